Source: an optimization exercise on an open RTL-to-GDS flow (aim: a short achievable clock period and few clock cycles). Production flows keep margins and buffers that such runs may drop.
At most, simulation tests tie the RTL to the original design; equivalence was not proved.
Order is by start time. A run may have started before the one above it ended, and the first run may already hold edits.
The series may have gaps, and a smaller design here may also do less where the tests do not look.
The RTL of run 2 was laid out without a check of its function.
Power and IR drop assume default switching activity.

`flow/run.sh`:
```
#!/bin/bash
# synth_recipe.tcl (not shown) runs the flow's synth.tcl, then flattens the netlist and writes it again
# the make line also repeats each setting of config.mk as NAME=value (left out here)
make -C /OpenROAD-flow-scripts/flow DESIGN_CONFIG=/design/flow/config.mk WORK_HOME=/design/flow/orfs CLKGATE_MAP_FILE= SYNTH_SCRIPT=/design/flow/synth_recipe.tcl finish
```
`flow/config.mk`:
```
export PLATFORM = sky130hd
export DESIGN_NAME = computer
export DESIGN_NICKNAME = computer
export VERILOG_FILES = /design/flow/design.v
export SDC_FILE = /design/flow/constraint.sdc
export NUM_CORES = 4
export LEC_CHECK = 0
export CAP_MARGIN = 20
export CORE_MARGIN = 2
export CORE_UTILIZATION = 40
export SLEW_MARGIN = 20
```
`flow/constraint.sdc`:
```
create_clock -name core_clock -period 40.0 [get_ports {clk}]
set_input_delay 8.0000 -clock core_clock [delete_from_list [all_inputs] [get_ports {clk}]]
set_output_delay 8.0000 -clock core_clock [all_outputs]
set_load 0.01 [all_outputs]
```
`flow/design.v`:
```
package alu_pkg;
    localparam int word_w = 16;
    typedef logic [word_w-1:0] word_t;
    typedef enum logic [3:0] {
        alu_add  = 4'h0,
        alu_sub  = 4'h1,
        alu_mul  = 4'h2,
        alu_div  = 4'h3,
        alu_shl  = 4'h4,
        alu_shr  = 4'h5,
        alu_rol  = 4'h6,
        alu_ror  = 4'h7,
        alu_and  = 4'h8,
        alu_or   = 4'h9,
        alu_xor  = 4'ha,
        alu_nor  = 4'hb,
        alu_nand = 4'hc,
        alu_xnor = 4'hd,
        alu_gt   = 4'he,
        alu_eq   = 4'hf
    } alu_op_t;
endpackage
package isa_pkg;
    localparam int opcode_w = 4;
    localparam int addr_field_w = 12;
    localparam int imm_w = 8;
    typedef enum logic [opcode_w-1:0] {
        op_lda  = 4'h1,
        op_sta  = 4'h2,
        op_add  = 4'h3,
        op_sub  = 4'h4,
        op_jmp  = 4'h5,
        op_jz   = 4'h6,
        op_alui = 4'h7,
        op_out  = 4'h8,
        op_hlt  = 4'h9
    } opcode_t;
    typedef struct packed {
        opcode_t                 opcode;
        logic [addr_field_w-1:0] addr;
    } mem_form_t;
    typedef struct packed {
        opcode_t            opcode;
        logic [3:0]         alu_op;
        logic [imm_w-1:0]   imm;
    } op_form_t;
    typedef union packed {
        mem_form_t mem_form;
        op_form_t  op_form;
    } instr_t;
endpackage
`timescale 1ns/1ps
import alu_pkg::*;
module alu (
    input  logic [3:0]       opcode,
    input  alu_pkg::word_t   operand1,
    input  alu_pkg::word_t   operand2,
    output alu_pkg::word_t   result
);
    logic div_by_zero;
    assign div_by_zero = (operand2 == '0);
    always_comb begin
        case (opcode)
            alu_add:  result = operand1 + operand2;
            alu_sub:  result = operand1 - operand2;
            alu_mul:  result = operand1 * operand2;
            alu_div:  result = div_by_zero ? '1 : operand1 / operand2;
            alu_shl:  result = operand1 << 1;
            alu_shr:  result = operand1 >> 1;
            alu_rol:  result = {operand1[word_w-2:0], operand1[word_w-1]};
            alu_ror:  result = {operand1[0], operand1[word_w-1:1]};
            alu_and:  result = operand1 & operand2;
            alu_or:   result = operand1 | operand2;
            alu_xor:  result = operand1 ^ operand2;
            alu_nor:  result = ~(operand1 | operand2);
            alu_nand: result = ~(operand1 & operand2);
            alu_xnor: result = ~(operand1 ^ operand2);
            alu_gt:   result = (operand1 > operand2) ? {{(word_w-1){1'b0}}, 1'b1} : '0;
            alu_eq:   result = (operand1 == operand2) ? {{(word_w-1){1'b0}}, 1'b1} : '0;
            default:  result = '0;
        endcase
    end
endmodule
`timescale 1ns/1ps
import alu_pkg::*;
module main_memory #(
    parameter int addr_w = 8
) (
    input  logic              clk,
    input  logic [addr_w-1:0] addr,
    input  alu_pkg::word_t    wdata,
    input  logic              we,
    input  logic              prog_we,
    input  logic [addr_w-1:0] prog_addr,
    input  alu_pkg::word_t    prog_data,
    output alu_pkg::word_t    rdata
);
    localparam int depth = 2 ** addr_w;
    logic [word_w-1:0] mem [0:depth-1];
    always_ff @(posedge clk) begin
        if (prog_we) begin
            mem[prog_addr] <= prog_data;
        end else if (we) begin
            mem[addr] <= wdata;
        end else begin
            rdata <= mem[addr];
        end
    end
endmodule
`timescale 1ns/1ps
import alu_pkg::*;
import isa_pkg::*;
module datapath #(
    parameter int addr_w = 8
) (
    input  logic              clk,
    input  logic              rst_n,
    input  logic              start,
    input  logic              pc_load,
    input  logic              pc_inc,
    input  logic              mar_from_pc,
    input  logic              mar_from_ir,
    input  logic              mbr_load,
    input  logic              ir_load,
    input  logic              acc_load,
    input  logic              acc_from_mem,
    input  logic              mem_we,
    input  alu_pkg::word_t    mem_rdata,
    input  alu_pkg::word_t    alu_result,
    output logic [addr_w-1:0] mem_addr,
    output alu_pkg::word_t    mem_wdata,
    output alu_pkg::word_t    alu_a,
    output alu_pkg::word_t    alu_b,
    output logic [3:0]        alu_sel,
    output isa_pkg::instr_t   ir,
    output alu_pkg::word_t    acc,
    output alu_pkg::word_t    pc,
    output logic              acc_zero
);
    logic [addr_w-1:0] mar;
    alu_pkg::word_t             mbr;
    alu_pkg::word_t             mbr_fwd;
    alu_pkg::word_t             jump_target;
    assign jump_target = {{(word_w-addr_field_w){1'b0}}, ir.mem_form.addr};
    assign mbr_fwd = mbr_load ? mem_rdata : mbr;
    always_ff @(posedge clk or negedge rst_n) begin
        if (!rst_n) begin
            pc <= '0;
        end else if (start) begin
            pc <= '0;
        end else if (pc_load) begin
            pc <= jump_target;
        end else if (pc_inc) begin
            pc <= pc + {{(word_w-1){1'b0}}, 1'b1};
        end
    end
    always_ff @(posedge clk or negedge rst_n) begin
        if (!rst_n) begin
            mar <= '0;
        end else if (mar_from_ir) begin
            mar <= ir.mem_form.addr[addr_w-1:0];
        end else if (mar_from_pc) begin
            mar <= pc[addr_w-1:0];
        end
    end
    always_ff @(posedge clk or negedge rst_n) begin
        if (!rst_n) begin
            mbr <= '0;
        end else if (mbr_load) begin
            mbr <= mem_rdata;
        end else if (mem_we) begin
            mbr <= acc;
        end
    end
    always_ff @(posedge clk or negedge rst_n) begin
        if (!rst_n) begin
            ir <= '0;
        end else if (ir_load) begin
            ir <= mem_rdata;
        end
    end
    always_ff @(posedge clk or negedge rst_n) begin
        if (!rst_n) begin
            acc <= '0;
        end else if (start) begin
            acc <= '0;
        end else if (acc_load) begin
            acc <= acc_from_mem ? mbr_fwd : alu_result;
        end
    end
    always_comb begin
        case (ir.op_form.opcode)
            op_alui: begin
                alu_sel = ir.op_form.alu_op;
                alu_b   = {{(word_w-imm_w){1'b0}}, ir.op_form.imm};
            end
            op_sub: begin
                alu_sel = alu_sub;
                alu_b   = mbr_fwd;
            end
            default: begin
                alu_sel = alu_add;
                alu_b   = mbr_fwd;
            end
        endcase
    end
    assign alu_a     = acc;
    assign mem_addr  = mar;
    assign mem_wdata = acc;
    assign acc_zero  = (acc == '0);
endmodule
`timescale 1ns/1ps
import isa_pkg::*;
module control_unit (
    input  logic            clk,
    input  logic            rst_n,
    input  logic            start,
    input  isa_pkg::instr_t ir,
    input  logic            acc_zero,
    output logic            pc_load,
    output logic            pc_inc,
    output logic            mar_from_pc,
    output logic            mar_from_ir,
    output logic            mbr_load,
    output logic            ir_load,
    output logic            acc_load,
    output logic            acc_from_mem,
    output logic            mem_we,
    output logic            out_valid,
    output logic            halted
);
    localparam logic [2:0] idle       = 3'd0;
    localparam logic [2:0] fetch_addr = 3'd1;
    localparam logic [2:0] fetch_read = 3'd2;
    localparam logic [2:0] decode     = 3'd3;
    localparam logic [2:0] exec_addr  = 3'd4;
    localparam logic [2:0] exec_read  = 3'd5;
    localparam logic [2:0] exec_write = 3'd6;
    localparam logic [2:0] halt       = 3'd7;
    logic [2:0] state;
    logic [2:0] next_state;
    logic [opcode_w-1:0] opcode;
    assign opcode = ir.mem_form.opcode;
    always_ff @(posedge clk or negedge rst_n) begin
        if (!rst_n) begin
            state <= idle;
        end else begin
            state <= next_state;
        end
    end
    always_comb begin
        pc_load      = 1'b0;
        pc_inc       = 1'b0;
        mar_from_pc  = 1'b0;
        mar_from_ir  = 1'b0;
        mbr_load     = 1'b0;
        ir_load      = 1'b0;
        acc_load     = 1'b0;
        acc_from_mem = 1'b0;
        mem_we       = 1'b0;
        out_valid    = 1'b0;
        next_state   = state;
        case (state)
            fetch_addr: begin
                mar_from_pc = 1'b1;
                next_state  = fetch_read;
            end
            fetch_read: next_state = decode;
            decode: begin
                mbr_load   = 1'b1;
                ir_load    = 1'b1;
                pc_inc     = 1'b1;
                next_state = exec_addr;
            end
            exec_addr: begin
                next_state = fetch_addr;
                case (opcode)
                    op_lda, op_add, op_sub: begin
                        mar_from_ir = 1'b1;
                        next_state  = exec_read;
                    end
                    op_sta: begin
                        mar_from_ir = 1'b1;
                        next_state  = exec_write;
                    end
                    op_jmp:  pc_load = 1'b1;
                    op_jz:   pc_load = acc_zero;
                    op_alui: acc_load = 1'b1;
                    op_out:  out_valid = 1'b1;
                    op_hlt:  next_state = halt;
                    default: next_state = fetch_addr;
                endcase
            end
            exec_read: next_state = exec_write;
            exec_write: begin
                if (opcode == op_sta) begin
                    mem_we = 1'b1;
                end else begin
                    mbr_load     = 1'b1;
                    acc_load     = 1'b1;
                    acc_from_mem = (opcode == op_lda);
                end
                next_state = fetch_addr;
            end
            default: next_state = state;
        endcase
        if (start) begin
            next_state = fetch_addr;
        end
    end
    assign halted = (state == halt);
endmodule
`timescale 1ns/1ps
import alu_pkg::*;
import isa_pkg::*;
module computer #(
    parameter int addr_w = 8
) (
    input  logic              clk,
    input  logic              rst_n,
    input  logic              start,
    input  logic              prog_we,
    input  logic [addr_w-1:0] prog_addr,
    input  alu_pkg::word_t    prog_data,
    output logic              halted,
    output logic              out_valid,
    output alu_pkg::word_t    out_data,
    output alu_pkg::word_t    acc,
    output alu_pkg::word_t    pc
);
    logic pc_load;
    logic pc_inc;
    logic mar_from_pc;
    logic mar_from_ir;
    logic mbr_load;
    logic ir_load;
    logic acc_load;
    logic acc_from_mem;
    logic mem_we;
    isa_pkg::instr_t ir;
    logic   acc_zero;
    logic [addr_w-1:0] mem_addr;
    alu_pkg::word_t             mem_wdata;
    alu_pkg::word_t             mem_rdata;
    alu_pkg::word_t   alu_a;
    alu_pkg::word_t   alu_b;
    alu_pkg::word_t   alu_result;
    logic [3:0]       alu_sel;
    assign out_data = acc;
    control_unit control_unit_inst (
        .clk          (clk),
        .rst_n        (rst_n),
        .start        (start),
        .ir           (ir),
        .acc_zero     (acc_zero),
        .pc_load      (pc_load),
        .pc_inc       (pc_inc),
        .mar_from_pc  (mar_from_pc),
        .mar_from_ir  (mar_from_ir),
        .mbr_load     (mbr_load),
        .ir_load      (ir_load),
        .acc_load     (acc_load),
        .acc_from_mem (acc_from_mem),
        .mem_we       (mem_we),
        .out_valid    (out_valid),
        .halted       (halted)
    );
    datapath #(
        .addr_w (addr_w)
    ) datapath_inst (
        .clk          (clk),
        .rst_n        (rst_n),
        .start        (start),
        .pc_load      (pc_load),
        .pc_inc       (pc_inc),
        .mar_from_pc  (mar_from_pc),
        .mar_from_ir  (mar_from_ir),
        .mbr_load     (mbr_load),
        .ir_load      (ir_load),
        .acc_load     (acc_load),
        .acc_from_mem (acc_from_mem),
        .mem_we       (mem_we),
        .mem_rdata    (mem_rdata),
        .alu_result   (alu_result),
        .mem_addr     (mem_addr),
        .mem_wdata    (mem_wdata),
        .alu_a        (alu_a),
        .alu_b        (alu_b),
        .alu_sel      (alu_sel),
        .ir           (ir),
        .acc          (acc),
        .pc           (pc),
        .acc_zero     (acc_zero)
    );
    alu alu_inst (
        .opcode   (alu_sel),
        .operand1 (alu_a),
        .operand2 (alu_b),
        .result   (alu_result)
    );
    main_memory #(
        .addr_w (addr_w)
    ) main_memory_inst (
        .clk       (clk),
        .addr      (mem_addr),
        .wdata     (mem_wdata),
        .we        (mem_we),
        .prog_we   (prog_we),
        .prog_addr (prog_addr),
        .prog_data (prog_data),
        .rdata     (mem_rdata)
    );
endmodule
```
==> out/summary.txt, run 1 <==
Core area -> 434,800 um^2
Worst path required time -> 40.82 ns
Unrepaired setup endpoints after global routing -> false
Pwr dens -> 72.19 nW/um^2
Post-synth EDFFs -> 4,112
R2R depth -> 136
Clk Latency, worst-skew pair -> 1.00 ns
Int Pwr -> 0.009340 W
Async SR Flop Fraction -> 1.791%
CP Launch Type -> register
Number of H-tree levels -> 5
Postcts setup bufs -> 0
Flop-to-flop setup slack -> 4.52 ns
Vert. Die Dim -> 664.9 um
Sequential cell area -> 125,400 um^2
Synthesis Warnings -> 4
Remaining Overflow, GRT -> 0
Gate Count Post-Synth -> 8,580
DR vias/cell -> 5.874
Final-report max-slew violation count -> 0
Commonest non-fill, non-tap cell in the layout -> edfxtp_1
Max-cap viol count -> 0
Slowest cell delay on critical path -> 0.95 ns
Crit share post-route -> 88.69%
Status -> timing/DRC/antenna clean
GRT Util Overall -> 20.87%
Nets -> 9,361
Inst Count DP -> 14,330
Final critical-path required period -> 35.48 ns
Die X -> 664.9 um
P&R area growth vs syn -> 13.27%
Final RePlAce weighted congestion -> 0.9373
Initial Util -> 40.18%
Clock Tree Buf Depth -> 4
CP startpoint -> control_unit_inst.state[2]
Vias in the first global route -> 88,610
FILL cells -> 36,130
Wire per inst -> 30.97 um
Detailed Route Iter0 Violations -> 10,780
Pre-antenna DRT Iters -> 5
Switching share of power -> 34.62%
Clock Power Share -> 26.4%
Share of layout cells above drive strength 1 -> 26.82%
Final core utilization -> 45.51%
CP Data Arrival Time -> 36.29 ns
Reg power frac -> 34.4%
CTS Buf Count -> 416
Drc violations -> 0
Port bufs -> 77
Hold Fails Final Rpt -> 0
CTS root buf -> clkbuf_16
Initial antenna violation count -> 42
Net Sw Power -> 0.004946 W
Syn Std Cell Area -> 174,700 um^2
I/O pin total -> 78
Non-Filler Instances -> 15,110
Largest net degree at the start of global routing -> 256
Die ar. -> 442,100 um^2
Post-synth top flop -> edfxtp_1
Min-Delay Path Class -> reg2reg
ANT nets after route -> 0
Worst-margin pin slew -> 1.207 ns
Setup violators final -> 0
CTS tree -> built
Hold path cells -> 2
Clock Skews -> 0.07388 ns
# clock sinks -> 4,187
Global-route wire length before repair -> 666.1 mm
Slew HR -> 19.52%
CP most frequent cell -> ha_1
Setup crit end kind -> register
Hold Slack -> 0.5394 ns
Critical R2R Launch -> control_unit_inst.state[2]
Site Rows -> 242
Yosys reg bits -> 4,187
Slowest-stage cell, CP -> dfrtp_1
Worst Path Max Fanout -> 39
LEAKAGE -> 61.44 nW
Hold_buf cts -> 0
Worst-path clk slew -> 0.06 ns
Commonest non-fill, non-tap cells in the layout -> edfxtp_1 (4,112), mux4_2 (1,360), nor2_1 (454)
# resized after CTS -> 0
Seq/Total Area, Yosys -> 71.75%
Setup WS pre-CTS -> 4.084 ns
Routed WL -> 467.9 mm
Setup WS post-layout -> 4.525 ns
Comb power frac -> 39.2%
Yosys cell types -> 94
DR vias -> 88,760
Fmax -> 0.02819 GHz
Setup Crit Path Kind -> reg2reg
R2r endpoint -> datapath_inst.acc[0]
Final HPWL DP -> 284.9 mm
Hold Path Sink -> datapath_inst.ir[8]
Syn Area/Cell -> 20.36 um^2
VDD IR max -> 0.1325 mV
HP Start -> datapath_inst.ir[8]
Fin Setup TNS -> 0 ns
Multi-input gate area -> 47,180 um^2
-- final cells by class --
cell class / instances / area share [%]
Clock inverter: 246 / 1.159
Sequential cell: 4187 / 63.36
Timing Repair Buffer: 509 / 2.168
Tap cell: 5734 / 3.625
Clock buffer: 510 / 5.476
Multi-Input combinational cell: 3721 / 23.84
Antenna cell: 18 / 0.02276
Inverter: 185 / 0.3509
-- cells in the mapped netlist, drive strengths merged, types with 34 or more instances --
master  count  area (um^2)
mux4     1360        30630
nor2      520         1954
dfrtp      75         1877
buf       117        513.0
xnor2      87        762.0
a21oi     164        839.6
nor3       80        421.7
o21a       34        255.2
edfxtp   4112       123500
a21o       57        427.9
nand3      48        245.2
fa         82         1642
o211ai     43        322.8
nand2     322         1209
inv       177        664.4
ha        231         2890
o21ai     132        660.6
a31oi      34        212.7
clkbuf    370         1389
xor2       45        394.1
-- per-stage QoR --
step	cell area, um^2	total power, W
after floorplan	174700	0.008958
after global placement	184500	0.01053
after detailed placement	184500	0.01057
after CTS	197600	0.01435
after global routing	197900	0.01502
final	197900	0.01429
-- flip-flops by register name (all words and copies together) (netlist names) --
| signal | count |
|---|---|
| main_memory_inst.mem | 4096 |
| datapath_inst.acc | 16 |
| datapath_inst.ir | 16 |
| datapath_inst.mbr | 16 |
| datapath_inst.pc | 16 |
| main_memory_inst.rdata | 16 |
| datapath_inst.mar | 8 |
| control_unit_inst.state | 3 |
-- metal layers --
| metal | global-route usage (%) | share of wire, % | up-vias |
|---|---|---|---|
| met3 | 3.321 | 7.8 | 722 |
| li1 | - | - | 36500 |
| met2 | 32.42 | 47 | 3887 |
| met5 | 0 | 0.0088 | - |
| met1 | 30.27 | 42 | 47640 |
| met4 | 6.910 | 3.6 | 6 |
-- worst max-delay path by stage --
| stage | end | cells past startpoint |
|---|---|---|
| 3_3_place_gp | datapath_inst.acc[0] | 132 |
| 6_report | datapath_inst.acc[0] | 136 |
| 3_5_place_dp | datapath_inst.acc[0] | 132 |
| 5_1_grt | datapath_inst.acc[0] | 136 |
| 4_1_cts | datapath_inst.acc[0] | 132 |
| 2_1_floorplan | datapath_inst.acc[0] | 138 |
-- critical path, delay by kind of cell (launching register included) --
| family | cells | cell delay (ns) |
|---|---|---|
| and+or+nand+nor | 50 | 12.12 |
| DFF | 1 | 0.95 |
| adders and majority gates | 15 | 4.62 |
| buffers and inverters | 3 | 0.48 |
| AOI/OAI and AO/OA | 65 | 15.83 |
| muxes | 3 | 1.28 |
-- power by group through the flow --
stage | Combinational (W) | Clock [W] | Sequential, W
detailed placement | 0.00556 | 0 | 0.00501
finish | 0.00559 | 0.00377 | 0.00492
floorplan | 0.00394 | 0 | 0.00502
CTS | 0.00559 | 0.00384 | 0.00492
global placement | 0.00553 | 0 | 0.00501
global route | 0.00609 | 0.00401 | 0.00492
-- logic make-up after synthesis --
family	count (synthesis)	share of synthesized area [%]
XOR/XNOR	133	0.6746
AO/OA/AOI/OAI	691	2.641
AND/OR/NAND/NOR	1184	3.069
multiplexers	1400	17.78
flip-flops	4187	71.75
buffers and inverters	672	1.486
adder cells (fa/ha/maj)	313	2.594
Testbench counts, summed over its fixed seeds: cycles 226,701.
==> run 2: changes to the inputs <==
==> flow/design.v (replaced) <==
package alu_pkg;
    localparam int word_w = 16;
    typedef logic [word_w-1:0] word_t;
    typedef enum logic [3:0] {
        alu_add  = 4'h0,
        alu_sub  = 4'h1,
        alu_mul  = 4'h2,
        alu_div  = 4'h3,
        alu_shl  = 4'h4,
        alu_shr  = 4'h5,
        alu_rol  = 4'h6,
        alu_ror  = 4'h7,
        alu_and  = 4'h8,
        alu_or   = 4'h9,
        alu_xor  = 4'ha,
        alu_nor  = 4'hb,
        alu_nand = 4'hc,
        alu_xnor = 4'hd,
        alu_gt   = 4'he,
        alu_eq   = 4'hf
    } alu_op_t;
endpackage
package isa_pkg;
    localparam int opcode_w = 4;
    localparam int addr_field_w = 12;
    localparam int imm_w = 8;
    typedef enum logic [opcode_w-1:0] {
        op_lda  = 4'h1,
        op_sta  = 4'h2,
        op_add  = 4'h3,
        op_sub  = 4'h4,
        op_jmp  = 4'h5,
        op_jz   = 4'h6,
        op_alui = 4'h7,
        op_out  = 4'h8,
        op_hlt  = 4'h9
    } opcode_t;
    typedef struct packed {
        opcode_t                 opcode;
        logic [addr_field_w-1:0] addr;
    } mem_form_t;
    typedef struct packed {
        opcode_t            opcode;
        logic [3:0]         alu_op;
        logic [imm_w-1:0]   imm;
    } op_form_t;
    typedef union packed {
        mem_form_t mem_form;
        op_form_t  op_form;
    } instr_t;
endpackage
`timescale 1ns/1ps
module alu #(
    parameter bit with_mul = 1'b1
) (
    input  logic        is_lda,
    input  logic        is_alui,
    input  logic        is_sub,
    input  logic [3:0]  aop,
    input  logic [7:0]  imm,
    input  logic [15:0] a,
    input  logic [15:0] m,
    output logic [15:0] result
);
    logic [15:0] b;
    logic        do_sub;
    logic [15:0] sum;
    logic [15:0] prod;
    logic [15:0] lres;
    assign b      = is_alui ? {8'd0, imm} : m;
    assign do_sub = is_alui ? (aop == 4'h1) : is_sub;
    assign sum    = a + (b ^ {16{do_sub}}) + {15'd0, do_sub};
    assign prod   = with_mul ? (a * {8'd0, imm}) : 16'd0;
    always_comb begin
        case (aop)
            4'h2:    lres = prod;
            4'h4:    lres = {a[14:0], 1'b0};
            4'h5:    lres = {1'b0, a[15:1]};
            4'h6:    lres = {a[14:0], a[15]};
            4'h7:    lres = {a[0], a[15:1]};
            4'h8:    lres = a & {8'd0, imm};
            4'h9:    lres = a | {8'd0, imm};
            4'ha:    lres = a ^ {8'd0, imm};
            4'hb:    lres = ~(a | {8'd0, imm});
            4'hc:    lres = ~(a & {8'd0, imm});
            4'hd:    lres = ~(a ^ {8'd0, imm});
            4'he:    lres = {15'd0, (a > {8'd0, imm})};
            4'hf:    lres = {15'd0, (a == {8'd0, imm})};
            default: lres = 16'd0;
        endcase
    end
    always_comb begin
        if (is_lda)
            result = m;
        else if (!is_alui || aop == 4'h0 || aop == 4'h1)
            result = sum;
        else
            result = lres;
    end
endmodule
module div_rom (
    input  logic [7:0]  d,
    output logic [16:0] m,
    output logic [3:0]  t
);
    always_comb begin
        case (d)
            8'd1: begin m = 17'd65536; t = 4'd0; end
            8'd2: begin m = 17'd32768; t = 4'd0; end
            8'd3: begin m = 17'd43691; t = 4'd1; end
            8'd4: begin m = 17'd16384; t = 4'd0; end
            8'd5: begin m = 17'd52429; t = 4'd2; end
            8'd6: begin m = 17'd43691; t = 4'd2; end
            8'd7: begin m = 17'd74899; t = 4'd3; end
            8'd8: begin m = 17'd8192; t = 4'd0; end
            8'd9: begin m = 17'd58255; t = 4'd3; end
            8'd10: begin m = 17'd52429; t = 4'd3; end
            8'd11: begin m = 17'd47663; t = 4'd3; end
            8'd12: begin m = 17'd43691; t = 4'd3; end
            8'd13: begin m = 17'd20165; t = 4'd2; end
            8'd14: begin m = 17'd74899; t = 4'd4; end
            8'd15: begin m = 17'd34953; t = 4'd3; end
            8'd16: begin m = 17'd4096; t = 4'd0; end
            8'd17: begin m = 17'd61681; t = 4'd4; end
            8'd18: begin m = 17'd58255; t = 4'd4; end
            8'd19: begin m = 17'd55189; t = 4'd4; end
            8'd20: begin m = 17'd52429; t = 4'd4; end
            8'd21: begin m = 17'd99865; t = 4'd5; end
            8'd22: begin m = 17'd47663; t = 4'd4; end
            8'd23: begin m = 17'd91181; t = 4'd5; end
            8'd24: begin m = 17'd43691; t = 4'd4; end
            8'd25: begin m = 17'd83887; t = 4'd5; end
            8'd26: begin m = 17'd20165; t = 4'd3; end
            8'd27: begin m = 17'd77673; t = 4'd5; end
            8'd28: begin m = 17'd74899; t = 4'd5; end
            8'd29: begin m = 17'd18079; t = 4'd3; end
            8'd30: begin m = 17'd34953; t = 4'd4; end
            8'd31: begin m = 17'd67651; t = 4'd5; end
            8'd32: begin m = 17'd2048; t = 4'd0; end
            8'd33: begin m = 17'd63551; t = 4'd5; end
            8'd34: begin m = 17'd61681; t = 4'd5; end
            8'd35: begin m = 17'd59919; t = 4'd5; end
            8'd36: begin m = 17'd58255; t = 4'd5; end
            8'd37: begin m = 17'd7085; t = 4'd2; end
            8'd38: begin m = 17'd55189; t = 4'd5; end
            8'd39: begin m = 17'd107547; t = 4'd6; end
            8'd40: begin m = 17'd52429; t = 4'd5; end
            8'd41: begin m = 17'd102301; t = 4'd6; end
            8'd42: begin m = 17'd99865; t = 4'd6; end
            8'd43: begin m = 17'd48771; t = 4'd5; end
            8'd44: begin m = 17'd47663; t = 4'd5; end
            8'd45: begin m = 17'd11651; t = 4'd3; end
            8'd46: begin m = 17'd91181; t = 4'd6; end
            8'd47: begin m = 17'd89241; t = 4'd6; end
            8'd48: begin m = 17'd43691; t = 4'd5; end
            8'd49: begin m = 17'd85599; t = 4'd6; end
            8'd50: begin m = 17'd83887; t = 4'd6; end
            8'd51: begin m = 17'd41121; t = 4'd5; end
            8'd52: begin m = 17'd20165; t = 4'd4; end
            8'd53: begin m = 17'd39569; t = 4'd5; end
            8'd54: begin m = 17'd77673; t = 4'd6; end
            8'd55: begin m = 17'd76261; t = 4'd6; end
            8'd56: begin m = 17'd74899; t = 4'd6; end
            8'd57: begin m = 17'd73585; t = 4'd6; end
            8'd58: begin m = 17'd18079; t = 4'd4; end
            8'd59: begin m = 17'd35545; t = 4'd5; end
            8'd60: begin m = 17'd34953; t = 4'd5; end
            8'd61: begin m = 17'd8595; t = 4'd3; end
            8'd62: begin m = 17'd67651; t = 4'd6; end
            8'd63: begin m = 17'd66577; t = 4'd6; end
            8'd64: begin m = 17'd1024; t = 4'd0; end
            8'd65: begin m = 17'd4033; t = 4'd2; end
            8'd66: begin m = 17'd63551; t = 4'd6; end
            8'd67: begin m = 17'd31301; t = 4'd5; end
            8'd68: begin m = 17'd61681; t = 4'd6; end
            8'd69: begin m = 17'd121575; t = 4'd7; end
            8'd70: begin m = 17'd59919; t = 4'd6; end
            8'd71: begin m = 17'd59075; t = 4'd6; end
            8'd72: begin m = 17'd58255; t = 4'd6; end
            8'd73: begin m = 17'd57457; t = 4'd6; end
            8'd74: begin m = 17'd7085; t = 4'd3; end
            8'd75: begin m = 17'd111849; t = 4'd7; end
            8'd76: begin m = 17'd55189; t = 4'd6; end
            8'd77: begin m = 17'd6809; t = 4'd3; end
            8'd78: begin m = 17'd107547; t = 4'd7; end
            8'd79: begin m = 17'd53093; t = 4'd6; end
            8'd80: begin m = 17'd52429; t = 4'd6; end
            8'd81: begin m = 17'd25891; t = 4'd5; end
            8'd82: begin m = 17'd102301; t = 4'd7; end
            8'd83: begin m = 17'd25267; t = 4'd5; end
            8'd84: begin m = 17'd99865; t = 4'd7; end
            8'd85: begin m = 17'd49345; t = 4'd6; end
            8'd86: begin m = 17'd48771; t = 4'd6; end
            8'd87: begin m = 17'd48211; t = 4'd6; end
            8'd88: begin m = 17'd47663; t = 4'd6; end
            8'd89: begin m = 17'd94255; t = 4'd7; end
            8'd90: begin m = 17'd11651; t = 4'd4; end
            8'd91: begin m = 17'd92183; t = 4'd7; end
            8'd92: begin m = 17'd91181; t = 4'd7; end
            8'd93: begin m = 17'd90201; t = 4'd7; end
            8'd94: begin m = 17'd89241; t = 4'd7; end
            8'd95: begin m = 17'd44151; t = 4'd6; end
            8'd96: begin m = 17'd43691; t = 4'd6; end
            8'd97: begin m = 17'd86481; t = 4'd7; end
            8'd98: begin m = 17'd85599; t = 4'd7; end
            8'd99: begin m = 17'd42367; t = 4'd6; end
            8'd100: begin m = 17'd83887; t = 4'd7; end
            8'd101: begin m = 17'd5191; t = 4'd3; end
            8'd102: begin m = 17'd41121; t = 4'd6; end
            8'd103: begin m = 17'd20361; t = 4'd5; end
            8'd104: begin m = 17'd20165; t = 4'd5; end
            8'd105: begin m = 17'd19973; t = 4'd5; end
            8'd106: begin m = 17'd39569; t = 4'd6; end
            8'd107: begin m = 17'd78399; t = 4'd7; end
            8'd108: begin m = 17'd77673; t = 4'd7; end
            8'd109: begin m = 17'd2405; t = 4'd2; end
            8'd110: begin m = 17'd76261; t = 4'd7; end
            8'd111: begin m = 17'd37787; t = 4'd6; end
            8'd112: begin m = 17'd74899; t = 4'd7; end
            8'd113: begin m = 17'd18559; t = 4'd5; end
            8'd114: begin m = 17'd73585; t = 4'd7; end
            8'd115: begin m = 17'd72945; t = 4'd7; end
            8'd116: begin m = 17'd18079; t = 4'd5; end
            8'd117: begin m = 17'd35849; t = 4'd6; end
            8'd118: begin m = 17'd35545; t = 4'd6; end
            8'd119: begin m = 17'd70493; t = 4'd7; end
            8'd120: begin m = 17'd34953; t = 4'd6; end
            8'd121: begin m = 17'd4333; t = 4'd3; end
            8'd122: begin m = 17'd8595; t = 4'd4; end
            8'd123: begin m = 17'd68201; t = 4'd7; end
            8'd124: begin m = 17'd67651; t = 4'd7; end
            8'd125: begin m = 17'd67109; t = 4'd7; end
            8'd126: begin m = 17'd66577; t = 4'd7; end
            8'd127: begin m = 17'd66053; t = 4'd7; end
            8'd128: begin m = 17'd512; t = 4'd0; end
            8'd129: begin m = 17'd16257; t = 4'd5; end
            8'd130: begin m = 17'd4033; t = 4'd3; end
            8'd131: begin m = 17'd16009; t = 4'd5; end
            8'd132: begin m = 17'd63551; t = 4'd7; end
            8'd133: begin m = 17'd63073; t = 4'd7; end
            8'd134: begin m = 17'd31301; t = 4'd6; end
            8'd135: begin m = 17'd31069; t = 4'd6; end
            8'd136: begin m = 17'd61681; t = 4'd7; end
            8'd137: begin m = 17'd61231; t = 4'd7; end
            8'd138: begin m = 17'd121575; t = 4'd8; end
            8'd139: begin m = 17'd30175; t = 4'd6; end
            8'd140: begin m = 17'd59919; t = 4'd7; end
            8'd141: begin m = 17'd29747; t = 4'd6; end
            8'd142: begin m = 17'd59075; t = 4'd7; end
            8'd143: begin m = 17'd29331; t = 4'd6; end
            8'd144: begin m = 17'd58255; t = 4'd7; end
            8'd145: begin m = 17'd57853; t = 4'd7; end
            8'd146: begin m = 17'd57457; t = 4'd7; end
            8'd147: begin m = 17'd28533; t = 4'd6; end
            8'd148: begin m = 17'd7085; t = 4'd4; end
            8'd149: begin m = 17'd14075; t = 4'd5; end
            8'd150: begin m = 17'd111849; t = 4'd8; end
            8'd151: begin m = 17'd27777; t = 4'd6; end
            8'd152: begin m = 17'd55189; t = 4'd7; end
            8'd153: begin m = 17'd13707; t = 4'd5; end
            8'd154: begin m = 17'd6809; t = 4'd4; end
            8'd155: begin m = 17'd108241; t = 4'd8; end
            8'd156: begin m = 17'd107547; t = 4'd8; end
            8'd157: begin m = 17'd53431; t = 4'd7; end
            8'd158: begin m = 17'd53093; t = 4'd7; end
            8'd159: begin m = 17'd52759; t = 4'd7; end
            8'd160: begin m = 17'd52429; t = 4'd7; end
            8'd161: begin m = 17'd104207; t = 4'd8; end
            8'd162: begin m = 17'd25891; t = 4'd6; end
            8'd163: begin m = 17'd6433; t = 4'd4; end
            8'd164: begin m = 17'd102301; t = 4'd8; end
            8'd165: begin m = 17'd101681; t = 4'd8; end
            8'd166: begin m = 17'd25267; t = 4'd6; end
            8'd167: begin m = 17'd100463; t = 4'd8; end
            8'd168: begin m = 17'd99865; t = 4'd8; end
            8'd169: begin m = 17'd49637; t = 4'd7; end
            8'd170: begin m = 17'd49345; t = 4'd7; end
            8'd171: begin m = 17'd98113; t = 4'd8; end
            8'd172: begin m = 17'd48771; t = 4'd7; end
            8'd173: begin m = 17'd96979; t = 4'd8; end
            8'd174: begin m = 17'd48211; t = 4'd7; end
            8'd175: begin m = 17'd47935; t = 4'd7; end
            8'd176: begin m = 17'd47663; t = 4'd7; end
            8'd177: begin m = 17'd94787; t = 4'd8; end
            8'd178: begin m = 17'd94255; t = 4'd8; end
            8'd179: begin m = 17'd2929; t = 4'd3; end
            8'd180: begin m = 17'd11651; t = 4'd5; end
            8'd181: begin m = 17'd23173; t = 4'd6; end
            8'd182: begin m = 17'd92183; t = 4'd8; end
            8'd183: begin m = 17'd2865; t = 4'd3; end
            8'd184: begin m = 17'd91181; t = 4'd8; end
            8'd185: begin m = 17'd1417; t = 4'd2; end
            8'd186: begin m = 17'd90201; t = 4'd8; end
            8'd187: begin m = 17'd44859; t = 4'd7; end
            8'd188: begin m = 17'd89241; t = 4'd8; end
            8'd189: begin m = 17'd88769; t = 4'd8; end
            8'd190: begin m = 17'd44151; t = 4'd7; end
            8'd191: begin m = 17'd2745; t = 4'd3; end
            8'd192: begin m = 17'd43691; t = 4'd7; end
            8'd193: begin m = 17'd86929; t = 4'd8; end
            8'd194: begin m = 17'd86481; t = 4'd8; end
            8'd195: begin m = 17'd43019; t = 4'd7; end
            8'd196: begin m = 17'd85599; t = 4'd8; end
            8'd197: begin m = 17'd21291; t = 4'd6; end
            8'd198: begin m = 17'd42367; t = 4'd7; end
            8'd199: begin m = 17'd21077; t = 4'd6; end
            8'd200: begin m = 17'd83887; t = 4'd8; end
            8'd201: begin m = 17'd41735; t = 4'd7; end
            8'd202: begin m = 17'd5191; t = 4'd4; end
            8'd203: begin m = 17'd82647; t = 4'd8; end
            8'd204: begin m = 17'd41121; t = 4'd7; end
            8'd205: begin m = 17'd81841; t = 4'd8; end
            8'd206: begin m = 17'd20361; t = 4'd6; end
            8'd207: begin m = 17'd40525; t = 4'd7; end
            8'd208: begin m = 17'd20165; t = 4'd6; end
            8'd209: begin m = 17'd40137; t = 4'd7; end
            8'd210: begin m = 17'd19973; t = 4'd6; end
            8'd211: begin m = 17'd39757; t = 4'd7; end
            8'd212: begin m = 17'd39569; t = 4'd7; end
            8'd213: begin m = 17'd78767; t = 4'd8; end
            8'd214: begin m = 17'd78399; t = 4'd8; end
            8'd215: begin m = 17'd39017; t = 4'd7; end
            8'd216: begin m = 17'd77673; t = 4'd8; end
            8'd217: begin m = 17'd77315; t = 4'd8; end
            8'd218: begin m = 17'd2405; t = 4'd3; end
            8'd219: begin m = 17'd76609; t = 4'd8; end
            8'd220: begin m = 17'd76261; t = 4'd8; end
            8'd221: begin m = 17'd18979; t = 4'd6; end
            8'd222: begin m = 17'd37787; t = 4'd7; end
            8'd223: begin m = 17'd75235; t = 4'd8; end
            8'd224: begin m = 17'd74899; t = 4'd8; end
            8'd225: begin m = 17'd37283; t = 4'd7; end
            8'd226: begin m = 17'd18559; t = 4'd6; end
            8'd227: begin m = 17'd73909; t = 4'd8; end
            8'd228: begin m = 17'd73585; t = 4'd8; end
            8'd229: begin m = 17'd4579; t = 4'd4; end
            8'd230: begin m = 17'd72945; t = 4'd8; end
            8'd231: begin m = 17'd72629; t = 4'd8; end
            8'd232: begin m = 17'd18079; t = 4'd6; end
            8'd233: begin m = 17'd36003; t = 4'd7; end
            8'd234: begin m = 17'd35849; t = 4'd7; end
            8'd235: begin m = 17'd71393; t = 4'd8; end
            8'd236: begin m = 17'd35545; t = 4'd7; end
            8'd237: begin m = 17'd35395; t = 4'd7; end
            8'd238: begin m = 17'd70493; t = 4'd8; end
            8'd239: begin m = 17'd35099; t = 4'd7; end
            8'd240: begin m = 17'd34953; t = 4'd7; end
            8'd241: begin m = 17'd4351; t = 4'd4; end
            8'd242: begin m = 17'd4333; t = 4'd4; end
            8'd243: begin m = 17'd69043; t = 4'd8; end
            8'd244: begin m = 17'd8595; t = 4'd5; end
            8'd245: begin m = 17'd68479; t = 4'd8; end
            8'd246: begin m = 17'd68201; t = 4'd8; end
            8'd247: begin m = 17'd16981; t = 4'd6; end
            8'd248: begin m = 17'd67651; t = 4'd8; end
            8'd249: begin m = 17'd67379; t = 4'd8; end
            8'd250: begin m = 17'd67109; t = 4'd8; end
            8'd251: begin m = 17'd33421; t = 4'd7; end
            8'd252: begin m = 17'd66577; t = 4'd8; end
            8'd253: begin m = 17'd33157; t = 4'd7; end
            8'd254: begin m = 17'd66053; t = 4'd8; end
            8'd255: begin m = 17'd32897; t = 4'd7; end
            default: begin m = 17'd0; t = 4'd0; end
        endcase
    end
endmodule
`timescale 1ns/1ps
module main_memory (
    input  logic        clk,
    input  logic        we,
    input  logic [7:0]  waddr,
    input  logic [15:0] wdata,
    input  logic [7:0]  faddr,
    output logic [63:0] fword,
    input  logic [7:0]  raddr0,
    output logic [15:0] rdata0,
    input  logic [7:0]  raddr1,
    output logic [15:0] rdata1,
    output logic [63:0] low_word
);
    logic [15:0] bank0 [0:63];
    logic [15:0] bank1 [0:63];
    logic [15:0] bank2 [0:63];
    logic [15:0] bank3 [0:63];
    always_ff @(posedge clk) begin
        if (we && waddr[1:0] == 2'd0) bank0[waddr[7:2]] <= wdata;
        if (we && waddr[1:0] == 2'd1) bank1[waddr[7:2]] <= wdata;
        if (we && waddr[1:0] == 2'd2) bank2[waddr[7:2]] <= wdata;
        if (we && waddr[1:0] == 2'd3) bank3[waddr[7:2]] <= wdata;
    end
    logic [5:0]  frow [4];
    logic [15:0] fb   [4];
    always_comb begin
        for (int b = 0; b < 4; b++) begin
            frow[b] = faddr[7:2] + ((b < faddr[1:0]) ? 6'd1 : 6'd0);
        end
    end
    assign fb[0] = bank0[frow[0]];
    assign fb[1] = bank1[frow[1]];
    assign fb[2] = bank2[frow[2]];
    assign fb[3] = bank3[frow[3]];
    always_comb begin
        for (int k = 0; k < 4; k++) begin
            fword[16*k +: 16] = fb[(faddr[1:0] + k) % 4];
        end
    end
    always_comb begin
        case (raddr0[1:0])
            2'd0: rdata0 = bank0[raddr0[7:2]];
            2'd1: rdata0 = bank1[raddr0[7:2]];
            2'd2: rdata0 = bank2[raddr0[7:2]];
            default: rdata0 = bank3[raddr0[7:2]];
        endcase
        case (raddr1[1:0])
            2'd0: rdata1 = bank0[raddr1[7:2]];
            2'd1: rdata1 = bank1[raddr1[7:2]];
            2'd2: rdata1 = bank2[raddr1[7:2]];
            default: rdata1 = bank3[raddr1[7:2]];
        endcase
    end
    assign low_word = {bank3[0], bank2[0], bank1[0], bank0[0]};
endmodule
`timescale 1ns/1ps
import alu_pkg::*;
import isa_pkg::*;
module computer #(
    parameter int addr_w = 8
) (
    input  logic              clk,
    input  logic              rst_n,
    input  logic              start,
    input  logic              prog_we,
    input  logic [addr_w-1:0] prog_addr,
    input  alu_pkg::word_t    prog_data,
    output logic              halted,
    output logic              out_valid,
    output alu_pkg::word_t    out_data,
    output alu_pkg::word_t    acc,
    output alu_pkg::word_t    pc
);
    localparam int W = 4;
    logic        pw_q;
    logic [7:0]  pa_q;
    logic [15:0] pd_q;
    logic        run_q;
    logic        halted_q;
    logic        ov_q;
    logic [15:0] od_q;
    logic [15:0] acc_q;
    logic [15:0] acco_q;
    logic [15:0] pc_q;
    logic [15:0] pco_q;
    logic [15:0] ir_q [W];
    logic        dph_q;
    assign halted    = halted_q;
    assign out_valid = ov_q;
    assign out_data  = od_q;
    assign acc       = acco_q;
    assign pc        = pco_q;
    logic [3:0] op   [W];
    logic [W-1:0] s_acc, s_mem, s_sta, s_jmp, s_jz, s_out, s_hlt, s_mul, s_div;
    always_comb begin
        for (int k = 0; k < W; k++) begin
            op[k]    = ir_q[k][15:12];
            s_mem[k] = (op[k] == op_lda) || (op[k] == op_add) || (op[k] == op_sub);
            s_acc[k] = s_mem[k] || (op[k] == op_alui);
            s_sta[k] = (op[k] == op_sta);
            s_jmp[k] = (op[k] == op_jmp);
            s_jz[k]  = (op[k] == op_jz);
            s_out[k] = (op[k] == op_out);
            s_hlt[k] = (op[k] == op_hlt);
            s_mul[k] = (op[k] == op_alui) && (ir_q[k][11:8] == 4'h2);
            s_div[k] = (op[k] == op_alui) && (ir_q[k][11:8] == 4'h3);
        end
    end
    logic [15:0] w0, w1;
    always_comb begin
        w0 = ir_q[W-1];
        w1 = ir_q[W-1];
        for (int k = W - 1; k >= 0; k--) begin
            if (s_acc[k]) begin
                w1 = w0;
                w0 = ir_q[k];
            end
        end
    end
    logic acc_zero;
    assign acc_zero = (acc_q == 16'd0);
    logic [2:0]  n;           
    logic [1:0]  nacc;        
    logic        g_sta;
    logic        g_sta_n;     
    logic [7:0]  g_sta_a;
    logic        g_out;
    logic [1:0]  g_out_n;
    logic        g_br;
    logic [11:0] g_tgt;
    logic        g_hlt;
    logic        g_div;
    logic       ok;
    logic       ended;
    logic [7:0] sa;
    always_comb begin
        n       = 3'd0;
        nacc    = 2'd0;
        g_sta   = 1'b0;
        g_sta_n = 1'b0;
        g_sta_a = 8'd0;
        g_out   = 1'b0;
        g_out_n = 2'd0;
        g_br    = 1'b0;
        g_tgt   = 12'd0;
        g_hlt   = 1'b0;
        g_div   = s_div[0];
        ended   = 1'b0;
        for (int k = 0; k < W; k++) begin
            sa = pc_q[7:0] + k;
            ok = !ended;
            if (k > 0) begin
                if (s_acc[k] && nacc == 2'd2) ok = 1'b0;
                if (s_mul[k] && nacc != 2'd0) ok = 1'b0;
                if (s_div[k]) ok = 1'b0;
                if (s_mem[k] && g_sta && ir_q[k][7:0] == g_sta_a) ok = 1'b0;
                if (s_sta[k] && (g_sta || nacc == 2'd2)) ok = 1'b0;
                if (s_out[k] && g_out) ok = 1'b0;
                if (s_jz[k] && nacc != 2'd0) ok = 1'b0;
                if (s_hlt[k] && g_out) ok = 1'b0;
                if (g_sta && sa == g_sta_a) ok = 1'b0;
            end
            if (!ok) begin
                ended = 1'b1;
            end else begin
                n = k + 1;
                if (s_sta[k]) begin
                    g_sta   = 1'b1;
                    g_sta_n = nacc[0];
                    g_sta_a = ir_q[k][7:0];
                end
                if (s_out[k]) begin
                    g_out   = 1'b1;
                    g_out_n = nacc;
                end
                if (s_acc[k]) nacc = nacc + 2'd1;
                if (s_jmp[k] || (s_jz[k] && acc_zero)) begin
                    g_br  = 1'b1;
                    g_tgt = ir_q[k][11:0];
                    ended = 1'b1;
                end
                if (s_hlt[k]) begin
                    g_hlt = 1'b1;
                    ended = 1'b1;
                end
                if (s_div[k]) ended = 1'b1;
            end
        end
    end
    logic        wr_en;
    logic [7:0]  wr_addr;
    logic [15:0] wr_data;
    logic [15:0] sta_data;
    logic [15:0] npc;
    logic [63:0] fword;
    logic [63:0] low_word;
    logic [15:0] rdata0, rdata1;
    logic        exec;
    assign exec = run_q && !(g_div && !div_ready);
    assign wr_en   = pw_q || (exec && g_sta);
    assign wr_addr = pw_q ? pa_q : g_sta_a;
    assign wr_data = pw_q ? pd_q : sta_data;
    main_memory main_memory_inst (
        .clk      (clk),
        .we       (wr_en),
        .waddr    (wr_addr),
        .wdata    (wr_data),
        .faddr    (npc[7:0]),
        .fword    (fword),
        .raddr0   (w0[7:0]),
        .rdata0   (rdata0),
        .raddr1   (w1[7:0]),
        .rdata1   (rdata1),
        .low_word (low_word)
    );
    logic [15:0] r0, r1;
    alu #(.with_mul(1'b1)) alu0 (
        .is_lda  (w0[15:12] == op_lda),
        .is_alui (w0[15:12] == op_alui),
        .is_sub  (w0[15:12] == op_sub),
        .aop     (w0[11:8]),
        .imm     (w0[7:0]),
        .a       (acc_q),
        .m       (rdata0),
        .result  (r0)
    );
    alu #(.with_mul(1'b0)) alu1 (
        .is_lda  (w1[15:12] == op_lda),
        .is_alui (w1[15:12] == op_alui),
        .is_sub  (w1[15:12] == op_sub),
        .aop     (w1[11:8]),
        .imm     (w1[7:0]),
        .a       (r0),
        .m       (rdata1),
        .result  (r1)
    );
    logic        div_ready;
    logic [7:0]  rom_in;
    logic [16:0] rom_m;
    logic [3:0]  rom_t;
    logic [16:0] m_q;
    logic [3:0]  t_q;
    logic        dz_q;
    logic        dvld_q;
    logic        dvld_next;
    logic [32:0] dprod;
    logic [16:0] dhigh;
    logic [15:0] div_res;
    assign div_ready = dvld_q || dph_q;
    always_comb begin
        rom_in    = ir_q[0][7:0];
        dvld_next = 1'b0;
        if (!(g_div && !div_ready)) begin
            for (int k = 1; k < W; k++) begin
                if (n == k) begin
                    rom_in    = ir_q[k][7:0];
                    dvld_next = s_div[k] && !g_br && !g_hlt
                                && !(g_sta && g_sta_a == pc_q[7:0] + k);
                end
            end
        end
    end
    div_rom div_rom_inst (
        .d (rom_in),
        .m (rom_m),
        .t (rom_t)
    );
    assign dprod   = acc_q * m_q;
    assign dhigh   = dprod[32:16] >> t_q;
    assign div_res = dz_q ? 16'hffff : dhigh[15:0];
    logic [15:0] acc_new;
    always_comb begin
        if (g_div)
            acc_new = div_res;
        else if (nacc == 2'd0)
            acc_new = acc_q;
        else if (nacc == 2'd1)
            acc_new = r0;
        else
            acc_new = r1;
    end
    assign sta_data = g_sta_n ? r0 : acc_q;
    logic [15:0] out_new;
    always_comb begin
        if (g_out_n == 2'd0)
            out_new = acc_q;
        else if (g_out_n == 2'd1)
            out_new = r0;
        else
            out_new = r1;
    end
    assign npc = g_br ? {4'd0, g_tgt} : (pc_q + {13'd0, exec ? n : 3'd0});
    logic [15:0] nir [W];
    logic [15:0] sir [W];
    always_comb begin
        for (int k = 0; k < W; k++) begin
            if (wr_en && wr_addr == npc[7:0] + k)
                nir[k] = wr_data;
            else
                nir[k] = fword[16*k +: 16];
            if (wr_en && wr_addr == k)
                sir[k] = wr_data;
            else
                sir[k] = low_word[16*k +: 16];
        end
    end
    always_ff @(posedge clk or negedge rst_n) begin
        if (!rst_n) begin
            pw_q <= 1'b0;
        end else begin
            pw_q <= prog_we;
        end
    end
    always_ff @(posedge clk) begin
        pa_q <= prog_addr;
        pd_q <= prog_data;
    end
    always_ff @(posedge clk) begin
        if (start) begin
            for (int k = 0; k < W; k++) ir_q[k] <= sir[k];
        end else begin
            for (int k = 0; k < W; k++) ir_q[k] <= nir[k];
        end
    end
    always_ff @(posedge clk or negedge rst_n) begin
        if (!rst_n) begin
            run_q    <= 1'b0;
            halted_q <= 1'b0;
            ov_q     <= 1'b0;
            acc_q    <= 16'd0;
            pc_q     <= 16'd0;
            dph_q    <= 1'b0;
            dvld_q   <= 1'b0;
        end else if (start) begin
            run_q    <= 1'b1;
            halted_q <= 1'b0;
            ov_q     <= 1'b0;
            acc_q    <= 16'd0;
            pc_q     <= 16'd0;
            dph_q    <= 1'b0;
            dvld_q   <= 1'b0;
        end else if (run_q) begin
            ov_q  <= exec && g_out;
            acc_q <= exec ? acc_new : acc_q;
            pc_q  <= npc;
            dph_q <= g_div && !div_ready;
            dvld_q <= exec && dvld_next;
            if (exec && g_hlt) begin
                run_q    <= 1'b0;
                halted_q <= 1'b1;
            end
        end else begin
            ov_q <= 1'b0;
        end
    end
    always_ff @(posedge clk or negedge rst_n) begin
        if (!rst_n) begin
            acco_q <= 16'd0;
            pco_q  <= 16'd0;
        end else if (!start && exec && g_hlt) begin
            acco_q <= acc_new;
            pco_q  <= npc;
        end
    end
    always_ff @(posedge clk) begin
        if (exec && g_out) od_q <= out_new;
        m_q  <= rom_m;
        t_q  <= rom_t;
        dz_q <= (rom_in == 8'd0);
    end
endmodule
==> flow/flow/run.sh (new file) <==
#!/bin/bash
set -o pipefail
cp standard.sh synth_recipe.tcl config.mk flow/ 2>/dev/null
export SETUP_SLACK_MARGIN=30
bash standard.sh > standard_sh.log 2>&1
==> flow/flow/synth_recipe.tcl (new file) <==
proc synth {args} { yosys synth -nofsm -noshare {*}$args }
source $::env(SCRIPTS_DIR)/synth.tcl
# left out here: clear keep_hierarchy, flatten, clean up, hide names made inside functions, write 1_2_yosys.v
==> flow/flow/config.mk (new file) <==
export PLATFORM = sky130hd
export DESIGN_NAME = computer
export DESIGN_NICKNAME = bench
export VERILOG_FILES = /design/flow/design.v
export SDC_FILE = /design/flow/constraint.sdc
export NUM_CORES = 4
export LEC_CHECK = 0
export ABC_CLOCK_PERIOD_IN_PS = 8000
export CAP_MARGIN = 20
export CORE_MARGIN = 2
export CORE_UTILIZATION = 55
export SLEW_MARGIN = 20
==> flow/flow/standard.sh (new file) <==
#!/bin/bash
# The standard flow's own layout of this design, on the ORFS make targets given (by default finish). After
# finish it leaves the final layout's DEF at /design/flow/out/final.def.
set -euo pipefail
make -C /OpenROAD-flow-scripts/flow DESIGN_CONFIG=/design/flow/config.mk WORK_HOME=/design/flow/orfs CLKGATE_MAP_FILE= SYNTH_SCRIPT=/design/flow/synth_recipe.tcl ABC_CLOCK_PERIOD_IN_PS=8000 CAP_MARGIN=20 CORE_MARGIN=2 CORE_UTILIZATION=55 SLEW_MARGIN=20 "${@:-finish}"
if [[ -f /design/flow/orfs/results/sky130hd/computer/base/6_final.odb ]]; then
  : # left out here: write the final layout as DEF
fi
==> flow/standard.sh (new file) <==
#!/bin/bash
# synth_recipe.tcl (not shown) runs the flow's synth.tcl, then flattens the netlist and writes it again
# the make line also repeats each setting of config.mk as NAME=value (left out here)
make -C /OpenROAD-flow-scripts/flow DESIGN_CONFIG=/design/flow/config.mk WORK_HOME=/design/flow/orfs CLKGATE_MAP_FILE= SYNTH_SCRIPT=/design/flow/synth_recipe.tcl "${@:-finish}"
--- a/flow/config.mk
+++ b/flow/config.mk
@@ -6,6 +6,7 @@
 export NUM_CORES = 4
 export LEC_CHECK = 0
+export ABC_CLOCK_PERIOD_IN_PS = 8000
 export CAP_MARGIN = 20
 export CORE_MARGIN = 2
-export CORE_UTILIZATION = 40
+export CORE_UTILIZATION = 55
 export SLEW_MARGIN = 20
removed: flow/run.sh
==> run 2 against run 1 <==
Net effect:
- the flow now stops in synthesis (1_2_yosys)
==> out/summary.txt, run 2 <==
Status -> stopped before the end (was timing/DRC/antenna clean)
Failed at -> synthesis (1_2_yosys)
Log Error -> ERROR: TCL interpreter returned an error: Source files actually used in the design:
Synthesis Warnings -> 11 (was 4)
==> run 3: changes to the inputs <==
==> flow/design.v (replaced) <==
package alu_pkg;
    localparam int word_w = 16;
    typedef logic [word_w-1:0] word_t;
    typedef enum logic [3:0] {
        alu_add  = 4'h0,
        alu_sub  = 4'h1,
        alu_mul  = 4'h2,
        alu_div  = 4'h3,
        alu_shl  = 4'h4,
        alu_shr  = 4'h5,
        alu_rol  = 4'h6,
        alu_ror  = 4'h7,
        alu_and  = 4'h8,
        alu_or   = 4'h9,
        alu_xor  = 4'ha,
        alu_nor  = 4'hb,
        alu_nand = 4'hc,
        alu_xnor = 4'hd,
        alu_gt   = 4'he,
        alu_eq   = 4'hf
    } alu_op_t;
endpackage
package isa_pkg;
    localparam int opcode_w = 4;
    localparam int addr_field_w = 12;
    localparam int imm_w = 8;
    typedef enum logic [opcode_w-1:0] {
        op_lda  = 4'h1,
        op_sta  = 4'h2,
        op_add  = 4'h3,
        op_sub  = 4'h4,
        op_jmp  = 4'h5,
        op_jz   = 4'h6,
        op_alui = 4'h7,
        op_out  = 4'h8,
        op_hlt  = 4'h9
    } opcode_t;
    typedef struct packed {
        opcode_t                 opcode;
        logic [addr_field_w-1:0] addr;
    } mem_form_t;
    typedef struct packed {
        opcode_t            opcode;
        logic [3:0]         alu_op;
        logic [imm_w-1:0]   imm;
    } op_form_t;
    typedef union packed {
        mem_form_t mem_form;
        op_form_t  op_form;
    } instr_t;
endpackage
`timescale 1ns/1ps
module alu #(
    parameter bit with_mul = 1'b1
) (
    input  logic        is_lda,
    input  logic        is_alui,
    input  logic        is_sub,
    input  logic [3:0]  aop,
    input  logic [7:0]  imm,
    input  logic [15:0] a,
    input  logic [15:0] m,
    output logic [15:0] result
);
    logic [15:0] b;
    logic        do_sub;
    logic [15:0] sum;
    logic [15:0] prod;
    logic [15:0] lres;
    assign b      = is_alui ? {8'd0, imm} : m;
    assign do_sub = is_alui ? (aop == 4'h1) : is_sub;
    assign sum    = a + (b ^ {16{do_sub}}) + {15'd0, do_sub};
    assign prod   = with_mul ? (a * {8'd0, imm}) : 16'd0;
    always_comb begin
        case (aop)
            4'h2:    lres = prod;
            4'h4:    lres = {a[14:0], 1'b0};
            4'h5:    lres = {1'b0, a[15:1]};
            4'h6:    lres = {a[14:0], a[15]};
            4'h7:    lres = {a[0], a[15:1]};
            4'h8:    lres = a & {8'd0, imm};
            4'h9:    lres = a | {8'd0, imm};
            4'ha:    lres = a ^ {8'd0, imm};
            4'hb:    lres = ~(a | {8'd0, imm});
            4'hc:    lres = ~(a & {8'd0, imm});
            4'hd:    lres = ~(a ^ {8'd0, imm});
            4'he:    lres = {15'd0, (a > {8'd0, imm})};
            4'hf:    lres = {15'd0, (a == {8'd0, imm})};
            default: lres = 16'd0;
        endcase
    end
    always_comb begin
        if (is_lda)
            result = m;
        else if (!is_alui || aop == 4'h0 || aop == 4'h1)
            result = sum;
        else
            result = lres;
    end
endmodule
module div_rom (
    input  logic [7:0]  d,
    output logic [16:0] m,
    output logic [3:0]  t
);
    logic [20:0] part [4];
    always_comb begin
        case (d[5:0])
            6'd1: part[0] = {4'd0, 17'd65536};
            6'd2: part[0] = {4'd0, 17'd32768};
            6'd3: part[0] = {4'd1, 17'd43691};
            6'd4: part[0] = {4'd0, 17'd16384};
            6'd5: part[0] = {4'd2, 17'd52429};
            6'd6: part[0] = {4'd2, 17'd43691};
            6'd7: part[0] = {4'd3, 17'd74899};
            6'd8: part[0] = {4'd0, 17'd8192};
            6'd9: part[0] = {4'd3, 17'd58255};
            6'd10: part[0] = {4'd3, 17'd52429};
            6'd11: part[0] = {4'd3, 17'd47663};
            6'd12: part[0] = {4'd3, 17'd43691};
            6'd13: part[0] = {4'd2, 17'd20165};
            6'd14: part[0] = {4'd4, 17'd74899};
            6'd15: part[0] = {4'd3, 17'd34953};
            6'd16: part[0] = {4'd0, 17'd4096};
            6'd17: part[0] = {4'd4, 17'd61681};
            6'd18: part[0] = {4'd4, 17'd58255};
            6'd19: part[0] = {4'd4, 17'd55189};
            6'd20: part[0] = {4'd4, 17'd52429};
            6'd21: part[0] = {4'd5, 17'd99865};
            6'd22: part[0] = {4'd4, 17'd47663};
            6'd23: part[0] = {4'd5, 17'd91181};
            6'd24: part[0] = {4'd4, 17'd43691};
            6'd25: part[0] = {4'd5, 17'd83887};
            6'd26: part[0] = {4'd3, 17'd20165};
            6'd27: part[0] = {4'd5, 17'd77673};
            6'd28: part[0] = {4'd5, 17'd74899};
            6'd29: part[0] = {4'd3, 17'd18079};
            6'd30: part[0] = {4'd4, 17'd34953};
            6'd31: part[0] = {4'd5, 17'd67651};
            6'd32: part[0] = {4'd0, 17'd2048};
            6'd33: part[0] = {4'd5, 17'd63551};
            6'd34: part[0] = {4'd5, 17'd61681};
            6'd35: part[0] = {4'd5, 17'd59919};
            6'd36: part[0] = {4'd5, 17'd58255};
            6'd37: part[0] = {4'd2, 17'd7085};
            6'd38: part[0] = {4'd5, 17'd55189};
            6'd39: part[0] = {4'd6, 17'd107547};
            6'd40: part[0] = {4'd5, 17'd52429};
            6'd41: part[0] = {4'd6, 17'd102301};
            6'd42: part[0] = {4'd6, 17'd99865};
            6'd43: part[0] = {4'd5, 17'd48771};
            6'd44: part[0] = {4'd5, 17'd47663};
            6'd45: part[0] = {4'd3, 17'd11651};
            6'd46: part[0] = {4'd6, 17'd91181};
            6'd47: part[0] = {4'd6, 17'd89241};
            6'd48: part[0] = {4'd5, 17'd43691};
            6'd49: part[0] = {4'd6, 17'd85599};
            6'd50: part[0] = {4'd6, 17'd83887};
            6'd51: part[0] = {4'd5, 17'd41121};
            6'd52: part[0] = {4'd4, 17'd20165};
            6'd53: part[0] = {4'd5, 17'd39569};
            6'd54: part[0] = {4'd6, 17'd77673};
            6'd55: part[0] = {4'd6, 17'd76261};
            6'd56: part[0] = {4'd6, 17'd74899};
            6'd57: part[0] = {4'd6, 17'd73585};
            6'd58: part[0] = {4'd4, 17'd18079};
            6'd59: part[0] = {4'd5, 17'd35545};
            6'd60: part[0] = {4'd5, 17'd34953};
            6'd61: part[0] = {4'd3, 17'd8595};
            6'd62: part[0] = {4'd6, 17'd67651};
            6'd63: part[0] = {4'd6, 17'd66577};
            default: part[0] = 21'd0;
        endcase
    end
    always_comb begin
        case (d[5:0])
            6'd0: part[1] = {4'd0, 17'd1024};
            6'd1: part[1] = {4'd2, 17'd4033};
            6'd2: part[1] = {4'd6, 17'd63551};
            6'd3: part[1] = {4'd5, 17'd31301};
            6'd4: part[1] = {4'd6, 17'd61681};
            6'd5: part[1] = {4'd7, 17'd121575};
            6'd6: part[1] = {4'd6, 17'd59919};
            6'd7: part[1] = {4'd6, 17'd59075};
            6'd8: part[1] = {4'd6, 17'd58255};
            6'd9: part[1] = {4'd6, 17'd57457};
            6'd10: part[1] = {4'd3, 17'd7085};
            6'd11: part[1] = {4'd7, 17'd111849};
            6'd12: part[1] = {4'd6, 17'd55189};
            6'd13: part[1] = {4'd3, 17'd6809};
            6'd14: part[1] = {4'd7, 17'd107547};
            6'd15: part[1] = {4'd6, 17'd53093};
            6'd16: part[1] = {4'd6, 17'd52429};
            6'd17: part[1] = {4'd5, 17'd25891};
            6'd18: part[1] = {4'd7, 17'd102301};
            6'd19: part[1] = {4'd5, 17'd25267};
            6'd20: part[1] = {4'd7, 17'd99865};
            6'd21: part[1] = {4'd6, 17'd49345};
            6'd22: part[1] = {4'd6, 17'd48771};
            6'd23: part[1] = {4'd6, 17'd48211};
            6'd24: part[1] = {4'd6, 17'd47663};
            6'd25: part[1] = {4'd7, 17'd94255};
            6'd26: part[1] = {4'd4, 17'd11651};
            6'd27: part[1] = {4'd7, 17'd92183};
            6'd28: part[1] = {4'd7, 17'd91181};
            6'd29: part[1] = {4'd7, 17'd90201};
            6'd30: part[1] = {4'd7, 17'd89241};
            6'd31: part[1] = {4'd6, 17'd44151};
            6'd32: part[1] = {4'd6, 17'd43691};
            6'd33: part[1] = {4'd7, 17'd86481};
            6'd34: part[1] = {4'd7, 17'd85599};
            6'd35: part[1] = {4'd6, 17'd42367};
            6'd36: part[1] = {4'd7, 17'd83887};
            6'd37: part[1] = {4'd3, 17'd5191};
            6'd38: part[1] = {4'd6, 17'd41121};
            6'd39: part[1] = {4'd5, 17'd20361};
            6'd40: part[1] = {4'd5, 17'd20165};
            6'd41: part[1] = {4'd5, 17'd19973};
            6'd42: part[1] = {4'd6, 17'd39569};
            6'd43: part[1] = {4'd7, 17'd78399};
            6'd44: part[1] = {4'd7, 17'd77673};
            6'd45: part[1] = {4'd2, 17'd2405};
            6'd46: part[1] = {4'd7, 17'd76261};
            6'd47: part[1] = {4'd6, 17'd37787};
            6'd48: part[1] = {4'd7, 17'd74899};
            6'd49: part[1] = {4'd5, 17'd18559};
            6'd50: part[1] = {4'd7, 17'd73585};
            6'd51: part[1] = {4'd7, 17'd72945};
            6'd52: part[1] = {4'd5, 17'd18079};
            6'd53: part[1] = {4'd6, 17'd35849};
            6'd54: part[1] = {4'd6, 17'd35545};
            6'd55: part[1] = {4'd7, 17'd70493};
            6'd56: part[1] = {4'd6, 17'd34953};
            6'd57: part[1] = {4'd3, 17'd4333};
            6'd58: part[1] = {4'd4, 17'd8595};
            6'd59: part[1] = {4'd7, 17'd68201};
            6'd60: part[1] = {4'd7, 17'd67651};
            6'd61: part[1] = {4'd7, 17'd67109};
            6'd62: part[1] = {4'd7, 17'd66577};
            6'd63: part[1] = {4'd7, 17'd66053};
            default: part[1] = 21'd0;
        endcase
    end
    always_comb begin
        case (d[5:0])
            6'd0: part[2] = {4'd0, 17'd512};
            6'd1: part[2] = {4'd5, 17'd16257};
            6'd2: part[2] = {4'd3, 17'd4033};
            6'd3: part[2] = {4'd5, 17'd16009};
            6'd4: part[2] = {4'd7, 17'd63551};
            6'd5: part[2] = {4'd7, 17'd63073};
            6'd6: part[2] = {4'd6, 17'd31301};
            6'd7: part[2] = {4'd6, 17'd31069};
            6'd8: part[2] = {4'd7, 17'd61681};
            6'd9: part[2] = {4'd7, 17'd61231};
            6'd10: part[2] = {4'd8, 17'd121575};
            6'd11: part[2] = {4'd6, 17'd30175};
            6'd12: part[2] = {4'd7, 17'd59919};
            6'd13: part[2] = {4'd6, 17'd29747};
            6'd14: part[2] = {4'd7, 17'd59075};
            6'd15: part[2] = {4'd6, 17'd29331};
            6'd16: part[2] = {4'd7, 17'd58255};
            6'd17: part[2] = {4'd7, 17'd57853};
            6'd18: part[2] = {4'd7, 17'd57457};
            6'd19: part[2] = {4'd6, 17'd28533};
            6'd20: part[2] = {4'd4, 17'd7085};
            6'd21: part[2] = {4'd5, 17'd14075};
            6'd22: part[2] = {4'd8, 17'd111849};
            6'd23: part[2] = {4'd6, 17'd27777};
            6'd24: part[2] = {4'd7, 17'd55189};
            6'd25: part[2] = {4'd5, 17'd13707};
            6'd26: part[2] = {4'd4, 17'd6809};
            6'd27: part[2] = {4'd8, 17'd108241};
            6'd28: part[2] = {4'd8, 17'd107547};
            6'd29: part[2] = {4'd7, 17'd53431};
            6'd30: part[2] = {4'd7, 17'd53093};
            6'd31: part[2] = {4'd7, 17'd52759};
            6'd32: part[2] = {4'd7, 17'd52429};
            6'd33: part[2] = {4'd8, 17'd104207};
            6'd34: part[2] = {4'd6, 17'd25891};
            6'd35: part[2] = {4'd4, 17'd6433};
            6'd36: part[2] = {4'd8, 17'd102301};
            6'd37: part[2] = {4'd8, 17'd101681};
            6'd38: part[2] = {4'd6, 17'd25267};
            6'd39: part[2] = {4'd8, 17'd100463};
            6'd40: part[2] = {4'd8, 17'd99865};
            6'd41: part[2] = {4'd7, 17'd49637};
            6'd42: part[2] = {4'd7, 17'd49345};
            6'd43: part[2] = {4'd8, 17'd98113};
            6'd44: part[2] = {4'd7, 17'd48771};
            6'd45: part[2] = {4'd8, 17'd96979};
            6'd46: part[2] = {4'd7, 17'd48211};
            6'd47: part[2] = {4'd7, 17'd47935};
            6'd48: part[2] = {4'd7, 17'd47663};
            6'd49: part[2] = {4'd8, 17'd94787};
            6'd50: part[2] = {4'd8, 17'd94255};
            6'd51: part[2] = {4'd3, 17'd2929};
            6'd52: part[2] = {4'd5, 17'd11651};
            6'd53: part[2] = {4'd6, 17'd23173};
            6'd54: part[2] = {4'd8, 17'd92183};
            6'd55: part[2] = {4'd3, 17'd2865};
            6'd56: part[2] = {4'd8, 17'd91181};
            6'd57: part[2] = {4'd2, 17'd1417};
            6'd58: part[2] = {4'd8, 17'd90201};
            6'd59: part[2] = {4'd7, 17'd44859};
            6'd60: part[2] = {4'd8, 17'd89241};
            6'd61: part[2] = {4'd8, 17'd88769};
            6'd62: part[2] = {4'd7, 17'd44151};
            6'd63: part[2] = {4'd3, 17'd2745};
            default: part[2] = 21'd0;
        endcase
    end
    always_comb begin
        case (d[5:0])
            6'd0: part[3] = {4'd7, 17'd43691};
            6'd1: part[3] = {4'd8, 17'd86929};
            6'd2: part[3] = {4'd8, 17'd86481};
            6'd3: part[3] = {4'd7, 17'd43019};
            6'd4: part[3] = {4'd8, 17'd85599};
            6'd5: part[3] = {4'd6, 17'd21291};
            6'd6: part[3] = {4'd7, 17'd42367};
            6'd7: part[3] = {4'd6, 17'd21077};
            6'd8: part[3] = {4'd8, 17'd83887};
            6'd9: part[3] = {4'd7, 17'd41735};
            6'd10: part[3] = {4'd4, 17'd5191};
            6'd11: part[3] = {4'd8, 17'd82647};
            6'd12: part[3] = {4'd7, 17'd41121};
            6'd13: part[3] = {4'd8, 17'd81841};
            6'd14: part[3] = {4'd6, 17'd20361};
            6'd15: part[3] = {4'd7, 17'd40525};
            6'd16: part[3] = {4'd6, 17'd20165};
            6'd17: part[3] = {4'd7, 17'd40137};
            6'd18: part[3] = {4'd6, 17'd19973};
            6'd19: part[3] = {4'd7, 17'd39757};
            6'd20: part[3] = {4'd7, 17'd39569};
            6'd21: part[3] = {4'd8, 17'd78767};
            6'd22: part[3] = {4'd8, 17'd78399};
            6'd23: part[3] = {4'd7, 17'd39017};
            6'd24: part[3] = {4'd8, 17'd77673};
            6'd25: part[3] = {4'd8, 17'd77315};
            6'd26: part[3] = {4'd3, 17'd2405};
            6'd27: part[3] = {4'd8, 17'd76609};
            6'd28: part[3] = {4'd8, 17'd76261};
            6'd29: part[3] = {4'd6, 17'd18979};
            6'd30: part[3] = {4'd7, 17'd37787};
            6'd31: part[3] = {4'd8, 17'd75235};
            6'd32: part[3] = {4'd8, 17'd74899};
            6'd33: part[3] = {4'd7, 17'd37283};
            6'd34: part[3] = {4'd6, 17'd18559};
            6'd35: part[3] = {4'd8, 17'd73909};
            6'd36: part[3] = {4'd8, 17'd73585};
            6'd37: part[3] = {4'd4, 17'd4579};
            6'd38: part[3] = {4'd8, 17'd72945};
            6'd39: part[3] = {4'd8, 17'd72629};
            6'd40: part[3] = {4'd6, 17'd18079};
            6'd41: part[3] = {4'd7, 17'd36003};
            6'd42: part[3] = {4'd7, 17'd35849};
            6'd43: part[3] = {4'd8, 17'd71393};
            6'd44: part[3] = {4'd7, 17'd35545};
            6'd45: part[3] = {4'd7, 17'd35395};
            6'd46: part[3] = {4'd8, 17'd70493};
            6'd47: part[3] = {4'd7, 17'd35099};
            6'd48: part[3] = {4'd7, 17'd34953};
            6'd49: part[3] = {4'd4, 17'd4351};
            6'd50: part[3] = {4'd4, 17'd4333};
            6'd51: part[3] = {4'd8, 17'd69043};
            6'd52: part[3] = {4'd5, 17'd8595};
            6'd53: part[3] = {4'd8, 17'd68479};
            6'd54: part[3] = {4'd8, 17'd68201};
            6'd55: part[3] = {4'd6, 17'd16981};
            6'd56: part[3] = {4'd8, 17'd67651};
            6'd57: part[3] = {4'd8, 17'd67379};
            6'd58: part[3] = {4'd8, 17'd67109};
            6'd59: part[3] = {4'd7, 17'd33421};
            6'd60: part[3] = {4'd8, 17'd66577};
            6'd61: part[3] = {4'd7, 17'd33157};
            6'd62: part[3] = {4'd8, 17'd66053};
            6'd63: part[3] = {4'd7, 17'd32897};
            default: part[3] = 21'd0;
        endcase
    end
    assign {t, m} = part[d[7:6]];
endmodule
`timescale 1ns/1ps
module main_memory (
    input  logic        clk,
    input  logic        we,
    input  logic [7:0]  waddr,
    input  logic [15:0] wdata,
    input  logic [7:0]  faddr,
    output logic [79:0] fword,
    input  logic [7:0]  raddr0,
    output logic [15:0] rdata0,
    input  logic [7:0]  raddr1,
    output logic [15:0] rdata1,
    output logic [79:0] low_word
);
    logic [15:0] bank0 [0:31];
    logic [15:0] bank1 [0:31];
    logic [15:0] bank2 [0:31];
    logic [15:0] bank3 [0:31];
    logic [15:0] bank4 [0:31];
    logic [15:0] bank5 [0:31];
    logic [15:0] bank6 [0:31];
    logic [15:0] bank7 [0:31];
    always_ff @(posedge clk) begin
        if (we && waddr[2:0] == 3'd0) bank0[waddr[7:3]] <= wdata;
        if (we && waddr[2:0] == 3'd1) bank1[waddr[7:3]] <= wdata;
        if (we && waddr[2:0] == 3'd2) bank2[waddr[7:3]] <= wdata;
        if (we && waddr[2:0] == 3'd3) bank3[waddr[7:3]] <= wdata;
        if (we && waddr[2:0] == 3'd4) bank4[waddr[7:3]] <= wdata;
        if (we && waddr[2:0] == 3'd5) bank5[waddr[7:3]] <= wdata;
        if (we && waddr[2:0] == 3'd6) bank6[waddr[7:3]] <= wdata;
        if (we && waddr[2:0] == 3'd7) bank7[waddr[7:3]] <= wdata;
    end
    logic [4:0]  frow [8];
    logic [15:0] fb   [8];
    always_comb begin
        for (int b = 0; b < 8; b++) begin
            frow[b] = faddr[7:3] + ((b < faddr[2:0]) ? 5'd1 : 5'd0);
        end
    end
    assign fb[0] = bank0[frow[0]];
    assign fb[1] = bank1[frow[1]];
    assign fb[2] = bank2[frow[2]];
    assign fb[3] = bank3[frow[3]];
    assign fb[4] = bank4[frow[4]];
    assign fb[5] = bank5[frow[5]];
    assign fb[6] = bank6[frow[6]];
    assign fb[7] = bank7[frow[7]];
    always_comb begin
        for (int k = 0; k < 5; k++) begin
            fword[16*k +: 16] = fb[(faddr[2:0] + k) % 8];
        end
    end
    function automatic logic [15:0] rd(input logic [7:0] a,
                                       input logic [15:0] w0, input logic [15:0] w1,
                                       input logic [15:0] w2, input logic [15:0] w3,
                                       input logic [15:0] w4, input logic [15:0] w5,
                                       input logic [15:0] w6, input logic [15:0] w7);
        case (a[2:0])
            3'd0:    rd = w0;
            3'd1:    rd = w1;
            3'd2:    rd = w2;
            3'd3:    rd = w3;
            3'd4:    rd = w4;
            3'd5:    rd = w5;
            3'd6:    rd = w6;
            default: rd = w7;
        endcase
    endfunction
    assign rdata0 = rd(raddr0, bank0[raddr0[7:3]], bank1[raddr0[7:3]], bank2[raddr0[7:3]],
                       bank3[raddr0[7:3]], bank4[raddr0[7:3]], bank5[raddr0[7:3]],
                       bank6[raddr0[7:3]], bank7[raddr0[7:3]]);
    assign rdata1 = rd(raddr1, bank0[raddr1[7:3]], bank1[raddr1[7:3]], bank2[raddr1[7:3]],
                       bank3[raddr1[7:3]], bank4[raddr1[7:3]], bank5[raddr1[7:3]],
                       bank6[raddr1[7:3]], bank7[raddr1[7:3]]);
    assign low_word = {bank4[0], bank3[0], bank2[0], bank1[0], bank0[0]};
endmodule
`timescale 1ns/1ps
import alu_pkg::*;
import isa_pkg::*;
module computer #(
    parameter int addr_w = 8
) (
    input  logic              clk,
    input  logic              rst_n,
    input  logic              start,
    input  logic              prog_we,
    input  logic [addr_w-1:0] prog_addr,
    input  alu_pkg::word_t    prog_data,
    output logic              halted,
    output logic              out_valid,
    output alu_pkg::word_t    out_data,
    output alu_pkg::word_t    acc,
    output alu_pkg::word_t    pc
);
    localparam int W = 5;
    logic        sb_v;
    logic [7:0]  sb_a;
    logic [15:0] sb_d;
    logic        run_q;
    logic        irv_q;       
    logic        halted_q;
    logic        ov_q;
    logic [15:0] od_q;
    logic [15:0] acc_q;
    logic [15:0] acco_q;
    logic [15:0] pc_q;
    logic [15:0] pco_q;
    logic [15:0] ir_q [W];
    logic [15:0] w0_q;        
    logic [15:0] w1_q;        
    logic        dph_q;
    assign halted    = halted_q;
    assign out_valid = ov_q;
    assign out_data  = od_q;
    assign acc       = acco_q;
    assign pc        = pco_q;
    function automatic logic is_acc_op(input logic [15:0] w);
        is_acc_op = (w[15:12] == op_lda) || (w[15:12] == op_add)
                 || (w[15:12] == op_sub) || (w[15:12] == op_alui);
    endfunction
    logic [W-1:0] s_acc, s_mem, s_sta, s_jmp, s_jz, s_out, s_hlt, s_mul, s_div;
    logic [W-1:0] same_q [W];
    logic [W-1:0] smc_q  [W];
    logic acc_zero;
    assign acc_zero = (acc_q == 16'd0);
    logic [2:0]  n;           
    logic [1:0]  nacc;        
    logic        g_sta;
    logic [1:0]  g_sta_n;     
    logic [7:0]  g_sta_a;
    logic        g_sta_post;  
    logic        g_out;
    logic [1:0]  g_out_n;
    logic        g_out_post;
    logic        g_br;
    logic [11:0] g_tgt;
    logic        g_hlt;
    logic        g_hlt_post;
    logic        g_div;
    logic        g_jz;        
    logic [1:0]  g_jz_n;      
    logic [11:0] g_jz_tgt;
    logic [W-1:0] fit;        
    logic [W-1:0] stop;       
    logic [W-1:0] inc;        
    logic [1:0]   nb [W];     
    always_comb begin
        for (int k = 0; k < W; k++) begin
            nb[k] = 2'd0;
            for (int i = 0; i < k; i++) begin
                if (s_acc[i] && nb[k] != 2'd2) nb[k] = nb[k] + 2'd1;
            end
        end
        for (int k = 0; k < W; k++) begin
            fit[k] = 1'b1;
            if (k > 0) begin
                if (s_acc[k] && nb[k] == 2'd2) fit[k] = 1'b0;
                if (s_mul[k] && nb[k] != 2'd0) fit[k] = 1'b0;
                if (s_div[k]) fit[k] = 1'b0;
            end
            for (int i = 0; i < k; i++) begin
                if (s_jz[i] && nb[i] != 2'd0 && (s_acc[k] || s_hlt[k])) fit[k] = 1'b0;
                if (s_sta[i] && s_mem[k] && same_q[i][k]) fit[k] = 1'b0;
                if (s_sta[i] && s_sta[k]) fit[k] = 1'b0;
                if (s_out[i] && (s_out[k] || s_hlt[k])) fit[k] = 1'b0;
                if (s_jz[i] && s_jz[k]) fit[k] = 1'b0;
                if (s_sta[i] && smc_q[i][k]) fit[k] = 1'b0;
            end
            stop[k] = s_jmp[k] || (s_jz[k] && nb[k] == 2'd0 && acc_zero) || s_hlt[k] || s_div[k];
        end
        for (int k = 0; k < W; k++) begin
            inc[k] = fit[k];
            for (int i = 0; i < k; i++) begin
                if (!fit[i] || stop[i]) inc[k] = 1'b0;
            end
        end
    end
    always_comb begin
        n          = 3'd0;
        nacc       = 2'd0;
        g_sta      = 1'b0;
        g_sta_n    = 2'd0;
        g_sta_a    = 8'd0;
        g_sta_post = 1'b0;
        g_out      = 1'b0;
        g_out_n    = 2'd0;
        g_out_post = 1'b0;
        g_br       = 1'b0;
        g_tgt      = 12'd0;
        g_hlt      = 1'b0;
        g_hlt_post = 1'b0;
        g_div      = s_div[0];
        g_jz       = 1'b0;
        g_jz_n     = 2'd0;
        g_jz_tgt   = 12'd0;
        for (int k = 0; k < W; k++) begin
            if (inc[k]) begin
                n = k + 1;
                if (s_acc[k]) nacc = nb[k] + 2'd1;
                if (s_sta[k]) begin
                    g_sta      = 1'b1;
                    g_sta_n    = nb[k];
                    g_sta_a    = ir_q[k][7:0];
                end
                if (s_out[k]) begin
                    g_out      = 1'b1;
                    g_out_n    = nb[k];
                end
                if (s_jz[k] && nb[k] != 2'd0) begin
                    g_jz     = 1'b1;
                    g_jz_n   = nb[k];
                    g_jz_tgt = ir_q[k][11:0];
                end
                if (s_jmp[k] || (s_jz[k] && nb[k] == 2'd0 && acc_zero)) begin
                    g_br  = 1'b1;
                    g_tgt = ir_q[k][11:0];
                end
                if (s_hlt[k]) g_hlt = 1'b1;
            end
        end
        for (int k = 0; k < W; k++) begin
            for (int i = 0; i < k; i++) begin
                if (inc[k] && s_jz[i] && nb[i] != 2'd0) begin
                    if (s_sta[k]) g_sta_post = 1'b1;
                    if (s_out[k]) g_out_post = 1'b1;
                    if (s_hlt[k]) g_hlt_post = 1'b1;
                end
            end
        end
    end
    logic [15:0] npc;
    logic [79:0] fword;
    logic [79:0] low_word;
    logic [15:0] mdata0, mdata1;
    logic [15:0] rdata0, rdata1;
    logic        exec;
    logic        div_ready;
    assign exec = run_q && irv_q && !(g_div && !div_ready);
    main_memory main_memory_inst (
        .clk      (clk),
        .we       (sb_v),
        .waddr    (sb_a),
        .wdata    (sb_d),
        .faddr    (npc[7:0]),
        .fword    (fword),
        .raddr0   (w0_q[7:0]),
        .rdata0   (mdata0),
        .raddr1   (w1_q[7:0]),
        .rdata1   (mdata1),
        .low_word (low_word)
    );
    assign rdata0 = (sb_v && sb_a == w0_q[7:0]) ? sb_d : mdata0;
    assign rdata1 = (sb_v && sb_a == w1_q[7:0]) ? sb_d : mdata1;
    logic [15:0] r0, r1;
    alu #(.with_mul(1'b1)) alu0 (
        .is_lda  (w0_q[15:12] == op_lda),
        .is_alui (w0_q[15:12] == op_alui),
        .is_sub  (w0_q[15:12] == op_sub),
        .aop     (w0_q[11:8]),
        .imm     (w0_q[7:0]),
        .a       (acc_q),
        .m       (rdata0),
        .result  (r0)
    );
    alu #(.with_mul(1'b0)) alu1 (
        .is_lda  (w1_q[15:12] == op_lda),
        .is_alui (w1_q[15:12] == op_alui),
        .is_sub  (w1_q[15:12] == op_sub),
        .aop     (w1_q[11:8]),
        .imm     (w1_q[7:0]),
        .a       (r0),
        .m       (rdata1),
        .result  (r1)
    );
    logic [7:0]  rom_in;
    logic [16:0] rom_m;
    logic [3:0]  rom_t;
    logic [16:0] m_q;
    logic [3:0]  t_q;
    logic        dz_q;
    logic        dvld_q;
    logic        dvld_next;
    logic [32:0] dprod;
    logic [16:0] dhigh;
    logic [15:0] div_res;
    assign div_ready = dvld_q || dph_q;
    always_comb begin
        rom_in    = ir_q[0][7:0];
        dvld_next = 1'b0;
        if (!(g_div && !div_ready)) begin
            for (int k = 1; k < W; k++) begin
                if (n == k) begin
                    rom_in    = ir_q[k][7:0];
                    dvld_next = s_div[k] && !g_br && !g_hlt && !g_jz
                                && !(g_sta && g_sta_a == pc_q[7:0] + k);
                end
            end
        end
    end
    div_rom div_rom_inst (
        .d (rom_in),
        .m (rom_m),
        .t (rom_t)
    );
    assign dprod   = acc_q * m_q;
    assign dhigh   = dprod[32:16] >> t_q;
    assign div_res = dz_q ? 16'hffff : dhigh[15:0];
    function automatic logic [15:0] pick(input logic [1:0] i, input logic [15:0] v0,
                                         input logic [15:0] v1, input logic [15:0] v2);
        if (i == 2'd0)
            pick = v0;
        else if (i == 2'd1)
            pick = v1;
        else
            pick = v2;
    endfunction
    logic jz_take;
    assign jz_take = exec && g_jz && ((g_jz_n == 2'd1) ? (r0 == 16'd0) : (r1 == 16'd0));
    logic [15:0] acc_new;
    always_comb begin
        if (g_div)
            acc_new = div_res;
        else
            acc_new = pick(nacc, acc_q, r0, r1);
    end
    logic [15:0] sta_data;
    logic [15:0] out_new;
    logic        sta_do;
    logic        out_do;
    logic        hlt_do;
    assign sta_data = pick(g_sta_n, acc_q, r0, r1);
    assign out_new  = pick(g_out_n, acc_q, r0, r1);
    assign sta_do   = exec && g_sta && !(g_sta_post && jz_take);
    assign out_do   = exec && g_out && !(g_out_post && jz_take);
    assign hlt_do   = exec && g_hlt;
    assign npc = (exec && g_br) ? {4'd0, g_tgt} : (pc_q + {13'd0, exec ? n : 3'd0});
    logic fetch_stale;
    always_comb begin
        fetch_stale = 1'b0;
        for (int k = 0; k < W; k++) begin
            if (g_sta && g_sta_a == npc[7:0] + k) fetch_stale = 1'b1;
        end
    end
    logic [15:0] nir [W];
    logic [15:0] sir [W];
    logic [15:0] xir [W];
    always_comb begin
        for (int k = 0; k < W; k++) begin
            if (sb_v && sb_a == npc[7:0] + k)
                nir[k] = sb_d;
            else
                nir[k] = fword[16*k +: 16];
            if (sb_v && sb_a == k)
                sir[k] = sb_d;
            else
                sir[k] = low_word[16*k +: 16];
            xir[k] = start ? sir[k] : nir[k];
        end
    end
    logic [15:0]  w0_next, w1_next;
    logic [7:0]   xfa;
    logic [W-1:0] x_acc, x_mem, x_sta, x_jmp, x_jz, x_out, x_hlt, x_mul, x_div;
    logic [W-1:0] x_same [W];
    logic [W-1:0] x_smc  [W];
    always_comb begin
        w0_next = xir[W-1];
        w1_next = xir[W-1];
        for (int k = W - 1; k >= 0; k--) begin
            if (is_acc_op(xir[k])) begin
                w1_next = w0_next;
                w0_next = xir[k];
            end
        end
        xfa = start ? 8'd0 : npc[7:0];
        for (int k = 0; k < W; k++) begin
            x_mem[k] = (xir[k][15:12] == op_lda) || (xir[k][15:12] == op_add)
                    || (xir[k][15:12] == op_sub);
            x_acc[k] = x_mem[k] || (xir[k][15:12] == op_alui);
            x_sta[k] = (xir[k][15:12] == op_sta);
            x_jmp[k] = (xir[k][15:12] == op_jmp);
            x_jz[k]  = (xir[k][15:12] == op_jz);
            x_out[k] = (xir[k][15:12] == op_out);
            x_hlt[k] = (xir[k][15:12] == op_hlt);
            x_mul[k] = (xir[k][15:12] == op_alui) && (xir[k][11:8] == 4'h2);
            x_div[k] = (xir[k][15:12] == op_alui) && (xir[k][11:8] == 4'h3);
        end
        for (int i = 0; i < W; i++) begin
            for (int k = 0; k < W; k++) begin
                x_same[i][k] = (i < k) && (xir[i][7:0] == xir[k][7:0]);
                x_smc[i][k]  = (i < k) && (xir[i][7:0] == xfa + k);
            end
        end
    end
    always_ff @(posedge clk or negedge rst_n) begin
        if (!rst_n) begin
            sb_v <= 1'b0;
        end else begin
            sb_v <= prog_we || (sta_do && !start);
        end
    end
    always_ff @(posedge clk) begin
        sb_a <= prog_we ? prog_addr : g_sta_a;
        sb_d <= prog_we ? prog_data : sta_data;
    end
    always_ff @(posedge clk) begin
        for (int k = 0; k < W; k++) ir_q[k] <= xir[k];
        w0_q  <= w0_next;
        w1_q  <= w1_next;
        s_acc <= x_acc;
        s_mem <= x_mem;
        s_sta <= x_sta;
        s_jmp <= x_jmp;
        s_jz  <= x_jz;
        s_out <= x_out;
        s_hlt <= x_hlt;
        s_mul <= x_mul;
        s_div <= x_div;
        for (int k = 0; k < W; k++) begin
            same_q[k] <= x_same[k];
            smc_q[k]  <= x_smc[k];
        end
    end
    always_ff @(posedge clk or negedge rst_n) begin
        if (!rst_n) begin
            run_q    <= 1'b0;
            irv_q    <= 1'b0;
            halted_q <= 1'b0;
            ov_q     <= 1'b0;
            acc_q    <= 16'd0;
            pc_q     <= 16'd0;
            dph_q    <= 1'b0;
            dvld_q   <= 1'b0;
        end else if (start) begin
            run_q    <= 1'b1;
            irv_q    <= 1'b1;
            halted_q <= 1'b0;
            ov_q     <= 1'b0;
            acc_q    <= 16'd0;
            pc_q     <= 16'd0;
            dph_q    <= 1'b0;
            dvld_q   <= 1'b0;
        end else if (run_q) begin
            ov_q   <= out_do;
            acc_q  <= exec ? acc_new : acc_q;
            pc_q   <= jz_take ? {4'd0, g_jz_tgt} : npc;
            irv_q  <= !(jz_take || (exec && fetch_stale));
            dph_q  <= irv_q && g_div && !div_ready;
            dvld_q <= exec && dvld_next && !fetch_stale;
            if (hlt_do) begin
                run_q    <= 1'b0;
                halted_q <= 1'b1;
            end
        end else begin
            ov_q <= 1'b0;
        end
    end
    always_ff @(posedge clk or negedge rst_n) begin
        if (!rst_n) begin
            acco_q <= 16'd0;
            pco_q  <= 16'd0;
        end else if (!start && hlt_do) begin
            acco_q <= acc_new;
            pco_q  <= npc;
        end
    end
    always_ff @(posedge clk) begin
        if (out_do) od_q <= out_new;
        m_q  <= rom_m;
        t_q  <= rom_t;
        dz_q <= (rom_in == 8'd0);
    end
endmodule
==> flow/flow/run.sh (replaced) <==
#!/bin/bash
set -o pipefail
export SETUP_SLACK_MARGIN=31
export TNS_END_PERCENT=5
export REMOVE_ABC_BUFFERS=1
export SKIP_LAST_GASP=1
bash standard.sh > standard_sh.log 2>&1
--- a/flow/config.mk
+++ b/flow/config.mk
@@ -6,7 +6,7 @@
 export NUM_CORES = 4
 export LEC_CHECK = 0
-export ABC_CLOCK_PERIOD_IN_PS = 8000
 export CAP_MARGIN = 20
 export CORE_MARGIN = 2
-export CORE_UTILIZATION = 55
+export CORE_UTILIZATION = 35
+export PLACE_DENSITY = 0.5
 export SLEW_MARGIN = 20
removed: flow/flow/synth_recipe.tcl
removed: flow/flow/config.mk
removed: flow/flow/standard.sh
==> run 3 against run 2 <==
Net effect:
- the run now finishes clean
==> out/summary.txt, run 3 <==
Status -> timing/DRC/antenna clean (was stopped before the end)
Initial Util -> 35.06%
Post-synth top area share -> 45.32%
Routed WL -> 1413 mm
Clock Skews -> 0.1095 ns
Fin area -> 319,800 um^2
CP Data Arrival Time -> 11.06 ns
Gate Count Post-Synth -> 18,120
Setup WS pre-CTS -> 25.29 ns
Setup WS post-layout -> 29.95 ns
Clock Tree Buf Depth -> 4
Area leader, netlist -> edfxtp_1
Die X -> 886.3 um
Seq/Total Area, Yosys -> 47.44%
Cell area after placement -> 291,000 um^2
Core area -> 777,100 um^2
Final-report max-slew violation count -> 0
Setup violators final -> 0
Worst path required time -> 41.01 ns
Yosys cell types -> 138
CP startpoint -> start
Number of H-tree levels -> 6
Share of layout cells above drive strength 1 -> 37.05%
Port bufs -> 77
Vias in the first global route -> 194,200
FILL cells -> 70,460
DR vias/cell -> 6.908
Final core utilization -> 41.15%
Die ar. -> 785,600 um^2
Hold Fails Final Rpt -> 0
GRT Util Overall -> 34.87%
Post-synth top flop -> edfxtp_1
CP Launch Type -> input pin
Setup Crit Path Kind -> in2reg
Synth top cells by count -> edfxtp_1 (4,112), mux4_2 (3,471), nand2_1 (1,290)
Final critical-path required period -> 10.05 ns
Worst-path clk slew -> 0.06 ns
Syn Std Cell Area -> 272,500 um^2
ANT nets after route -> 0
Clk Latency, worst-skew pair -> 1.17 ns
CTS tree -> built
Vert. Die Dim -> 886.3 um
Count leader, synth -> edfxtp_1
Synthesis Warnings -> 17 (was 11)
Global-route wire length before repair -> 1852 mm
CTS root buf -> clkbuf_16
Max-cap viol count -> 0
Remaining Overflow, GRT -> 0
Slew HR -> 5.098%
Worst-margin pin slew -> 1.424 ns
Detailed Route Iter0 Violations -> 33,270
Nets -> 19,350
Setup crit end kind -> register
Commonest non-fill, non-tap cells in the layout -> edfxtp_1 (4,112), mux4_2 (3,471), nand2_1 (1,239)
Worst Path Max Fanout -> 8
Largest net degree at the start of global routing -> 162
Wire per inst -> 47.78 um
Final RePlAce weighted congestion -> 1.058
Pre-antenna DRT Iters -> 9
Async SR Flop Fraction -> 1.620%
Drc violations -> 0
HP Start -> pco_q[13]
DR vias -> 204,300
Critical R2R Launch -> s_acc[0]
I/O pin total -> 78
CTS Buf Count -> 534
P&R area growth vs syn -> 17.36%
Largest cells by area after synthesis -> edfxtp_1 (45%), mux4_2 (29%), fa_1 (2.0%), mux2i_1 (1.8%), nand2_1 (1.8%)
Final HPWL DP -> 928.4 mm
Initial antenna violation count -> 146
# clock sinks -> 4,384
Multi-input gate area -> 140,000 um^2
Hold_buf cts -> 0
Commonest non-fill, non-tap cell in the layout -> edfxtp_1
Unrepaired setup endpoints after global routing -> true
Post-synth EDFFs -> 4,112
Site Rows -> 324
Fmax -> 0.09949 GHz
Syn Area/Cell -> 15.04 um^2
Min-Delay Path Class -> reg2reg
Crit share post-route -> 25.13%
Yosys reg bits -> 4,384
Sequential cell area -> 129,400 um^2
==> run 3: cell type report <==
cell class	count	share of cell area, %
Inverter	471	0.5943
Clock inverter	304	0.9351
Clock buffer	642	4.394
Antenna cell	107	0.08373
Timing Repair Buffer	1703	5.719
Sequential cell	4384	40.46
Timing Repair inverter	4	0.01017
Tap cell	10270	4.018
Multi-Input combinational cell	11690	43.78
==> run 3: routing by layer <==
layer / GRT usage, % / vias to the layer above / wire length, um
met5: 0.1030 / - / 662
met4: 21.67 / 40 / 111000
met3: 12.40 / 3405 / 190300
met2: 49.93 / 15610 / 593500
met1: 45.17 / 108500 / 517500
li1: - / 76680 / -
==> run 3: cells by family (layout without fill, tap and decap cells) <==
| family | Yosys count | count (layout) | synth area share, % |
|---|---|---|---|
| compound gates | 3082 | 3084 | 7.753 |
| xor+xnor | 376 | 376 | 1.248 |
| fa+ha+maj | 538 | 538 | 3.214 |
| buf+inv | 2061 | 3124 | 3.190 |
| flops | 4384 | 4384 | 47.44 |
| mux | 4095 | 4100 | 31.04 |
| other cells | 0 | 107 | 0 |
| simple gates | 3585 | 3587 | 6.109 |
==> run 3: metrics by stage <==
step                setup TNS (ns)  cells  hold slack (ns)
floorplan                 -1213.29  16530           0.4809
global placement                 0  27980           0.4623
detailed placement               0  28000           0.4699
CTS                              0  29280           0.4783
global route                     0  29500           0.4983
finish                           0  29570           0.4725
==> run 3: final timing paths <==
path | end | slack, ns | cells past startpoint
min | pco_q[13] | 0.47 | 2
min in group asynchronous | pc_q[7] | 6.66 | 1
max reg2reg | w0_q[4] | 30.08 | 37
min reg2reg | pco_q[13] | 0.47 | 2
max | w1_q[12] | 29.95 | 13
max in group asynchronous | pco_q[0] | 32.00 | 2
==> run 3: critical path: stages <==
cell and delay (ns):
buf_8 0.08, buf_16 0.18, buf_12 0.14, buf_16 0.16, o21ai_2 0.07, buf_6 0.16, a22oi_2 0.48, nand2_2 0.23
nor3b_4 0.34, mux2_8 0.47, nand2b_2 0.28, a211o_1 0.31, o21ai_0 0.09
==> run 3: repair_timing <==
action,4_1_cts,5_1_grt
pin swaps,94,94
gates cloned,69,18
setup buffers,266,163
endpoints found under the setup margin,308,300
gates resized for setup,875,266
Testbench counts for the RTL of run 3, summed over its fixed seeds: cycles 15,275.
Power of run 3 is not shown: default switching activity piles up to over one toggle a cycle in this logic, so the estimate is an artifact.
==> run 4: changes to the inputs <==
--- a/flow/design.v
+++ b/flow/design.v
@@ -613,4 +613,15 @@
     end
     logic [15:0] npc;
+    logic [7:0]  pcp [W];
+    logic [7:0]  npk [W];
+    logic [7:0]  xfk [W];
+    logic [7:0]  xfa;
+    always_comb begin
+        for (int k = 0; k < W; k++) begin
+            pcp[k] = pc_q[7:0] + k;
+            npk[k] = npc[7:0] + k;
+            xfk[k] = xfa + k;
+        end
+    end
     logic [79:0] fword;
     logic [79:0] low_word;
@@ -676,5 +687,5 @@
                     rom_in    = ir_q[k][7:0];
                     dvld_next = s_div[k] && !g_br && !g_hlt && !g_jz
-                                && !(g_sta && g_sta_a == pc_q[7:0] + k);
+                                && !(g_sta && g_sta_a == pcp[k]);
                 end
             end
@@ -722,5 +733,5 @@
         fetch_stale = 1'b0;
         for (int k = 0; k < W; k++) begin
-            if (g_sta && g_sta_a == npc[7:0] + k) fetch_stale = 1'b1;
+            if (g_sta && g_sta_a == npk[k]) fetch_stale = 1'b1;
         end
     end
@@ -730,5 +741,5 @@
     always_comb begin
         for (int k = 0; k < W; k++) begin
-            if (sb_v && sb_a == npc[7:0] + k)
+            if (sb_v && sb_a == npk[k])
                 nir[k] = sb_d;
             else
@@ -742,8 +753,8 @@
     end
     logic [15:0]  w0_next, w1_next;
-    logic [7:0]   xfa;
     logic [W-1:0] x_acc, x_mem, x_sta, x_jmp, x_jz, x_out, x_hlt, x_mul, x_div;
     logic [W-1:0] x_same [W];
     logic [W-1:0] x_smc  [W];
+    assign xfa = start ? 8'd0 : npc[7:0];
     always_comb begin
         w0_next = xir[W-1];
@@ -755,5 +766,4 @@
             end
         end
-        xfa = start ? 8'd0 : npc[7:0];
         for (int k = 0; k < W; k++) begin
             x_mem[k] = (xir[k][15:12] == op_lda) || (xir[k][15:12] == op_add)
@@ -771,5 +781,5 @@
             for (int k = 0; k < W; k++) begin
                 x_same[i][k] = (i < k) && (xir[i][7:0] == xir[k][7:0]);
-                x_smc[i][k]  = (i < k) && (xir[i][7:0] == xfa + k);
+                x_smc[i][k]  = (i < k) && (xir[i][7:0] == xfk[k]);
             end
         end
==> run 4 against run 3 <==
Net effect:
- still clean on timing, DRC and antenna
- register-to-register slack improved by 0.07 ns
- clock-buffer cell count is 11 higher
- final cell count shrank 2.0%
- die area shrank 0.86%
- worst setup slack improved by 0.21 ns
- critical path type is now reg2reg
==> out/summary.txt, run 4 <==
Post-synth top area share -> 45.71% (was 45.32%)
Initial antenna violation count -> 122 (was 146)
Final-report max-slew violation count -> 0 (unchanged)
Remaining Overflow, GRT -> 0 (unchanged)
Syn Area/Cell -> 15.17 um^2 (was 15.04 um^2)
Crit path max-delay family -> simple AND/OR/NAND/NOR gates (was compound AO/OA/AOI/OAI gates)
GRT Util Overall -> 33.70% (was 34.87%)
DR vias/cell -> 6.863 (was 6.908)
Worst-path clk slew -> 0.07 ns (was 0.06 ns)
Share of layout cells above drive strength 1 -> 36.54% (was 37.05%)
Setup crit end kind -> register (unchanged)
Worst path required time -> 41.05 ns (was 41.01 ns)
Slew HR -> 9.113% (was 5.098%)
Wire per inst -> 46.36 um (was 47.78 um)
Synth top cells by count -> edfxtp_1 (4,112), mux4_2 (3,599), nand2_1 (1,734) (was edfxtp_1 (4,112), mux4_2 (3,471), nand2_1 (1,290))
Clock Tree Buf Depth -> 4 (unchanged)
Commonest non-fill, non-tap cell in the layout -> edfxtp_1 (unchanged)
Sequential cell area -> 129,400 um^2 (about the same)
Die X -> 882.5 um (was 886.3 um)
# clock sinks -> 4,384 (unchanged)
CP Buf/Inv Count -> 7 (was 5)
Largest cells by area after synthesis -> edfxtp_1 (46%), mux4_2 (30%), nand2_1 (2.4%), fa_1 (2.0%), mux2i_1 (1.6%) (was edfxtp_1 (45%), mux4_2 (29%), fa_1 (2.0%), mux2i_1 (1.8%), nand2_1 (1.8%))
Synthesis Warnings -> 20 (was 17)
Slowest cell delay on critical path -> 0.63 ns (was 0.48 ns)
ANT nets after route -> 0 (unchanged)
Number of H-tree levels -> 6 (unchanged)
Nets -> 18,860 (was 19,350)
Core area -> 769,100 um^2 (was 777,100 um^2)
Initial Util -> 35.12% (was 35.06%)
Hold Slack -> 0.4742 ns (was 0.4725 ns)
Status -> timing/DRC/antenna clean (unchanged)
Worst-margin pin slew -> 1.363 ns (was 1.424 ns)
Clk Latency, worst-skew pair -> 1.20 ns (was 1.17 ns)
Min-Delay Path Class -> reg2reg (unchanged)
Pre-antenna DRT Iters -> 10 (was 9)
P&R area growth vs syn -> 16.92% (was 17.36%)
Crit share post-route -> 24.62% (was 25.13%)
Post-synth top flop -> edfxtp_1 (unchanged)
DR vias -> 199,000 (was 204,300)
Setup violators final -> 0 (unchanged)
Vias in the first global route -> 188,600 (was 194,200)
Largest net degree at the start of global routing -> 166 (was 162)
Vert. Die Dim -> 882.5 um (was 886.3 um)
Unrepaired setup endpoints after global routing -> true (unchanged)
CP most frequent cell -> buf_4 (was buf_16)
Fmax -> 0.1016 GHz (was 0.09949 GHz)
Slowest-stage cell, CP -> a222oi_1 (was a22oi_2)
Port bufs -> 77 (unchanged)
Final core utilization -> 41.07% (was 41.15%)
Die ar. -> 778,800 um^2 (was 785,600 um^2)
Seq/Total Area, Yosys -> 47.86% (was 47.44%)
Commonest non-fill, non-tap cells in the layout -> edfxtp_1 (4,112), mux4_2 (3,599), nand2_1 (1,662) (was edfxtp_1 (4,112), mux4_2 (3,471), nand2_1 (1,239))
Multi-input gate area -> 137,200 um^2 (was 140,000 um^2)
Detailed Route Iter0 Violations -> 34,090 (was 33,270)
CTS root buf -> clkbuf_16 (unchanged)
Global-route wire length before repair -> 1775 mm (was 1852 mm)
Final RePlAce weighted congestion -> 1.028 (was 1.058)
Count leader, synth -> edfxtp_1 (unchanged)
Post-synth EDFFs -> 4,112 (unchanged)
CTS tree -> built (unchanged)
Area leader, netlist -> edfxtp_1 (unchanged)
Clock Skews -> 0.09600 ns (was 0.1095 ns)
Drc violations -> 0 (unchanged)
CP Launch Type -> register (was input pin)
FILL cells -> 69,400 (was 70,460)
CTS Buf Count -> 529 (was 534)
I/O pin total -> 78 (unchanged)
Setup Crit Path Kind -> reg2reg (was in2reg)
Gate Count Post-Synth -> 17,800 (was 18,120)
Routed WL -> 1344 mm (was 1413 mm)
Site Rows -> 322 (was 324)
Yosys cell types -> 116 (was 138)
Final critical-path required period -> 9.846 ns (was 10.05 ns)
Final HPWL DP -> 851.0 mm (was 928.4 mm)
Async SR Flop Fraction -> 1.620% (unchanged)
Max-cap viol count -> 0 (unchanged)
CP Data Arrival Time -> 10.89 ns (was 11.06 ns)
Worst Path Max Fanout -> 18 (was 8)
Syn Std Cell Area -> 270,100 um^2 (was 272,500 um^2)
Hold Fails Final Rpt -> 0 (unchanged)
Yosys reg bits -> 4,384 (unchanged)
## run 4: path summary, 6_finish.rpt
check                          start  slack, ns           to  cells after the start
max reg2reg                 s_acc[0]      30.15  smc_q[0][1]                     33
max                         s_acc[0]      30.15  smc_q[0][1]                     33
min in group asynchronous      rst_n       6.66     pco_q[4]                      1
min reg2reg                pco_q[10]       0.47    pco_q[10]                      2
max in group asynchronous      rst_n      32.27         ov_q                      2
min                        pco_q[10]       0.47    pco_q[10]                      2
## run 4: stage by stage
| step | TNS [ns] | setup slack (ns) | area [um^2] | std cells |
|---|---|---|---|---|
| 6_report | 0 | 30.15 | 315800 | 28990 |
| 4_1_cts | 0 | 30.12 | 313400 | 28790 |
| 3_5_place_dp | 0 | 26.02 | 287000 | 27490 |
| 5_1_grt | 0 | 30.17 | 315700 | 28930 |
| 3_3_place_gp | 0 | 25.89 | 286800 | 27480 |
| 2_1_floorplan | -1009.87 | -11.53 | 263500 | 16270 |
## run 4: cell type report
class,instances,area share (%)
timing repair buffer,1479,5.445
clock inverter,294,0.9175
multi-input combinational,11410,43.45
antenna,77,0.06101
inverter,481,0.6156
clock buffer,653,4.479
timing repair inverter,8,0.02179
sequential,4384,40.97
tap,10210,4.043
## run 4: cell families (layout without fill, tap and decap cells)
group	Yosys count	count (layout)	synth area share (%)
and+or+nand+nor	3945	3946	6.440
muxes	4147	4149	32.10
xor gates and xnor gates	377	377	1.228
other	0	77	0
AOI/OAI and AO/OA	2395	2397	6.015
adders and majority gates	539	539	3.246
DFF	4384	4384	47.86
buffers and inverters	2014	2915	3.114
## run 4: timing repair
action                                  4_1_cts  5_1_grt
endpoints found under the setup margin      323      293
setup buffers                               251      107
pin swaps                                    83       61
hold buffers                                  0        0
cloned                                      101       16
resized for setup                           938      245
## run 4: metal layers
| layer | track usage, % | up-vias | part of all wire, % | wire length [um] |
|---|---|---|---|---|
| li1 | - | 74580 | - | - |
| met2 | 47.98 | 15080 | 42 | 565400 |
| met3 | 13.09 | 3167 | 14 | 184900 |
| met4 | 20.47 | 62 | 7.5 | 101400 |
| met5 | 0.7998 | - | 0.12 | 1655 |
| met1 | 43.34 | 106100 | 36 | 490500 |
## run 4: worst min-delay path, stage by stage (launching register included)
cell,delay [ns]
dfrtp_1,0.34
nand2_1,0.04
o21ai_0,0.06
Testbench counts for the RTL of run 4, summed over its fixed seeds: cycles 15,275.
Power of run 4 is left out for the same reason.
==> run 5: changes to the inputs <==
--- a/flow/design.v
+++ b/flow/design.v
@@ -60,16 +60,48 @@
     input  logic [7:0]  imm,
     input  logic [15:0] a,
+    input  logic [15:0] ma,      
     input  logic [15:0] m,
     output logic [15:0] result
 );
+    function automatic logic [16:0] carries(input logic [15:0] x, input logic [15:0] y,
+                                            input logic cin);
+        logic [15:0] g;
+        logic [15:0] p;
+        logic [15:0] gn;
+        logic [15:0] pn;
+        g = x & y;
+        p = x ^ y;
+        for (int d = 1; d < 16; d = d * 2) begin
+            gn = g;
+            pn = p;
+            for (int i = d; i < 16; i++) begin
+                gn[i] = g[i] | (p[i] & g[i-d]);
+                pn[i] = p[i] & p[i-d];
+            end
+            g = gn;
+            p = pn;
+        end
+        carries[0] = cin;
+        for (int i = 1; i <= 16; i++) begin
+            carries[i] = g[i-1] | (p[i-1] & cin);
+        end
+    endfunction
     logic [15:0] b;
+    logic [15:0] bx;
     logic        do_sub;
+    logic [16:0] cy;
     logic [15:0] sum;
+    logic [16:0] cmp;
+    logic        gt;
     logic [15:0] prod;
     logic [15:0] lres;
     assign b      = is_alui ? {8'd0, imm} : m;
     assign do_sub = is_alui ? (aop == 4'h1) : is_sub;
-    assign sum    = a + (b ^ {16{do_sub}}) + {15'd0, do_sub};
-    assign prod   = with_mul ? (a * {8'd0, imm}) : 16'd0;
+    assign bx     = b ^ {16{do_sub}};
+    assign cy     = carries(a, bx, do_sub);
+    assign sum    = a ^ bx ^ cy[15:0];
+    assign cmp    = carries({8'd0, a[7:0]}, {8'd0, ~imm}, 1'b0);
+    assign gt     = (|a[15:8]) || cmp[8];
+    assign prod   = with_mul ? (ma * {8'd0, imm}) : 16'd0;
     always_comb begin
         case (aop)
@@ -85,5 +117,5 @@
             4'hc:    lres = ~(a & {8'd0, imm});
             4'hd:    lres = ~(a ^ {8'd0, imm});
-            4'he:    lres = {15'd0, (a > {8'd0, imm})};
+            4'he:    lres = {15'd0, gt};
             4'hf:    lres = {15'd0, (a == {8'd0, imm})};
             default: lres = 16'd0;
@@ -385,14 +417,18 @@
 module main_memory (
     input  logic        clk,
-    input  logic        we,
-    input  logic [7:0]  waddr,
-    input  logic [15:0] wdata,
-    input  logic [7:0]  faddr,
-    output logic [79:0] fword,
-    input  logic [7:0]  raddr0,
-    output logic [15:0] rdata0,
-    input  logic [7:0]  raddr1,
-    output logic [15:0] rdata1,
-    output logic [79:0] low_word
+    input  logic        we0,
+    input  logic [7:0]  waddr0,
+    input  logic [15:0] wdata0,
+    input  logic        we1,
+    input  logic [7:0]  waddr1,
+    input  logic [15:0] wdata1,
+    input  logic [39:0] frows,
+    input  logic [2:0]  frot,
+    output logic [127:0] fword,
+    input  logic [39:0] grows,
+    input  logic [2:0]  grot,
+    output logic [127:0] gword,
+    input  logic [31:0]  raddr,
+    output logic [63:0]  rdata
 );
     logic [15:0] bank0 [0:31];
@@ -405,18 +441,29 @@
     logic [15:0] bank7 [0:31];
     always_ff @(posedge clk) begin
-        if (we && waddr[2:0] == 3'd0) bank0[waddr[7:3]] <= wdata;
-        if (we && waddr[2:0] == 3'd1) bank1[waddr[7:3]] <= wdata;
-        if (we && waddr[2:0] == 3'd2) bank2[waddr[7:3]] <= wdata;
-        if (we && waddr[2:0] == 3'd3) bank3[waddr[7:3]] <= wdata;
-        if (we && waddr[2:0] == 3'd4) bank4[waddr[7:3]] <= wdata;
-        if (we && waddr[2:0] == 3'd5) bank5[waddr[7:3]] <= wdata;
-        if (we && waddr[2:0] == 3'd6) bank6[waddr[7:3]] <= wdata;
-        if (we && waddr[2:0] == 3'd7) bank7[waddr[7:3]] <= wdata;
+        if (we0 && waddr0[2:0] == 3'd0) bank0[waddr0[7:3]] <= wdata0;
+        if (we0 && waddr0[2:0] == 3'd1) bank1[waddr0[7:3]] <= wdata0;
+        if (we0 && waddr0[2:0] == 3'd2) bank2[waddr0[7:3]] <= wdata0;
+        if (we0 && waddr0[2:0] == 3'd3) bank3[waddr0[7:3]] <= wdata0;
+        if (we0 && waddr0[2:0] == 3'd4) bank4[waddr0[7:3]] <= wdata0;
+        if (we0 && waddr0[2:0] == 3'd5) bank5[waddr0[7:3]] <= wdata0;
+        if (we0 && waddr0[2:0] == 3'd6) bank6[waddr0[7:3]] <= wdata0;
+        if (we0 && waddr0[2:0] == 3'd7) bank7[waddr0[7:3]] <= wdata0;
+        if (we1 && waddr1[2:0] == 3'd0) bank0[waddr1[7:3]] <= wdata1;
+        if (we1 && waddr1[2:0] == 3'd1) bank1[waddr1[7:3]] <= wdata1;
+        if (we1 && waddr1[2:0] == 3'd2) bank2[waddr1[7:3]] <= wdata1;
+        if (we1 && waddr1[2:0] == 3'd3) bank3[waddr1[7:3]] <= wdata1;
+        if (we1 && waddr1[2:0] == 3'd4) bank4[waddr1[7:3]] <= wdata1;
+        if (we1 && waddr1[2:0] == 3'd5) bank5[waddr1[7:3]] <= wdata1;
+        if (we1 && waddr1[2:0] == 3'd6) bank6[waddr1[7:3]] <= wdata1;
+        if (we1 && waddr1[2:0] == 3'd7) bank7[waddr1[7:3]] <= wdata1;
     end
     logic [4:0]  frow [8];
     logic [15:0] fb   [8];
+    logic [4:0]  grow [8];
+    logic [15:0] gb   [8];
     always_comb begin
         for (int b = 0; b < 8; b++) begin
-            frow[b] = faddr[7:3] + ((b < faddr[2:0]) ? 5'd1 : 5'd0);
+            frow[b] = frows[5*b +: 5];
+            grow[b] = grows[5*b +: 5];
         end
     end
@@ -429,7 +476,16 @@
     assign fb[6] = bank6[frow[6]];
     assign fb[7] = bank7[frow[7]];
+    assign gb[0] = bank0[grow[0]];
+    assign gb[1] = bank1[grow[1]];
+    assign gb[2] = bank2[grow[2]];
+    assign gb[3] = bank3[grow[3]];
+    assign gb[4] = bank4[grow[4]];
+    assign gb[5] = bank5[grow[5]];
+    assign gb[6] = bank6[grow[6]];
+    assign gb[7] = bank7[grow[7]];
     always_comb begin
-        for (int k = 0; k < 5; k++) begin
-            fword[16*k +: 16] = fb[(faddr[2:0] + k) % 8];
+        for (int k = 0; k < 8; k++) begin
+            fword[16*k +: 16] = fb[(frot + k) % 8];
+            gword[16*k +: 16] = gb[(grot + k) % 8];
         end
     end
@@ -450,11 +506,20 @@
         endcase
     endfunction
-    assign rdata0 = rd(raddr0, bank0[raddr0[7:3]], bank1[raddr0[7:3]], bank2[raddr0[7:3]],
-                       bank3[raddr0[7:3]], bank4[raddr0[7:3]], bank5[raddr0[7:3]],
-                       bank6[raddr0[7:3]], bank7[raddr0[7:3]]);
-    assign rdata1 = rd(raddr1, bank0[raddr1[7:3]], bank1[raddr1[7:3]], bank2[raddr1[7:3]],
-                       bank3[raddr1[7:3]], bank4[raddr1[7:3]], bank5[raddr1[7:3]],
-                       bank6[raddr1[7:3]], bank7[raddr1[7:3]]);
-    assign low_word = {bank4[0], bank3[0], bank2[0], bank1[0], bank0[0]};
+    logic [7:0] ra [4];
+    always_comb begin
+        for (int p = 0; p < 4; p++) ra[p] = raddr[8*p +: 8];
+    end
+    assign rdata[15:0]  = rd(ra[0], bank0[ra[0][7:3]], bank1[ra[0][7:3]], bank2[ra[0][7:3]],
+                             bank3[ra[0][7:3]], bank4[ra[0][7:3]], bank5[ra[0][7:3]],
+                             bank6[ra[0][7:3]], bank7[ra[0][7:3]]);
+    assign rdata[31:16] = rd(ra[1], bank0[ra[1][7:3]], bank1[ra[1][7:3]], bank2[ra[1][7:3]],
+                             bank3[ra[1][7:3]], bank4[ra[1][7:3]], bank5[ra[1][7:3]],
+                             bank6[ra[1][7:3]], bank7[ra[1][7:3]]);
+    assign rdata[47:32] = rd(ra[2], bank0[ra[2][7:3]], bank1[ra[2][7:3]], bank2[ra[2][7:3]],
+                             bank3[ra[2][7:3]], bank4[ra[2][7:3]], bank5[ra[2][7:3]],
+                             bank6[ra[2][7:3]], bank7[ra[2][7:3]]);
+    assign rdata[63:48] = rd(ra[3], bank0[ra[3][7:3]], bank1[ra[3][7:3]], bank2[ra[3][7:3]],
+                             bank3[ra[3][7:3]], bank4[ra[3][7:3]], bank5[ra[3][7:3]],
+                             bank6[ra[3][7:3]], bank7[ra[3][7:3]]);
 endmodule
 `timescale 1ns/1ps
@@ -476,8 +541,16 @@
     output alu_pkg::word_t    pc
 );
-    localparam int W = 5;
-    logic        sb_v;
-    logic [7:0]  sb_a;
-    logic [15:0] sb_d;
+    localparam int W = 8;    
+    localparam int R = 4;    
+    localparam logic [2:0] v_acc = 3'd0;    
+    localparam logic [2:0] v_ba  = 3'd1;    
+    localparam logic [2:0] v_a1  = 3'd2;
+    localparam logic [2:0] v_a2  = 3'd3;
+    localparam logic [2:0] v_bb  = 3'd4;    
+    localparam logic [2:0] v_b1  = 3'd5;
+    localparam logic [2:0] v_b2  = 3'd6;
+    logic        sb0_v, sb1_v;
+    logic [7:0]  sb0_a, sb1_a;
+    logic [15:0] sb0_d, sb1_d;
     logic        run_q;
     logic        irv_q;       
@@ -488,9 +561,20 @@
     logic [15:0] acco_q;
     logic [15:0] pc_q;
+    logic        jzt_q;       
+    logic [11:0] jtgt_q;      
     logic [15:0] pco_q;
     logic [15:0] ir_q [W];
-    logic [15:0] w0_q;        
-    logic [15:0] w1_q;        
-    logic        dph_q;
+    logic [W-1:0] c_acc, c_lda, c_sta, c_jz, c_out, c_hlt, c_div;
+    logic [W-1:0] any_q, fit_q, stopc_q, zjz_q, late_q, zpost_q, smc_q;
+    logic [2:0]   pos_q [W+1];
+    logic [15:0]  uw_q [7];
+    logic [1:0]   up_q [7];
+    logic         hba_q;
+    logic [7:0]   pa_q [R];
+    logic [R-1:0] h0_q, h1_q;     
+    logic [W-1:0] st0_q, st1_q, out_q, ljz_q, jmp_q, zoh_q;
+    logic [11:0]  jmp_tgt_q, zjz_tgt_q, ljz_tgt_q;
+    logic [7:0]   sa0_q, sa1_q;
+    logic [2:0]   sp0_q, sp1_q, op_q, jp_q;
     assign halted    = halted_q;
     assign out_valid = ov_q;
@@ -498,173 +582,178 @@
     assign acc       = acco_q;
     assign pc        = pco_q;
-    function automatic logic is_acc_op(input logic [15:0] w);
-        is_acc_op = (w[15:12] == op_lda) || (w[15:12] == op_add)
-                 || (w[15:12] == op_sub) || (w[15:12] == op_alui);
-    endfunction
-    logic [W-1:0] s_acc, s_mem, s_sta, s_jmp, s_jz, s_out, s_hlt, s_mul, s_div;
-    logic [W-1:0] same_q [W];
-    logic [W-1:0] smc_q  [W];
     logic acc_zero;
     assign acc_zero = (acc_q == 16'd0);
-    logic [2:0]  n;           
-    logic [1:0]  nacc;        
-    logic        g_sta;
-    logic [1:0]  g_sta_n;     
-    logic [7:0]  g_sta_a;
-    logic        g_sta_post;  
-    logic        g_out;
-    logic [1:0]  g_out_n;
-    logic        g_out_post;
-    logic        g_br;
-    logic [11:0] g_tgt;
-    logic        g_hlt;
-    logic        g_hlt_post;
-    logic        g_div;
-    logic        g_jz;        
-    logic [1:0]  g_jz_n;      
-    logic [11:0] g_jz_tgt;
-    logic [W-1:0] fit;        
-    logic [W-1:0] stop;       
-    logic [W-1:0] inc;        
-    logic [1:0]   nb [W];     
+    logic [W-1:0] stop, inc;
     always_comb begin
         for (int k = 0; k < W; k++) begin
-            nb[k] = 2'd0;
-            for (int i = 0; i < k; i++) begin
-                if (s_acc[i] && nb[k] != 2'd2) nb[k] = nb[k] + 2'd1;
-            end
-        end
-        for (int k = 0; k < W; k++) begin
-            fit[k] = 1'b1;
-            if (k > 0) begin
-                if (s_acc[k] && nb[k] == 2'd2) fit[k] = 1'b0;
-                if (s_mul[k] && nb[k] != 2'd0) fit[k] = 1'b0;
-                if (s_div[k]) fit[k] = 1'b0;
-            end
-            for (int i = 0; i < k; i++) begin
-                if (s_jz[i] && nb[i] != 2'd0 && (s_acc[k] || s_hlt[k])) fit[k] = 1'b0;
-                if (s_sta[i] && s_mem[k] && same_q[i][k]) fit[k] = 1'b0;
-                if (s_sta[i] && s_sta[k]) fit[k] = 1'b0;
-                if (s_out[i] && (s_out[k] || s_hlt[k])) fit[k] = 1'b0;
-                if (s_jz[i] && s_jz[k]) fit[k] = 1'b0;
-                if (s_sta[i] && smc_q[i][k]) fit[k] = 1'b0;
-            end
-            stop[k] = s_jmp[k] || (s_jz[k] && nb[k] == 2'd0 && acc_zero) || s_hlt[k] || s_div[k];
+            stop[k] = stopc_q[k];
         end
         for (int k = 0; k < W; k++) begin
-            inc[k] = fit[k];
+            inc[k] = fit_q[k];
             for (int i = 0; i < k; i++) begin
-                if (!fit[i] || stop[i]) inc[k] = 1'b0;
+                if (!fit_q[i] || stop[i]) inc[k] = 1'b0;
             end
         end
     end
+    logic [3:0]  n;
+    logic [2:0]  pos_end;
+    logic        g_sta0, g_sta1;
+    logic        g_sq0, g_sq1;    
+    logic        g_out;
+    logic        g_oq;
+    logic        g_br;
+    logic        g_zjz;
+    logic        g_sz0, g_sz1, g_oz, g_hz;    
+    logic [11:0] g_tgt;
+    logic        g_hlt;
+    logic        g_div;
+    logic        g_jz;            
     always_comb begin
-        n          = 3'd0;
-        nacc       = 2'd0;
-        g_sta      = 1'b0;
-        g_sta_n    = 2'd0;
-        g_sta_a    = 8'd0;
-        g_sta_post = 1'b0;
-        g_out      = 1'b0;
-        g_out_n    = 2'd0;
-        g_out_post = 1'b0;
-        g_br       = 1'b0;
-        g_tgt      = 12'd0;
-        g_hlt      = 1'b0;
-        g_hlt_post = 1'b0;
-        g_div      = s_div[0];
-        g_jz       = 1'b0;
-        g_jz_n     = 2'd0;
-        g_jz_tgt   = 12'd0;
+        n       = 3'd0;
+        pos_end = pos_q[0];
         for (int k = 0; k < W; k++) begin
             if (inc[k]) begin
-                n = k + 1;
-                if (s_acc[k]) nacc = nb[k] + 2'd1;
-                if (s_sta[k]) begin
-                    g_sta      = 1'b1;
-                    g_sta_n    = nb[k];
-                    g_sta_a    = ir_q[k][7:0];
-                end
-                if (s_out[k]) begin
-                    g_out      = 1'b1;
-                    g_out_n    = nb[k];
-                end
-                if (s_jz[k] && nb[k] != 2'd0) begin
-                    g_jz     = 1'b1;
-                    g_jz_n   = nb[k];
-                    g_jz_tgt = ir_q[k][11:0];
-                end
-                if (s_jmp[k] || (s_jz[k] && nb[k] == 2'd0 && acc_zero)) begin
-                    g_br  = 1'b1;
-                    g_tgt = ir_q[k][11:0];
-                end
-                if (s_hlt[k]) g_hlt = 1'b1;
-            end
-        end
-        for (int k = 0; k < W; k++) begin
-            for (int i = 0; i < k; i++) begin
-                if (inc[k] && s_jz[i] && nb[i] != 2'd0) begin
-                    if (s_sta[k]) g_sta_post = 1'b1;
-                    if (s_out[k]) g_out_post = 1'b1;
-                    if (s_hlt[k]) g_hlt_post = 1'b1;
-                end
+                n       = k + 1;
+                pos_end = pos_q[k+1];
             end
         end
+        g_sta0 = |(st0_q & inc);
+        g_sta1 = |(st1_q & inc);
+        g_sq0  = |(st0_q & late_q);
+        g_sq1  = |(st1_q & late_q);
+        g_out  = |(out_q & inc);
+        g_oq   = |(out_q & late_q);
+        g_jz   = |(ljz_q & inc);
+        g_zjz  = |(zoh_q & inc) && acc_zero;
+        g_sz0  = |(st0_q & zpost_q);
+        g_sz1  = |(st1_q & zpost_q);
+        g_oz   = |(out_q & zpost_q);
+        g_hz   = |(c_hlt & zpost_q);
+        g_br   = |(jmp_q & inc);
+        g_tgt  = jmp_tgt_q;
+        g_hlt  = |(c_hlt & inc);
+        g_div  = c_div[0];
     end
     logic [15:0] npc;
-    logic [7:0]  pcp [W];
-    logic [7:0]  npk [W];
-    logic [7:0]  xfk [W];
-    logic [7:0]  xfa;
-    always_comb begin
-        for (int k = 0; k < W; k++) begin
-            pcp[k] = pc_q[7:0] + k;
-            npk[k] = npc[7:0] + k;
-            xfk[k] = xfa + k;
-        end
-    end
-    logic [79:0] fword;
-    logic [79:0] low_word;
-    logic [15:0] mdata0, mdata1;
-    logic [15:0] rdata0, rdata1;
+    logic [127:0] fword;      
+    logic [127:0] gword;      
+    logic [7:0]  sfa;
+    logic [7:0]  tfa;
+    logic [63:0] mrd;
+    logic [15:0] opnd [R];
     logic        exec;
-    logic        div_ready;
-    assign exec = run_q && irv_q && !(g_div && !div_ready);
+    assign exec = run_q && irv_q;
     main_memory main_memory_inst (
         .clk      (clk),
-        .we       (sb_v),
-        .waddr    (sb_a),
-        .wdata    (sb_d),
-        .faddr    (npc[7:0]),
+        .we0      (sb0_v),
+        .waddr0   (sb0_a),
+        .wdata0   (sb0_d),
+        .we1      (sb1_v),
+        .waddr1   (sb1_a),
+        .wdata1   (sb1_d),
+        .frows    (srow_q),
+        .frot     (sfa_q[2:0]),
         .fword    (fword),
-        .raddr0   (w0_q[7:0]),
-        .rdata0   (mdata0),
-        .raddr1   (w1_q[7:0]),
-        .rdata1   (mdata1),
-        .low_word (low_word)
+        .grows    (trows),
+        .grot     (tfa[2:0]),
+        .gword    (gword),
+        .raddr    ({pa_q[3], pa_q[2], pa_q[1], pa_q[0]}),
+        .rdata    (mrd)
+    );
+    function automatic logic [15:0] fwd(input logic [7:0] a, input logic [15:0] m,
+                                        input logic v0, input logic [7:0] a0,
+                                        input logic [15:0] d0, input logic v1,
+                                        input logic [7:0] a1, input logic [15:0] d1);
+        if (v1 && a1 == a)
+            fwd = d1;
+        else if (v0 && a0 == a)
+            fwd = d0;
+        else
+            fwd = m;
+    endfunction
+    always_comb begin
+        for (int p = 0; p < R; p++) begin
+            if (h1_q[p])
+                opnd[p] = sb1_d;
+            else if (h0_q[p])
+                opnd[p] = sb0_d;
+            else
+                opnd[p] = mrd[16*p +: 16];
+        end
+    end
+    logic [15:0] uw [7];
+    logic [15:0] um [7];
+    always_comb begin
+        for (int u = 0; u < 7; u++) begin
+            uw[u] = uw_q[u];
+            case (up_q[u])
+                2'd0:    um[u] = opnd[0];
+                2'd1:    um[u] = opnd[1];
+                2'd2:    um[u] = opnd[2];
+                default: um[u] = opnd[3];
+            endcase
+        end
+    end
+    logic [15:0] base_a;
+    logic [15:0] ra1, ra1_alu, ra2, rb1, rb2;
+    assign base_a = hba_q ? um[v_ba] : acc_q;
+    alu #(.with_mul(1'b1)) alu_a1 (
+        .is_lda  (1'b0),
+        .is_alui (uw[v_a1][15:12] == op_alui),
+        .is_sub  (uw[v_a1][15:12] == op_sub),
+        .aop     (uw[v_a1][11:8]),
+        .imm     (uw[v_a1][7:0]),
+        .a       (base_a),
+        .ma      (acc_q),
+        .m       (um[v_a1]),
+        .result  (ra1_alu)
     );
-    assign rdata0 = (sb_v && sb_a == w0_q[7:0]) ? sb_d : mdata0;
-    assign rdata1 = (sb_v && sb_a == w1_q[7:0]) ? sb_d : mdata1;
-    logic [15:0] r0, r1;
-    alu #(.with_mul(1'b1)) alu0 (
-        .is_lda  (w0_q[15:12] == op_lda),
-        .is_alui (w0_q[15:12] == op_alui),
-        .is_sub  (w0_q[15:12] == op_sub),
-        .aop     (w0_q[11:8]),
-        .imm     (w0_q[7:0]),
-        .a       (acc_q),
-        .m       (rdata0),
-        .result  (r0)
+    alu #(.with_mul(1'b0)) alu_a2 (
+        .is_lda  (1'b0),
+        .is_alui (uw[v_a2][15:12] == op_alui),
+        .is_sub  (uw[v_a2][15:12] == op_sub),
+        .aop     (uw[v_a2][11:8]),
+        .imm     (uw[v_a2][7:0]),
+        .a       (ra1_alu),
+        .ma      (16'd0),
+        .m       (um[v_a2]),
+        .result  (ra2)
     );
-    alu #(.with_mul(1'b0)) alu1 (
-        .is_lda  (w1_q[15:12] == op_lda),
-        .is_alui (w1_q[15:12] == op_alui),
-        .is_sub  (w1_q[15:12] == op_sub),
-        .aop     (w1_q[11:8]),
-        .imm     (w1_q[7:0]),
-        .a       (r0),
-        .m       (rdata1),
-        .result  (r1)
+    alu #(.with_mul(1'b0)) alu_b1 (
+        .is_lda  (1'b0),
+        .is_alui (uw[v_b1][15:12] == op_alui),
+        .is_sub  (uw[v_b1][15:12] == op_sub),
+        .aop     (uw[v_b1][11:8]),
+        .imm     (uw[v_b1][7:0]),
+        .a       (um[v_bb]),
+        .ma      (16'd0),
+        .m       (um[v_b1]),
+        .result  (rb1)
     );
+    alu #(.with_mul(1'b0)) alu_b2 (
+        .is_lda  (1'b0),
+        .is_alui (uw[v_b2][15:12] == op_alui),
+        .is_sub  (uw[v_b2][15:12] == op_sub),
+        .aop     (uw[v_b2][11:8]),
+        .imm     (uw[v_b2][7:0]),
+        .a       (rb1),
+        .ma      (16'd0),
+        .m       (um[v_b2]),
+        .result  (rb2)
+    );
+    function automatic logic [15:0] val(input logic [2:0] c, input logic [15:0] v0,
+                                        input logic [15:0] v1, input logic [15:0] v2,
+                                        input logic [15:0] v3, input logic [15:0] v4,
+                                        input logic [15:0] v5, input logic [15:0] v6);
+        case (c)
+            3'd0:    val = v0;
+            3'd1:    val = v1;
+            3'd2:    val = v2;
+            3'd3:    val = v3;
+            3'd4:    val = v4;
+            3'd5:    val = v5;
+            default: val = v6;
+        endcase
+    endfunction
     logic [7:0]  rom_in;
     logic [16:0] rom_m;
@@ -673,23 +762,7 @@
     logic [3:0]  t_q;
     logic        dz_q;
-    logic        dvld_q;
-    logic        dvld_next;
     logic [32:0] dprod;
     logic [16:0] dhigh;
     logic [15:0] div_res;
-    assign div_ready = dvld_q || dph_q;
-    always_comb begin
-        rom_in    = ir_q[0][7:0];
-        dvld_next = 1'b0;
-        if (!(g_div && !div_ready)) begin
-            for (int k = 1; k < W; k++) begin
-                if (n == k) begin
-                    rom_in    = ir_q[k][7:0];
-                    dvld_next = s_div[k] && !g_br && !g_hlt && !g_jz
-                                && !(g_sta && g_sta_a == pcp[k]);
-                end
-            end
-        end
-    end
     div_rom div_rom_inst (
         .d (rom_in),
@@ -700,74 +773,119 @@
     assign dhigh   = dprod[32:16] >> t_q;
     assign div_res = dz_q ? 16'hffff : dhigh[15:0];
-    function automatic logic [15:0] pick(input logic [1:0] i, input logic [15:0] v0,
-                                         input logic [15:0] v1, input logic [15:0] v2);
-        if (i == 2'd0)
-            pick = v0;
-        else if (i == 2'd1)
-            pick = v1;
-        else
-            pick = v2;
-    endfunction
+    assign ra1 = g_div ? div_res : ra1_alu;
+    logic [15:0] um_ba, um_bb;
+    assign um_ba = um[v_ba];
+    assign um_bb = um[v_bb];
+    logic [6:0] vz;
+    assign vz = {rb2 == 16'd0, rb1 == 16'd0, um_bb == 16'd0, ra2 == 16'd0, ra1 == 16'd0,
+                 um_ba == 16'd0, acc_zero};
+    logic jz_zero;
     logic jz_take;
-    assign jz_take = exec && g_jz && ((g_jz_n == 2'd1) ? (r0 == 16'd0) : (r1 == 16'd0));
+    assign jz_zero = vz[jp_q];
+    logic ez_take;
+    assign ez_take = exec && g_zjz;
+    assign jz_take = ez_take || (exec && g_jz && jz_zero);
     logic [15:0] acc_new;
-    always_comb begin
-        if (g_div)
-            acc_new = div_res;
-        else
-            acc_new = pick(nacc, acc_q, r0, r1);
-    end
-    logic [15:0] sta_data;
-    logic [15:0] out_new;
-    logic        sta_do;
-    logic        out_do;
-    logic        hlt_do;
-    assign sta_data = pick(g_sta_n, acc_q, r0, r1);
-    assign out_new  = pick(g_out_n, acc_q, r0, r1);
-    assign sta_do   = exec && g_sta && !(g_sta_post && jz_take);
-    assign out_do   = exec && g_out && !(g_out_post && jz_take);
-    assign hlt_do   = exec && g_hlt;
-    assign npc = (exec && g_br) ? {4'd0, g_tgt} : (pc_q + {13'd0, exec ? n : 3'd0});
-    logic fetch_stale;
-    always_comb begin
-        fetch_stale = 1'b0;
-        for (int k = 0; k < W; k++) begin
-            if (g_sta && g_sta_a == npk[k]) fetch_stale = 1'b1;
+    assign acc_new = g_zjz ? acc_q : val(pos_end, acc_q, um_ba, ra1, ra2, um_bb, rb1, rb2);
+    logic [15:0] sd0, sd1, out_new;
+    logic        st0_do, st1_do, out_do, hlt_do;
+    assign sd0     = val(sp0_q, acc_q, um_ba, ra1, ra2, um_bb, rb1, rb2);
+    assign sd1     = val(sp1_q, acc_q, um_ba, ra1, ra2, um_bb, rb1, rb2);
+    assign out_new = val(op_q, acc_q, um_ba, ra1, ra2, um_bb, rb1, rb2);
+    assign st0_do  = exec && g_sta0 && !(g_sq0 && jz_take) && !(g_sz0 && g_zjz);
+    assign st1_do  = exec && g_sta1 && !(g_sq1 && jz_take) && !(g_sz1 && g_zjz);
+    assign out_do  = exec && g_out && !(g_oq && jz_take) && !(g_oz && g_zjz);
+    assign hlt_do  = exec && g_hlt && !(g_hz && g_zjz);
+    logic [15:0] pc_eff;
+    assign pc_eff = jzt_q ? {4'd0, jtgt_q} : pc_q;
+    assign npc = (exec && g_br) ? {4'd0, g_tgt} : (pc_eff + {12'd0, exec ? n : 4'd0});
+    logic [7:0] d0, d1;
+    logic       fetch_stale;
+    assign d0 = sa0_q - npc[7:0];
+    assign d1 = sa1_q - npc[7:0];
+    assign fetch_stale = (g_sta0 && d0 < W) || (g_sta1 && d1 < W);
+    function automatic logic [39:0] rows(input logic [7:0] a);
+        for (int b = 0; b < 8; b++) begin
+            rows[5*b +: 5] = a[7:3] + ((b < a[2:0]) ? 5'd1 : 5'd0);
         end
+    endfunction
+    logic [7:0]  sfa_q;       
+    logic [39:0] srow_q;
+    logic [7:0]  rfa_q;       
+    logic [39:0] rrow_q;
+    logic [7:0]  zfa_q;       
+    logic [39:0] zrow_q;
+    logic [39:0] jrow_q;      
+    logic [39:0] trows;
+    logic [7:0]  sfa_n, rfa_n, rfa_j;
+    assign sfa   = sfa_q;
+    assign tfa   = irv_q ? jmp_tgt_q[7:0] : jzt_q ? zfa_q : rfa_q;
+    assign trows = irv_q ? jrow_q : jzt_q ? zrow_q : rrow_q;
+    assign sfa_n = npc[7:0] + W;
+    assign rfa_j = g_zjz ? zjz_tgt_q[7:0] : ljz_tgt_q[7:0];
+    assign rfa_n = start ? 8'd0 : npc[7:0];
+    always_ff @(posedge clk) begin
+        sfa_q  <= sfa_n;
+        srow_q <= rows(sfa_n);
+        rfa_q  <= rfa_n;
+        rrow_q <= rows(rfa_n);
+        zfa_q  <= rfa_j;
+        zrow_q <= rows(rfa_j);
+        jrow_q <= rows(x_jmp_tgt[7:0]);
     end
-    logic [15:0] nir [W];
-    logic [15:0] sir [W];
+    logic [15:0] sw [W];
+    logic [15:0] tw [W];
     logic [15:0] xir [W];
+    logic [7:0]  xfa;
+    logic [7:0]  xfk [W];     
+    logic        use_t;
     always_comb begin
         for (int k = 0; k < W; k++) begin
-            if (sb_v && sb_a == npk[k])
-                nir[k] = sb_d;
-            else
-                nir[k] = fword[16*k +: 16];
-            if (sb_v && sb_a == k)
-                sir[k] = sb_d;
-            else
-                sir[k] = low_word[16*k +: 16];
-            xir[k] = start ? sir[k] : nir[k];
+            sw[k] = fwd(sfa + k, fword[16*k +: 16], sb0_v, sb0_a, sb0_d, sb1_v, sb1_a, sb1_d);
+            tw[k] = fwd(tfa + k, gword[16*k +: 16], sb0_v, sb0_a, sb0_d, sb1_v, sb1_a, sb1_d);
         end
-    end
-    logic [15:0]  w0_next, w1_next;
-    logic [W-1:0] x_acc, x_mem, x_sta, x_jmp, x_jz, x_out, x_hlt, x_mul, x_div;
-    logic [W-1:0] x_same [W];
-    logic [W-1:0] x_smc  [W];
-    assign xfa = start ? 8'd0 : npc[7:0];
-    always_comb begin
-        w0_next = xir[W-1];
-        w1_next = xir[W-1];
-        for (int k = W - 1; k >= 0; k--) begin
-            if (is_acc_op(xir[k])) begin
-                w1_next = w0_next;
-                w0_next = xir[k];
+        use_t = !irv_q || (exec && g_br);
+        for (int k = 0; k < W; k++) begin
+            if (use_t)
+                xir[k] = tw[k];
+            else begin
+                xir[k] = ir_q[k];
+                for (int j = 1; j <= W; j++) begin
+                    if (exec && n == j) xir[k] = (k + j < W) ? ir_q[(k + j) % W] : sw[(k + j) % W];
+                end
             end
         end
+        xfa = npc[7:0];
+        for (int k = 0; k < W; k++) xfk[k] = xfa + k;
+    end
+    assign rom_in = xir[0][7:0];
+    logic [W-1:0] x_acc, x_mem, x_lda, x_sta, x_jmp, x_jz, x_out, x_hlt, x_mul, x_div, x_alu;
+    logic [W-1:0] x_zpost;
+    logic [W-1:0] x_any, x_inb, x_outb, x_jzb, x_late, x_stah, x_smc, x_fit, x_stopc, x_zjz;
+    logic [4:0]   x_nm_ge [W];
+    logic [4:0]   x_ns_ge [W];
+    logic [4:0]   x_na_ge [W];
+    logic [4:0]   x_nb_ge [W];
+    logic [1:0]   x_na [W];
+    logic [1:0]   x_nb [W];
+    logic [2:0]   x_nm [W];
+    logic [1:0]   x_ns [W];
+    logic [2:0]   x_unit [W];
+    logic [2:0]   x_pos [W+1];
+    logic [15:0]  x_uw [7];
+    logic [1:0]   x_up [7];
+    logic         x_hba;
+    logic [7:0]   x_pa [R];
+    logic [W-1:0] x_st0, x_st1, x_outo, x_ljz, x_jmpo, x_zoh;
+    logic [11:0]  x_jmp_tgt, x_zjz_tgt, x_ljz_tgt;
+    logic [7:0]   x_sa0, x_sa1;
+    logic [2:0]   x_sp0, x_sp1, x_op, x_jp;
+    logic [W-1:0] seen;
+    always_comb begin
         for (int k = 0; k < W; k++) begin
-            x_mem[k] = (xir[k][15:12] == op_lda) || (xir[k][15:12] == op_add)
-                    || (xir[k][15:12] == op_sub);
+            x_lda[k] = (xir[k][15:12] == op_lda);
+            x_mem[k] = x_lda[k] || (xir[k][15:12] == op_add) || (xir[k][15:12] == op_sub);
             x_acc[k] = x_mem[k] || (xir[k][15:12] == op_alui);
+            x_alu[k] = x_acc[k] && !x_lda[k];
             x_sta[k] = (xir[k][15:12] == op_sta);
             x_jmp[k] = (xir[k][15:12] == op_jmp);
@@ -778,8 +896,132 @@
             x_div[k] = (xir[k][15:12] == op_alui) && (xir[k][11:8] == 4'h3);
         end
-        for (int i = 0; i < W; i++) begin
-            for (int k = 0; k < W; k++) begin
-                x_same[i][k] = (i < k) && (xir[i][7:0] == xir[k][7:0]);
-                x_smc[i][k]  = (i < k) && (xir[i][7:0] == xfk[k]);
+        for (int k = 0; k < W; k++) begin
+            x_any[k]  = 1'b0;
+            x_inb[k]  = 1'b0;
+            x_outb[k] = 1'b0;
+            x_jzb[k]  = 1'b0;
+            x_late[k] = 1'b0;
+            x_zpost[k] = 1'b0;
+            x_stah[k] = 1'b0;
+            x_smc[k]  = 1'b0;
+            for (int j = 0; j < 5; j++) begin
+                x_nm_ge[k][j] = (j == 0);
+                x_ns_ge[k][j] = (j == 0);
+                x_na_ge[k][j] = (j == 0);
+                x_nb_ge[k][j] = (j == 0);
+            end
+            for (int i = 0; i < k; i++) begin
+                if (x_acc[i]) x_any[k] = 1'b1;
+                if (x_out[i]) x_outb[k] = 1'b1;
+                if (x_jz[i]) x_jzb[k] = 1'b1;
+                if (x_sta[i] && xir[i][7:0] == xir[k][7:0]) x_stah[k] = 1'b1;
+                if (x_sta[i] && xir[i][7:0] == xfk[k]) x_smc[k] = 1'b1;
+                for (int j = 4; j >= 1; j--) begin
+                    if (x_mem[i] && x_nm_ge[k][j-1]) x_nm_ge[k][j] = 1'b1;
+                    if (x_sta[i] && x_ns_ge[k][j-1]) x_ns_ge[k][j] = 1'b1;
+                end
+            end
+        end
+        for (int k = 0; k < W; k++) begin
+            for (int i = 0; i < k; i++) begin
+                if (x_lda[i] && x_any[i]) x_inb[k] = 1'b1;
+                if (x_jz[i] && x_any[i]) x_late[k] = 1'b1;
+                if (x_jz[i] && !x_any[i]) x_zpost[k] = 1'b1;
+            end
+        end
+        for (int k = 0; k < W; k++) begin
+            for (int i = 0; i < k; i++) begin
+                for (int j = 4; j >= 1; j--) begin
+                    if (x_alu[i] && !x_inb[i] && x_na_ge[k][j-1]) x_na_ge[k][j] = 1'b1;
+                    if (x_alu[i] && x_inb[i] && x_nb_ge[k][j-1]) x_nb_ge[k][j] = 1'b1;
+                end
+            end
+        end
+        for (int k = 0; k < W; k++) begin
+            x_nm[k] = x_nm_ge[k][4] ? 3'd4 : x_nm_ge[k][3] ? 3'd3 : x_nm_ge[k][2] ? 3'd2
+                    : x_nm_ge[k][1] ? 3'd1 : 3'd0;
+            x_ns[k] = x_ns_ge[k][2] ? 2'd2 : x_ns_ge[k][1] ? 2'd1 : 2'd0;
+            x_na[k] = x_na_ge[k][2] ? 2'd2 : x_na_ge[k][1] ? 2'd1 : 2'd0;
+            x_nb[k] = x_nb_ge[k][2] ? 2'd2 : x_nb_ge[k][1] ? 2'd1 : 2'd0;
+        end
+        for (int k = 0; k < W; k++) begin
+            x_unit[k] = v_acc;
+            if (x_lda[k]) begin
+                if (!x_any[k])      x_unit[k] = v_ba;
+                else if (!x_inb[k]) x_unit[k] = v_bb;
+            end else if (x_alu[k]) begin
+                if (!x_inb[k]) begin
+                    if (x_na[k] == 2'd0)      x_unit[k] = v_a1;
+                    else if (x_na[k] == 2'd1) x_unit[k] = v_a2;
+                end else begin
+                    if (x_nb[k] == 2'd0)      x_unit[k] = v_b1;
+                    else if (x_nb[k] == 2'd1) x_unit[k] = v_b2;
+                end
+            end
+        end
+        x_pos[0] = v_acc;
+        for (int k = 0; k < W; k++) begin
+            x_pos[k+1] = x_acc[k] ? x_unit[k] : x_pos[k];
+        end
+        for (int k = 0; k < W; k++) begin
+            x_fit[k] = 1'b1;
+            if (k > 0) begin
+                if (x_acc[k] && x_unit[k] == v_acc) x_fit[k] = 1'b0;
+                if (x_mem[k] && x_nm[k] == 3'd4) x_fit[k] = 1'b0;
+                if (x_mul[k] && x_any[k]) x_fit[k] = 1'b0;
+                if (x_div[k]) x_fit[k] = 1'b0;
+                if (x_alu[k] && !x_inb[k] && x_na[k] == 2'd1 && x_div[0]) x_fit[k] = 1'b0;
+                if (x_mem[k] && x_stah[k]) x_fit[k] = 1'b0;
+                if (x_sta[k] && x_ns[k] == 2'd2) x_fit[k] = 1'b0;
+                if ((x_out[k] || x_hlt[k]) && x_outb[k]) x_fit[k] = 1'b0;
+                if (x_jz[k] && x_jzb[k]) x_fit[k] = 1'b0;
+                if ((x_acc[k] || x_hlt[k]) && x_late[k]) x_fit[k] = 1'b0;
+                if (x_smc[k]) x_fit[k] = 1'b0;
+            end
+            x_stopc[k] = x_jmp[k] || x_hlt[k];
+            x_zjz[k]   = x_jz[k] && !x_any[k];
+        end
+        x_hba = 1'b0;
+        for (int u = 0; u < 7; u++) begin
+            x_uw[u] = 16'd0;
+            x_up[u] = 2'd0;
+        end
+        for (int k = 0; k < W; k++) begin
+            if (x_lda[k] && !x_any[k]) x_hba = 1'b1;
+            for (int u = 1; u < 7; u++) begin
+                if (x_unit[k] == u && x_acc[k]) begin
+                    x_uw[u] = xir[k];
+                    x_up[u] = (x_nm[k] > 3'd3) ? 2'd3 : x_nm[k][1:0];
+                end
+            end
+        end
+        for (int p = 0; p < R; p++) begin
+            x_pa[p] = 8'd0;
+            for (int k = W - 1; k >= 0; k--) begin
+                if (x_mem[k] && x_nm[k] == p) x_pa[p] = xir[k][7:0];
+            end
+        end
+        x_st0 = '0;  x_st1 = '0;  x_outo = '0;  x_ljz = '0;  x_jmpo = '0;  x_zoh = '0;
+        x_sa0 = 8'd0;  x_sa1 = 8'd0;
+        x_sp0 = v_acc; x_sp1 = v_acc; x_op = v_acc; x_jp = v_acc;
+        x_jmp_tgt = 12'd0;  x_zjz_tgt = 12'd0;  x_ljz_tgt = 12'd0;
+        for (int k = W - 1; k >= 0; k--) begin
+            if (x_sta[k] && x_ns[k] == 2'd0) begin
+                x_st0 = '0; x_st0[k] = 1'b1; x_sa0 = xir[k][7:0]; x_sp0 = x_pos[k];
+            end
+            if (x_sta[k] && x_ns[k] == 2'd1) begin
+                x_st1 = '0; x_st1[k] = 1'b1; x_sa1 = xir[k][7:0]; x_sp1 = x_pos[k];
+            end
+            if (x_out[k]) begin
+                x_outo = '0; x_outo[k] = 1'b1; x_op = x_pos[k];
+            end
+            if (x_jz[k] && x_any[k]) begin
+                x_ljz = '0; x_ljz[k] = 1'b1; x_jp = x_pos[k]; x_ljz_tgt = xir[k][11:0];
+            end
+            if (x_jz[k] && !x_any[k]) begin
+                x_zoh = '0; x_zoh[k] = 1'b1; x_zjz_tgt = xir[k][11:0];
+            end
+            if (x_jmp[k]) begin
+                x_jmpo = '0; x_jmpo[k] = 1'b1; x_jmp_tgt = xir[k][11:0];
             end
         end
@@ -787,30 +1029,59 @@
     always_ff @(posedge clk or negedge rst_n) begin
         if (!rst_n) begin
-            sb_v <= 1'b0;
+            sb0_v <= 1'b0;
+            sb1_v <= 1'b0;
         end else begin
-            sb_v <= prog_we || (sta_do && !start);
+            sb0_v <= prog_we || (st0_do && !start);
+            sb1_v <= !prog_we && st1_do && !start;
         end
     end
     always_ff @(posedge clk) begin
-        sb_a <= prog_we ? prog_addr : g_sta_a;
-        sb_d <= prog_we ? prog_data : sta_data;
+        sb0_a <= prog_we ? prog_addr : sa0_q;
+        sb0_d <= prog_we ? prog_data : sd0;
+        sb1_a <= sa1_q;
+        sb1_d <= sd1;
     end
     always_ff @(posedge clk) begin
         for (int k = 0; k < W; k++) ir_q[k] <= xir[k];
-        w0_q  <= w0_next;
-        w1_q  <= w1_next;
-        s_acc <= x_acc;
-        s_mem <= x_mem;
-        s_sta <= x_sta;
-        s_jmp <= x_jmp;
-        s_jz  <= x_jz;
-        s_out <= x_out;
-        s_hlt <= x_hlt;
-        s_mul <= x_mul;
-        s_div <= x_div;
-        for (int k = 0; k < W; k++) begin
-            same_q[k] <= x_same[k];
-            smc_q[k]  <= x_smc[k];
+        c_acc     <= x_acc;
+        c_lda     <= x_lda;
+        c_sta     <= x_sta;
+        c_jz      <= x_jz;
+        c_out     <= x_out;
+        c_hlt     <= x_hlt;
+        c_div     <= x_div;
+        any_q     <= x_any;
+        fit_q     <= x_fit;
+        stopc_q   <= x_stopc;
+        zjz_q     <= x_zjz;
+        late_q    <= x_late;
+        zpost_q   <= x_zpost;
+        smc_q     <= x_smc;
+        for (int k = 0; k <= W; k++) pos_q[k] <= x_pos[k];
+        for (int u = 0; u < 7; u++) begin
+            uw_q[u] <= x_uw[u];
+            up_q[u] <= x_up[u];
+        end
+        hba_q     <= x_hba;
+        for (int p = 0; p < R; p++) begin
+            pa_q[p]    <= x_pa[p];
+            h0_q[p]    <= exec && g_sta0 && sa0_q == x_pa[p];
+            h1_q[p]    <= exec && g_sta1 && sa1_q == x_pa[p];
         end
+        st0_q     <= x_st0;
+        st1_q     <= x_st1;
+        out_q     <= x_outo;
+        ljz_q     <= x_ljz;
+        jmp_q     <= x_jmpo;
+        zoh_q     <= x_zoh;
+        jmp_tgt_q <= x_jmp_tgt;
+        zjz_tgt_q <= x_zjz_tgt;
+        ljz_tgt_q <= x_ljz_tgt;
+        sa0_q     <= x_sa0;
+        sa1_q     <= x_sa1;
+        sp0_q     <= x_sp0;
+        sp1_q     <= x_sp1;
+        op_q      <= x_op;
+        jp_q      <= x_jp;
     end
     always_ff @(posedge clk or negedge rst_n) begin
@@ -822,22 +1093,19 @@
             acc_q    <= 16'd0;
             pc_q     <= 16'd0;
-            dph_q    <= 1'b0;
-            dvld_q   <= 1'b0;
+            jzt_q    <= 1'b0;
         end else if (start) begin
             run_q    <= 1'b1;
-            irv_q    <= 1'b1;
+            irv_q    <= 1'b0;
             halted_q <= 1'b0;
             ov_q     <= 1'b0;
             acc_q    <= 16'd0;
             pc_q     <= 16'd0;
-            dph_q    <= 1'b0;
-            dvld_q   <= 1'b0;
+            jzt_q    <= 1'b0;
         end else if (run_q) begin
             ov_q   <= out_do;
             acc_q  <= exec ? acc_new : acc_q;
-            pc_q   <= jz_take ? {4'd0, g_jz_tgt} : npc;
+            pc_q   <= npc;
+            jzt_q  <= jz_take;
             irv_q  <= !(jz_take || (exec && fetch_stale));
-            dph_q  <= irv_q && g_div && !div_ready;
-            dvld_q <= exec && dvld_next && !fetch_stale;
             if (hlt_do) begin
                 run_q    <= 1'b0;
@@ -858,5 +1126,6 @@
     end
     always_ff @(posedge clk) begin
-        if (out_do) od_q <= out_new;
+        if (exec && g_out) od_q <= out_new;
+        jtgt_q <= g_zjz ? zjz_tgt_q : ljz_tgt_q;
         m_q  <= rom_m;
         t_q  <= rom_t;
==> flow/flow/run.sh (replaced) <==
#!/bin/bash
# The standard layout (standard.sh), with
# - global routing told to keep more of met1/met2 free (flow/fastroute.tcl),
#   so that detailed routing of the dense memory logic converges.
# Each tool's output goes to the ORFS logs; this script's own output to
# standard_sh.log.
set -o pipefail
export SETUP_SLACK_MARGIN=31
export TNS_END_PERCENT=5
export REMOVE_ABC_BUFFERS=1
export SKIP_LAST_GASP=1
export FASTROUTE_TCL="$PWD/flow/fastroute.tcl"
bash standard.sh > standard_sh.log 2>&1
==> flow/flow/fastroute.tcl (new file) <==
# Global routing layers as the platform sets them, with more of the lower
# layers held back so that global routing moves wiring up to met3 and met4,
# which the dense memory read logic leaves mostly free, and detailed routing
# has room left on met1 and met2 for pin access.
set_global_routing_layer_adjustment met1 0.45
set_global_routing_layer_adjustment met2 0.35
set_global_routing_layer_adjustment met3-$::env(MAX_ROUTING_LAYER) 0.15

set_routing_layers -clock $::env(MIN_CLK_ROUTING_LAYER)-$::env(MAX_ROUTING_LAYER)
set_routing_layers -signal $::env(MIN_ROUTING_LAYER)-$::env(MAX_ROUTING_LAYER)
--- a/flow/config.mk
+++ b/flow/config.mk
@@ -8,5 +8,5 @@
 export CAP_MARGIN = 20
 export CORE_MARGIN = 2
-export CORE_UTILIZATION = 35
-export PLACE_DENSITY = 0.5
+export CORE_UTILIZATION = 25
+export PLACE_DENSITY = 0.4
 export SLEW_MARGIN = 20
==> run 5 against run 4 <==
Net effect:
- the layout now fails its checks (capacitance limit, slew limit)
- global-route usage increased by 21 points
- via count increased by 140%
- highest routed layer unchanged
- synthesized cell count increased by 150%
- register-to-register slack got worse by 2.7 ns
- clock skew increased by 0.097 ns
- sequential cell count increased by 449
- largest cell class unchanged
- hold slack improved by 0.0020 ns
- sequential share of layout area decreased by 17 points
- critical endpoint is now sb0_v
==> out/summary.txt, run 5 <==
Area leader, netlist -> mux4_2 (was edfxtp_1)
Remaining Overflow, GRT -> 0 (unchanged)
Clk Latency, worst-skew pair -> 1.56 ns (was 1.20 ns)
Synthesis Warnings -> 61 (was 20)
Setup violators final -> 0 (unchanged)
Final-report max-slew violation count -> 24 (was 0)
DR vias -> 487,200 (was 199,000)
Seq/Total Area, Yosys -> 28.67% (was 47.86%)
Pre-antenna DRT Iters -> 10 (unchanged)
Commonest non-fill, non-tap cells in the layout -> mux4_2 (6,855), nand2_1 (6,343), o21ai_0 (4,455) (was edfxtp_1 (4,112), mux4_2 (3,599), nand2_1 (1,662))
CTS root buf -> clkbuf_16 (unchanged)
Post-synth EDFFs -> 4,112 (unchanged)
Wire per inst -> 64.50 um (was 46.36 um)
Async SR Flop Fraction -> 1.469% (was 1.620%)
CP most frequent cell -> buf_16 (was buf_4)
Worst-path clk slew -> 0.07 ns (about the same)
Slowest-stage cell, CP -> mux4_4 (was a222oi_1)
Worst Path Max Fanout -> 17 (was 18)
DR vias/cell -> 6.794 (was 6.863)
Crit share post-route -> 31.27% (was 24.62%)
Setup WS pre-CTS -> 22.12 ns (was 26.02 ns)
Syn Area/Cell -> 10.98 um^2 (was 15.17 um^2)
Post-synth top flop -> edfxtp_1 (unchanged)
# clock sinks -> 4,833 (was 4,384)
Synth top cells by count -> mux4_2 (6,857), nand2_1 (6,597), o21ai_0 (4,722) (was edfxtp_1 (4,112), mux4_2 (3,599), nand2_1 (1,734))
Routed WL -> 4626 mm (was 1344 mm)
Largest net degree at the start of global routing -> 122 (was 166)
Max-cap viol count -> 4 (was 0)
Worst-margin pin slew -> 2.026 ns (was 1.363 ns)
Hold Fails Final Rpt -> 0 (unchanged)
Share of layout cells above drive strength 1 -> 35.14% (was 36.54%)
Failed Checks -> capacitance limit, slew limit
Site Rows -> 510 (was 322)
Hold_buf cts -> 0 (unchanged)
Yosys reg bits -> 4,833 (was 4,384)
WL met2 -> 1653 mm (was 565.4 mm)
P&R area growth vs syn -> 20.05% (was 16.92%)
Slowest cell delay on critical path -> 0.95 ns (was 0.63 ns)
I/O pin total -> 78 (unchanged)
Detailed Route Iter0 Violations -> 53,880 (was 34,090)
Core area -> 1,926,000 um^2 (was 769,100 um^2)
Metal-1 WL -> 1397 mm (was 490.5 mm)
Final RePlAce weighted congestion -> 1.145 (was 1.028)
Die ar. -> 1,940,000 um^2 (was 778,800 um^2)
Drc violations -> 0 (unchanged)
Final critical-path required period -> 12.51 ns (was 9.846 ns)
Port bufs -> 77 (unchanged)
Yosys cell types -> 159 (was 116)
CP Launch Type -> register (unchanged)
FILL cells -> 195,700 (was 69,400)
Initial antenna violation count -> 937 (was 122)
Slew HR -> -35.08% (was 9.113%)
Post-synth top area share -> 32.02% (was 45.71%)
Commonest non-fill, non-tap cell in the layout -> mux4_2 (was edfxtp_1)
Die X -> 1.393 mm (was 882.5 um)
Min-Delay Path Class -> reg2reg (unchanged)
ANT nets after route -> 0 (unchanged)
Clock Skews -> 0.1926 ns (was 0.09600 ns)
Global-route wire length before repair -> 5722 mm (was 1775 mm)
Unrepaired setup endpoints after global routing -> true (unchanged)
Final HPWL DP -> 3302 mm (was 851.0 mm)
Vert. Die Dim -> 1.393 mm (was 882.5 um)
Status -> failed layout checks (was timing/DRC/antenna clean)
CTS tree -> built (unchanged)
Hold Slack -> 0.4762 ns (was 0.4742 ns)
Fmax -> 0.07994 GHz (was 0.1016 GHz)
Largest cells by area after synthesis -> mux4_2 (32%), edfxtp_1 (26%), nand2_1 (5.1%), o21ai_0 (4.9%), mux2i_1 (4.5%) (was edfxtp_1 (46%), mux4_2 (30%), nand2_1 (2.4%), fa_1 (2.0%), mux2i_1 (1.6%))
GRT Util Overall -> 54.48% (was 33.70%)
CP Data Arrival Time -> 13.85 ns (was 10.89 ns)
Nets -> 44,450 (was 18,860)
Vias in the first global route -> 476,200 (was 188,600)
CTS Buf Count -> 724 (was 529)
Clock Tree Buf Depth -> 6 (was 4)
WL met3 -> 884.1 mm (was 184.9 mm)
Top sig layer -> met5 (unchanged)
Worst path required time -> 41.34 ns (was 41.05 ns)
Initial Util -> 25.05% (was 35.12%)
Count leader, synth -> mux4_2 (was edfxtp_1)
Setup Crit Path Kind -> reg2reg (unchanged)
Number of H-tree levels -> 6 (unchanged)
Syn Std Cell Area -> 482,300 um^2 (was 270,100 um^2)
Setup WS post-layout -> 27.49 ns (was 30.15 ns)
Gate Count Post-Synth -> 43,910 (was 17,800)
Setup crit end kind -> register (unchanged)
## run 5: cells by family (layout without fill, tap and decap cells)
family          count (synthesis)  count (layout)  synth area share [%]
simple gates                10940           10950                 9.665
compound gates              10560           10570                 13.63
mux                          9984            9987                 38.77
buf+inv                      5995            6304                 5.363
flops                        4833            4833                 28.67
xor+xnor                      876             876                 1.615
fa+ha+maj                     721             721                 2.293
other cells                     1            1876             0.0007775
## run 5: routing by layer
| layer | GRT usage (%) | vias to the layer above |
|---|---|---|
| li1 | - | 176100 |
| met1 | 58.10 | 245200 |
| met2 | 66.76 | 47970 |
| met3 | 43.65 | 17380 |
| met4 | 53.30 | 621 |
| met5 | 17.13 | - |
## run 5: timing repair
item / 4_1_cts / 5_1_grt
resized for setup: 1139 / 1115
cloned: 92 / 45
setup buffers: 235 / 380
setup endpoints to repair: 494 / 498
pin swaps: 104 / 143
## run 5: final timing paths
check	depth (start not counted)	to	startpoint	slack, ns
max	48	sb0_v	pa_q[0][5]	27.49
min	2	acco_q[15]	acco_q[15]	0.48
max reg2reg	48	sb0_v	pa_q[0][5]	27.49
min reg2reg	2	acco_q[15]	acco_q[15]	0.48
max in group asynchronous	2	pc_q[7]	rst_n	32.08
min in group asynchronous	1	pco_q[6]	rst_n	6.51
## run 5: layout make-up
cell class,count,area (um^2),area share (%)
clock inverters,408,4362,0.7532
clock buffers,857,18840,3.253
diodes,1872,4684,0.8090
well taps,25600,32030,5.532
repair buffers,4228,42550,7.349
multi-input cells,33100,334400,57.75
flip-flops and latches,4833,138700,23.95
repair inverters,3,31.28,0.005402
inverters,808,3460,0.5975
## run 5: critical path, delay by kind of cell (launching register included)
family	cells	cell delay (ns)
compound gates	19	3.98
xor+xnor	1	0.09
fa+ha+maj	2	0.46
buf+inv	9	1.72
flops	1	0.46
mux	7	3.66
simple gates	10	1.68
## run 5: stage by stage
step | TNS (ns) | cells | instance area, um^2 | util [%]
2_1_floorplan | -618.83 | 38730 | 459500 | -
3_3_place_gp | 0 | 67720 | 529200 | 27.48
3_5_place_dp | 0 | 67800 | 531000 | 27.57
4_1_cts | 0 | 69390 | 564700 | 29.32
5_1_grt | 0 | 70940 | 577100 | 29.97
6_report | 0 | 71710 | 579100 | 30.07
Testbench counts for the RTL of run 5, summed over its fixed seeds: cycles 11,007.
Power of run 5 is not shown: the default activity estimate is doubtful for this run.
==> run 6: changes to the inputs <==
--- a/flow/config.mk
+++ b/flow/config.mk
@@ -8,5 +8,5 @@
 export CAP_MARGIN = 20
 export CORE_MARGIN = 2
-export CORE_UTILIZATION = 25
-export PLACE_DENSITY = 0.4
+export CORE_UTILIZATION = 20
+export PLACE_DENSITY = 0.32
 export SLEW_MARGIN = 20
==> run 6 against run 5 <==
Net effect:
- final area up 2.2%
- still fails the layout checks on capacitance limit, slew limit
- critical endpoint is now ov_q
- hold slack worse by 0.022 ns
- synthesized cell count did not move
- sequential share of layout area down 0.50 points
- routed wire length is 5.2% higher
- largest cell class unchanged
- synthesized area did not move
==> out/summary.txt, run 6 <==
Post-synth top flop -> edfxtp_1 (unchanged)
Worst path required time -> 41.55 ns (was 41.34 ns)
ANT nets after route -> 0 (unchanged)
Syn Area/Cell -> 10.98 um^2 (unchanged)
Synthesis Warnings -> 61 (unchanged)
Worst-path clk slew -> 0.06 ns (was 0.07 ns)
Unrepaired setup endpoints after global routing -> true (unchanged)
Crit share post-route -> 31.24% (was 31.27%)
Syn Std Cell Area -> 482,300 um^2 (unchanged)
P&R area growth vs syn -> 22.65% (was 20.05%)
Min-Delay Path Class -> reg2reg (unchanged)
Site Rows -> 570 (was 510)
Sequential cell area -> 138,700 um^2 (about the same)
Hold path cells -> 1 (was 2)
I/O pin total -> 78 (unchanged)
Worst-margin pin slew -> 1.598 ns (was 2.026 ns)
Nets -> 44,650 (was 44,450)
Synth top cells by count -> mux4_2 (6,857), nand2_1 (6,597), o21ai_0 (4,722) (unchanged)
Largest net degree at the start of global routing -> 119 (was 122)
Yosys reg bits -> 4,833 (unchanged)
Multi-input gate area -> 335,700 um^2 (was 334,400 um^2)
Setup violators final -> 0 (unchanged)
Slowest-stage cell, CP -> a222oi_1 (was mux4_4)
Die ar. -> 2,424,000 um^2 (was 1,940,000 um^2)
CP most frequent cell -> buf_4 (was buf_16)
Vert. Die Dim -> 1.557 mm (was 1.393 mm)
Vias in the first global route -> 472,100 (was 476,200)
CTS Buf Count -> 727 (was 724)
Final-report max-slew violation count -> 7 (was 24)
DR vias/cell -> 6.138 (was 6.794)
Post-synth top area share -> 32.02% (unchanged)
Final RePlAce weighted congestion -> 1.093 (was 1.145)
R2r endpoint -> ov_q (was sb0_v)
Gate Count Post-Synth -> 43,910 (unchanged)
Pre-antenna DRT Iters -> 9 (was 10)
Hold Path Sink -> jtgt_q[8] (was acco_q[15])
Hold Fails Final Rpt -> 0 (unchanged)
# clock sinks -> 4,833 (unchanged)
CTS root buf -> clkbuf_16 (unchanged)
Remaining Overflow, GRT -> 0 (unchanged)
Count leader, synth -> mux4_2 (unchanged)
Setup WS post-layout -> 27.50 ns (was 27.49 ns)
CTS tree -> built (unchanged)
Post-synth EDFFs -> 4,112 (unchanged)
Failed Checks -> capacitance limit, slew limit (unchanged)
CP Data Arrival Time -> 14.05 ns (was 13.85 ns)
Seq/Total Area, Yosys -> 28.67% (unchanged)
Async SR Flop Fraction -> 1.469% (unchanged)
Commonest non-fill, non-tap cells in the layout -> mux4_2 (6,856), nand2_1 (6,319), o21ai_0 (4,463) (was mux4_2 (6,855), nand2_1 (6,343), o21ai_0 (4,455))
Largest cells by area after synthesis -> mux4_2 (32%), edfxtp_1 (26%), nand2_1 (5.1%), o21ai_0 (4.9%), mux2i_1 (4.5%) (unchanged)
Clock Tree Buf Depth -> 6 (unchanged)
R2R depth -> 33 (was 48)
CP startpoint -> pa_q[3][4] (was pa_q[0][5])
Slowest cell delay on critical path -> 0.89 ns (was 0.95 ns)
Final critical-path required period -> 12.50 ns (was 12.51 ns)
Setup crit end kind -> register (unchanged)
Yosys cell types -> 159 (unchanged)
Initial antenna violation count -> 973 (was 937)
Status -> failed layout checks (unchanged)
Wire per inst -> 61.90 um (was 64.50 um)
Fmax -> 0.08002 GHz (was 0.07994 GHz)
Area leader, netlist -> mux4_2 (unchanged)
Max-cap viol count -> 3 (was 4)
Port bufs -> 77 (unchanged)
Setup WS pre-CTS -> 21.43 ns (was 22.12 ns)
Routed WL -> 4865 mm (was 4626 mm)
DR vias -> 482,500 (was 487,200)
Flop-to-flop setup slack -> 27.50 ns (was 27.49 ns)
Number of H-tree levels -> 6 (unchanged)
Drc violations -> 0 (unchanged)
Slew HR -> -6.565% (was -35.08%)
GRT Util Overall -> 45.71% (was 54.48%)
FILL cells -> 253,100 (was 195,700)
CP Launch Type -> register (unchanged)
Fin Setup TNS -> 0 ns (unchanged)
HP Start -> zjz_tgt_q[8] (was acco_q[15])
Initial Util -> 20.04% (was 25.05%)
Critical R2R Launch -> pa_q[3][4] (was pa_q[0][5])
Detailed Route Iter0 Violations -> 48,590 (was 53,880)
Die X -> 1.557 mm (was 1.393 mm)
Clock Skews -> 0.1885 ns (was 0.1926 ns)
Global-route wire length before repair -> 5966 mm (was 5722 mm)
Final HPWL DP -> 3448 mm (was 3302 mm)
Setup Crit Path Kind -> reg2reg (unchanged)
Worst Path Max Fanout -> 32 (was 17)
Core area -> 2,407,000 um^2 (was 1,926,000 um^2)
Share of layout cells above drive strength 1 -> 35.71% (was 35.14%)
Commonest non-fill, non-tap cell in the layout -> mux4_2 (unchanged)
Clk Latency, worst-skew pair -> 1.81 ns (was 1.56 ns)
==> run 6: what timing repair did <==
action,CTS,global route
setup buffers,197,567
pin swaps,119,222
hold buffers,0,0
resized for setup,1153,1370
cloned,77,76
endpoints found under the setup margin,546,488
==> run 6: per-layer routing <==
metal	vias to the layer above	routed length [um]	track usage, %
met5	-	25080	8.329
met4	485	667600	44.00
met3	15510	855200	34.06
met2	43050	1788000	57.78
met1	246700	1529000	50.57
li1	176700	-	-
==> run 6: final cells by class <==
class                           instances  share of cell area [%]
Multi-Input combinational cell      33100                   56.75
Antenna cell                         2089                  0.8837
Sequential cell                      4833                   23.44
Timing Repair Buffer                 4421                   7.502
Clock buffer                          897                   3.279
Inverter                              808                  0.5926
Clock inverter                        417                  0.7728
Tap cell                            32030                   6.775
Timing Repair inverter                  3                0.005288
==> run 6: kinds of logic after synthesis <==
group | Yosys count | share of synthesized area (%)
AOI/OAI and AO/OA | 10560 | 13.63
muxes | 9984 | 38.77
and+or+nand+nor | 10940 | 9.665
xor gates and xnor gates | 876 | 1.615
other | 1 | 0.0007775
DFF | 4833 | 28.67
adders and majority gates | 721 | 2.293
buffers and inverters | 5995 | 5.363
==> run 6: through the flow <==
| step | util, % | area [um^2] | hold slack (ns) | instances |
|---|---|---|---|---|
| after global placement | 22.35 | 537800 | 0.4431 | 74180 |
| after global routing | 24.47 | 589000 | 0.4681 | 77570 |
| after detailed placement | 22.42 | 539600 | 0.4409 | 74260 |
| final | 24.58 | 591600 | 0.4546 | 78600 |
| after CTS | 23.81 | 573100 | 0.4551 | 75840 |
| after floorplan | - | 459500 | 0.3979 | 38730 |
==> run 6: how the worst max path moves through the flow <==
stage / cells after the start / to
floorplan: 42 / sb0_v
global placement: 53 / sb0_v
detailed placement: 53 / sb0_v
CTS: 30 / h0_q[1]
global route: 47 / sb0_v
finish: 33 / ov_q
==> run 6: worst max-delay path, delay by kind of cell (launching register included) <==
family / cells / cell delay [ns]
XOR/XNOR: 1 / 0.24
flip-flops: 1 / 0.35
buffers and inverters: 10 / 3.31
AO/OA/AOI/OAI: 9 / 3.34
AND/OR/NAND/NOR: 9 / 2.30
multiplexers: 3 / 1.73
adder cells (fa/ha/maj): 1 / 0.35
Power of run 6 is not shown: the default activity estimate is doubtful for this run.

-- port drivers added, routing unchanged --
Ports are ideal in the flow. The routed layouts listed here were re-timed in OpenROAD.
Step 1: set_driving_cell puts a clkbuf_16 on clk and a buf_2 on each other input, an assumption about the parent block.
Step 2 moves the port delays by t, midway between the first and last clock arrival at a register: inputs arrive t later, outputs are due t later. That takes back most of the time a late clock gives input paths.
Three values: ideal ports, drivers, drivers and shift; two values: the first two.
run | shift t [ns] | setup slack, ns | pins driven straight from the clock port
run 1 | 1.070 | 4.525 / 4.525 / 4.525 | 1
run 3 | 1.267 | 29.949 / 30.037 / 28.770 | 1
run 4 | 1.296 | 30.154 / 30.022 / 28.726 | 1
run 5 | 1.651 | 27.491 / 27.491 / 27.491 | 1
run 6 | 1.895 | 27.502 / 27.502 / 27.502 | 1
For run 4, which loses most, drivers alone change the setup slack by -0.132 ns; drivers and shift together by -1.428 ns.
